This design comes from an exercise in tuning for small area on the open sky130 flow, not from production work.
RTL that was checked went through simulation tests only; none was proved equivalent to the original.
Runs are listed by start time; runs that overlapped did not see each other's results, and the first one shown may already differ from the original design.
The series may have gaps, and a smaller design here may also do less where the tests do not look.
No functional check of the RTL was part of runs 3 to 11, 15, 16 and 19 to 21.
The flow treats the clock pin as an ideal source, which a real chip does not have.

==> flow/design.v <==
package rxTxPkg;
   typedef struct packed {
      logic [7:0]            marker;
      logic [7:0]            channel;
      logic [15:0]           seqNum;
      logic [7:0]            length;       
      logic [55:0]           reserved;
      logic [32-1:0] seed;
   } pktHeader_t;
   typedef union packed {
      pktHeader_t                 header;
      logic [3:0][32-1:0] sample;    
   } pktWord_u;
endpackage
`timescale 1ns/1ns
module lcbRegs (
   input  logic                                 lcbClk,
   input  logic                                 reset,
   input  logic [16-1:0]                lcbAddress,
   input  logic [32-1:0]                lcbDataIn,
   input  logic                                 lcbWrite,
   input  logic                                 lcbRead,
   input  logic                                 lcbCoreSelect,
   output logic [32-1:0]                lcbDataOut,
   output logic                                 lcbAck,
   output logic [4-1:0]              chanSelect,
   output logic                                 chanWrite,
   output logic                                 chanRead,
   output logic [3:0]                           chanOffset,
   output logic [32-1:0]                chanWriteData,
   input  logic [4-1:0]              chanAck,
   input  logic [4*32-1:0]   chanReadData
);
   logic                    strobe;
   logic                    chanHit;
   logic [1:0]              chanIdx;
   logic                    localAck;
   logic [32-1:0]   localData;
   logic [32-1:0]   scratch;
   logic [4*32-1:0] chanData;
   assign strobe  = lcbCoreSelect & (lcbWrite | lcbRead);
   assign chanHit = (lcbAddress[15:12] == 4'h1);
   assign chanIdx = lcbAddress[9:8];
   always_ff @(posedge lcbClk or posedge reset)
   begin
      if (reset)
      begin
         localAck  <= 1'b0;
         localData <= '0;
         scratch   <= '0;
      end
      else
      begin
         localAck  <= strobe & ~chanHit;
         localData <= '0;
         if (strobe & ~chanHit)
         begin
            if (lcbWrite && lcbAddress == 16'h0004)
               scratch <= lcbDataIn;
            if (lcbRead)
            begin
               case (lcbAddress)
                  16'h0000:      localData <= 32'h52580001;
                  16'h0004: localData <= scratch;
                  default:         localData <= '0;
               endcase
            end
         end
      end
   end
   assign chanWrite     = lcbWrite;
   assign chanRead      = lcbRead;
   assign chanOffset    = lcbAddress[3:0];
   assign chanWriteData = lcbDataIn;
   for (genvar i = 0; i < 4; i++)
   begin : genPort
      assign chanSelect[i] = strobe & chanHit & (chanIdx == 2'(i));
      assign chanData[i*32 +: 32] = chanAck[i] ? chanReadData[i*32 +: 32] : '0;    
   end
   assign lcbAck = localAck | (|chanAck);
   always_comb
   begin
      lcbDataOut = localAck ? localData : '0;
      for (int i = 0; i < 4; i++)
         lcbDataOut = lcbDataOut | chanData[i*32 +: 32];
   end
endmodule
`timescale 1ns/1ns
module packetChannel #(
   parameter int CHANNEL = 0
) (
   input  logic                  lcbClk,
   input  logic                  reset,
   input  logic                  trigIn,
   input  logic                  busSelect,
   input  logic                  busWrite,
   input  logic                  busRead,
   input  logic [3:0]            busOffset,
   input  logic [32-1:0] busWriteData,
   output logic                  busAck,
   output logic [32-1:0] busReadData,
   output logic                  c2sRequest,
   output logic                  c2sLast,
   output logic [128-1:0] c2sDataOut,
   input  logic                  c2sGrant
);
   logic                  enable;
   logic [3:0]            lenReg;
   logic [32-1:0] seedReg;
   logic [32-1:0] pktCount;
   logic                  busy;
   logic                  headerPhase;
   logic [3:0]            wordIdx;       
   logic [3:0]            capLen;
   logic [32-1:0] capSeed;
   logic [15:0]           seqCount;
   logic                  start;
   logic                  xfer;
   logic                  lastWord;
   logic [32-1:0] sampleBase;
   rxTxPkg::pktHeader_t   header;
   rxTxPkg::pktWord_u     word;
   always_ff @(posedge lcbClk or posedge reset)
   begin
      if (reset)
      begin
         enable      <= 1'b0;
         lenReg      <= 4'd1;
         seedReg     <= '0;
         busAck      <= 1'b0;
         busReadData <= '0;
      end
      else
      begin
         busAck      <= busSelect;
         busReadData <= '0;
         if (busSelect && busWrite)
         begin
            case (busOffset)
               4'h0: enable  <= busWriteData[0];
               4'h4:  lenReg  <= busWriteData[3:0];
               4'h8: seedReg <= busWriteData;
               default:     ;
            endcase
         end
         if (busSelect && busRead)
         begin
            case (busOffset)
               4'h0:  busReadData <= {31'd0, enable};
               4'h4:   busReadData <= {28'd0, lenReg};
               4'h8:  busReadData <= seedReg;
               4'hC: busReadData <= pktCount;
               default:      busReadData <= '0;
            endcase
         end
      end
   end
   assign start    = trigIn & enable & ~busy;    
   assign xfer     = c2sRequest & c2sGrant;
   assign lastWord = headerPhase ? (capLen == 4'd0) : (wordIdx == capLen - 4'd1);
   always_ff @(posedge lcbClk or posedge reset)
   begin
      if (reset)
      begin
         busy        <= 1'b0;
         headerPhase <= 1'b0;
         wordIdx     <= '0;
         seqCount    <= '0;
         pktCount    <= '0;
      end
      else if (start)
      begin
         busy        <= 1'b1;
         headerPhase <= 1'b1;
         wordIdx     <= '0;
      end
      else if (xfer)
      begin
         headerPhase <= 1'b0;
         if (lastWord)
         begin
            busy     <= 1'b0;
            seqCount <= seqCount + 16'd1;
            pktCount <= pktCount + 1'b1;
         end
         else if (!headerPhase)
            wordIdx <= wordIdx + 4'd1;
      end
   end
   always_ff @(posedge lcbClk)
   begin
      if (start)
      begin
         capLen  <= lenReg;
         capSeed <= seedReg;
      end
   end
   assign sampleBase = capSeed + {26'd0, wordIdx, 2'b00};
   always_comb
   begin
      header          = '0;
      header.marker   = 8'hA5;
      header.channel  = 8'(CHANNEL);
      header.seqNum   = seqCount;
      header.length   = {4'd0, capLen};
      header.seed     = capSeed;
      word            = '0;
      if (headerPhase)
         word.header = header;
      else
         for (int s = 0; s < 4; s++)
            word.sample[s] = sampleBase + s;
   end
   assign c2sRequest = busy;
   assign c2sLast    = lastWord;
   assign c2sDataOut = word;
endmodule
`timescale 1ns/1ns
module c2sArbiter (
   input  logic                               lcbClk,
   input  logic                               reset,
   input  logic                               c2sFifoFull,
   input  logic [4-1:0]            srcRequest,
   input  logic [4-1:0]            srcLast,
   input  logic [4*128-1:0] srcData,
   output logic [4-1:0]            srcGrant,
   output rxTxPkg::pktWord_u                   c2sData,
   output logic                               c2sWrite
);
   localparam int IDX_W = $clog2(4);
   logic [4-1:0] reqVec;
   logic [4-1:0] lastVec;
   logic [4-1:0] grantVec;
   logic                    locked;
   logic [IDX_W-1:0]        owner;
   logic [IDX_W-1:0]        rrPtr;       
   logic [IDX_W-1:0]        pickIdx;
   logic [IDX_W-1:0]        cand;
   logic                    pickValid;
   logic [IDX_W-1:0]        curIdx;
   logic                    curValid;
   logic                    xfer;
   assign reqVec   = srcRequest;
   assign lastVec  = srcLast;
   assign srcGrant = grantVec;
   always_comb
   begin
      pickIdx   = rrPtr;
      pickValid = 1'b0;
      cand      = rrPtr;
      for (int k = 4; k > 0; k--)
      begin
         cand = rrPtr + IDX_W'(k);
         if (reqVec[cand])
         begin
            pickIdx   = cand;
            pickValid = 1'b1;
         end
      end
   end
   assign curIdx   = locked ? owner : pickIdx;
   assign curValid = locked | pickValid;
   assign grantVec = (curValid & ~c2sFifoFull) ?
                     ({{(4-1){1'b0}}, 1'b1} << curIdx) : '0;
   assign xfer     = |(grantVec & reqVec);
   always_ff @(posedge lcbClk or posedge reset)
   begin
      if (reset)
      begin
         locked   <= 1'b0;
         owner    <= '0;
         rrPtr    <= '0;
         c2sWrite <= 1'b0;
      end
      else
      begin
         c2sWrite <= xfer;
         if (xfer)
         begin
            if (lastVec[curIdx])
            begin
               locked <= 1'b0;    
               rrPtr  <= curIdx;
            end
            else
            begin
               locked <= 1'b1;
               owner  <= curIdx;
            end
         end
      end
   end
   always_ff @(posedge lcbClk)
   begin
      if (xfer)
         c2sData <= srcData[curIdx*128 +: 128];
   end
endmodule
`timescale 1ns/1ns
module rxTxCore (
   input  logic                  lcbClk,
   input  logic                  reset,
   input  logic [16-1:0] lcbAddress,
   input  logic [32-1:0] lcbDataIn,
   input  logic                  lcbWrite,
   input  logic                  lcbRead,
   input  logic                  lcbCoreSelect,
   output logic [32-1:0] lcbDataOut,
   output logic                  lcbAck,
   input  logic                  trigIn,
   input  logic                  c2sFifoFull,
   output logic [128-1:0] c2sData,
   output logic                  c2sWrite
);
   logic [4-1:0]                chanSelect;
   logic                                   chanWrite;
   logic                                   chanRead;
   logic [3:0]                             chanOffset;
   logic [32-1:0]                  chanWriteData;
   logic [4-1:0]                chanAck;
   logic [4*32-1:0]     chanReadData;
   logic [4-1:0]                chanRequest;
   logic [4-1:0]                chanLast;
   logic [4*128-1:0]     chanData;
   logic [4-1:0]                chanGrant;
   lcbRegs regs (
      .lcbClk        (lcbClk),
      .reset         (reset),
      .lcbAddress    (lcbAddress),
      .lcbDataIn     (lcbDataIn),
      .lcbWrite      (lcbWrite),
      .lcbRead       (lcbRead),
      .lcbCoreSelect (lcbCoreSelect),
      .lcbDataOut    (lcbDataOut),
      .lcbAck        (lcbAck),
      .chanSelect    (chanSelect),
      .chanWrite     (chanWrite),
      .chanRead      (chanRead),
      .chanOffset    (chanOffset),
      .chanWriteData (chanWriteData),
      .chanAck       (chanAck),
      .chanReadData  (chanReadData)
   );
   for (genvar i = 0; i < 4; i++)
   begin : genChan
      packetChannel #(.CHANNEL(i)) channel (
         .lcbClk       (lcbClk),
         .reset        (reset),
         .trigIn       (trigIn),
         .busSelect    (chanSelect[i]),
         .busWrite     (chanWrite),
         .busRead      (chanRead),
         .busOffset    (chanOffset),
         .busWriteData (chanWriteData),
         .busAck       (chanAck[i]),
         .busReadData  (chanReadData[i*32 +: 32]),
         .c2sRequest   (chanRequest[i]),
         .c2sLast      (chanLast[i]),
         .c2sDataOut   (chanData[i*128 +: 128]),
         .c2sGrant     (chanGrant[i])
      );
   end
   c2sArbiter arbiter (
      .lcbClk      (lcbClk),
      .reset       (reset),
      .c2sFifoFull (c2sFifoFull),
      .srcRequest  (chanRequest),
      .srcLast     (chanLast),
      .srcData     (chanData),
      .srcGrant    (chanGrant),
      .c2sData     (c2sData),
      .c2sWrite    (c2sWrite)
   );
endmodule
==> flow/run.sh <==
#!/bin/bash
# synth_recipe.tcl (not shown) runs the flow's synth.tcl, then flattens the netlist and writes it again
# the make line also repeats each setting of config.mk as NAME=value (left out here)
make -C /OpenROAD-flow-scripts/flow DESIGN_CONFIG=/design/flow/config.mk WORK_HOME=/design/flow/orfs CLKGATE_MAP_FILE= SYNTH_SCRIPT=/design/flow/synth_recipe.tcl finish
==> flow/config.mk <==
export PLATFORM = sky130hd
export DESIGN_NAME = rxTxCore
export DESIGN_NICKNAME = rxTxCore
export VERILOG_FILES = /design/flow/design.v
export SDC_FILE = /design/flow/constraint.sdc
export NUM_CORES = 4
export LEC_CHECK = 0
export CAP_MARGIN = 20
export CORE_MARGIN = 2
export CORE_UTILIZATION = 40
export SLEW_MARGIN = 20
==> flow/constraint.sdc <==
create_clock -name core_clock -period 6.0 [get_ports {lcbClk}]
set_input_delay 1.2000 -clock core_clock [delete_from_list [all_inputs] [get_ports {lcbClk}]]
set_output_delay 1.2000 -clock core_clock [all_outputs]
set_load 0.01 [all_outputs]
==> flow_metrics.tcl, run 1 <==
set metrics [dict create \
    path_cells "ha_1 > fa_1 > a21o_1 > a21oi_2 > buf_4 > o31ai_1 > a22oi_1 > nand3_1 > nor4_1 > nand2_1 > mux2i_1 > or4_1" \
    die_y_um 350 \
    overflow 0 \
    cts_hold_buf 0 \
    start_util_pct 40.1 \
    die-area_um2 123000 \
    drc 0 \
    crit_slowest_cell "nor4_1" \
    yosys.area.top_type_share_pct 29.4 \
    post_cts_buffers 0 \
    dr.first_iter.drc_count 5485 \
    synth_area_per_cell_um2 10.0 \
    final_cells 6668 \
    port_buffers 216 \
    dp_cells 6494 \
    grt_max_degree 160 \
    firstDrtPassIters 7 \
    cts.path.max_buffers 3 \
    cts_htree_levels 3 \
    netlist_area_um2 48000 \
    synth_cells 4783 \
    via_per_inst 6.15 \
    synth-edff-count 272 \
    std_cell_rows 127 \
    worstSkewPairLatency_ns 0.72 \
    startpoint_type "flop" \
    max_freq_mhz 184 \
    hold_path_class "flop to flop" \
    core_um2 119000 \
    hpwl_mm 164 \
    layout-drive-gt1-share_pct 12.4 \
    period_needed_ns 5.43 \
    netlist_top_cells_area "dfrtp_1, edfxtp_1, xnor2_1, mux2_2, xor2_1" \
    cpPeakStageDelay_ns 0.69 \
    worstPathArrival_ns 5.89 \
    rsz0062_at_grt "false" \
    fin_nets 5082 \
    setup_viol 0 \
    relSlewSlack_pct 16.2 \
    synth-seq-area-share_pct 46.6 \
    cts_tree "built" \
    wl_per_cell_um 31.6 \
    ys_seq_elements 839 \
    async_flop_share_pct 67.6 \
    n_fill_cell 11300 \
    tightest_slew_ns 1.25 \
    r2r_slack_ns 0.57 \
    yosys.area.top_type "dfrtp_1" \
    grt_pass1_wl_mm 297 \
    grt_pass1_vias 39300 \
    ys.flop_type "dfrtp_1" \
    gp_congestion 1.08 \
    maxCapViolCount 0 \
    hold_viol 0 \
    clkSinkCount 839 \
    synth.distinct_cells 100 \
    worstPathRequired_ns 6.47 \
    cts.clk_slew.worst_paths_ns 0.07 \
    finalCritPeriodShare_pct 90.4 \
    syn2layout_area_growth_pct 16.4 \
    endpoint_kind "flop" \
    cts_buffers 89 \
    drv_slew 0 \
    die_w_um 350 \
    clock-root-buffer "clkbuf_16" \
    crit_type "flop to flop" \
    track_usage_pct 34.0 \
    ios 217 \
    num_vias 41000 \
    antenna_left 0 \
    worst-path-max-fanout 14 \
    synth_warnings 6 \
    clock_skew_ns 0.0834 \
    drt-total-wl_mm 211 \
    status "complete, no violations" \
    postCtsResizedCells 0 \
    antenna_found_initial 9 \
]
==> synth_stat cells, drive strengths merged, types with 85 or more instances <==
library cell,instances
nand4,133
nor2,434
o21ai,156
nand2,450
dfrtp,563
mux2,198
xnor2,426
nor3,146
edfxtp,272
a22oi,236
clkbuf,230
a21oi,98
mux2i,85
nand3,166
xor2,234
==> layout by cell type, fill, tap and decap left out, types with 16 or more instances in the layout <==
master,count
or3_1,50
a22oi_1,235
or2_2,19
nor3_1,142
a21o_1,18
inv_1,65
o22ai_1,30
or4_1,31
xnor2_1,425
clkdlybuf4s50_1,216
o221ai_1,22
dfrtp_1,557
clkbuf_1,16
nand3_1,166
buf_4,163
nand2_1,449
clkbuf_16,91
nor4_1,74
and2_1,75
o211ai_1,36
mux2i_1,85
mux2_2,198
nor2_1,422
xor2_1,231
ha_1,48
and4_1,24
o21ai_0,149
edfxtp_1,272
a21oi_1,96
nand3b_1,16
clkinv_2,17
a222oi_1,60
nand2b_1,24
and3_1,59
nand4_1,131
a211oi_1,16
==> per-layer routing <==
metal	part of all wire, %	vias up	track usage (%)
li1	-	17900	-
met5	0.022	-	0
met3	8.7	427	5.82
met2	44	2168	51.7
met1	42	20500	47.3
met4	5.0	6	15.6
==> through the flow <==
step	hold slack [ns]	TNS (ns)	cell area [µm²]	setup slack [ns]	utilization [%]
2_1_floorplan	0.441	-1646.05	48000	-2.92	-
3_3_place_gp	0.454	0	52600	0.582	44.0
3_5_place_dp	0.460	0	52600	0.616	44.0
4_1_cts	0.472	0	55700	0.592	46.6
5_1_grt	0.481	0	55800	0.403	46.7
6_report	0.468	0	55800	0.573	46.7
==> cell families (layout without fill, tap and decap cells) <==
family | after synthesis | after routing | synth area share [%]
AND/OR/NAND/NOR | 1780 | 1780 | 18.6
other | 0 | 4 | 0
multiplexers | 283 | 283 | 6.42
adder cells (fa/ha/maj) | 52 | 52 | 1.42
flip-flops | 839 | 839 | 46.6
XOR/XNOR | 660 | 660 | 12.1
buffers and inverters | 357 | 626 | 2.89
AO/OA/AOI/OAI | 812 | 812 | 12.0
==> cell type report <==
class	instances	area (µm²)	area share [%]
diodes	4	10.0	0.0179
clock buffers	121	2530	4.53
repair buffers	390	3600	6.45
multi-input cells	3587	24400	43.8
clock inverters	47	592	1.06
flip-flops and latches	839	22400	40.1
inverters	68	259	0.464
well taps	1612	2020	3.61
==> flip-flops by register name, indices dropped and copies added (netlist names) <==
register / flops
arbiter.c2sData: 128
genChan.channel.busReadData: 128
genChan.channel.capSeed: 128
genChan.channel.pktCount: 128
genChan.channel.seedReg: 128
genChan.channel.seqCount: 64
regs.localData: 32
regs.scratch: 32
genChan.channel.capLen: 16
genChan.channel.lenReg: 16
genChan.channel.wordIdx: 16
genChan.channel.busAck: 4
genChan.channel.busy: 4
genChan.channel.enable: 4
genChan.channel.headerPhase: 4
arbiter.owner: 2
arbiter.rrPtr: 2
arbiter.c2sWrite: 1
arbiter.locked: 1
regs.localAck: 1
==> final timing paths <==
path	from	end	depth (start not counted)
setup / recovery	genChan[1].channel.wordIdx[0]$_DFFE_PP0P_	arbiter.c2sData[61]$_DFFE_PN_	12
hold / removal	genChan[1].channel.pktCount[31]$_DFFE_PP0P_	genChan[1].channel.pktCount[31]$_DFFE_PP0P_	1
setup reg to reg	genChan[1].channel.wordIdx[0]$_DFFE_PP0P_	arbiter.c2sData[61]$_DFFE_PN_	12
hold reg to reg	genChan[1].channel.pktCount[31]$_DFFE_PP0P_	genChan[1].channel.pktCount[31]$_DFFE_PP0P_	1
max in group asynchronous	reset	genChan[2].channel.pktCount[30]$_DFFE_PP0P_	3
min in group asynchronous	reset	genChan[1].channel.busReadData[3]$_DFF_PP0_	2
==> worst max-delay path: cells and delay by family (launching register included) <==
kind / cells / cell delay [ns]
AOI/OAI and AO/OA: 4 / 1.59
adders and majority gates: 2 / 0.71
buffers and inverters: 1 / 0.33
DFF: 1 / 0.44
muxes: 1 / 0.16
and+or+nand+nor: 4 / 1.94
Power of run 1 is not shown: the default activity estimate is doubtful for this run.
==> run 2: changes to the inputs <==
==> flow/design.v (replaced) <==
package rxTxPkg;
   typedef struct packed {
      logic [7:0]            marker;
      logic [7:0]            channel;
      logic [15:0]           seqNum;
      logic [7:0]            length;       
      logic [55:0]           reserved;
      logic [32-1:0] seed;
   } pktHeader_t;
   typedef union packed {
      pktHeader_t                 header;
      logic [3:0][32-1:0] sample;    
   } pktWord_u;
endpackage
`timescale 1ns/1ns
module rxTxCore (
   input  logic                  lcbClk,
   input  logic                  reset,
   input  logic [16-1:0] lcbAddress,
   input  logic [32-1:0] lcbDataIn,
   input  logic                  lcbWrite,
   input  logic                  lcbRead,
   input  logic                  lcbCoreSelect,
   output logic [32-1:0] lcbDataOut,
   output logic                  lcbAck,
   input  logic                  trigIn,
   input  logic                  c2sFifoFull,
   output logic [128-1:0] c2sData,
   output logic                  c2sWrite
);
   localparam int NC = 4;
   logic       strobe, wrAcc, rdAcc, chanHit, globId, globScr;
   logic [1:0] aCh;
   logic [3:0] aOff;
   assign strobe  = lcbCoreSelect & (lcbWrite | lcbRead);
   assign wrAcc   = lcbCoreSelect & lcbWrite;
   assign rdAcc   = lcbCoreSelect & lcbRead;
   assign chanHit = (lcbAddress[15:12] == 4'h1);
   assign globId  = (lcbAddress == 16'h0000);
   assign globScr = (lcbAddress == 16'h0004);
   assign aCh     = lcbAddress[9:8];
   assign aOff    = lcbAddress[3:0];
   logic       selId, selScr, selCtrl, selLen, selSeed, selCnt;
   logic [1:0] selCh;
   logic [32-1:0] scratch;
   always_ff @(posedge lcbClk or posedge reset)
   begin
      if (reset)
      begin
         lcbAck  <= 1'b0;
         scratch <= '0;
      end
      else
      begin
         lcbAck <= strobe;
         if (wrAcc && globScr)
            scratch <= lcbDataIn;
      end
   end
   always_ff @(posedge lcbClk)
   begin
      selId   <= rdAcc & globId;
      selScr  <= rdAcc & globScr;
      selCtrl <= rdAcc & chanHit & (aOff == 4'h0);
      selLen  <= rdAcc & chanHit & (aOff == 4'h4);
      selSeed <= rdAcc & chanHit & (aOff == 4'h8);
      selCnt  <= rdAcc & chanHit & (aOff == 4'hC);
      selCh   <= aCh;
   end
   logic [NC-1:0]                 enable;
   logic [NC-1:0][3:0]            lenReg;
   logic [NC-1:0][32-1:0] seedReg;
   logic [NC-1:0][32-1:0] pktCount;
   logic [NC-1:0]                 busy;
   logic [NC-1:0][3:0]            capLen;
   logic [NC-1:0][32-1:0] capSeed;
   logic [NC-1:0]                 start;
   logic [NC-1:0]                 done;      
   logic       locked;
   logic [1:0] lastCh;       
   logic       hdrOut;       
   logic [3:0] wordOut;      
   logic       pending;      
   logic [32-1:0] curCount;
   assign pending  = c2sWrite & ~locked;
   assign curCount = pktCount[lastCh];
   for (genvar i = 0; i < NC; i++)
   begin : genChan
      logic wsel;
      assign wsel     = wrAcc & chanHit & (aCh == 2'(i));
      assign start[i] = trigIn & enable[i] & ~busy[i];
      always_ff @(posedge lcbClk or posedge reset)
      begin
         if (reset)
         begin
            enable[i]   <= 1'b0;
            lenReg[i]   <= 4'd1;
            seedReg[i]  <= '0;
            pktCount[i] <= '0;
            busy[i]     <= 1'b0;
         end
         else
         begin
            if (wsel && aOff == 4'h0) enable[i]  <= lcbDataIn[0];
            if (wsel && aOff == 4'h4)  lenReg[i]  <= lcbDataIn[3:0];
            if (wsel && aOff == 4'h8) seedReg[i] <= lcbDataIn;
            if (pending && lastCh == 2'(i))  pktCount[i] <= curCount + 32'd1;
            if (start[i])
               busy[i] <= 1'b1;
            else if (done[i])
               busy[i] <= 1'b0;
         end
      end
      always_ff @(posedge lcbClk)
      begin
         if (start[i])
         begin
            capLen[i]  <= lenReg[i];
            capSeed[i] <= seedReg[i];
         end
      end
   end
   logic [1:0] pickIdx, cand, curIdx;
   logic       pickValid, grant, lastWord;
   logic [3:0] ownLen;
   always_comb
   begin
      pickIdx   = lastCh;
      pickValid = 1'b0;
      for (int k = NC; k > 0; k--)
      begin
         cand = lastCh + 2'(k);
         if (busy[cand])
         begin
            pickIdx   = cand;
            pickValid = 1'b1;
         end
      end
   end
   assign ownLen   = capLen[lastCh];
   assign curIdx   = locked ? lastCh : pickIdx;
   assign grant    = (locked | pickValid) & ~c2sFifoFull;
   assign lastWord = locked ? (hdrOut ? (ownLen == 4'd1) : (wordOut + 4'd2 == ownLen))
                            : (capLen[pickIdx] == 4'd0);
   assign done     = (grant & lastWord) ? (NC'(1) << curIdx) : '0;
   always_ff @(posedge lcbClk or posedge reset)
   begin
      if (reset)
      begin
         locked   <= 1'b0;
         lastCh   <= '0;
         c2sWrite <= 1'b0;
      end
      else
      begin
         c2sWrite <= grant;
         if (grant)
         begin
            locked <= ~lastWord;
            lastCh <= curIdx;
         end
      end
   end
   always_ff @(posedge lcbClk)
   begin
      if (grant)
      begin
         hdrOut  <= ~locked;
         wordOut <= (locked & ~hdrOut) ? wordOut + 4'd1 : 4'd0;
      end
   end
   logic [32-1:0] selSeed2, base;
   logic [29:0]           baseUp, baseInc;
   logic [1:0]            lo;
   logic [32-1:0] s1, s2, s3;
   assign selSeed2 = capSeed[lastCh];
   assign lo       = selSeed2[1:0];
   assign baseUp   = selSeed2[31:2] + {26'd0, wordOut};
   assign baseInc  = baseUp + 30'd1;
   assign base     = {baseUp, lo};
   assign s1       = {(lo == 2'd3) ? baseInc : baseUp, lo + 2'd1};
   assign s2       = {lo[1] ? baseInc : baseUp, ~lo[1], lo[0]};
   assign s3       = {(lo != 2'd0) ? baseInc : baseUp, lo + 2'd3};
   always_comb
   begin
      if (hdrOut)
         c2sData = {8'hA5, 6'd0, lastCh, curCount[15:0], 4'd0, ownLen, 56'd0, base};
      else
         c2sData = {s3, s2, s1, base};
   end
   always_comb
   begin
      lcbDataOut = '0;
      if (selId)   lcbDataOut = lcbDataOut | 32'h52580001;
      if (selScr)  lcbDataOut = lcbDataOut | scratch;
      if (selCtrl) lcbDataOut = lcbDataOut | {31'd0, enable[selCh]};
      if (selLen)  lcbDataOut = lcbDataOut | {28'd0, lenReg[selCh]};
      if (selSeed) lcbDataOut = lcbDataOut | seedReg[selCh];
      if (selCnt)  lcbDataOut = lcbDataOut | pktCount[selCh];
   end
endmodule
==> run 2 against run 1 <==
Still clean. Clock-buffer cell count is 59 lower. Sequential share of layout area increased by 2.2 points. Via count decreased by 58%. Synthesized area is 50% lower. Synthesized cell count shrank 60%. Utilization is 2.9 points higher. Worst setup slack worse by 0.48 ns. Final cell count down 55%. Fmax decreased by 8.2%. Worst hold slack lost 0.0060 ns. Sequential cell count decreased by 365. Largest cell class is now sequential cells.
==> flow_metrics.tcl, run 2 <==
set metrics [dict create \
    clkSinkCount 474 \
    grt_max_degree 176 \
    status "complete, no violations" \
    syn2layout_area_growth_pct 23.1 \
    rr_endpoint "pktCount[63]$_DFFE_PP0P_" \
    async_flop_share_pct 66.9 \
    dr.max_layer_used "met5" \
    rsz0062_at_grt "true" \
    final_cell_mix "dfrtp_1, nand2_1, clkdlybuf4s50_1, mux2_2, edfxtp_1" \
    met2_length_mm 35.7 \
    cts_hold_buf 0 \
    synth_warnings 1 \
    ff2ff_path_depth 11 \
    crit_type "flop to output pin" \
    synth_area_per_cell_um2 12.5 \
    synth.distinct_cells 71 \
    die-area_um2 62400 \
    synth-edff-count 149 \
    port_buffers 216 \
    cts_htree_levels 2 \
    antenna_found_initial 1 \
    via_per_inst 5.69 \
    pre_cts_slack_ns -0.0658 \
    clock_skew_ns 0.0284 \
    synth.most_common_cell "dfrtp_1" \
    worstPathRequired_ns 4.80 \
    hpwl_mm 48.8 \
    grt_pass1_vias 17500 \
    finalCritPeriodShare_pct 98.5 \
    worst-path-max-fanout 7 \
    fin_nets 2251 \
    worstPathArrival_ns 4.71 \
    ys.flop_type "dfrtp_1" \
    startpoint "lastCh[0]$_DFFE_PP0P_" \
    setup_viol 0 \
    final_core_util_pct 49.6 \
    drt-total-wl_mm 73.4 \
    r2r_start "lastCh[0]$_DFFE_PP0P_" \
    num_antenna_cells 0 \
    antenna_left 0 \
    tightest_slew_ns 1.09 \
    layout-drive-gt1-share_pct 27.1 \
    cts_buffers 48 \
    n_fill_cell 5215 \
    worstSkewPairLatency_ns 0.59 \
    yosys.area.top_type_share_pct 32.4 \
    ys_top_cells_by_count "dfrtp_1, nand2_1, mux2_2" \
    hold_viol 0 \
    die_w_um 250 \
    wl_met1_mm 31.4 \
    grt_pass1_wl_mm 110 \
    drv_slew 0 \
    wl_per_cell_um 24.4 \
    cts_tree "built" \
    start_util_pct 40.3 \
    layout_setup_ws_ns 0.0885 \
    r2r_slack_ns 1.96 \
    synth_cells 1935 \
    synth-seq-area-share_pct 52.0 \
    relSlewSlack_pct 27.6 \
    setup_tns_ns 0 \
    startpoint_type "flop" \
    drc 0 \
    dr.first_iter.drc_count 1362 \
    max_freq_mhz 169 \
    maxCapViolCount 0 \
    cts.clk_slew.worst_paths_ns 0.06 \
    endpoint_kind "output pin" \
    track_usage_pct 23.2 \
    cts.path.max_buffers 3 \
    hold_slack_ns 0.462 \
    netlist_area_um2 24200 \
    overflow 0 \
    netlist_top_cells_area "dfrtp_1, edfxtp_1, mux4_2, mux2_2, nand2_1" \
    yosys.area.top_type "dfrtp_1" \
    ys_seq_elements 474 \
    wl_met3_mm 4.60 \
    hold_path_class "flop to flop" \
    period_needed_ns 5.91 \
    die_y_um 250 \
    gp_congestion 0.948 \
    firstDrtPassIters 7 \
    top_regs "capSeed x128, pktCount x128, seedReg x128" \
    num_vias 17100 \
    core_um2 60000 \
    layout_commonest_cell "dfrtp_1" \
    ios 217 \
    std_cell_rows 90 \
    clock-root-buffer "clkbuf_16" \
    endpoint "c2sData[86]" \
]
==> run 2: cell count changes in the layout (fill, tap and decap cells not counted), sizes merged, moves of 84 or more <==
cell / delta
edfxtp: -123
mux4: +136
a22oi: -223
nand4: -112
xnor2: -347
nand3: -136
nor3: -104
xor2: -200
buf: -84
nor2: -317
dfrtp: -250
nand2: -225
==> run 2: cells by family (layout without fill, tap and decap cells) <==
logic type,Yosys count,in the layout,share of synthesized area [%]
flip-flops,474,474,52.0
XOR/XNOR,113,113,4.16
AO/OA/AOI/OAI,253,254,6.23
buffers and inverters,173,457,2.99
AND/OR/NAND/NOR,555,556,11.2
adder cells (fa/ha/maj),15,15,0.807
multiplexers,352,352,22.7
==> run 2: what timing repair did <==
action | 4_1_cts | 5_1_grt
endpoints found under the setup margin | 41 | 37
pin swaps | 10 | 17
gates resized for setup | 66 | 54
gates cloned | 1 | 2
setup buffers | 10 | 13
==> run 2: final cells by class <==
class,count,area [µm²],share of cell area [%]
Clock buffer,62,1380,4.62
Clock inverter,28,304,1.02
Inverter,63,240,0.807
Multi-Input combinational cell,1290,11300,38.1
Sequential cell,474,12600,42.3
Tap cell,782,978,3.29
Timing Repair Buffer,304,2940,9.88
==> run 2: worst min path at each step <==
stage / startpoint / endpoint / slack, ns / cells past startpoint
2_1_floorplan: lenReg[11]$_DFFE_PP0P_ / capLen[11]$_DFFE_PP_ / 0.44 / 0
3_3_place_gp: seedReg[73]$_DFFE_PP0P_ / capSeed[73]$_DFFE_PP_ / 0.45 / 0
3_5_place_dp: seedReg[73]$_DFFE_PP0P_ / capSeed[73]$_DFFE_PP_ / 0.45 / 0
4_1_cts: seedReg[73]$_DFFE_PP0P_ / capSeed[73]$_DFFE_PP_ / 0.46 / 0
5_1_grt: seedReg[14]$_DFFE_PP0P_ / capSeed[14]$_DFFE_PP_ / 0.48 / 0
6_report: seedReg[73]$_DFFE_PP0P_ / capSeed[73]$_DFFE_PP_ / 0.46 / 0
==> run 2: layer usage <==
metal,global-route usage [%],vias up
met5,0,-
met4,5.13,2
met3,3.70,101
met2,39.4,618
met1,31.6,8743
li1,-,7612
==> run 2: worst max-delay path, stage by stage (launching register included) <==
cell             delay [ns]
dfrtp_4                0.52
mux4_2                 0.35
ha_2                   0.19
inv_1                  0.06
fa_2                   0.38
nor2b_4                0.15
o21a_4                 0.19
o211ai_1               0.12
xnor2_1                0.26
and4_4                 0.29
and4_4                 0.27
buf_4                  0.16
nand4_1                0.18
nor2_1                 0.19
mux2_2                 0.35
clkdlybuf4s50_1        0.48
==> run 2: stage by stage <==
step / cells / cell area (µm²)
global route: 3003 / 29800
floorplan: 1935 / 24200
detailed placement: 2887 / 27500
finish: 3003 / 29800
global placement: 2887 / 27500
CTS: 2988 / 29400
Power of run 2 is not shown: the default activity estimate is doubtful for this run.
==> run 3: changes to the inputs <==
--- a/flow/design.v
+++ b/flow/design.v
@@ -42,5 +42,7 @@
    assign aOff    = lcbAddress[3:0];
-   logic       selId, selScr, selCtrl, selLen, selSeed, selCnt;
+   logic       selId, selScr, selCtrl, selLen;
+   logic [3:0] selSeed, selCnt;    
    logic [1:0] selCh;
    logic [32-1:0] scratch;
+   logic                  scrValid;    
    always_ff @(posedge lcbClk or posedge reset)
@@ -49,4 +51,4 @@
       begin
-         lcbAck  <= 1'b0;
-         scratch <= '0;
+         lcbAck   <= 1'b0;
+         scrValid <= 1'b0;
       end
@@ -56,4 +58,9 @@
          if (wrAcc && globScr)
-            scratch <= lcbDataIn;
-      end
+            scrValid <= 1'b1;
+      end
+   end
+   always_ff @(posedge lcbClk)
+   begin
+      if (wrAcc && globScr)
+         scratch <= lcbDataIn;
    end
@@ -65,4 +72,7 @@
       selLen  <= rdAcc & chanHit & (aOff == 4'h4);
-      selSeed <= rdAcc & chanHit & (aOff == 4'h8);
-      selCnt  <= rdAcc & chanHit & (aOff == 4'hC);
+      for (int i = 0; i < 4; i++)
+      begin
+         selSeed[i] <= rdAcc & chanHit & (aOff == 4'h8) & (aCh == 2'(i));
+         selCnt[i]  <= rdAcc & chanHit & (aOff == 4'hC) & (aCh == 2'(i));
+      end
       selCh   <= aCh;
@@ -76,2 +86,5 @@
    logic [NC-1:0][32-1:0] capSeed;
+   logic [NC-1:0]                 seedValid;
+   logic [NC-1:0]                 cntValid;
+   logic [NC-1:0]                 capValid;
    logic [NC-1:0]                 start;
@@ -85,3 +98,3 @@
    assign pending  = c2sWrite & ~locked;
-   assign curCount = pktCount[lastCh];
+   assign curCount = cntValid[lastCh] ? pktCount[lastCh] : '0;
    for (genvar i = 0; i < NC; i++)
@@ -97,5 +110,5 @@
             lenReg[i]   <= 4'd1;
-            seedReg[i]  <= '0;
-            pktCount[i] <= '0;
-            busy[i]     <= 1'b0;
+            seedValid[i] <= 1'b0;
+            cntValid[i]  <= 1'b0;
+            busy[i]      <= 1'b0;
          end
@@ -105,4 +118,4 @@
             if (wsel && aOff == 4'h4)  lenReg[i]  <= lcbDataIn[3:0];
-            if (wsel && aOff == 4'h8) seedReg[i] <= lcbDataIn;
-            if (pending && lastCh == 2'(i))  pktCount[i] <= curCount + 32'd1;
+            if (wsel && aOff == 4'h8) seedValid[i] <= 1'b1;
+            if (pending && lastCh == 2'(i))  cntValid[i]  <= 1'b1;
             if (start[i])
@@ -115,6 +128,9 @@
       begin
+         if (wsel && aOff == 4'h8) seedReg[i]  <= lcbDataIn;
+         if (pending && lastCh == 2'(i))  pktCount[i] <= curCount + 32'd1;
          if (start[i])
          begin
-            capLen[i]  <= lenReg[i];
-            capSeed[i] <= seedReg[i];
+            capLen[i]   <= lenReg[i];
+            capSeed[i]  <= seedReg[i];
+            capValid[i] <= seedValid[i];
          end
@@ -171,21 +187,26 @@
    end
-   logic [32-1:0] selSeed2, base;
-   logic [29:0]           baseUp, baseInc;
+   logic [32-1:0] seedSel;
    logic [1:0]            lo;
-   logic [32-1:0] s1, s2, s3;
-   assign selSeed2 = capSeed[lastCh];
-   assign lo       = selSeed2[1:0];
-   assign baseUp   = selSeed2[31:2] + {26'd0, wordOut};
-   assign baseInc  = baseUp + 30'd1;
-   assign base     = {baseUp, lo};
-   assign s1       = {(lo == 2'd3) ? baseInc : baseUp, lo + 2'd1};
-   assign s2       = {lo[1] ? baseInc : baseUp, ~lo[1], lo[0]};
-   assign s3       = {(lo != 2'd0) ? baseInc : baseUp, lo + 2'd3};
+   logic [25:0]           hi, hiInc;
+   logic [4:0]            mid0, mid1;
+   logic [3:0][32-1:0] smp;
+   assign seedSel = capValid[lastCh] ? capSeed[lastCh] : '0;
+   assign lo      = seedSel[1:0];
+   assign hi      = seedSel[31:6];
+   assign hiInc   = hi + 26'd1;
+   assign mid0    = {1'b0, seedSel[5:2]} + {1'b0, wordOut};
+   assign mid1    = {1'b0, seedSel[5:2]} + {1'b0, wordOut} + 5'd1;
    always_comb
    begin
-      if (hdrOut)
-         c2sData = {8'hA5, 6'd0, lastCh, curCount[15:0], 4'd0, ownLen, 56'd0, base};
-      else
-         c2sData = {s3, s2, s1, base};
-   end
+      for (int k = 0; k < 4; k++)
+      begin
+         logic [2:0] l;
+         logic [4:0] m;
+         l = {1'b0, lo} + 3'(k);
+         m = l[2] ? mid1 : mid0;
+         smp[k] = {m[4] ? hiInc : hi, m[3:0], l[1:0]};
+      end
+   end
+   assign c2sData = {hdrOut ? 96'd0 : {smp[3], smp[2], smp[1]}, smp[0]}
+                  | (hdrOut ? {8'hA5, 6'd0, lastCh, curCount[15:0], 4'd0, ownLen, 56'd0, 32'd0} : '0);
    always_comb
@@ -194,7 +215,10 @@
       if (selId)   lcbDataOut = lcbDataOut | 32'h52580001;
-      if (selScr)  lcbDataOut = lcbDataOut | scratch;
+      if (selScr && scrValid) lcbDataOut = lcbDataOut | scratch;
       if (selCtrl) lcbDataOut = lcbDataOut | {31'd0, enable[selCh]};
       if (selLen)  lcbDataOut = lcbDataOut | {28'd0, lenReg[selCh]};
-      if (selSeed) lcbDataOut = lcbDataOut | seedReg[selCh];
-      if (selCnt)  lcbDataOut = lcbDataOut | pktCount[selCh];
+      for (int i = 0; i < NC; i++)
+      begin
+         lcbDataOut = lcbDataOut | ({32{selSeed[i] & seedValid[i]}} & seedReg[i]);
+         lcbDataOut = lcbDataOut | ({32{selCnt[i] & cntValid[i]}} & pktCount[i]);
+      end
    end
==> run 3 against run 2 <==
Via count fell by 6.2%. Register-to-register slack got worse by 0.41 ns. Still clean. Utilization fell by 0.98 points. Fmax fell by 0.32%. Critical path depth fell by 1. Highest routed layer unchanged. Sequential share of layout area rose by 9.6 points. First-iteration DRC count rose by 3.3%. Worst hold slack got worse by 0.015 ns. Synthesized cell count fell by 14%. Design area fell by 6.1%. Sequential cell count rose by 19.
==> flow_metrics.tcl, run 3 <==
set metrics [dict create \
    synth.distinct_cells 80 \
    async_flop_share_pct 7.71 \
    hold_viol 0 \
    cts.path.max_buffers 3 \
    hpwl_mm 48.5 \
    r2r_slack_ns 1.55 \
    ys.flop_type "edfxtp_1" \
    gp_congestion 0.906 \
    netlist_area_um2 23100 \
    synth_warnings 1 \
    clkSinkCount 493 \
    r2r_start "lastCh[0]$_DFFE_PP0P_" \
    seq_area_um2 14500 \
    place_area_um2 26200 \
    synth-edff-count 441 \
    ys_top_cells_by_count "edfxtp_1, nand2_1, nor2_1" \
    endpoint_kind "output pin" \
    grt_pass1_wl_mm 107 \
    via_per_inst 5.96 \
    cts_buffers 48 \
    ys_seq_elements 493 \
    cts_htree_levels 2 \
    die_w_um 244 \
    cts.clk_slew.worst_paths_ns 0.06 \
    hold_path_class "flop to flop" \
    wl_per_cell_um 27.2 \
    core_um2 57500 \
    port_buffers 216 \
    synth_area_per_cell_um2 13.9 \
    netlist_top_cells_area "edfxtp_1, mux4_2, dfrtp_1, nand2_1, nor2_1" \
    num_vias 16000 \
    endpoint "c2sData[89]" \
    max_freq_mhz 169 \
    synth.most_common_cell "edfxtp_1" \
    period_needed_ns 5.93 \
    std_cell_rows 88 \
    worst-path-max-fanout 11 \
    overflow 0 \
    grt_max_degree 67 \
    grt_pass1_vias 16000 \
    die_y_um 244 \
    ff2ff_path_depth 11 \
    hold_slack_ns 0.447 \
    final_cell_mix "edfxtp_1, clkdlybuf4s50_1, nand2_1, nor2_1, nand3_1" \
    worstSkewPairLatency_ns 0.57 \
    fin_nets 1955 \
    final_cells 2687 \
    yosys.area.top_type "edfxtp_1" \
    cts_hold_buf 0 \
    ios 217 \
    top_regs "capSeed x128, pktCount x128, seedReg x128" \
    status "complete, no violations" \
    dr.first_iter.drc_count 1407 \
    relSlewSlack_pct 20.1 \
    crit_type "flop to output pin" \
    rsz0062_at_grt "true" \
    die-area_um2 59800 \
    antenna_found_initial 2 \
    dp_cells 2581 \
    synth_cells 1659 \
    firstDrtPassIters 9 \
    startpoint "lastCh[0]$_DFFE_PP0P_" \
    drc 0 \
    rr_endpoint "pktCount[124]$_DFFE_PP_" \
    setup_viol 0 \
    syn2layout_area_growth_pct 20.8 \
    worstPathArrival_ns 4.73 \
    n_fill_cell 4989 \
    num_antenna_cells 0 \
    final_area_um2 27900 \
    drv_slew 0 \
    clock_skew_ns 0.0140 \
    worstPathRequired_ns 4.80 \
    multi_input_area_um2 8210 \
    drt-total-wl_mm 73.1 \
    layout-drive-gt1-share_pct 15.3 \
    antenna_left 0 \
    finalCritPeriodShare_pct 98.8 \
    cts_tree "built" \
    layout_commonest_cell "edfxtp_1" \
    clock-root-buffer "clkbuf_16" \
    synth-seq-area-share_pct 62.6 \
    tightest_slew_ns 1.20 \
    start_util_pct 40.2 \
    startpoint_type "flop" \
    maxCapViolCount 0 \
    track_usage_pct 24.2 \
    yosys.area.top_type_share_pct 57.2 \
    setup_tns_ns 0 \
]
-- run 3: changes by cell type after synthesis, moves of 68 or more --
cell,change
dfrtp_1,-279
o21ai_0,-124
mux2_2,-163
edfxtp_1,+292
nand2_1,-80
mux4_2,-68
-- run 3: cell type report --
type,count,share of cell area (%)
Clock inverter,26,0.667
Clock buffer,62,4.56
Multi-Input combinational cell,1042,29.4
Timing Repair Buffer,278,9.81
Sequential cell,493,51.9
Tap cell,765,3.43
Inverter,21,0.282
-- run 3: repair_timing --
item,in CTS,in global routing
setup buffers,7,9
gates resized for setup,33,38
pin swaps,6,4
endpoints found under the hold margin,0,0
setup endpoints to repair,42,55
gates cloned,2,0
-- run 3: critical path, stage by stage (launching register included) --
cell	delay, ns
dfrtp_4	0.45
mux4_2	0.52
and2_1	0.17
ha_1	0.19
inv_1	0.07
fa_1	0.45
inv_1	0.11
ha_2	0.21
nand2_1	0.10
or4b_4	0.53
xnor2_2	0.25
buf_6	0.20
nand4_1	0.12
a31oi_2	0.25
clkdlybuf4s50_1	0.57
-- run 3: cell families after synthesis --
kind of cell / Yosys count / synth area share, %
simple gates: 538 / 11.7
flops: 493 / 62.6
compound gates: 265 / 8.57
mux: 149 / 10.7
buf+inv: 126 / 2.76
xor+xnor: 72 / 2.87
fa+ha+maj: 16 / 0.898
-- run 3: how the worst min path moves through the flow --
stage	start	endpoint	slack, ns	depth (start not counted)
finish	seedReg[72]$_DFFE_PP_	capSeed[72]$_DFFE_PP_	0.45	0
floorplan	seedReg[16]$_DFFE_PP_	capSeed[16]$_DFFE_PP_	0.43	0
detailed placement	seedReg[62]$_DFFE_PP_	capSeed[62]$_DFFE_PP_	0.44	0
CTS	seedReg[72]$_DFFE_PP_	capSeed[72]$_DFFE_PP_	0.45	0
global route	seedReg[85]$_DFFE_PP_	capSeed[85]$_DFFE_PP_	0.46	0
global placement	seedReg[72]$_DFFE_PP_	capSeed[72]$_DFFE_PP_	0.43	0
-- run 3: stage by stage --
stage          utilization, %  setup WS (ns)
2_1_floorplan               -          0.220
3_3_place_gp             45.5          0.307
3_5_place_dp             45.5          0.176
4_1_cts                  48.3        0.00271
5_1_grt                  48.6         -0.141
6_report                 48.6         0.0697
-- run 3: layer usage --
metal | vias up | GRT usage, % | part of all wire, %
met4 | 2 | 7.30 | 2.9
met2 | 802 | 41.5 | 49
met3 | 131 | 3.19 | 7.1
met5 | - | 0 | 0.018
li1 | 6945 | - | -
met1 | 8133 | 31.9 | 41
Power of run 3 is not shown: the default activity estimate is doubtful for this run.
==> run 4: changes to the inputs <==
--- a/flow/config.mk
+++ b/flow/config.mk
@@ -10,2 +10,3 @@
 export CORE_UTILIZATION = 40
+export CTS_BUF_LIST = sky130_fd_sc_hd__clkbuf_2 sky130_fd_sc_hd__clkbuf_4 sky130_fd_sc_hd__clkbuf_8
 export SLEW_MARGIN = 20
==> run 4 against run 3 <==
Still clean. Synthesized cell count unchanged. Critical path depth is the same. Critical endpoint is now c2sData[110]. Utilization up 0.13 points. Via count rose by 1.1%. Sequential cell count unchanged. Critical path type unchanged. Worst hold slack got worse by 0.0079 ns. First-iteration DRC count up 8.7%. Routed wire length rose by 1.2%.
==> flow_metrics.tcl, run 4 <==
set metrics [dict create \
    port_buffers 216 \
    r2r_slack_ns 1.52 \
    worstSkewPairLatency_ns 0.63 \
    drv_slew 0 \
    synth-edff-count 441 \
    ys_seq_elements 493 \
    gp_congestion 0.906 \
    rr_endpoint "pktCount[60]$_DFFE_PP_" \
    relSlewSlack_pct 25.3 \
    cts_hold_buf 0 \
    antenna_left 0 \
    layout-drive-gt1-share_pct 17.6 \
    min_from "seedReg[99]$_DFFE_PP_" \
    tightest_slew_ns 1.12 \
    cts.clk_slew.worst_paths_ns 0.06 \
    cpPeakStageDelay_ns 0.59 \
    overflow 0 \
    start_util_pct 40.2 \
    top_regs "capSeed x128, pktCount x128, seedReg x128" \
    layout_commonest_cell "edfxtp_1" \
    cts_buffers 76 \
    track_usage_pct 24.4 \
    wl_per_cell_um 27.1 \
    clock_skew_ns 0.0346 \
    grt_max_degree 67 \
    async_flop_share_pct 7.71 \
    n_fill_cell 5038 \
    netlist_top_cells_area "edfxtp_1, mux4_2, dfrtp_1, nand2_1, nor2_1" \
    std_cell_rows 88 \
    clkSinkCount 493 \
    min_path_cells 0 \
    synth_warnings 1 \
    grt_pass1_vias 16200 \
    ff2ff_path_depth 11 \
    worstPathArrival_ns 4.68 \
    hold_slack_ns 0.440 \
    setup_tns_ns 0 \
    crit_type "flop to output pin" \
    crit_slowest_cell "clkdlybuf4s50_1" \
    max_freq_mhz 170 \
    ys.flop_type "edfxtp_1" \
    path_cells "mux4_2 > and2_1 > ha_1 > inv_1 > fa_2 > inv_2 > ha_4 > nand2_1 > or4_4 > xnor2_2 > buf_12 > o21ai_0 > a31oi_1 > clkdlybuf4s50_1" \
    synth-seq-area-share_pct 62.6 \
    setup_viol 0 \
    hold_path_class "flop to flop" \
    synth_cells 1659 \
    via_per_inst 5.92 \
    ys_top_cells_by_count "edfxtp_1, nand2_1, nor2_1" \
    ios 217 \
    period_needed_ns 5.88 \
    maxCapViolCount 0 \
    final_core_util_pct 48.7 \
    synth.distinct_cells 80 \
    dr.first_iter.drc_count 1529 \
    worstPathRequired_ns 4.80 \
    drt-total-wl_mm 74.0 \
    core_um2 57500 \
    grt_pass1_wl_mm 107 \
    num_vias 16200 \
    place_area_um2 26200 \
    rsz0062_at_grt "true" \
    die_w_um 244 \
    finalCritPeriodShare_pct 98.0 \
    drc 0 \
    hold_viol 0 \
    cts.path.max_buffers 3 \
    yosys.area.top_type_share_pct 57.2 \
    final_area_um2 28000 \
    clock-root-buffer "clkbuf_8" \
    endpoint_kind "output pin" \
    synth.most_common_cell "edfxtp_1" \
    synth_area_per_cell_um2 13.9 \
    startpoint_type "flop" \
    worst-path-max-fanout 25 \
    cts_htree_levels 3 \
    fin_nets 1986 \
    cts_tree "built" \
    die_y_um 244 \
    min_to "capSeed[99]$_DFFE_PP_" \
    status "complete, no violations" \
    syn2layout_area_growth_pct 21.1 \
    die-area_um2 59800 \
    antenna_found_initial 3 \
    netlist_area_um2 23100 \
    yosys.area.top_type "edfxtp_1" \
    final_cell_mix "edfxtp_1, clkdlybuf4s50_1, nand2_1, nor2_1, clkbuf_8" \
    hpwl_mm 48.5 \
    r2r_start "lastCh[0]$_DFFE_PP0P_" \
    firstDrtPassIters 6 \
]
[run 4: cell counts after synthesis]
No cell type changed its count.
[run 4: critical path: cells and delay by family, from the launching register on]
family | cells | cell delay [ns]
muxes | 1 | 0.52
AOI/OAI and AO/OA | 2 | 0.35
xor gates and xnor gates | 1 | 0.20
and+or+nand+nor | 3 | 0.72
buffers and inverters | 4 | 0.99
adders and majority gates | 3 | 0.80
DFF | 1 | 0.45
[run 4: layer usage]
metal	global-route usage, %	part of all wire (%)
met1	31.7	41
met2	41.8	49
met3	4.10	7.5
met4	7.28	3.0
met5	0	0.018
[run 4: worst max-delay path by stage]
stage / from / endpoint / slack, ns / cells past startpoint
floorplan: lastCh[0]$_DFFE_PP0P_ / c2sData[47] / 0.22 / 18
global placement: lastCh[0]$_DFFE_PP0P_ / c2sData[56] / 0.31 / 13
detailed placement: lastCh[0]$_DFFE_PP0P_ / c2sData[44] / 0.18 / 13
CTS: lastCh[0]$_DFFE_PP0P_ / c2sData[56] / 0.004 / 15
global route: lastCh[0]$_DFFE_PP0P_ / c2sData[28] / -0.02 / 13
finish: lastCh[0]$_DFFE_PP0P_ / c2sData[110] / 0.12 / 14
[run 4: cell families after synthesis]
| kind of cell | after synthesis | share of synthesized area [%] |
|---|---|---|
| adder cells (fa/ha/maj) | 16 | 0.898 |
| multiplexers | 149 | 10.7 |
| XOR/XNOR | 72 | 2.87 |
| AO/OA/AOI/OAI | 265 | 8.57 |
| buffers and inverters | 126 | 2.76 |
| flip-flops | 493 | 62.6 |
| AND/OR/NAND/NOR | 538 | 11.7 |
[run 4: final cells by class]
cell class	instances	area [µm²]	area share, %
flip-flops and latches	493	14500	51.7
multi-input cells	1043	8260	29.5
repair buffers	280	2800	9.98
clock buffers	99	1240	4.42
well taps	765	957	3.42
clock inverters	33	198	0.706
inverters	21	78.8	0.281
diodes	1	2.50	0.00893
[run 4: timing repair]
item                       CTS  global route
setup endpoints to repair   66            63
pin swaps                    6             5
resized for setup           54            35
setup buffers                9             8
cloned                       2             2
[run 4: per-stage QoR]
step                      instances  setup WS [ns]
after detailed placement       2581          0.176
final                          2735          0.122
after global placement         2581          0.307
after floorplan                1659          0.220
after CTS                      2724        0.00403
after global routing           2735        -0.0151
Power of run 4 is not shown: the default activity estimate is doubtful for this run.
==> run 5: changes to the inputs <==
--- a/flow/config.mk
+++ b/flow/config.mk
@@ -10,3 +10,3 @@
 export CORE_UTILIZATION = 40
-export CTS_BUF_LIST = sky130_fd_sc_hd__clkbuf_2 sky130_fd_sc_hd__clkbuf_4 sky130_fd_sc_hd__clkbuf_8
+export CTS_BUF_LIST = sky130_fd_sc_hd__clkbuf_4
 export SLEW_MARGIN = 20
==> run 5 against run 4 <==
Sequential cell count stayed put. Synthesized area stayed put. Clock skew is 0.040 ns higher. Sequential share of layout area is 0.34 points lower. Global-route usage is 0.19 points higher. First-iteration DRC count is 3.2% lower. Synthesized cell count stayed put. Design area is 0.67% higher. Die area stayed put. Critical endpoint is now c2sData[90]. Largest cell class unchanged.
==> flow_metrics.tcl, run 5 <==
set metrics [dict create \
    crit_family "simple AND/OR/NAND/NOR gates" \
    cts_buffers 117 \
    async_flop_share_pct 7.71 \
    r2r_start "lastCh[0]$_DFFE_PP0P_" \
    min_path_cells 0 \
    netlist_top_cells_area "edfxtp_1, mux4_2, dfrtp_1, nand2_1, nor2_1" \
    grt_util_met2_pct 42.1 \
    ys_top_cells_by_count "edfxtp_1, nand2_1, nor2_1" \
    firstDrtPassIters 8 \
    grt_pass1_wl_mm 108 \
    grt_pass1_vias 16600 \
    path_cells "mux4_2 > and2_4 > ha_4 > inv_2 > fa_1 > inv_2 > ha_4 > nand2_4 > or4b_4 > xnor2_2 > buf_12 > a22oi_1 > nand3_1 > clkdlybuf4s50_1" \
    core_um2 57500 \
    yosys.area_share.adder_pct 0.898 \
    syn2layout_area_growth_pct 21.9 \
    busiest_layer "met2" \
    antenna_found_initial 3 \
    cts.path.max_buffers 3 \
    num_vias 16600 \
    std_cell_rows 88 \
    cpPeakStageDelay_ns 0.55 \
    die_w_um 244 \
    hold_path_class "flop to flop" \
    min_to "capSeed[60]$_DFFE_PP_" \
    clock_skew_ns 0.0746 \
    hpwl_mm 48.5 \
    n_fill_cell 5059 \
    worstSkewPairLatency_ns 0.85 \
    layout_commonest_cell "edfxtp_1" \
    cts_hold_buf 0 \
    rsz0062_at_grt "true" \
    ys_seq_elements 493 \
    ios 217 \
    maxCapViolCount 0 \
    cts_htree_levels 3 \
    synth.distinct_cells 80 \
    relSlewSlack_pct 23.8 \
    drt-total-wl_mm 74.7 \
    synth-seq-area-share_pct 62.6 \
    tightest_slew_ns 1.14 \
    synth_area_per_cell_um2 13.9 \
    min_from "seedReg[60]$_DFFE_PP_" \
    muxShareOfSynthArea_pct 10.7 \
    startpoint_type "flop" \
    status "complete, no violations" \
    layout-drive-gt1-share_pct 21.8 \
    fin_nets 2036 \
    hold_viol 0 \
    dr.first_iter.drc_count 1480 \
    clkSinkCount 493 \
    setup_tns_ns 0 \
    synth_comb_area_leader "simple AND/OR/NAND/NOR gates" \
    worstPathRequired_ns 4.80 \
    final_cell_mix "edfxtp_1, clkbuf_4, nand2_1, clkdlybuf4s50_1, nor2_1" \
    hold_slack_ns 0.407 \
    via_per_inst 5.86 \
    port_buffers 216 \
    synth-edff-count 441 \
    crit_slowest_cell "clkdlybuf4s50_1" \
    track_usage_pct 24.5 \
    yosys.area.top_type "edfxtp_1" \
    cts.clk_slew.worst_paths_ns 0.07 \
    top_regs "capSeed x128, pktCount x128, seedReg x128" \
    die-area_um2 59800 \
    gp_congestion 0.906 \
    endpoint_kind "output pin" \
    die_y_um 244 \
    antenna_left 0 \
    synth.most_common_cell "edfxtp_1" \
    met3_usage_pct 4.21 \
    start_util_pct 40.2 \
    worstPathArrival_ns 4.73 \
    synth_simple_gate_area_share_pct 11.7 \
    overflow 0 \
    cp_num_cells 14 \
    clock-root-buffer "clkbuf_4" \
    finalCritPeriodShare_pct 98.8 \
    rr_endpoint "pktCount[60]$_DFFE_PP_" \
    synth-xor-area-share_pct 2.87 \
    period_needed_ns 5.93 \
    crit_type "flop to output pin" \
    netlist_area_um2 23100 \
    synth_warnings 1 \
    max_freq_mhz 169 \
    synth-compound-area-share_pct 8.57 \
    grt_use_met1_pct 31.5 \
    drv_slew 0 \
    synth_cells 1659 \
    cts_tree "built" \
    setup_viol 0 \
    worst-path-max-fanout 29 \
    r2r_slack_ns 1.60 \
    wl_per_cell_um 26.4 \
    grt_max_degree 67 \
    worst-path-buf-inv 4 \
    yosys.area.top_type_share_pct 57.2 \
    ys.flop_type "edfxtp_1" \
    ff2ff_path_depth 11 \
    drc 0 \
]
==> run 5: cell types whose count changed in the layout (fill, tap and decap cells not counted), sizes merged, moves of 2 or more <==
| cell | previous run | this run |
|---|---|---|
| buf | 62 | 78 |
| clkbuf | 102 | 185 |
| clkdlybuf4s15 | 1 | 3 |
| clkdlybuf4s50 | 160 | 140 |
| clkinv | 30 | 32 |
| dlygate4sd2 | 34 | 45 |
| dlymetal6s2s | 20 | 17 |
==> run 5: repair_timing <==
item | in CTS | in global routing
hold endpoints to repair | 0 | 0
endpoints found under the setup margin | 92 | 60
setup buffers | 23 | 3
pin swaps | 9 | 8
gates resized for setup | 119 | 42
cloned | 4 | 1
==> run 5: worst register-to-register path: stages (launching register included) <==
cell	delay, ns
dfrtp_4	0.52
buf_4	0.20
buf_16	0.21
mux4_2	0.75
nand2_1	0.41
inv_1	0.14
ha_1	0.22
nand3_1	0.21
nor4_4	0.77
nand4_1	0.38
xor2_1	0.24
nor2_1	0.22
==> run 5: stage by stage <==
step,instance area (µm²),utilization [%],instances,setup WS [ns]
2_1_floorplan,23100,-,1659,0.220
3_3_place_gp,26200,45.5,2581,0.307
3_5_place_dp,26200,45.5,2581,0.176
4_1_cts,28100,48.8,2822,-0.00583
5_1_grt,28200,49.1,2826,-0.124
6_report,28200,49.1,2827,0.0718
==> run 5: cell type report <==
type / count / area (µm²) / area share [%]
multi-input combinational: 1043 / 8320 / 29.5
clock buffer: 179 / 1340 / 4.76
antenna: 2 / 5.00 / 0.0177
inverter: 21 / 78.8 / 0.280
tap: 765 / 957 / 3.39
sequential: 493 / 14500 / 51.4
clock inverter: 35 / 196 / 0.697
timing repair buffer: 289 / 2810 / 9.96
==> run 5: how the worst max path moves through the flow <==
stage	from	to	slack, ns
after floorplan	lastCh[0]$_DFFE_PP0P_	c2sData[47]	0.22
after global placement	lastCh[0]$_DFFE_PP0P_	c2sData[56]	0.31
after detailed placement	lastCh[0]$_DFFE_PP0P_	c2sData[44]	0.18
after CTS	lastCh[0]$_DFFE_PP0P_	c2sData[47]	-0.006
after global routing	lastCh[0]$_DFFE_PP0P_	c2sData[90]	-0.12
final	lastCh[0]$_DFFE_PP0P_	c2sData[90]	0.07
==> run 5: cell families (layout without fill, tap and decap cells) <==
family                   count (synthesis)  count (layout)
AND/OR/NAND/NOR                        538             538
flip-flops                             493             493
AO/OA/AOI/OAI                          265             265
multiplexers                           149             149
buffers and inverters                  126             524
XOR/XNOR                                72              75
adder cells (fa/ha/maj)                 16              16
other                                    0               2
==> run 5: layer usage <==
layer  vias to the layer above  wire, µm  part of all wire [%]
li1                       7218         -                     -
met1                      8331     29600                    40
met2                       878     36900                    49
met3                       138      6050                   8.1
met4                         2      2100                   2.8
met5                         -        13                 0.017
Power of run 5 is not shown: the default activity estimate is doubtful for this run.
==> run 6: changes to the inputs <==
--- a/flow/config.mk
+++ b/flow/config.mk
@@ -10,3 +10,4 @@
 export CORE_UTILIZATION = 40
-export CTS_BUF_LIST = sky130_fd_sc_hd__clkbuf_4
+export CTS_CLUSTER_DIAMETER = 100
+export CTS_CLUSTER_SIZE = 30
 export SLEW_MARGIN = 20
==> run 6 against run 5 <==
Die area unchanged. Critical path type unchanged. Routed wire length down 2.5%. Highest routed layer unchanged. Final cell count down 7.0%. Register-to-register slack worse by 0.07 ns. Sequential cell count unchanged. Global-route usage down 0.72 points. First-iteration DRC count about the same. Clock skew down 0.056 ns. Worst setup slack better by 0.020 ns. Synthesized area unchanged. Critical endpoint is now c2sData[49]. Still clean. Synthesized cell count unchanged. Critical path depth unchanged.
==> flow_metrics.tcl, run 6 <==
set metrics [dict create \
    gp_congestion 0.906 \
    cts.path.max_buffers 3 \
    drt-total-wl_mm 72.8 \
    final_cell_mix "edfxtp_1, clkdlybuf4s50_1, nand2_1, nor2_1, nand3_1" \
    place_area_um2 26200 \
    crit_top_cell "inv_1" \
    met2_length_mm 35.7 \
    ios 217 \
    synth.most_common_cell "edfxtp_1" \
    hold_path_class "flop to flop" \
    worstPathRequired_ns 4.80 \
    cp_num_cells 14 \
    track_usage_pct 23.8 \
    grt_pass1_wl_mm 106 \
    ys.flop_type "edfxtp_1" \
    final_area_um2 27100 \
    status "complete, no violations" \
    syn2layout_area_growth_pct 17.2 \
    startpoint_type "flop" \
    setup_tns_ns 0 \
    die-area_um2 59800 \
    async_flop_share_pct 7.71 \
    drv_slew 0 \
    num_vias 15700 \
    synth-seq-area-share_pct 62.6 \
    synth_area_per_cell_um2 13.9 \
    cts_hold_buf 0 \
    netlist_area_um2 23100 \
    worstSkewPairLatency_ns 0.56 \
    via_per_inst 5.99 \
    die_w_um 244 \
    n_fill_cell 5046 \
    synth_cells 1659 \
    max_freq_mhz 169 \
    clock-root-buffer "clkbuf_16" \
    final_cells 2628 \
    core_um2 57500 \
    finalCritPeriodShare_pct 98.5 \
    port_buffers 216 \
    die_y_um 244 \
    rsz0062_at_grt "true" \
    dp_cells 2581 \
    start_util_pct 40.2 \
    antenna_found_initial 2 \
    startpoint "lastCh[0]$_DFFE_PP0P_" \
    setup_viol 0 \
    grt_max_degree 67 \
    clkSinkCount 493 \
    dr.first_iter.drc_count 1479 \
    synth_warnings 1 \
    period_needed_ns 5.91 \
    r2r_slack_ns 1.53 \
    worst-path-buf-inv 4 \
    hpwl_mm 48.5 \
    grt_pass1_vias 15800 \
    worstPathArrival_ns 4.71 \
    wl_met1_mm 29.7 \
    cts.clk_slew.worst_paths_ns 0.11 \
    top_regs "capSeed x128, pktCount x128, seedReg x128" \
    worst-path-max-fanout 13 \
    clock_skew_ns 0.0186 \
    num_antenna_cells 0 \
    ys_seq_elements 493 \
    endpoint "c2sData[49]" \
    layout-drive-gt1-share_pct 14.4 \
    synth.distinct_cells 80 \
    crit_family "simple AND/OR/NAND/NOR gates" \
    yosys.area.top_type "edfxtp_1" \
    endpoint_kind "output pin" \
    crit_type "flop to output pin" \
    rr_endpoint "pktCount[92]$_DFFE_PP_" \
    maxCapViolCount 0 \
    ff2ff_path_depth 11 \
    crit_slowest_cell "or4b_4" \
    antenna_left 0 \
    overflow 0 \
    r2r_start "lastCh[0]$_DFFE_PP0P_" \
    hold_viol 0 \
    dr.max_layer_used "met5" \
    relSlewSlack_pct 20.2 \
    drc 0 \
    path_cells "mux4_2 > and2_1 > ha_1 > inv_1 > fa_2 > inv_1 > ha_2 > nand2_1 > or4b_4 > buf_4 > xnor2_4 > or3_1 > a21oi_1 > dlygate4sd2_1" \
    wl_met3_mm 5.25 \
    ys_top_cells_by_count "edfxtp_1, nand2_1, nor2_1" \
    final_core_util_pct 47.2 \
    synth-edff-count 441 \
    cts_buffers 20 \
    wl_per_cell_um 27.7 \
    yosys.area.top_type_share_pct 57.2 \
    firstDrtPassIters 7 \
    tightest_slew_ns 1.20 \
    std_cell_rows 88 \
    cts_tree "built" \
    netlist_top_cells_area "edfxtp_1, mux4_2, dfrtp_1, nand2_1, nor2_1" \
    fin_nets 1928 \
    cpPeakStageDelay_ns 0.64 \
    layout_commonest_cell "edfxtp_1" \
    cts_htree_levels 1 \
]
run 6: cell counts after synthesis:
Identical to the previous run, type by type.
run 6: repair_timing:
| item | in CTS | in global routing |
|---|---|---|
| resized for setup | 40 | 74 |
| pin swaps | 2 | 4 |
| setup buffers | 5 | 11 |
| cloned | 2 | 1 |
| endpoints found under the setup margin | 45 | 48 |
| hold endpoints to repair | 0 | 0 |
run 6: final cells by class:
cell class                      instances  area (µm²)  share of cell area [%]
Multi-Input combinational cell       1042        8260                    30.5
Inverter                               21        78.8                   0.291
Timing Repair Buffer                  279        2760                    10.2
Tap cell                              765         957                    3.53
Clock buffer                           25         541                    1.99
Sequential cell                       493       14500                    53.4
Clock inverter                          3        25.0                  0.0923
run 6: layer usage:
layer | track usage [%] | up-vias
met5 | 0 | -
met4 | 6.40 | 2
met3 | 2.83 | 120
met2 | 41.3 | 766
met1 | 31.8 | 7988
li1 | - | 6855
run 6: cell families after synthesis:
logic type | share of synthesized area [%]
XOR/XNOR | 2.87
AND/OR/NAND/NOR | 11.7
AO/OA/AOI/OAI | 8.57
flip-flops | 62.6
multiplexers | 10.7
adder cells (fa/ha/maj) | 0.898
buffers and inverters | 2.76
run 6: worst min path at each step:
stage,from,to,cells past startpoint
after floorplan,seedReg[16]$_DFFE_PP_,capSeed[16]$_DFFE_PP_,0
after global placement,seedReg[72]$_DFFE_PP_,capSeed[72]$_DFFE_PP_,0
after detailed placement,seedReg[62]$_DFFE_PP_,capSeed[62]$_DFFE_PP_,0
after CTS,seedReg[60]$_DFFE_PP_,capSeed[60]$_DFFE_PP_,0
after global routing,seedReg[30]$_DFFE_PP_,capSeed[30]$_DFFE_PP_,0
final,seedReg[60]$_DFFE_PP_,capSeed[60]$_DFFE_PP_,0
run 6: per-stage QoR:
stage | hold slack [ns] | setup slack [ns]
final | 0.453 | 0.0917
after global routing | 0.466 | -0.0553
after CTS | 0.456 | 0.000258
after detailed placement | 0.435 | 0.176
after global placement | 0.434 | 0.307
after floorplan | 0.425 | 0.220
run 6: worst register-to-register path: stages, from the launching register on:
cell	delay, ns
dfrtp_4	0.47
buf_4	0.14
buf_12	0.38
mux4_2	0.75
nand2_1	0.39
inv_1	0.14
ha_1	0.22
nand3_1	0.21
nor4_4	0.78
nand4_1	0.37
xor2_1	0.24
nor2_1	0.22
Power of run 6 is not shown: the default activity estimate is doubtful for this run.
==> run 7: changes to the inputs <==
--- a/flow/config.mk
+++ b/flow/config.mk
@@ -9,3 +9,3 @@
 export CORE_MARGIN = 2
-export CORE_UTILIZATION = 40
+export CORE_UTILIZATION = 65
 export CTS_CLUSTER_DIAMETER = 100
==> run 7 against run 6 <==
Non-clock buffer count rose by 3. Synthesized area unchanged. Clock skew increased by 0.0050 ns. Global-route usage up 12 points. Die area shrank 38%. Sequential cell count unchanged. Worst hold slack worse by 0.0059 ns. Fmax is 0.68% higher. Highest routed layer is now met4.
==> flow_metrics.tcl, run 7 <==
set metrics [dict create \
    final_cell_mix "edfxtp_1, clkdlybuf4s50_1, nand2_1, nor2_1, nand3_1" \
    tightest_slew_ns 1.12 \
    hold_path_class "flop to flop" \
    start_util_pct 65.5 \
    status "complete, no violations" \
    cts.path.max_buffers 3 \
    cts_buffers 20 \
    synth.distinct_cells 80 \
    drv_slew 0 \
    setup_viol 0 \
    grt_pass1_vias 15600 \
    crit_type "flop to output pin" \
    cts_tree "built" \
    pre_cts_slack_ns 0.147 \
    n_fill_cell 2257 \
    synth_cells 1659 \
    die_y_um 193 \
    top_regs "capSeed x128, pktCount x128, seedReg x128" \
    clock-root-buffer "clkbuf_16" \
    gp_congestion 0.916 \
    hold_slack_ns 0.447 \
    r2r_start "lastCh[0]$_DFFE_PP0P_" \
    drc 0 \
    period_needed_ns 5.87 \
    yosys.area.top_type "edfxtp_1" \
    yosys.area.top_type_share_pct 57.2 \
    async_flop_share_pct 7.71 \
    num_vias 16200 \
    clkSinkCount 493 \
    track_usage_pct 36.0 \
    ff2ff_path_depth 11 \
    synth_area_per_cell_um2 13.9 \
    hold_viol 0 \
    netlist_area_um2 23100 \
    overflow 0 \
    layout_setup_ws_ns 0.131 \
    fin_nets 1930 \
    rr_endpoint "pktCount[118]$_DFFE_PP_" \
    drt-total-wl_mm 66.6 \
    synth_warnings 1 \
    min_to "capSeed[88]$_DFFE_PP_" \
    relSlewSlack_pct 25.4 \
    clock_skew_ns 0.0236 \
    setup_tns_ns 0 \
    syn2layout_area_growth_pct 15.1 \
    die_w_um 193 \
    ys_seq_elements 493 \
    worstSkewPairLatency_ns 0.56 \
    maxCapViolCount 0 \
    antenna_left 0 \
    worstPathArrival_ns 4.67 \
    synth.most_common_cell "edfxtp_1" \
    rsz0062_at_grt "true" \
    synth-seq-area-share_pct 62.6 \
    worstPathRequired_ns 4.80 \
    std_cell_rows 69 \
    num_antenna_cells 0 \
    max_freq_mhz 170 \
    cts.clk_slew.worst_paths_ns 0.12 \
    synth-edff-count 441 \
    netlist_top_cells_area "edfxtp_1, mux4_2, dfrtp_1, nand2_1, nor2_1" \
    firstDrtPassIters 6 \
    via_per_inst 6.94 \
    layout_commonest_cell "edfxtp_1" \
    port_buffers 216 \
    hpwl_mm 43.5 \
    grt_max_degree 67 \
    min_path_cells 0 \
    endpoint_kind "output pin" \
    core_um2 35300 \
    wl_per_cell_um 28.6 \
    cts_htree_levels 1 \
    layout-drive-gt1-share_pct 13.7 \
    die-area_um2 37100 \
    finalCritPeriodShare_pct 97.8 \
    grt_pass1_wl_mm 97.0 \
    dr.first_iter.drc_count 2320 \
    worst-path-max-fanout 4 \
    antenna_found_initial 0 \
    ys.flop_type "edfxtp_1" \
    ios 217 \
    min_from "seedReg[88]$_DFFE_PP_" \
    r2r_slack_ns 1.82 \
    final_core_util_pct 75.4 \
    ys_top_cells_by_count "edfxtp_1, nand2_1, nor2_1" \
    startpoint_type "flop" \
]
[run 7: cell count changes in the layout (fill, tap and decap cells not counted), moves of 4 or more]
cell	previous run	this run
clkbuf_2	11	4
buf_4	51	58
dlygate4sd2_1	15	24
buf_12	7	3
dlymetal6s2s_1	33	38
clkdlybuf4s50_1	155	146
[run 7: logic make-up (layout without fill, tap and decap cells)]
kind of cell	Yosys count	count (layout)	synth area share, %
compound gates	265	265	8.57
flops	493	493	62.6
mux	149	149	10.7
buf+inv	126	332	2.76
fa+ha+maj	16	16	0.898
xor+xnor	72	73	2.87
simple gates	538	538	11.7
[run 7: layout make-up]
type	count	area, µm²	share of cell area, %
Clock inverter	2	25.0	0.0939
Clock buffer	27	548	2.06
Tap cell	461	577	2.17
Timing Repair Buffer	282	2760	10.4
Sequential cell	493	14500	54.4
Multi-Input combinational cell	1041	8160	30.6
Inverter	21	78.8	0.296
[run 7: critical path, cell delays in order, from the launching register on]
cell and delay (ns):
dfrtp_4 0.46, mux4_2 0.54, and2_1 0.18, ha_1 0.20
inv_1 0.07, fa_1 0.45, inv_2 0.11, ha_2 0.21
nand2_1 0.10, or4_4 0.55, buf_4 0.18, xnor2_2 0.16
or4_1 0.53, o221ai_1 0.09, clkdlybuf4s15_1 0.29
[run 7: what timing repair did]
item | in CTS | in global routing
setup buffers | 1 | 9
gates resized for setup | 50 | 54
hold buffers | 0 | 0
pin swaps | 2 | 5
gates cloned | 2 | 0
endpoints found under the setup margin | 67 | 51
[run 7: metal layers]
| metal | GRT usage [%] | part of all wire, % |
|---|---|---|
| met1 | 49.9 | 38 |
| met4 | 13.0 | 3.6 |
| met2 | 57.5 | 47 |
| met3 | 7.09 | 12 |
| met5 | 0 | 0 |
[run 7: how the worst max path moves through the flow]
stage,from,endpoint,slack (ns),cells after the start
finish,lastCh[0]$_DFFE_PP0P_,c2sData[112],0.13,14
global route,lastCh[0]$_DFFE_PP0P_,c2sData[88],-0.03,15
CTS,lastCh[0]$_DFFE_PP0P_,c2sData[104],0.01,14
detailed placement,lastCh[0]$_DFFE_PP0P_,c2sData[63],0.15,14
global placement,lastCh[0]$_DFFE_PP0P_,c2sData[63],0.37,14
floorplan,lastCh[0]$_DFFE_PP0P_,c2sData[47],0.22,18
[run 7: metrics by stage]
stage | area, µm² | cells
2_1_floorplan | 23100 | 1659
3_3_place_gp | 25800 | 2286
3_5_place_dp | 25800 | 2286
4_1_cts | 26500 | 2318
5_1_grt | 26600 | 2327
6_report | 26600 | 2327
Power of run 7 is not shown: the default activity estimate is doubtful for this run.
==> run 8: changes to the inputs <==
--- a/flow/design.v
+++ b/flow/design.v
@@ -204,8 +204,12 @@
          logic [4:0] m;
-         l = {1'b0, lo} + 3'(k);
-         m = l[2] ? mid1 : mid0;
-         smp[k] = {m[4] ? hiInc : hi, m[3:0], l[1:0]};
-      end
-   end
-   assign c2sData = {hdrOut ? 96'd0 : {smp[3], smp[2], smp[1]}, smp[0]}
+         logic       keep, useInc, useSeed;
+         l       = {1'b0, lo} + 3'(k);
+         m       = l[2] ? mid1 : mid0;
+         keep    = (k == 0) | ~hdrOut;
+         useInc  = keep & m[4];
+         useSeed = keep & ~m[4];
+         smp[k]  = {({26{useInc}} & hiInc) | ({26{useSeed}} & hi), {4{keep}} & m[3:0], {2{keep}} & l[1:0]};
+      end
+   end
+   assign c2sData = {smp[3], smp[2], smp[1], smp[0]}
                   | (hdrOut ? {8'hA5, 6'd0, lastCh, curCount[15:0], 4'd0, ownLen, 56'd0, 32'd0} : '0);
==> flow/flow/run.sh (new file) <==
#!/bin/bash
set -euo pipefail
export BUFFER_PORTS_ARGS="-buffer_cell sky130_fd_sc_hd__buf_1"
export CTS_ARGS="-sink_clustering_enable -repair_clock_nets -dont_use_dummy_load"
bash standard.sh > standard_flow.log 2>&1
==> flow/standard.sh (new file) <==
#!/bin/bash
# synth_recipe.tcl (not shown) runs the flow's synth.tcl, then flattens the netlist and writes it again
# the make line also repeats each setting of config.mk as NAME=value (left out here)
make -C /OpenROAD-flow-scripts/flow DESIGN_CONFIG=/design/flow/config.mk WORK_HOME=/design/flow/orfs CLKGATE_MAP_FILE= SYNTH_SCRIPT=/design/flow/synth_recipe.tcl "${@:-finish}"
--- a/flow/config.mk
+++ b/flow/config.mk
@@ -9,5 +9,3 @@
 export CORE_MARGIN = 2
-export CORE_UTILIZATION = 65
-export CTS_CLUSTER_DIAMETER = 100
-export CTS_CLUSTER_SIZE = 30
+export CORE_UTILIZATION = 40
 export SLEW_MARGIN = 20
removed: flow/run.sh
==> run 8 against run 7 <==
Still clean on timing, DRC and antenna. Design area down 3.6%. Worst setup slack better by 0.051 ns. Clock skew up 0.024 ns. Largest cell class unchanged.
==> flow_metrics.tcl, run 8 <==
set metrics [dict create \
    min_from "seedReg[105]$_DFFE_PP_" \
    status "complete, no violations" \
    setup_tns_ns 0 \
    min_path_cells 0 \
    firstDrtPassIters 6 \
    cts_hold_buf 0 \
    n_fill_cell 5003 \
    ys_top_cells_by_count "edfxtp_1, nor2_1, nand2_1" \
    worstSkewPairLatency_ns 0.57 \
    hold_path_class "flop to flop" \
    ff2ff_path_depth 10 \
    fin_nets 1885 \
    wl_per_cell_um 26.5 \
    setup_viol 0 \
    crit_type "flop to output pin" \
    netlist_top_cells_area "edfxtp_1, mux4_2, dfrtp_1, xnor2_1, nor2_1" \
    seq_area_um2 14500 \
    rsz0062_at_grt "false" \
    hpwl_mm 45.0 \
    worst-path-max-fanout 15 \
    layout-drive-gt1-share_pct 12.5 \
    grt_use_met1_pct 31.0 \
    cts.clk_slew.worst_paths_ns 0.06 \
    ys_seq_elements 493 \
    start_util_pct 40.3 \
    min_to "capSeed[105]$_DFFE_PP_" \
    r2r_start "lastCh[1]$_DFFE_PP0P_" \
    die_w_um 242 \
    yosys.area.top_type_share_pct 58.3 \
    port_buffers 216 \
    layout_commonest_cell "edfxtp_1" \
    die-area_um2 58700 \
    via_per_inst 5.87 \
    grt_util_met2_pct 37.4 \
    die_y_um 242 \
    gp_congestion 0.927 \
    async_flop_share_pct 7.71 \
    clock_skew_ns 0.0475 \
    busiest_layer "met2" \
    track_usage_pct 22.5 \
    rr_endpoint "pktCount[90]$_DFFE_PP_" \
    period_needed_ns 5.82 \
    finalCritPeriodShare_pct 97.0 \
    tightest_slew_ns 1.09 \
    ios 217 \
    synth.most_common_cell "edfxtp_1" \
    synth_cells 1595 \
    cts_buffers 46 \
    synth-seq-area-share_pct 63.8 \
    antenna_left 0 \
    clkSinkCount 493 \
    grt_max_degree 72 \
    antenna_found_initial 4 \
    std_cell_rows 87 \
    clock-root-buffer "clkbuf_16" \
    yosys.area.top_type "edfxtp_1" \
    maxCapViolCount 0 \
    overflow 0 \
    r2r_slack_ns 1.69 \
    top_regs "capSeed x128, pktCount x128, seedReg x128" \
    max_freq_mhz 172 \
    worstPathArrival_ns 4.62 \
    core_um2 56300 \
    relSlewSlack_pct 27.7 \
    drc 0 \
    drv_slew 0 \
    netlist_area_um2 22700 \
    hold_viol 0 \
    ys.flop_type "edfxtp_1" \
    syn2layout_area_growth_pct 13.2 \
    cts.path.max_buffers 3 \
    final_cell_mix "edfxtp_1, buf_1, nor2_1, nand2_1, xnor2_1" \
    cts_htree_levels 2 \
    cts_tree "built" \
    drt-total-wl_mm 68.0 \
    synth_warnings 1 \
    startpoint_type "flop" \
    endpoint_kind "output pin" \
    synth-edff-count 441 \
    dr.first_iter.drc_count 1712 \
    grt_pass1_vias 14800 \
    synth_area_per_cell_um2 14.2 \
    num_vias 15100 \
    worstPathRequired_ns 4.80 \
    met3_usage_pct 3.91 \
    grt_pass1_wl_mm 98.5 \
    multi_input_area_um2 7800 \
    synth.distinct_cells 75 \
]
[run 8: changes by cell type in the layout (fill, tap and decap cells not counted), moves of 29 or more]
| cell | previous run | this run |
|---|---|---|
| xnor2_1 | 37 | 66 |
| dlymetal6s2s_1 | 38 | 0 |
| buf_1 | 0 | 216 |
| clkdlybuf4s50_1 | 146 | 0 |
| nand3_1 | 73 | 44 |
| mux2i_1 | 44 | 13 |
[run 8: area by class of cell]
type / count / share of cell area [%]
multi-input combinational: 987 / 30.4
sequential: 493 / 56.4
inverter: 26 / 0.380
timing repair buffer: 260 / 4.66
tap: 756 / 3.68
clock buffer: 46 / 4.48
antenna: 2 / 0.0195
[run 8: repair_timing]
action | in CTS | in global routing
setup buffers | 0 | 2
setup endpoints to repair | 27 | 51
hold endpoints to repair | 0 | 0
resized for setup | 5 | 13
pin swaps | 1 | 1
gates cloned | 1 | 1
[run 8: how the worst max path moves through the flow]
stage	from	end	slack, ns	depth (start not counted)
6_report	lastCh[0]$_DFFE_PP0P_	c2sData[88]	0.18	16
5_1_grt	lastCh[0]$_DFFE_PP0P_	c2sData[89]	0.004	16
4_1_cts	lastCh[0]$_DFFE_PP0P_	c2sData[111]	0.03	16
3_5_place_dp	lastCh[0]$_DFFE_PP0P_	c2sData[58]	0.29	15
3_3_place_gp	lastCh[0]$_DFFE_PP0P_	c2sData[56]	0.42	15
2_1_floorplan	lastCh[0]$_DFFE_PP0P_	c2sData[55]	0.008	21
[run 8: cell families (layout without fill, tap and decap cells)]
family	after synthesis	after routing	share of synthesized area [%]
AO/OA/AOI/OAI	238	238	7.94
XOR/XNOR	121	122	4.70
adder cells (fa/ha/maj)	16	16	0.915
buffers and inverters	116	332	2.45
flip-flops	493	493	63.8
multiplexers	112	112	9.48
other	0	2	0
AND/OR/NAND/NOR	499	499	10.7
[run 8: metal layers]
| layer | vias to the layer above | wire [µm] | part of all wire, % |
|---|---|---|---|
| li1 | 6589 | - | - |
| met1 | 7631 | 28300 | 42 |
| met2 | 774 | 32700 | 48 |
| met3 | 90 | 5820 | 8.6 |
| met4 | 6 | 1220 | 1.8 |
| met5 | - | 41 | 0.060 |
[run 8: critical path: stages (launching register included)]
cell	delay [ns]
dfrtp_4	0.48
mux4_2	0.58
and2_1	0.17
ha_1	0.20
inv_1	0.07
fa_1	0.44
inv_1	0.13
ha_2	0.25
nand4b_1	0.16
mux2i_4	0.26
o21ai_2	0.14
xnor2_2	0.32
buf_6	0.23
nor2_1	0.07
xor2_1	0.14
o21ai_0	0.22
buf_1	0.18
[run 8: per-stage QoR]
stage	std cells	hold slack (ns)	utilization [%]	cell area (µm²)	setup slack [ns]
floorplan	1595	0.425	-	22700	0.00830
global placement	2518	0.429	43.3	24400	0.421
detailed placement	2518	0.434	43.3	24400	0.288
CTS	2565	0.448	45.5	25600	0.0278
global route	2568	0.450	45.6	25700	0.00449
finish	2570	0.451	45.6	25700	0.183
Power of run 8 is not shown: the default activity estimate is doubtful for this run.
==> run 9: changes to the inputs <==
--- a/flow/design.v
+++ b/flow/design.v
@@ -95,2 +95,4 @@
    logic [3:0] wordOut;      
+   logic [3:0] carryOut;     
+   logic [3:0] carryNext;
    logic       pending;      
@@ -185,2 +187,3 @@
          wordOut <= (locked & ~hdrOut) ? wordOut + 4'd1 : 4'd0;
+         carryOut <= locked ? carryNext : 4'd0;
       end
@@ -190,3 +193,4 @@
    logic [25:0]           hi, hiInc;
-   logic [4:0]            mid0, mid1;
+   logic [3:0]            mid0, mid1;
+   logic [3:0]            nextWord;
    logic [3:0][32-1:0] smp;
@@ -196,4 +200,5 @@
    assign hiInc   = hi + 26'd1;
-   assign mid0    = {1'b0, seedSel[5:2]} + {1'b0, wordOut};
-   assign mid1    = {1'b0, seedSel[5:2]} + {1'b0, wordOut} + 5'd1;
+   assign mid0    = seedSel[5:2] + wordOut;
+   assign mid1    = seedSel[5:2] + wordOut + 4'd1;
+   assign nextWord = hdrOut ? 4'd0 : wordOut + 4'd1;
    always_comb
@@ -202,4 +207,13 @@
       begin
+         logic [6:0] t;
+         t = {1'b0, seedSel[5:0]} + {1'b0, nextWord, 2'b00} + 7'(k);
+         carryNext[k] = t[6];
+      end
+   end
+   always_comb
+   begin
+      for (int k = 0; k < 4; k++)
+      begin
          logic [2:0] l;
-         logic [4:0] m;
+         logic [3:0] m;
          logic       keep, useInc, useSeed;
@@ -208,4 +222,4 @@
          keep    = (k == 0) | ~hdrOut;
-         useInc  = keep & m[4];
-         useSeed = keep & ~m[4];
+         useInc  = keep & carryOut[k];
+         useSeed = keep & ~carryOut[k];
          smp[k]  = {({26{useInc}} & hiInc) | ({26{useSeed}} & hi), {4{keep}} & m[3:0], {2{keep}} & l[1:0]};
==> flow/run.sh (new file) <==
#!/bin/bash
# synth_recipe.tcl (not shown) runs the flow's synth.tcl, then flattens the netlist and writes it again
# the make line also repeats each setting of config.mk as NAME=value (left out here)
make -C /OpenROAD-flow-scripts/flow DESIGN_CONFIG=/design/flow/config.mk WORK_HOME=/design/flow/orfs CLKGATE_MAP_FILE= SYNTH_SCRIPT=/design/flow/synth_recipe.tcl finish
--- a/flow/config.mk
+++ b/flow/config.mk
@@ -9,3 +9,5 @@
 export CORE_MARGIN = 2
-export CORE_UTILIZATION = 40
+export CORE_UTILIZATION = 65
+export CTS_CLUSTER_DIAMETER = 100
+export CTS_CLUSTER_SIZE = 30
 export SLEW_MARGIN = 20
removed: flow/flow/run.sh
removed: flow/standard.sh
==> run 9 against run 8 <==
Design area up 1.7%. Clock-buffer cell count decreased by 19. Still clean on timing, DRC and antenna. Synthesized cell count up 0.94%. Synthesized area increased by 0.98%. Global-route usage increased by 13 points. Via count up 2.7%. Critical path depth fell by 5. Largest cell class unchanged. Sequential cell count up 4.
==> flow_metrics.tcl, run 9 <==
set metrics [dict create \
    yosys.area.top_type "edfxtp_1" \
    cts_tree "built" \
    die-area_um2 36800 \
    worstSkewPairLatency_ns 0.56 \
    finalCritPeriodShare_pct 95.5 \
    num_vias 15500 \
    cts_buffers 20 \
    setup_tns_ns 0 \
    cts_hold_buf 0 \
    grt_pass1_vias 14900 \
    wl_met3_mm 7.60 \
    netlist_area_um2 22900 \
    cts.path.max_buffers 3 \
    clock-root-buffer "clkbuf_16" \
    gp_congestion 0.958 \
    synth_area_per_cell_um2 14.2 \
    async_flop_share_pct 7.65 \
    via_per_inst 6.86 \
    post_cts_buffers 0 \
    wl_met1_mm 24.1 \
    ios 217 \
    drv_slew 0 \
    startpoint_type "flop" \
    setup_viol 0 \
    top_regs "capSeed x128, pktCount x128, seedReg x128" \
    synth.most_common_cell "edfxtp_1" \
    overflow 0 \
    period_needed_ns 5.73 \
    max_freq_mhz 175 \
    cts_htree_levels 1 \
    start_util_pct 66.2 \
    num_antenna_cells 0 \
    tightest_slew_ns 1.13 \
    postCtsResizedCells 0 \
    firstDrtPassIters 8 \
    dr.max_layer_used "met4" \
    clkSinkCount 497 \
    layout_commonest_cell "edfxtp_1" \
    drc 0 \
    fin_nets 1871 \
    drt-total-wl_mm 65.6 \
    antenna_left 0 \
    maxCapViolCount 0 \
    hpwl_mm 42.5 \
    synth-seq-area-share_pct 63.7 \
    layout-drive-gt1-share_pct 11.1 \
    clock_skew_ns 0.0203 \
    dr.first_iter.drc_count 2065 \
    wl_per_cell_um 29.0 \
    ys_seq_elements 497 \
    core_um2 34600 \
    netlist_top_cells_area "edfxtp_1, mux4_2, dfrtp_1, xnor2_1, nand2_1" \
    met2_length_mm 31.7 \
    grt_pass1_wl_mm 95.1 \
    cts.clk_slew.worst_paths_ns 0.11 \
    synth_cells 1610 \
    ys_top_cells_by_count "edfxtp_1, nand2_1, nor2_1" \
    track_usage_pct 35.7 \
    relSlewSlack_pct 24.7 \
    hold_viol 0 \
    std_cell_rows 68 \
    rsz0062_at_grt "false" \
    die_y_um 192 \
    endpoint_kind "output pin" \
    hold_path_class "flop to flop" \
    final_cell_mix "edfxtp_1, clkdlybuf4s50_1, nand2_1, nor2_1, xnor2_1" \
    worstPathRequired_ns 4.80 \
    synth-edff-count 445 \
    worstPathArrival_ns 4.53 \
    syn2layout_area_growth_pct 14.0 \
    grt_max_degree 58 \
    synth_warnings 1 \
    yosys.area.top_type_share_pct 58.3 \
    crit_type "flop to output pin" \
    status "complete, no violations" \
    ys.flop_type "edfxtp_1" \
    port_buffers 216 \
    antenna_found_initial 1 \
    worst-path-max-fanout 23 \
    die_w_um 192 \
    synth.distinct_cells 73 \
]
## run 9: cell count changes after synthesis, moves of 7 or more
| cell | change |
|---|---|
| xnor2_1 | +19 |
| a22oi_1 | +15 |
| nand3_1 | +14 |
| nand2_1 | +13 |
| buf_1 | +11 |
| o21ai_0 | -10 |
| inv_1 | -8 |
| nor2_1 | -8 |
| nor3_1 | -8 |
| nand2b_1 | -7 |
| nand4_1 | +7 |
## run 9: area by class of cell
class,instances,area (µm²)
well taps,455,569
flip-flops and latches,497,14600
repair buffers,259,2510
fillers,2190,8500
inverters,19,71.3
clock inverters,2,17.5
multi-input cells,999,7810
clock buffers,27,548
## run 9: per-stage QoR
stage          worst slack (ns)  cells  hold slack, ns  instance area [µm²]  util [%]
3_3_place_gp              0.869   2225           0.430                25500      73.6
5_1_grt                  0.0284   2258           0.471                26100      75.5
6_report                  0.273   2258           0.454                26100      75.5
3_5_place_dp              0.775   2225           0.432                25500      73.6
4_1_cts                   0.153   2254           0.455                26100      75.3
2_1_floorplan              1.08   1610           0.425                22900         -
## run 9: logic make-up after synthesis
logic type,Yosys count,share of synthesized area (%)
buf+inv,115,2.61
fa+ha+maj,20,1.16
simple gates,515,10.9
flops,497,63.7
mux,109,9.23
compound gates,218,7.20
xor+xnor,136,5.20
## run 9: worst paths after layout
path | endpoint | from | cells past startpoint | slack (ns)
min | capSeed[80]$_DFFE_PP_ | seedReg[80]$_DFFE_PP_ | 0 | 0.45
min in group asynchronous | busy[2]$_DFFE_PP0P_ | reset | 3 | 1.06
max in group asynchronous | lastCh[0]$_DFFE_PP0P_ | reset | 3 | 4.55
min reg2reg | capSeed[80]$_DFFE_PP_ | seedReg[80]$_DFFE_PP_ | 0 | 0.45
max | c2sData[90] | lastCh[0]$_DFFE_PP0P_ | 11 | 0.27
max reg2reg | pktCount[92]$_DFFE_PP_ | lastCh[0]$_DFFE_PP0P_ | 11 | 1.27
## run 9: metal layers
metal  vias to the layer above  GRT usage [%]
met5                         -              0
met4                         0           12.0
met3                       149           6.14
met2                      1164           58.2
met1                      7645           49.4
li1                       6541              -
## run 9: critical path, cell delays in order, from the launching register on
cell and delay (ns):
dfrtp_4 0.66, mux4_4 0.58, nand2_1 0.21, inv_1 0.10, ha_1 0.23, nand3_1 0.16, or4b_4 0.65, nor3_4 0.38
nand2_1 0.11, xnor2_1 0.14, o21ai_0 0.16, clkdlybuf4s50_1 0.56
Power of run 9 is not shown: the default activity estimate is doubtful for this run.
==> run 10: changes to the inputs <==
==> flow/flow/run.sh (new file) <==
#!/bin/bash
set -euo pipefail
export BUFFER_PORTS_ARGS="-buffer_cell sky130_fd_sc_hd__buf_1"
export CTS_ARGS="-sink_clustering_enable -repair_clock_nets -dont_use_dummy_load"
bash standard.sh > standard_flow.log 2>&1
==> flow/standard.sh (new file) <==
#!/bin/bash
# synth_recipe.tcl (not shown) runs the flow's synth.tcl, then flattens the netlist and writes it again
# the make line also repeats each setting of config.mk as NAME=value (left out here)
make -C /OpenROAD-flow-scripts/flow DESIGN_CONFIG=/design/flow/config.mk WORK_HOME=/design/flow/orfs CLKGATE_MAP_FILE= SYNTH_SCRIPT=/design/flow/synth_recipe.tcl "${@:-finish}"
removed: flow/run.sh
==> run 10 against run 9 <==
Fmax rose by 5.0%. Clock-buffer cell count rose by 22. Non-clock buffer count fell by 5.
==> flow_metrics.tcl, run 10 <==
set metrics [dict create \
    cts_tree "built" \
    ys_seq_elements 497 \
    die_w_um 192 \
    via_per_inst 6.83 \
    cts.path.max_buffers 3 \
    async_flop_share_pct 7.65 \
    syn2layout_area_growth_pct 10.7 \
    overflow 0 \
    postCtsResizedCells 0 \
    tightest_slew_ns 1.16 \
    cts_htree_levels 2 \
    cts_buffers 49 \
    num_vias 15500 \
    cpPeakStageDelay_ns 0.66 \
    netlist_top_cells_area "edfxtp_1, mux4_2, dfrtp_1, xnor2_1, nand2_1" \
    synth_simple_gate_area_share_pct 10.9 \
    cts_hold_buf 0 \
    hold_path_class "flop to flop" \
    synth_cells 1610 \
    synth_warnings 1 \
    die_y_um 192 \
    finalCritPeriodShare_pct 90.9 \
    drt-total-wl_mm 65.3 \
    hold_viol 0 \
    grt_max_degree 101 \
    yosys.area.top_type "edfxtp_1" \
    yosys.area_share.adder_pct 1.16 \
    crit_type "flop to output pin" \
    muxShareOfSynthArea_pct 9.23 \
    period_needed_ns 5.46 \
    worstPathArrival_ns 4.26 \
    die-area_um2 36800 \
    setup_tns_ns 0 \
    path_cells "mux4_4 > nand2_1 > inv_1 > ha_1 > nand3_1 > nor2_1 > and3_1 > nand4_1 > xnor2_1 > nor2_1 > buf_1" \
    synth_area_per_cell_um2 14.2 \
    synth-edff-count 445 \
    rsz0062_at_grt "false" \
    crit_slowest_cell "dfrtp_4" \
    grt_pass1_wl_mm 95.4 \
    worst-path-buf-inv 2 \
    worst-path-max-fanout 27 \
    clock_skew_ns 0.0457 \
    maxCapViolCount 0 \
    firstDrtPassIters 6 \
    antenna_found_initial 1 \
    yosys.area.top_type_share_pct 58.3 \
    wl_per_cell_um 28.7 \
    startpoint_type "flop" \
    start_util_pct 66.2 \
    synth-compound-area-share_pct 7.20 \
    crit_top_cell "nor2_1" \
    antenna_left 0 \
    relSlewSlack_pct 22.7 \
    netlist_area_um2 22900 \
    drc 0 \
    clkSinkCount 497 \
    status "complete, no violations" \
    crit_family "simple AND/OR/NAND/NOR gates" \
    post_cts_buffers 0 \
    worstSkewPairLatency_ns 0.57 \
    std_cell_rows 68 \
    fin_nets 1894 \
    clock-root-buffer "clkbuf_16" \
    hpwl_mm 42.4 \
    top_regs "capSeed x128, pktCount x128, seedReg x128" \
    worstPathRequired_ns 4.80 \
    max_freq_mhz 183 \
    endpoint_kind "output pin" \
    track_usage_pct 36.0 \
    ys_top_cells_by_count "edfxtp_1, nand2_1, nor2_1" \
    core_um2 34600 \
    synth.most_common_cell "edfxtp_1" \
    ys.flop_type "edfxtp_1" \
    setup_viol 0 \
    grt_pass1_vias 15000 \
    final_cell_mix "edfxtp_1, buf_1, nand2_1, nor2_1, xnor2_1" \
    synth.distinct_cells 73 \
    synth-xor-area-share_pct 5.20 \
    layout-drive-gt1-share_pct 12.0 \
    synth_comb_area_leader "simple AND/OR/NAND/NOR gates" \
    drv_slew 0 \
    dr.first_iter.drc_count 2043 \
    port_buffers 216 \
    ios 217 \
    gp_congestion 1.02 \
    layout_commonest_cell "edfxtp_1" \
    cts.clk_slew.worst_paths_ns 0.06 \
    synth-seq-area-share_pct 63.7 \
]
run 10: area by class of cell:
class | instances | area [µm²]
repair buffers | 254 | 1110
well taps | 455 | 569
inverters | 19 | 71.3
diodes | 1 | 2.50
multi-input cells | 998 | 7780
fillers | 2287 | 9260
flip-flops and latches | 497 | 14600
clock buffers | 49 | 1230
run 10: final timing paths:
path / slack [ns] / depth (start not counted) / start / to
max: 0.54 / 11 / lastCh[0]$_DFFE_PP0P_ / c2sData[116]
min: 0.42 / 0 / seedReg[117]$_DFFE_PP_ / capSeed[117]$_DFFE_PP_
max reg2reg: 1.46 / 10 / lastCh[1]$_DFFE_PP0P_ / pktCount[82]$_DFFE_PP_
min reg2reg: 0.42 / 0 / seedReg[117]$_DFFE_PP_ / capSeed[117]$_DFFE_PP_
max in group asynchronous: 4.84 / 3 / reset / lastCh[0]$_DFFE_PP0P_
min in group asynchronous: 0.75 / 3 / reset / lenReg[2]$_DFFE_PP0P_
run 10: per-layer routing:
metal  track usage, %  wire, µm
met4             13.6      2540
met3             5.77      7460
met2             57.9     30600
met5                0         0
met1             50.5     24700
run 10: metrics by stage:
stage,cells,setup WS [ns],util (%),cell area (µm²),hold slack (ns)
after CTS,2270,0.542,73.2,25300,0.429
after global routing,2272,0.243,73.3,25400,0.443
after floorplan,1610,1.08,-,22900,0.425
after detailed placement,2221,1.12,69.6,24100,0.434
after global placement,2221,1.19,69.6,24100,0.429
final,2273,0.544,73.3,25400,0.424
run 10: cell families (layout without fill, tap and decap cells):
group	count (synthesis)	count (layout)
AOI/OAI and AO/OA	218	218
xor gates and xnor gates	136	136
adders and majority gates	20	20
buffers and inverters	115	322
DFF	497	497
muxes	109	109
other	0	1
and+or+nand+nor	515	515
Power of run 10 is not shown: the default activity estimate is doubtful for this run.
==> run 11: changes to the inputs <==
--- a/flow/flow/run.sh
+++ b/flow/flow/run.sh
@@ -4,2 +4,4 @@
 export CTS_ARGS="-sink_clustering_enable -repair_clock_nets -dont_use_dummy_load"
+export REMOVE_ABC_BUFFERS=1
+export RECOVER_POWER=100
 bash standard.sh > standard_flow.log 2>&1
==> run 11 against run 10 <==
Now fails the layout checks on max-capacitance violations, max-slew violations. Routed wire length shrank 4.6%. Fmax decreased by 2.4%. Critical path depth is the same. Synthesized area unchanged. Final cell count about the same.
==> flow_metrics.tcl, run 11 <==
set metrics [dict create \
    status "failed layout checks" \
    checkFailReasons "max-capacitance violations, max-slew violations" \
    wl_per_cell_um 27.4 \
    cts_tree "built" \
    worstSkewPairLatency_ns 0.56 \
    synth_comb_area_leader "simple AND/OR/NAND/NOR gates" \
    clock-root-buffer "clkbuf_16" \
    finalCritPeriodShare_pct 93.2 \
    min_to "capSeed[83]$_DFFE_PP_" \
    cts_hold_buf 0 \
    cts_htree_levels 2 \
    layout_commonest_cell "edfxtp_1" \
    final_cell_mix "edfxtp_1, buf_1, nand2_1, nor2_1, xnor2_1" \
    hold_viol 0 \
    die_y_um 192 \
    worstPathArrival_ns 4.39 \
    worstPathRequired_ns 4.80 \
    dp_cells 2222 \
    die_w_um 192 \
    grt_use_met1_pct 47.1 \
    crit_family "simple AND/OR/NAND/NOR gates" \
    met3_usage_pct 9.85 \
    muxShareOfSynthArea_pct 9.23 \
    cts_buffers 47 \
    top_regs "capSeed x128, pktCount x128, seedReg x128" \
    grt_pass1_wl_mm 91.2 \
    layout-drive-gt1-share_pct 9.37 \
    synth-seq-area-share_pct 63.7 \
    antenna_found_initial 4 \
    netlist_area_um2 22900 \
    grt_pass1_vias 14500 \
    synth_warnings 1 \
    ys_top_cells_by_count "edfxtp_1, nand2_1, nor2_1" \
    hold_path_class "flop to flop" \
    busiest_layer "met2" \
    gp_congestion 0.881 \
    drc 0 \
    endpoint_kind "output pin" \
    final_core_util_pct 72.6 \
    firstDrtPassIters 6 \
    r2r_start "lastCh[1]$_DFFE_PP0P_" \
    worst-path-buf-inv 2 \
    ys.flop_type "edfxtp_1" \
    fin_nets 1891 \
    start_util_pct 66.2 \
    rsz0062_at_grt "false" \
    synth-edff-count 445 \
    synth.most_common_cell "edfxtp_1" \
    yosys.area.top_type_share_pct 58.3 \
    die-area_um2 36800 \
    synth.distinct_cells 73 \
    drt-total-wl_mm 62.3 \
    setup_viol 0 \
    antenna_left 0 \
    ios 217 \
    crit_top_cell "nand2_1" \
    via_per_inst 6.67 \
    clock_skew_ns 0.0285 \
    cpPeakStageDelay_ns 0.74 \
    final_cells 2271 \
    path_cells "mux4_4 > nand2_1 > inv_1 > ha_1 > nand3_1 > or4b_4 > nor3_1 > nand2_1 > xnor2_1 > nor2_1 > buf_1" \
    worst-path-max-fanout 43 \
    relSlewSlack_pct -106 \
    cp_num_cells 11 \
    startpoint_type "flop" \
    r2r_slack_ns 1.15 \
    n_fill_cell 2357 \
    postCtsResizedCells 0 \
    track_usage_pct 34.5 \
    yosys.area.top_type "edfxtp_1" \
    clkSinkCount 497 \
    grt_max_degree 51 \
    port_buffers 216 \
    maxCapViolCount 16 \
    min_path_cells 0 \
    yosys.area_share.adder_pct 1.16 \
    overflow 0 \
    post_cts_buffers 0 \
    min_from "seedReg[83]$_DFFE_PP_" \
    synth_area_per_cell_um2 14.2 \
    max_freq_mhz 179 \
    final_area_um2 25200 \
    grt_util_met2_pct 54.3 \
    synth-xor-area-share_pct 5.20 \
    place_area_um2 24200 \
    period_needed_ns 5.59 \
    tightest_slew_ns 3.08 \
    synth_simple_gate_area_share_pct 10.9 \
    crit_slowest_cell "dfrtp_4" \
    netlist_top_cells_area "edfxtp_1, mux4_2, dfrtp_1, xnor2_1, nand2_1" \
    std_cell_rows 68 \
    synth-compound-area-share_pct 7.20 \
    cts.clk_slew.worst_paths_ns 0.06 \
    ff2ff_path_depth 9 \
    syn2layout_area_growth_pct 9.74 \
    hpwl_mm 40.6 \
    dr.first_iter.drc_count 1723 \
    drv_slew 441 \
    num_vias 15200 \
    crit_type "flop to output pin" \
    core_um2 34600 \
    cts.path.max_buffers 3 \
    synth_cells 1610 \
    ys_seq_elements 497 \
    rr_endpoint "pktCount[28]$_DFFE_PP_" \
    async_flop_share_pct 7.65 \
    hold_slack_ns 0.445 \
]
run 11: how the worst max path moves through the flow:
| stage | from | endpoint | slack, ns |
|---|---|---|---|
| floorplan | lastCh[0]$_DFFE_PP0P_ | c2sData[90] | -1.12 |
| global placement | lastCh[0]$_DFFE_PP0P_ | c2sData[118] | 1.12 |
| detailed placement | lastCh[1]$_DFFE_PP0P_ | c2sData[118] | 0.98 |
| CTS | lastCh[1]$_DFFE_PP0P_ | c2sData[118] | 0.40 |
| global route | lastCh[1]$_DFFE_PP0P_ | c2sData[118] | 0.11 |
| finish | lastCh[1]$_DFFE_PP0P_ | c2sData[118] | 0.41 |
run 11: layout make-up:
type	instances	area (µm²)	area share, %
antenna	2	5.00	0.0199
clock buffer	47	1180	4.68
inverter	19	71.3	0.284
multi-input combinational	998	7680	30.5
sequential	497	14600	58.1
tap	455	569	2.26
timing repair buffer	253	1040	4.14
run 11: routing by layer:
layer  wire, µm  up-vias
met5         13        -
li1           -     6587
met2      28900      997
met4       1900        2
met1      23500     7441
met3       7970      123
run 11: through the flow:
step | worst slack (ns) | setup TNS [ns]
after floorplan | -1.12 | -53.44
after global placement | 1.12 | 0
after detailed placement | 0.984 | 0
after CTS | 0.400 | 0
after global routing | 0.111 | 0
final | 0.407 | 0
run 11: cells by family (layout without fill, tap and decap cells):
group | after synthesis | in the layout
buf+inv | 115 | 319
fa+ha+maj | 20 | 20
flops | 497 | 497
xor+xnor | 136 | 136
compound gates | 218 | 218
simple gates | 515 | 515
other cells | 0 | 2
mux | 109 | 109
Power of run 11 is not shown: the default activity estimate is doubtful for this run.
==> run 12: changes to the inputs <==
--- a/flow/design.v
+++ b/flow/design.v
@@ -43,3 +43,3 @@
    logic       selId, selScr, selCtrl, selLen;
-   logic [3:0] selSeed, selCnt;    
+   logic       selSeed, selCnt;
    logic [1:0] selCh;
@@ -72,7 +72,4 @@
       selLen  <= rdAcc & chanHit & (aOff == 4'h4);
-      for (int i = 0; i < 4; i++)
-      begin
-         selSeed[i] <= rdAcc & chanHit & (aOff == 4'h8) & (aCh == 2'(i));
-         selCnt[i]  <= rdAcc & chanHit & (aOff == 4'hC) & (aCh == 2'(i));
-      end
+      selSeed <= rdAcc & chanHit & (aOff == 4'h8);
+      selCnt  <= rdAcc & chanHit & (aOff == 4'hC);
       selCh   <= aCh;
@@ -100,3 +97,7 @@
    assign pending  = c2sWrite & ~locked;
-   assign curCount = cntValid[lastCh] ? pktCount[lastCh] : '0;
+   logic [NC-1:0] ownHot;
+   always_comb
+      for (int i = 0; i < NC; i++)
+         ownHot[i] = (lastCh == 2'(i));
+   hotSel4 cntSel (.hot(ownHot & cntValid), .d(pktCount), .q(curCount));
    for (genvar i = 0; i < NC; i++)
@@ -196,3 +197,3 @@
    logic [3:0][32-1:0] smp;
-   assign seedSel = capValid[lastCh] ? capSeed[lastCh] : '0;
+   hotSel4 seedPick (.hot(ownHot & capValid), .d(capSeed), .q(seedSel));
    assign lo      = seedSel[1:0];
@@ -212,16 +213,15 @@
    end
-   always_comb
-   begin
-      for (int k = 0; k < 4; k++)
-      begin
-         logic [2:0] l;
-         logic [3:0] m;
-         logic       keep, useInc, useSeed;
-         l       = {1'b0, lo} + 3'(k);
-         m       = l[2] ? mid1 : mid0;
-         keep    = (k == 0) | ~hdrOut;
-         useInc  = keep & carryOut[k];
-         useSeed = keep & ~carryOut[k];
-         smp[k]  = {({26{useInc}} & hiInc) | ({26{useSeed}} & hi), {4{keep}} & m[3:0], {2{keep}} & l[1:0]};
-      end
+   for (genvar k = 0; k < 4; k++)
+   begin : genSmp
+      logic [2:0]  l;
+      logic [3:0]  m;
+      logic        keep, useInc, useSeed;
+      logic [25:0] smpHi;
+      assign l       = {1'b0, lo} + 3'(k);
+      assign m       = l[2] ? mid1 : mid0;
+      assign keep    = (k == 0) | ~hdrOut;
+      assign useInc  = keep & carryOut[k];
+      assign useSeed = keep & ~carryOut[k];
+      pick2 #(.W(26)) hiPick (.sa(useInc), .a(hiInc), .sb(useSeed), .b(hi), .q(smpHi));
+      assign smp[k]  = {smpHi, {4{keep}} & m[3:0], {2{keep}} & l[1:0]};
    end
@@ -229,15 +229,55 @@
                   | (hdrOut ? {8'hA5, 6'd0, lastCh, curCount[15:0], 4'd0, ownLen, 56'd0, 32'd0} : '0);
-   always_comb
-   begin
-      lcbDataOut = '0;
+   logic [8:0]             rdHot;
+   logic [8:0][31:0]       rdWord;
+   logic [31:0]            rdData;
+   always_comb
+   begin
+      for (int i = 0; i < NC; i++)
+      begin
+         rdHot[i]      = selSeed & (selCh == 2'(i)) & seedValid[i];
+         rdHot[NC + i] = selCnt & (selCh == 2'(i)) & cntValid[i];
+         rdWord[i]      = seedReg[i];
+         rdWord[NC + i] = pktCount[i];
+      end
+      rdHot[8]  = selScr & scrValid;
+      rdWord[8] = scratch;
+   end
+   logic [2:0][31:0] rdPartN;
+   for (genvar g = 0; g < 3; g++)
+   begin : genRd
+      hotSel3n rdSel (.hot(rdHot[3*g +: 3]), .d(rdWord[3*g +: 3]), .qn(rdPartN[g]));
+   end
+   assign rdData = ~(rdPartN[0] & rdPartN[1] & rdPartN[2]);
+   always_comb
+   begin
+      lcbDataOut = rdData;
       if (selId)   lcbDataOut = lcbDataOut | 32'h52580001;
-      if (selScr && scrValid) lcbDataOut = lcbDataOut | scratch;
       if (selCtrl) lcbDataOut = lcbDataOut | {31'd0, enable[selCh]};
       if (selLen)  lcbDataOut = lcbDataOut | {28'd0, lenReg[selCh]};
-      for (int i = 0; i < NC; i++)
-      begin
-         lcbDataOut = lcbDataOut | ({32{selSeed[i] & seedValid[i]}} & seedReg[i]);
-         lcbDataOut = lcbDataOut | ({32{selCnt[i] & cntValid[i]}} & pktCount[i]);
-      end
-   end
-endmodule
+   end
+endmodule
+module hotSel4 (
+   input  logic [3:0]       hot,
+   input  logic [3:0][31:0] d,
+   output logic [31:0]      q
+);
+   assign q = ({32{hot[0]}} & d[0]) | ({32{hot[1]}} & d[1]) | ({32{hot[2]}} & d[2]) | ({32{hot[3]}} & d[3]);
+endmodule
+module pick2 #(
+   parameter int W = 26
+) (
+   input  logic         sa,
+   input  logic [W-1:0] a,
+   input  logic         sb,
+   input  logic [W-1:0] b,
+   output logic [W-1:0] q
+);
+   assign q = ({W{sa}} & a) | ({W{sb}} & b);
+endmodule
+module hotSel3n (
+   input  logic [2:0]       hot,
+   input  logic [2:0][31:0] d,
+   output logic [31:0]      qn
+);
+   assign qn = ~(({32{hot[0]}} & d[0]) | ({32{hot[1]}} & d[1]) | ({32{hot[2]}} & d[2]));
+endmodule
==> flow/flow/run.sh (replaced) <==
#!/bin/bash
set -euo pipefail
export BUFFER_PORTS_ARGS="-buffer_cell sky130_fd_sc_hd__buf_1"
export CTS_ARGS="-sink_clustering_enable -repair_clock_nets -dont_use_dummy_load -sink_clustering_size 20 -sink_clustering_max_diameter 100 -buf_list sky130_fd_sc_hd__clkbuf_8"
bash standard.sh > standard_flow.log 2>&1
--- a/flow/config.mk
+++ b/flow/config.mk
@@ -10,4 +10,4 @@
 export CORE_UTILIZATION = 65
-export CTS_CLUSTER_DIAMETER = 100
-export CTS_CLUSTER_SIZE = 30
 export SLEW_MARGIN = 20
+export SYNTH_HIERARCHICAL = 1
+export SYNTH_MINIMUM_KEEP_SIZE = 0
==> run 12 against run 11 <==
The run now finishes clean. Non-clock buffer count up 8. Sequential share of layout area up 4.0 points. Utilization down 2.7 points. Critical endpoint is now c2sData[127]. Synthesized cell count down 7.7%. Synthesized area down 4.4%. Sequential cell count down 6. First-iteration DRC count up 33%. Worst hold slack worse by 0.018 ns. Register-to-register slack better by 0.63 ns. Clock-buffer cell count down 19. Via count up 0.38%. Die area down 4.3%.
==> flow_metrics.tcl, run 12 <==
set metrics [dict create \
    status "complete, no violations" \
    syn2layout_area_growth_pct 6.41 \
    worstSkewPairLatency_ns 0.65 \
    port_buffers 216 \
    worstPathArrival_ns 4.58 \
    synth_cells 1486 \
    final_cell_mix "edfxtp_1, buf_1, a22oi_1, nand2_1, a222oi_1" \
    num_antenna_cells 0 \
    startpoint_type "flop" \
    setup_tns_ns 0 \
    overflow 0 \
    cts.clk_slew.worst_paths_ns 0.12 \
    maxCapViolCount 0 \
    layout_commonest_cell "edfxtp_1" \
    synth-seq-area-share_pct 66.0 \
    num_vias 15200 \
    cts.path.max_buffers 3 \
    async_flop_share_pct 7.74 \
    via_per_inst 7.14 \
    firstDrtPassIters 8 \
    crit_top_cell "nand2_1" \
    grt_max_degree 54 \
    die-area_um2 35200 \
    cts_htree_levels 1 \
    dr.first_iter.drc_count 2293 \
    fin_nets 1760 \
    max_freq_mhz 173 \
    cpPeakStageDelay_ns 0.50 \
    pre_cts_slack_ns 0.595 \
    post_cts_buffers 0 \
    std_cell_rows 67 \
    setup_viol 0 \
    crit_slowest_cell "or3_1" \
    endpoint_kind "output pin" \
    synth.distinct_cells 59 \
    final_core_util_pct 69.9 \
    drt-total-wl_mm 63.2 \
    crit_type "flop to output pin" \
    grt_pass1_wl_mm 92.9 \
    clkSinkCount 491 \
    hold_viol 0 \
    die_w_um 188 \
    yosys.area.top_type_share_pct 61.0 \
    worst-path-max-fanout 12 \
    antenna_found_initial 0 \
    path_cells "inv_1 > ha_1 > and2_2 > a22oi_1 > nand2_1 > nand2_1 > or3_1 > nor2_2 > and3_1 > nand3_1 > xnor2_2 > a22o_2 > or2_2 > buf_1" \
    top_regs "capSeed x128, pktCount x128, seedReg x128" \
    finalCritPeriodShare_pct 96.3 \
    clock-root-buffer "clkbuf_8" \
    core_um2 33400 \
    start_util_pct 65.7 \
    period_needed_ns 5.78 \
    netlist_top_cells_area "edfxtp_1, a22oi_1, a222oi_1, dfrtp_1, a22o_1" \
    final_cells 2131 \
    drc 0 \
    antenna_left 0 \
    clock_skew_ns 0.0622 \
    dp_cells 2102 \
    grt_pass1_vias 15000 \
    layout-drive-gt1-share_pct 10.5 \
    netlist_area_um2 21900 \
    startpoint "lastCh[1]$_DFFE_PP0P_" \
    synth_warnings 7 \
    wl_per_cell_um 29.7 \
    synth_area_per_cell_um2 14.8 \
    rsz0062_at_grt "false" \
    tightest_slew_ns 1.17 \
    drv_slew 0 \
    n_fill_cell 2391 \
    yosys.area.top_type "edfxtp_1" \
    ys_top_cells_by_count "edfxtp_1, a22oi_1, nand2_1" \
    r2r_start "lastCh[1]$_DFFE_PP0P_" \
    cts_buffers 28 \
    layout_setup_ws_ns 0.223 \
    gp_congestion 0.891 \
    min_from "lenReg[1]$_DFFE_PP0P_" \
    track_usage_pct 35.6 \
    worstPathRequired_ns 4.80 \
    synth-edff-count 445 \
    hold_path_class "flop to flop" \
    cts_tree "built" \
    ios 217 \
    synth.most_common_cell "edfxtp_1" \
    die_y_um 188 \
    cts_hold_buf 0 \
    hpwl_mm 40.6 \
    ys.flop_type "edfxtp_1" \
    relSlewSlack_pct 22.1 \
    ys_seq_elements 491 \
]
==> run 12: cell count changes after synthesis, sizes merged, moves of 47 or more <==
cell    change
nor2       -88
clkbuf     -47
mux4       -62
a22oi      +95
a22o       +79
a222oi     +71
==> run 12: path summary, 6_finish.rpt <==
path | end | slack, ns | depth (start not counted)
worst min-delay path | capLen[1]$_DFFE_PP_ | 0.43 | 0
max in group asynchronous | lenReg[8]$_DFFE_PP1P_ | 4.96 | 3
worst max-delay path | c2sData[127] | 0.22 | 14
worst max register to register | pktCount[31]$_DFFE_PP_ | 1.78 | 11
min in group asynchronous | c2sWrite$_DFF_PP0_ | 0.62 | 3
worst min register to register | capLen[1]$_DFFE_PP_ | 0.43 | 0
==> run 12: stage by stage <==
step	hold slack [ns]	instance area, µm²
after floorplan	0.425	21900
after global placement	0.430	22900
after detailed placement	0.433	22900
after CTS	0.422	23300
after global routing	0.449	23300
final	0.427	23300
==> run 12: repair_timing <==
action,in CTS,in global routing
pin swaps,0,0
gates cloned,0,0
hold endpoints to repair,0,0
endpoints found under the setup margin,5,7
resized for setup,3,3
==> run 12: Yosys stat by module, one instance, submodules excluded, a selection <==
module    area, µm²  times used
hotSel3n        403           3
hotSel4         679           2
rxTxCore      18100           1
==> run 12: kinds of logic (layout without fill, tap and decap cells) <==
logic type      count (synthesis)  after routing  synth area share (%)
compound gates                393            393                  15.0
xor+xnor                       78             78                  3.12
fa+ha+maj                      20             20                  1.21
buf+inv                       112            309                  3.84
flops                         491            491                  66.0
mux                            38             38                  2.59
simple gates                  354            354                  8.17
==> run 12: critical path: cells and delay by family, from the launching register on <==
family                   cells  cell delay (ns)
XOR/XNOR                     1             0.26
flip-flops                   1             0.43
buffers and inverters        2             0.29
AND/OR/NAND/NOR              8             2.28
adder cells (fa/ha/maj)      1             0.21
AO/OA/AOI/OAI                2             0.44
==> run 12: per-layer routing <==
| layer | up-vias | share of wire [%] | track usage (%) |
|---|---|---|---|
| met5 | - | 0 | 0 |
| met3 | 179 | 11 | 6.25 |
| met2 | 1060 | 47 | 57.9 |
| met1 | 7569 | 36 | 47.3 |
| met4 | 0 | 4.9 | 16.6 |
| li1 | 6399 | - | - |
==> run 12: area by class of cell <==
cell class                      count  area [µm²]  share of cell area [%]
Tap cell                          448         561                    2.40
Timing Repair Buffer              261        1160                    4.98
Multi-Input combinational cell    883        6670                    28.6
Clock buffer                       28         385                    1.65
Sequential cell                   491       14500                    62.1
Inverter                           20        75.1                   0.322
Power of run 12 is not shown: the default activity estimate is doubtful for this run.
==> run 13: changes to the inputs <==
--- a/flow/design.v
+++ b/flow/design.v
@@ -97,7 +97,3 @@
    assign pending  = c2sWrite & ~locked;
-   logic [NC-1:0] ownHot;
-   always_comb
-      for (int i = 0; i < NC; i++)
-         ownHot[i] = (lastCh == 2'(i));
-   hotSel4 cntSel (.hot(ownHot & cntValid), .d(pktCount), .q(curCount));
+   assign curCount = cntValid[lastCh] ? pktCount[lastCh] : '0;
    for (genvar i = 0; i < NC; i++)
@@ -197,3 +193,3 @@
    logic [3:0][32-1:0] smp;
-   hotSel4 seedPick (.hot(ownHot & capValid), .d(capSeed), .q(seedSel));
+   assign seedSel = capValid[lastCh] ? capSeed[lastCh] : '0;
    assign lo      = seedSel[1:0];
@@ -213,15 +209,16 @@
    end
-   for (genvar k = 0; k < 4; k++)
-   begin : genSmp
-      logic [2:0]  l;
-      logic [3:0]  m;
-      logic        keep, useInc, useSeed;
-      logic [25:0] smpHi;
-      assign l       = {1'b0, lo} + 3'(k);
-      assign m       = l[2] ? mid1 : mid0;
-      assign keep    = (k == 0) | ~hdrOut;
-      assign useInc  = keep & carryOut[k];
-      assign useSeed = keep & ~carryOut[k];
-      pick2 #(.W(26)) hiPick (.sa(useInc), .a(hiInc), .sb(useSeed), .b(hi), .q(smpHi));
-      assign smp[k]  = {smpHi, {4{keep}} & m[3:0], {2{keep}} & l[1:0]};
+   always_comb
+   begin
+      for (int k = 0; k < 4; k++)
+      begin
+         logic [2:0] l;
+         logic [3:0] m;
+         logic       keep, useInc, useSeed;
+         l       = {1'b0, lo} + 3'(k);
+         m       = l[2] ? mid1 : mid0;
+         keep    = (k == 0) | ~hdrOut;
+         useInc  = keep & carryOut[k];
+         useSeed = keep & ~carryOut[k];
+         smp[k]  = {({26{useInc}} & hiInc) | ({26{useSeed}} & hi), {4{keep}} & m[3:0], {2{keep}} & l[1:0]};
+      end
    end
@@ -229,55 +226,15 @@
                   | (hdrOut ? {8'hA5, 6'd0, lastCh, curCount[15:0], 4'd0, ownLen, 56'd0, 32'd0} : '0);
-   logic [8:0]             rdHot;
-   logic [8:0][31:0]       rdWord;
-   logic [31:0]            rdData;
-   always_comb
-   begin
-      for (int i = 0; i < NC; i++)
-      begin
-         rdHot[i]      = selSeed & (selCh == 2'(i)) & seedValid[i];
-         rdHot[NC + i] = selCnt & (selCh == 2'(i)) & cntValid[i];
-         rdWord[i]      = seedReg[i];
-         rdWord[NC + i] = pktCount[i];
-      end
-      rdHot[8]  = selScr & scrValid;
-      rdWord[8] = scratch;
-   end
-   logic [2:0][31:0] rdPartN;
-   for (genvar g = 0; g < 3; g++)
-   begin : genRd
-      hotSel3n rdSel (.hot(rdHot[3*g +: 3]), .d(rdWord[3*g +: 3]), .qn(rdPartN[g]));
-   end
-   assign rdData = ~(rdPartN[0] & rdPartN[1] & rdPartN[2]);
-   always_comb
-   begin
-      lcbDataOut = rdData;
+   always_comb
+   begin
+      lcbDataOut = '0;
       if (selId)   lcbDataOut = lcbDataOut | 32'h52580001;
+      if (selScr && scrValid) lcbDataOut = lcbDataOut | scratch;
       if (selCtrl) lcbDataOut = lcbDataOut | {31'd0, enable[selCh]};
       if (selLen)  lcbDataOut = lcbDataOut | {28'd0, lenReg[selCh]};
+      for (int i = 0; i < NC; i++)
+      begin
+         lcbDataOut = lcbDataOut | ({32{selSeed & (selCh == 2'(i)) & seedValid[i]}} & seedReg[i]);
+         lcbDataOut = lcbDataOut | ({32{selCnt & (selCh == 2'(i)) & cntValid[i]}} & pktCount[i]);
+      end
    end
 endmodule
-module hotSel4 (
-   input  logic [3:0]       hot,
-   input  logic [3:0][31:0] d,
-   output logic [31:0]      q
-);
-   assign q = ({32{hot[0]}} & d[0]) | ({32{hot[1]}} & d[1]) | ({32{hot[2]}} & d[2]) | ({32{hot[3]}} & d[3]);
-endmodule
-module pick2 #(
-   parameter int W = 26
-) (
-   input  logic         sa,
-   input  logic [W-1:0] a,
-   input  logic         sb,
-   input  logic [W-1:0] b,
-   output logic [W-1:0] q
-);
-   assign q = ({W{sa}} & a) | ({W{sb}} & b);
-endmodule
-module hotSel3n (
-   input  logic [2:0]       hot,
-   input  logic [2:0][31:0] d,
-   output logic [31:0]      qn
-);
-   assign qn = ~(({32{hot[0]}} & d[0]) | ({32{hot[1]}} & d[1]) | ({32{hot[2]}} & d[2]));
-endmodule
==> flow/flow/run.sh (replaced) <==
#!/bin/bash
set -euo pipefail
export BUFFER_PORTS_ARGS="-buffer_cell sky130_fd_sc_hd__buf_1"
export CTS_ARGS="-sink_clustering_enable -repair_clock_nets -dont_use_dummy_load -sink_clustering_size 30 -sink_clustering_max_diameter 100"
bash standard.sh > standard_flow.log 2>&1
--- a/flow/config.mk
+++ b/flow/config.mk
@@ -10,4 +10,4 @@
 export CORE_UTILIZATION = 65
+export CTS_CLUSTER_DIAMETER = 100
+export CTS_CLUSTER_SIZE = 30
 export SLEW_MARGIN = 20
-export SYNTH_HIERARCHICAL = 1
-export SYNTH_MINIMUM_KEEP_SIZE = 0
==> run 13 against run 12 <==
Still clean. Sequential cell count is the same. Utilization grew 0.94 points. Critical path depth down 3. Global-route usage down 0.33 points. Die area rose by 3.2%. Routed wire length up 0.59%. First-iteration DRC count is 8.3% lower. Fmax grew 2.8%. Clock-buffer cell count is 8 lower. Worst hold slack gained 0.021 ns. Final cell count rose by 5.3%. Synthesized cell count grew 9.0%. Critical path type unchanged.
==> flow_metrics.tcl, run 13 <==
set metrics [dict create \
    startpoint_type "flop" \
    async_flop_share_pct 7.74 \
    hpwl_mm 41.0 \
    die-area_um2 36300 \
    layout-drive-gt1-share_pct 11.0 \
    std_cell_rows 68 \
    n_fill_cell 2398 \
    maxCapViolCount 0 \
    setup_tns_ns 0 \
    synth-edff-count 445 \
    track_usage_pct 35.3 \
    grt_pass1_vias 14700 \
    endpoint_kind "output pin" \
    clock_skew_ns 0.0275 \
    rsz0062_at_grt "false" \
    gp_congestion 0.940 \
    cts.clk_slew.worst_paths_ns 0.10 \
    relSlewSlack_pct 24.9 \
    ff2ff_path_depth 10 \
    clock-root-buffer "clkbuf_16" \
    ys_top_cells_by_count "edfxtp_1, nand2_1, nor2_1" \
    period_needed_ns 5.62 \
    antenna_found_initial 3 \
    firstDrtPassIters 8 \
    yosys.area.top_type_share_pct 59.0 \
    hold_path_class "flop to flop" \
    core_um2 34500 \
    finalCritPeriodShare_pct 93.7 \
    worstSkewPairLatency_ns 0.54 \
    worst-path-max-fanout 47 \
    yosys.area.top_type "edfxtp_1" \
    grt_max_degree 71 \
    synth_warnings 1 \
    synth.distinct_cells 62 \
    hold_viol 0 \
    start_util_pct 65.7 \
    worstPathRequired_ns 4.80 \
    num_vias 15300 \
    netlist_area_um2 22600 \
    drv_slew 0 \
    cts.path.max_buffers 3 \
    wl_per_cell_um 28.4 \
    tightest_slew_ns 1.13 \
    antenna_left 0 \
    clkSinkCount 491 \
    status "complete, no violations" \
    worstPathArrival_ns 4.42 \
    ios 217 \
    ys_seq_elements 491 \
    max_freq_mhz 178 \
    via_per_inst 6.83 \
    netlist_top_cells_area "edfxtp_1, mux4_2, dfrtp_1, xnor2_1, nand2_1" \
    cts_buffers 20 \
    dr.first_iter.drc_count 2102 \
    multi_input_area_um2 7690 \
    final_cell_mix "edfxtp_1, buf_1, nand2_1, nor2_1, xnor2_1" \
    layout_commonest_cell "edfxtp_1" \
    crit_type "flop to output pin" \
    synth.most_common_cell "edfxtp_1" \
    drc 0 \
    port_buffers 216 \
    grt_pass1_wl_mm 93.2 \
    synth-seq-area-share_pct 63.9 \
    min_path_cells 0 \
    ys.flop_type "edfxtp_1" \
    synth_area_per_cell_um2 14.0 \
    syn2layout_area_growth_pct 7.84 \
    setup_viol 0 \
    die_y_um 191 \
    overflow 0 \
    cts_tree "built" \
    die_w_um 191 \
    cts_htree_levels 1 \
    seq_area_um2 14500 \
    top_regs "capSeed x128, pktCount x128, seedReg x128" \
    drt-total-wl_mm 63.6 \
    synth_cells 1619 \
    fin_nets 1864 \
]
==> run 13: cell count changes after synthesis, sizes merged, moves of 17 or more <==
| cell | delta |
|---|---|
| a21o | -17 |
| a21oi | +24 |
| a221oi | +38 |
| a222oi | -64 |
| a22o | -76 |
| a22oi | -101 |
| buf | -50 |
| clkbuf | +60 |
| mux4 | +63 |
| nand2 | +47 |
| nor2 | +87 |
| nor3 | +19 |
| xnor2 | +26 |
| xor2 | +24 |
==> run 13: stage by stage <==
step           utilization, %  cells  setup slack (ns)  hold WS (ns)  instance area (µm²)
6_report                 70.9   2243             0.378         0.448                24400
5_1_grt                  70.9   2243            0.0378         0.454                24400
4_1_cts                  70.8   2242             0.150         0.448                24400
3_5_place_dp             69.4   2222             0.752         0.435                23900
3_3_place_gp             69.4   2222             0.915         0.431                23900
2_1_floorplan               -   1619             0.416         0.425                22600
==> run 13: path summary, 6_finish.rpt <==
path	startpoint	to	slack, ns
worst max-delay path	lastCh[0]$_DFFE_PP0P_	c2sData[62]	0.38
worst min register to register	seedReg[93]$_DFFE_PP_	capSeed[93]$_DFFE_PP_	0.45
worst max register to register	lastCh[0]$_DFFE_PP0P_	pktCount[86]$_DFFE_PP_	1.31
max in group asynchronous	reset	lcbAck$_DFF_PP0_	4.84
min in group asynchronous	reset	locked$_DFFE_PP0P_	0.75
worst min-delay path	seedReg[93]$_DFFE_PP_	capSeed[93]$_DFFE_PP_	0.45
==> run 13: layout make-up <==
type / count / area share, %
diodes: 1 / 0.0102
clock buffers: 20 / 2.05
inverters: 25 / 0.384
multi-input cells: 1001 / 31.5
flip-flops and latches: 491 / 59.3
well taps: 455 / 2.33
repair buffers: 250 / 4.42
==> run 13: cells by family after synthesis <==
family	count (synthesis)	share of synthesized area, %
fa+ha+maj	20	1.17
xor+xnor	128	4.95
buf+inv	127	2.35
simple gates	528	11.0
compound gates	207	6.96
mux	118	9.60
flops	491	63.9
==> run 13: routing by layer <==
metal / GRT usage, % / routed length (µm) / vias up
met1: 50.9 / 24500 / 7537
met2: 56.1 / 29600 / 1122
met4: 10.8 / 1990 / 4
li1: - / - / 6521
met3: 5.72 / 7460 / 146
met5: 0 / 22 / -
==> run 13: critical path: stages (launching register included) <==
cell	delay [ns]
dfrtp_4	0.64
buf_12	0.39
mux4_2	0.34
nand2_1	0.19
inv_1	0.11
ha_1	0.25
nand3_1	0.44
nor4_2	0.62
and3_1	0.34
nand2_1	0.09
mux2_2	0.31
buf_1	0.12
==> run 13: timing repair <==
| action | 4_1_cts | 5_1_grt |
|---|---|---|
| setup buffers | 0 | 0 |
| endpoints found under the hold margin | 0 | 0 |
| endpoints found under the setup margin | 0 | 6 |
| resized for setup | 0 | 4 |
| hold buffers | 0 | 0 |
Power of run 13 is not shown: the default activity estimate is doubtful for this run.
==> run 14: changes to the inputs <==
==> flow/design.v: back to that of run 12 <==
--- a/flow/config.mk
+++ b/flow/config.mk
@@ -10,4 +10,4 @@
 export CORE_UTILIZATION = 65
-export CTS_CLUSTER_DIAMETER = 100
-export CTS_CLUSTER_SIZE = 30
 export SLEW_MARGIN = 20
+export SYNTH_HIERARCHICAL = 1
+export SYNTH_MINIMUM_KEEP_SIZE = 0
==> run 14 against run 13 <==
Critical path type unchanged. Global-route usage up 0.25 points. Sequential cell count unchanged. Largest cell class unchanged. Routed wire length down 0.55%. Design area down 4.0%. First-iteration DRC count up 22%. Non-clock buffer count up 11. Still clean. Synthesized cell count down 8.2%.
==> flow_metrics.tcl, run 14 <==
set metrics [dict create \
    final_core_util_pct 70.2 \
    drt-total-wl_mm 63.2 \
    core_um2 33400 \
    die-area_um2 35200 \
    cts.path.max_buffers 3 \
    synth-edff-count 445 \
    ys_top_cells_by_count "edfxtp_1, a22oi_1, nand2_1" \
    fin_nets 1752 \
    grt_pass1_vias 14900 \
    tightest_slew_ns 1.21 \
    gp_congestion 0.891 \
    std_cell_rows 67 \
    top_regs "capSeed x128, pktCount x128, seedReg x128" \
    dp_cells 2102 \
    maxCapViolCount 0 \
    grt_max_degree 54 \
    clkSinkCount 491 \
    overflow 0 \
    relSlewSlack_pct 19.3 \
    hold_viol 0 \
    post_cts_buffers 0 \
    num_vias 15100 \
    via_per_inst 7.11 \
    cts_htree_levels 1 \
    dr.first_iter.drc_count 2558 \
    antenna_found_initial 0 \
    synth-seq-area-share_pct 66.0 \
    path_cells "inv_1 > ha_1 > and2_2 > a22oi_1 > nand2_1 > nand2_1 > or3_1 > nor2_1 > and3_1 > nand3_1 > xnor2_1 > a22o_2 > or2_2 > buf_1" \
    die_w_um 188 \
    synth.distinct_cells 59 \
    ys.flop_type "edfxtp_1" \
    endpoint_kind "output pin" \
    worstPathRequired_ns 4.80 \
    setup_viol 0 \
    port_buffers 216 \
    netlist_top_cells_area "edfxtp_1, a22oi_1, a222oi_1, dfrtp_1, a22o_1" \
    netlist_area_um2 21900 \
    worst-path-max-fanout 12 \
    drc 0 \
    synth_area_per_cell_um2 14.8 \
    num_antenna_cells 0 \
    firstDrtPassIters 7 \
    yosys.area.top_type "edfxtp_1" \
    worstSkewPairLatency_ns 0.55 \
    cts_tree "built" \
    synth_cells 1486 \
    ios 217 \
    finalCritPeriodShare_pct 97.5 \
    antenna_left 0 \
    yosys.area.top_type_share_pct 61.0 \
    crit_top_cell "nand2_1" \
    rsz0062_at_grt "false" \
    clock_skew_ns 0.0460 \
    layout_commonest_cell "edfxtp_1" \
    wl_per_cell_um 29.8 \
    period_needed_ns 5.85 \
    track_usage_pct 35.5 \
    grt_pass1_wl_mm 92.7 \
    worst-path-buf-inv 2 \
    die_y_um 188 \
    crit_type "flop to output pin" \
    synth_warnings 7 \
    hold_path_class "flop to flop" \
    startpoint_type "flop" \
    cts.clk_slew.worst_paths_ns 0.11 \
    crit_family "simple AND/OR/NAND/NOR gates" \
    synth.most_common_cell "edfxtp_1" \
    hpwl_mm 40.6 \
    cpPeakStageDelay_ns 0.56 \
    crit_slowest_cell "xnor2_1" \
    drv_slew 0 \
    layout-drive-gt1-share_pct 9.91 \
    worstPathArrival_ns 4.65 \
    async_flop_share_pct 7.74 \
    clock-root-buffer "clkbuf_16" \
    final_cells 2123 \
    max_freq_mhz 171 \
    start_util_pct 65.7 \
    setup_tns_ns 0 \
    ys_seq_elements 491 \
    final_cell_mix "edfxtp_1, buf_1, a22oi_1, nand2_1, a222oi_1" \
    cts_buffers 20 \
    cts_hold_buf 0 \
    status "complete, no violations" \
    syn2layout_area_growth_pct 6.89 \
]
## run 14: area by class of cell
class / instances / area (µm²)
inverters: 20 / 75.1
multi-input cells: 883 / 6660
flip-flops and latches: 491 / 14500
clock buffers: 20 / 500
repair buffers: 261 / 1160
well taps: 448 / 561
fillers: 2354 / 9930
## run 14: through the flow
stage | worst slack (ns) | hold slack (ns) | area [µm²]
CTS | 0.0219 | 0.422 | 23400
finish | 0.151 | 0.418 | 23400
detailed placement | 0.595 | 0.433 | 22900
global placement | 0.724 | 0.430 | 22900
global route | 0.00124 | 0.442 | 23400
floorplan | 1.44 | 0.425 | 21900
## run 14: per-module statistics from Yosys, one instance, submodules excluded, excerpt
module    times used  cells  flip-flops and latches
hotSel4            2    108                       0
hotSel3n           3     41                       0
rxTxCore           1   1019                     491
## run 14: layer usage
| layer | wire, µm | share of wire (%) | vias to the layer above | global-route usage [%] |
|---|---|---|---|---|
| li1 | - | - | 6397 | - |
| met1 | 22900 | 36 | 7523 | 47.0 |
| met2 | 30600 | 48 | 1024 | 58.8 |
| met3 | 7150 | 11 | 158 | 6.42 |
| met4 | 2560 | 4.0 | 0 | 14.6 |
| met5 | 0 | 0 | - | 0 |
## run 14: path summary, 6_finish.rpt
path | end | slack, ns | cells past startpoint | from
worst max-delay path | c2sData[127] | 0.15 | 14 | lastCh[1]$_DFFE_PP0P_
worst min-delay path | capLen[1]$_DFFE_PP_ | 0.42 | 0 | lenReg[1]$_DFFE_PP0P_
worst max register to register | pktCount[95]$_DFFE_PP_ | 1.75 | 11 | lastCh[1]$_DFFE_PP0P_
worst min register to register | capLen[1]$_DFFE_PP_ | 0.42 | 0 | lenReg[1]$_DFFE_PP0P_
max in group asynchronous | lenReg[14]$_DFFE_PP0P_ | 4.88 | 3 | reset
min in group asynchronous | lenReg[7]$_DFFE_PP0P_ | 0.72 | 3 | reset
## run 14: timing repair
item | in CTS | in global routing
hold endpoints to repair | 0 | 0
resized for setup | 1 | 3
endpoints found under the setup margin | 1 | 9
## run 14: logic make-up after synthesis
logic type                 synth area share, %
AOI/OAI and AO/OA                         15.0
xor gates and xnor gates                  3.12
DFF                                       66.0
and+or+nand+nor                           8.17
muxes                                     2.59
buffers and inverters                     3.84
adders and majority gates                 1.21
Power of run 14 is not shown: the default activity estimate is doubtful for this run.
==> run 15: changes to the inputs <==
--- a/flow/design.v
+++ b/flow/design.v
@@ -95,3 +95,3 @@
    logic       pending;      
-   logic [32-1:0] curCount;
+   logic [32-1:0] curCount, countInc;
    assign pending  = c2sWrite & ~locked;
@@ -102,2 +102,3 @@
    hotSel4 cntSel (.hot(ownHot & cntValid), .d(pktCount), .q(curCount));
+   incr #(.W(32), .S(11)) cntIncr (.a(curCount), .q(countInc));
    for (genvar i = 0; i < NC; i++)
@@ -132,3 +133,3 @@
          if (wsel && aOff == 4'h8) seedReg[i]  <= lcbDataIn;
-         if (pending && lastCh == 2'(i))  pktCount[i] <= curCount + 32'd1;
+         if (pending && lastCh == 2'(i))  pktCount[i] <= countInc;
          if (start[i])
@@ -265,2 +266,20 @@
 endmodule
+module incr #(
+   parameter int W = 32,
+   parameter int S = 8
+) (
+   input  logic [W-1:0] a,
+   output logic [W-1:0] q
+);
+   logic [W-1:0] c;    
+   always_comb
+   begin
+      for (int i = 0; i < W; i++)
+         if (i % S == 0)
+            c[i] = (i == 0) ? 1'b1 : &(a | ~((W'(1) << i) - W'(1)));
+         else
+            c[i] = c[i-1] & a[i-1];
+   end
+   assign q = a ^ c;
+endmodule
 module pick2 #(
==> run 15 against run 14 <==
Clock skew is essentially flat. Via count shrank 2.2%. Critical path type unchanged. Clock-buffer cell count is the same. Sequential cell count is the same. Worst setup slack gained 0.13 ns. First-iteration DRC count grew 5.6%. Design area shrank 0.12%. Non-clock buffer count grew 8. Sequential share of layout area grew 0.078 points. Still clean on timing, DRC and antenna.
==> flow_metrics.tcl, run 15 <==
set metrics [dict create \
    setup_tns_ns 0 \
    hpwl_mm 38.2 \
    final_area_um2 23400 \
    syn2layout_area_growth_pct 7.38 \
    worst-path-max-fanout 25 \
    hold_path_class "flop to flop" \
    post_cts_buffers 0 \
    period_needed_ns 5.72 \
    final_core_util_pct 70.3 \
    place_area_um2 22900 \
    die-area_um2 35000 \
    top_regs "capSeed x128, pktCount x128, seedReg x128" \
    grt_use_met1_pct 48.4 \
    die_w_um 187 \
    worstPathArrival_ns 4.52 \
    layout_commonest_cell "edfxtp_1" \
    cts.path.max_buffers 3 \
    ios 217 \
    clock_skew_ns 0.0456 \
    core_um2 33300 \
    yosys.area.top_type "edfxtp_1" \
    antenna_left 0 \
    port_buffers 216 \
    status "complete, no violations" \
    grt_max_degree 40 \
    cts_buffers 20 \
    drt-total-wl_mm 61.0 \
    clock-root-buffer "clkbuf_16" \
    r2r_start "lastCh[1]$_DFFE_PP0P_" \
    track_usage_pct 34.6 \
    relSlewSlack_pct 16.3 \
    synth_area_per_cell_um2 15.1 \
    netlist_area_um2 21800 \
    antenna_found_initial 1 \
    fin_nets 1741 \
    dp_cells 2064 \
    synth.most_common_cell "edfxtp_1" \
    cts_tree "built" \
    synth.distinct_cells 57 \
    max_freq_mhz 175 \
    min_path_cells 0 \
    grt_pass1_wl_mm 90.1 \
    seq_area_um2 14500 \
    num_vias 14800 \
    cts.clk_slew.worst_paths_ns 0.11 \
    overflow 0 \
    busiest_layer "met2" \
    n_fill_cell 2344 \
    ys_seq_elements 491 \
    startpoint "lastCh[0]$_DFFE_PP0P_" \
    hold_viol 0 \
    tightest_slew_ns 1.26 \
    synth_warnings 8 \
    multi_input_area_um2 6530 \
    via_per_inst 7.08 \
    worstPathRequired_ns 4.80 \
    worstSkewPairLatency_ns 0.55 \
    synth_cells 1440 \
    r2r_slack_ns 1.15 \
    endpoint_kind "output pin" \
    final_cells 2085 \
    grt_pass1_vias 14600 \
    layout-drive-gt1-share_pct 10.7 \
    met3_usage_pct 5.80 \
    clkSinkCount 491 \
    firstDrtPassIters 8 \
    final_cell_mix "edfxtp_1, buf_1, a22oi_1, nand2_1, a222oi_1" \
    yosys.area.top_type_share_pct 61.3 \
    gp_congestion 0.910 \
    ys.flop_type "edfxtp_1" \
    drv_slew 0 \
    cts_htree_levels 1 \
    dr.first_iter.drc_count 2702 \
    rr_endpoint "pktCount[95]$_DFFE_PP_" \
    die_y_um 187 \
    synth-seq-area-share_pct 66.4 \
    maxCapViolCount 0 \
    setup_viol 0 \
    rsz0062_at_grt "false" \
    startpoint_type "flop" \
    synth-edff-count 445 \
    grt_util_met2_pct 55.9 \
    start_util_pct 65.5 \
    num_antenna_cells 0 \
    async_flop_share_pct 7.74 \
    finalCritPeriodShare_pct 95.4 \
    drc 0 \
    ff2ff_path_depth 19 \
    ys_top_cells_by_count "edfxtp_1, a22oi_1, nand2_1" \
    std_cell_rows 67 \
    crit_type "flop to output pin" \
    wl_per_cell_um 29.3 \
    min_from "lenReg[6]$_DFFE_PP0P_" \
    netlist_top_cells_area "edfxtp_1, a22oi_1, a222oi_1, dfrtp_1, a22o_1" \
    min_to "capLen[6]$_DFFE_PP_" \
]
## run 15: cell types whose count changed after synthesis, moves of 4 or more
cell,before,now
xnor2_1,54,35
ha_1,18,45
clkbuf_1,12,6
buf_6,49,53
and4_1,9,5
buf_1,0,4
nor2b_1,15,11
nand2_1,111,104
and3_1,21,12
xor2_1,24,15
nand3_1,52,40
## run 15: critical path: stages, from the launching register on
cell     delay, ns
dfrtp_1       0.43
inv_1         0.09
buf_4         0.17
ha_1          0.19
and2_1        0.18
buf_4         0.37
a22oi_1       0.17
nand2_1       0.24
nand4_1       0.17
nor3_1        0.21
buf_4         0.20
nand2_1       0.11
nor2_2        0.24
nand3_1       0.24
xnor2_2       0.26
a22o_2        0.29
or2_2         0.26
buf_1         0.13
## run 15: worst max-delay path by stage
| stage | cells past startpoint | end | slack [ns] |
|---|---|---|---|
| floorplan | 4 | seedReg[64]$_DFFE_PP_ | 1.20 |
| global placement | 16 | c2sData[127] | 0.73 |
| detailed placement | 16 | c2sData[127] | 0.60 |
| CTS | 16 | c2sData[127] | 0.01 |
| global route | 15 | c2sData[90] | 0.02 |
| finish | 17 | c2sData[127] | 0.28 |
## run 15: per-layer routing
layer	vias to the layer above	part of all wire [%]
li1	6247	-
met4	2	3.3
met1	7350	37
met5	-	0.020
met3	133	12
met2	1032	48
## run 15: cells by family after synthesis
logic type      Yosys count  share of synthesized area (%)
buf+inv                 115                           3.98
simple gates            310                           7.01
mux                      40                           2.66
compound gates          386                           15.0
fa+ha+maj                47                           2.77
xor+xnor                 51                           2.14
flops                   491                           66.4
## run 15: per-module statistics from Yosys, one instance, submodules excluded, excerpt
module	area, µm²	cells inside	times used	flops+latches
hotSel3n	403	41	3	0
hotSel4	679	108	2	0
rxTxCore	17600	932	1	491
## run 15: final cells by class
| type | count | share of cell area (%) |
|---|---|---|
| repair buffers | 269 | 5.36 |
| flip-flops and latches | 491 | 61.9 |
| multi-input cells | 834 | 27.9 |
| well taps | 448 | 2.39 |
| clock buffers | 20 | 2.14 |
| inverters | 23 | 0.369 |
## run 15: stage by stage
step	setup slack, ns	hold WS (ns)
5_1_grt	0.0166	0.457
4_1_cts	0.0128	0.446
6_report	0.277	0.445
2_1_floorplan	1.20	0.425
3_3_place_gp	0.729	0.431
3_5_place_dp	0.605	0.433
## run 15: repair_timing
item / CTS / global route
setup endpoints to repair: 1 / 14
hold buffers: 0 / 0
resized for setup: 1 / 4
Power of run 15 is not shown: the default activity estimate is doubtful for this run.
==> run 16: changes to the inputs <==
--- a/flow/design.v
+++ b/flow/design.v
@@ -97,6 +97,3 @@
    assign pending  = c2sWrite & ~locked;
-   logic [NC-1:0] ownHot;
-   always_comb
-      for (int i = 0; i < NC; i++)
-         ownHot[i] = (lastCh == 2'(i));
+   logic [NC-1:0] ownHot;    
    hotSel4 cntSel (.hot(ownHot & cntValid), .d(pktCount), .q(curCount));
@@ -171,2 +168,3 @@
          lastCh   <= '0;
+         ownHot   <= NC'(1);
          c2sWrite <= 1'b0;
@@ -180,2 +178,3 @@
             lastCh <= curIdx;
+            ownHot <= NC'(1) << curIdx;
          end
@@ -201,3 +200,3 @@
    assign hi      = seedSel[31:6];
-   assign hiInc   = hi + 26'd1;
+   incr #(.W(26), .S(7)) hiIncr (.a(hi), .q(hiInc));
    assign mid0    = seedSel[5:2] + wordOut;
==> run 16 against run 15 <==
Global-route usage grew 0.53 points. Design area is essentially flat. Clock skew shrank 0.0097 ns. Routed wire length grew 2.6%. Die area grew 0.53%. Utilization shrank 0.23 points. Via count is essentially flat. Critical endpoint is now c2sData[122].
==> flow_metrics.tcl, run 16 <==
set metrics [dict create \
    antenna_found_initial 2 \
    hold_viol 0 \
    top_regs "capSeed x128, pktCount x128, seedReg x128" \
    cts_tree "built" \
    synth_warnings 9 \
    r2r_slack_ns 1.18 \
    period_needed_ns 5.73 \
    min_to "capSeed[79]$_DFFE_PP_" \
    gp_congestion 0.864 \
    synth-seq-area-share_pct 66.5 \
    status "complete, no violations" \
    worstPathRequired_ns 4.80 \
    synth_cells 1436 \
    layout_commonest_cell "edfxtp_1" \
    drt-total-wl_mm 62.6 \
    maxCapViolCount 0 \
    synth-edff-count 445 \
    overflow 0 \
    ys_seq_elements 495 \
    setup_viol 0 \
    die-area_um2 35200 \
    netlist_area_um2 21900 \
    worst-path-buf-inv 2 \
    grt_max_degree 43 \
    cts.clk_slew.worst_paths_ns 0.11 \
    syn2layout_area_growth_pct 6.72 \
    crit_slowest_cell "dfstp_2" \
    hpwl_mm 40.6 \
    grt_pass1_wl_mm 90.8 \
    clock-root-buffer "clkbuf_16" \
    startpoint_type "flop" \
    dr.first_iter.drc_count 2590 \
    layout-drive-gt1-share_pct 10.1 \
    netlist_top_cells_area "edfxtp_1, a22oi_1, a222oi_1, dfrtp_1, ha_1" \
    hold_path_class "flop to flop" \
    finalCritPeriodShare_pct 95.5 \
    grt_pass1_vias 14300 \
    final_cell_mix "edfxtp_1, buf_1, a22oi_1, nand2_1, a222oi_1" \
    crit_type "flop to output pin" \
    max_freq_mhz 174 \
    wl_per_cell_um 30.4 \
    cts.path.max_buffers 3 \
    ys_top_cells_by_count "edfxtp_1, a22oi_1, nand2_1" \
    drc 0 \
    ff2ff_path_depth 17 \
    worstSkewPairLatency_ns 0.56 \
    firstDrtPassIters 10 \
    path_cells "and2_2 > buf_4 > a22oi_1 > nand2_1 > nand4_1 > nor4_4 > ha_1 > ha_1 > ha_1 > ha_1 > ha_1 > ha_1 > xor2_1 > a22o_1 > or2_2 > buf_1" \
    rsz0062_at_grt "false" \
    clkSinkCount 495 \
    dp_cells 2036 \
    synth.distinct_cells 69 \
    port_buffers 216 \
    rr_endpoint "pktCount[127]$_DFFE_PP_" \
    min_from "seedReg[79]$_DFFE_PP_" \
    antenna_left 0 \
    crit_family "simple AND/OR/NAND/NOR gates" \
    yosys.area.top_type "edfxtp_1" \
    cpPeakStageDelay_ns 0.57 \
    final_cells 2058 \
    ys.flop_type "edfxtp_1" \
    drv_slew 0 \
    worst-path-max-fanout 21 \
    num_vias 14800 \
    r2r_start "cntValid[2]$_DFFE_PP0P_" \
    tightest_slew_ns 1.21 \
    via_per_inst 7.18 \
    synth_area_per_cell_um2 15.3 \
    endpoint_kind "output pin" \
    cts_buffers 20 \
    core_um2 33400 \
    synth.most_common_cell "edfxtp_1" \
    worstPathArrival_ns 4.53 \
    async_flop_share_pct 8.48 \
    yosys.area.top_type_share_pct 61.0 \
    fin_nets 1733 \
    std_cell_rows 67 \
    cts_htree_levels 1 \
    clock_skew_ns 0.0359 \
    setup_tns_ns 0 \
    ios 217 \
    crit_top_cell "ha_1" \
    die_w_um 188 \
    relSlewSlack_pct 19.1 \
    min_path_cells 0 \
    die_y_um 188 \
    track_usage_pct 35.1 \
    start_util_pct 65.7 \
]
## run 16: worst max-delay path by stage
stage	from	endpoint	slack, ns	cells after the start
final	ownHot[0]$_DFFE_PP1N_	c2sData[122]	0.27	16
after global routing	ownHot[2]$_DFFE_PP0N_	c2sData[90]	0.03	16
after CTS	ownHot[0]$_DFFE_PP1N_	c2sData[122]	0.08	16
after detailed placement	ownHot[0]$_DFFE_PP1N_	c2sData[122]	0.67	16
after global placement	ownHot[0]$_DFFE_PP1N_	c2sData[122]	0.81	16
after floorplan	lcbAddress[13]	seedReg[64]$_DFFE_PP_	1.50	4
## run 16: logic make-up after synthesis
kind of cell	count (synthesis)	share of synthesized area [%]
flip-flops	495	66.5
AO/OA/AOI/OAI	402	15.6
AND/OR/NAND/NOR	295	6.79
buffers and inverters	114	3.85
adder cells (fa/ha/maj)	67	3.89
multiplexers	37	2.35
XOR/XNOR	26	1.04
## run 16: cell type report
| type | instances | area (µm²) |
|---|---|---|
| fillers | 2306 | 9980 |
| inverters | 19 | 71.3 |
| multi-input cells | 827 | 6600 |
| repair buffers | 248 | 1070 |
| well taps | 448 | 561 |
| flip-flops and latches | 495 | 14600 |
| clock buffers | 20 | 500 |
| diodes | 1 | 2.50 |
## run 16: per-stage QoR
stage / utilization [%] / hold slack (ns) / worst slack [ns] / cell area, µm²
2_1_floorplan: - / 0.425 / 1.50 / 21900
3_3_place_gp: 68.5 / 0.430 / 0.814 / 22800
3_5_place_dp: 68.5 / 0.432 / 0.670 / 22800
4_1_cts: 70.0 / 0.435 / 0.0791 / 23300
5_1_grt: 70.1 / 0.452 / 0.0266 / 23400
6_report: 70.1 / 0.436 / 0.269 / 23400
## run 16: modules after synthesis, one instance, submodules excluded, a selection
module	copies in the design	cell area, µm²
hotSel4	2	679
hotSel3n	3	403
rxTxCore	1	17300
## run 16: timing repair
item / in CTS / in global routing
endpoints found under the setup margin: 0 / 7
endpoints found under the hold margin: 0 / 0
setup buffers: 0 / 0
gates resized for setup: 0 / 2
hold buffers: 0 / 0
## run 16: layer usage
layer	GRT usage (%)	share of wire, %	vias to the layer above
met2	56.7	47	1063
li1	-	-	6228
met4	10.7	3.0	2
met1	49.5	38	7351
met5	0	0.030	-
met3	6.53	12	134
Power of run 16 is not shown: the default activity estimate is doubtful for this run.
==> run 17: changes to the inputs <==
--- a/flow/design.v
+++ b/flow/design.v
@@ -95,7 +95,9 @@
    logic       pending;      
-   logic [32-1:0] curCount, countInc;
+   logic [32-1:0] curCount;
    assign pending  = c2sWrite & ~locked;
-   logic [NC-1:0] ownHot;    
+   logic [NC-1:0] ownHot;
+   always_comb
+      for (int i = 0; i < NC; i++)
+         ownHot[i] = (lastCh == 2'(i));
    hotSel4 cntSel (.hot(ownHot & cntValid), .d(pktCount), .q(curCount));
-   incr #(.W(32), .S(11)) cntIncr (.a(curCount), .q(countInc));
    for (genvar i = 0; i < NC; i++)
@@ -130,3 +132,3 @@
          if (wsel && aOff == 4'h8) seedReg[i]  <= lcbDataIn;
-         if (pending && lastCh == 2'(i))  pktCount[i] <= countInc;
+         if (pending && lastCh == 2'(i))  pktCount[i] <= curCount + 32'd1;
          if (start[i])
@@ -168,3 +170,2 @@
          lastCh   <= '0;
-         ownHot   <= NC'(1);
          c2sWrite <= 1'b0;
@@ -178,3 +179,2 @@
             lastCh <= curIdx;
-            ownHot <= NC'(1) << curIdx;
          end
@@ -200,3 +200,3 @@
    assign hi      = seedSel[31:6];
-   incr #(.W(26), .S(7)) hiIncr (.a(hi), .q(hiInc));
+   assign hiInc   = hi + 26'd1;
    assign mid0    = seedSel[5:2] + wordOut;
@@ -265,20 +265,2 @@
 endmodule
-module incr #(
-   parameter int W = 32,
-   parameter int S = 8
-) (
-   input  logic [W-1:0] a,
-   output logic [W-1:0] q
-);
-   logic [W-1:0] c;    
-   always_comb
-   begin
-      for (int i = 0; i < W; i++)
-         if (i % S == 0)
-            c[i] = (i == 0) ? 1'b1 : &(a | ~((W'(1) << i) - W'(1)));
-         else
-            c[i] = c[i-1] & a[i-1];
-   end
-   assign q = a ^ c;
-endmodule
 module pick2 #(
==> flow/flow/run.sh (replaced) <==
#!/bin/bash
set -euo pipefail
export BUFFER_PORTS_ARGS="-buffer_cell sky130_fd_sc_hd__buf_1"
export CTS_ARGS="-sink_clustering_enable -repair_clock_nets -dont_use_dummy_load -sink_clustering_size 16 -sink_clustering_max_diameter 100 -buf_list sky130_fd_sc_hd__clkbuf_8"
bash standard.sh > standard_flow.log 2>&1
==> run 17 against run 16 <==
Worst hold slack barely moved. Still clean. Critical endpoint is now c2sData[127]. Sequential share of layout area fell by 0.61 points. Global-route usage is 0.67 points higher. Synthesized area about the same. Worst setup slack got worse by 0.048 ns.
==> flow_metrics.tcl, run 17 <==
set metrics [dict create \
    status "complete, no violations" \
    synth_warnings 7 \
    seq_area_um2 14500 \
    track_usage_pct 35.8 \
    drt-total-wl_mm 63.5 \
    path_cells "inv_1 > ha_1 > and2_2 > a22oi_1 > nand2_1 > nand2_1 > or3_1 > nor2_1 > and3_1 > nand3_1 > xnor2_2 > a22o_2 > or2_2 > buf_1" \
    cts.clk_slew.worst_paths_ns 0.10 \
    worstPathRequired_ns 4.80 \
    ys.flop_type "edfxtp_1" \
    relSlewSlack_pct 20.1 \
    crit_top_cell "nand2_1" \
    rsz0062_at_grt "false" \
    cts_htree_levels 2 \
    layout-drive-gt1-share_pct 10.9 \
    antenna_left 0 \
    clock-root-buffer "clkbuf_8" \
    hold_viol 0 \
    final_core_util_pct 70.3 \
    startpoint_type "flop" \
    synth_cells 1486 \
    n_fill_cell 2377 \
    synth-seq-area-share_pct 66.0 \
    overflow 0 \
    setup_tns_ns 0 \
    cpPeakStageDelay_ns 0.49 \
    drv_slew 0 \
    synth_area_per_cell_um2 14.8 \
    gp_congestion 0.891 \
    grt_pass1_wl_mm 93.0 \
    maxCapViolCount 0 \
    die_y_um 188 \
    tightest_slew_ns 1.20 \
    std_cell_rows 67 \
    finalCritPeriodShare_pct 96.3 \
    startpoint "lastCh[1]$_DFFE_PP0P_" \
    r2r_start "lastCh[1]$_DFFE_PP0P_" \
    fin_nets 1769 \
    start_util_pct 65.7 \
    via_per_inst 7.13 \
    setup_viol 0 \
    hpwl_mm 40.6 \
    multi_input_area_um2 6670 \
    clock_skew_ns 0.0393 \
    netlist_top_cells_area "edfxtp_1, a22oi_1, a222oi_1, dfrtp_1, a22o_1" \
    port_buffers 216 \
    hold_path_class "flop to flop" \
    antenna_found_initial 0 \
    crit_type "flop to output pin" \
    cts_tree "built" \
    max_freq_mhz 173 \
    worst-path-buf-inv 2 \
    cts_hold_buf 0 \
    ios 217 \
    top_regs "capSeed x128, pktCount x128, seedReg x128" \
    wl_per_cell_um 29.7 \
    synth-edff-count 445 \
    clkSinkCount 491 \
    worst-path-max-fanout 12 \
    crit_family "simple AND/OR/NAND/NOR gates" \
    yosys.area.top_type_share_pct 61.0 \
    num_antenna_cells 0 \
    worstSkewPairLatency_ns 0.60 \
    cts_buffers 36 \
    final_cell_mix "edfxtp_1, buf_1, a22oi_1, nand2_1, a222oi_1" \
    synth.most_common_cell "edfxtp_1" \
    async_flop_share_pct 7.74 \
    die_w_um 188 \
    firstDrtPassIters 8 \
    worstPathArrival_ns 4.58 \
    period_needed_ns 5.78 \
    crit_slowest_cell "or3_1" \
    num_vias 15300 \
    layout_commonest_cell "edfxtp_1" \
    dr.first_iter.drc_count 2507 \
    cts.path.max_buffers 3 \
    ys_seq_elements 491 \
    min_from "seedReg[93]$_DFFE_PP_" \
    synth.distinct_cells 59 \
    yosys.area.top_type "edfxtp_1" \
    die-area_um2 35200 \
    ys_top_cells_by_count "edfxtp_1, a22oi_1, nand2_1" \
    grt_max_degree 54 \
    syn2layout_area_growth_pct 6.99 \
    grt_pass1_vias 15100 \
    core_um2 33400 \
    netlist_area_um2 21900 \
    drc 0 \
    endpoint_kind "output pin" \
]
[run 17: through the flow]
| stage | worst slack, ns | instances | hold WS, ns | area (µm²) |
|---|---|---|---|---|
| after floorplan | 1.44 | 1486 | 0.425 | 21900 |
| after global placement | 0.724 | 2102 | 0.430 | 22900 |
| after detailed placement | 0.595 | 2102 | 0.433 | 22900 |
| after CTS | 0.00766 | 2138 | 0.429 | 23400 |
| after global routing | 0.0174 | 2140 | 0.459 | 23500 |
| final | 0.221 | 2140 | 0.436 | 23500 |
[run 17: worst paths after layout]
path / endpoint / slack [ns] / cells after the start
setup / recovery: c2sData[127] / 0.22 / 14
hold / removal: capSeed[93]$_DFFE_PP_ / 0.44 / 0
setup reg to reg: pktCount[31]$_DFFE_PP_ / 1.78 / 11
hold reg to reg: capSeed[93]$_DFFE_PP_ / 0.44 / 0
max in group asynchronous: lenReg[8]$_DFFE_PP1P_ / 4.89 / 3
min in group asynchronous: seedValid[3]$_DFFE_PP0P_ / 0.70 / 3
[run 17: per-module statistics from Yosys, one instance, submodules excluded, a selection]
module    flops+latches  area, µm²  cells
hotSel4               0        679    108
rxTxCore            491      18100   1019
hotSel3n              0        403     41
[run 17: repair_timing]
item	4_1_cts	5_1_grt
endpoints found under the setup margin	1	8
resized for setup	1	4
setup buffers	0	0
[run 17: final cells by class]
cell class,instances,share of cell area (%)
repair buffers,262,5.04
clock buffers,36,2.11
inverters,20,0.320
well taps,448,2.39
multi-input cells,883,28.4
flip-flops and latches,491,61.7
[run 17: worst reg2reg max path, cell delays in order (launching register included)]
cell and delay (ns):
dfrtp_1 0.42, inv_1 0.16, ha_1 0.19, and2_1 0.59, a22oi_1 0.18, nand2_1 0.25
nand4_1 0.40, nor3_2 0.52, nand3b_1 0.29, nor2_1 0.47, nand3_1 0.20, xnor2_1 0.33
[run 17: logic make-up after synthesis]
logic type	count (synthesis)	synth area share (%)
flops	491	66.0
fa+ha+maj	20	1.21
simple gates	354	8.17
buf+inv	112	3.84
mux	38	2.59
xor+xnor	78	3.12
compound gates	393	15.0
[run 17: per-layer routing]
metal / vias to the layer above / track usage [%] / share of wire [%] / wire length, µm
li1: 6417 / - / - / -
met5: - / 0 / 0 / 0
met4: 0 / 17.1 / 4.8 / 3020
met1: 7564 / 47.0 / 36 / 22800
met2: 1092 / 58.4 / 48 / 30300
met3: 194 / 6.74 / 12 / 7420
Power of run 17 is not shown: the default activity estimate is doubtful for this run.
==> run 18: changes to the inputs <==
--- a/flow/design.v
+++ b/flow/design.v
@@ -95,3 +95,3 @@
    logic       pending;      
-   logic [32-1:0] curCount;
+   logic [32-1:0] curCount, countInc;
    assign pending  = c2sWrite & ~locked;
@@ -102,2 +102,3 @@
    hotSel4 cntSel (.hot(ownHot & cntValid), .d(pktCount), .q(curCount));
+   incr #(.W(32), .S(11)) cntIncr (.a(curCount), .q(countInc));
    for (genvar i = 0; i < NC; i++)
@@ -132,3 +133,3 @@
          if (wsel && aOff == 4'h8) seedReg[i]  <= lcbDataIn;
-         if (pending && lastCh == 2'(i))  pktCount[i] <= curCount + 32'd1;
+         if (pending && lastCh == 2'(i))  pktCount[i] <= countInc;
          if (start[i])
@@ -200,3 +201,3 @@
    assign hi      = seedSel[31:6];
-   assign hiInc   = hi + 26'd1;
+   incr #(.W(26), .S(7)) hiIncr (.a(hi), .q(hiInc));
    assign mid0    = seedSel[5:2] + wordOut;
@@ -265,2 +266,20 @@
 endmodule
+module incr #(
+   parameter int W = 32,
+   parameter int S = 8
+) (
+   input  logic [W-1:0] a,
+   output logic [W-1:0] q
+);
+   logic [W-1:0] c;    
+   always_comb
+   begin
+      for (int i = 0; i < W; i++)
+         if (i % S == 0)
+            c[i] = (i == 0) ? 1'b1 : &(a | ~((W'(1) << i) - W'(1)));
+         else
+            c[i] = c[i-1] & a[i-1];
+   end
+   assign q = a ^ c;
+endmodule
 module pick2 #(
==> flow/flow/run.sh (replaced) <==
#!/bin/bash
set -euo pipefail
export BUFFER_PORTS_ARGS="-buffer_cell sky130_fd_sc_hd__buf_1"
export CTS_ARGS="-sink_clustering_enable -repair_clock_nets -dont_use_dummy_load -sink_clustering_size 30 -sink_clustering_max_diameter 100"
bash standard.sh > standard_flow.log 2>&1
==> run 18 against run 17 <==
Still clean. Final cell count decreased by 4.7%. Fmax grew 0.55%. Critical path depth increased by 4. Global-route usage shrank 0.40 points. Synthesized cell count is 5.2% lower. Via count is 4.2% lower.
==> flow_metrics.tcl, run 18 <==
set metrics [dict create \
    status "complete, no violations" \
    layout_setup_ws_ns 0.253 \
    synth.most_common_cell "edfxtp_1" \
    final_area_um2 23200 \
    cts.clk_slew.worst_paths_ns 0.11 \
    layout_commonest_cell "edfxtp_1" \
    num_vias 14600 \
    die_y_um 187 \
    async_flop_share_pct 7.74 \
    grt_max_degree 54 \
    yosys.area.top_type "edfxtp_1" \
    drt-total-wl_mm 62.8 \
    hold_path_class "flop to flop" \
    drc 0 \
    min_from "lenReg[3]$_DFFE_PP0P_" \
    tightest_slew_ns 1.22 \
    top_regs "capSeed x128, pktCount x128, seedReg x128" \
    crit_type "flop to output pin" \
    core_um2 32700 \
    min_path_cells 0 \
    netlist_area_um2 21700 \
    worst-path-max-fanout 12 \
    final_cell_mix "edfxtp_1, buf_1, a22oi_1, a222oi_1, nand2_1" \
    relSlewSlack_pct 18.9 \
    rsz0062_at_grt "false" \
    r2r_start "lastCh[1]$_DFFE_PP0P_" \
    place_area_um2 22700 \
    dr.first_iter.drc_count 2654 \
    grt_pass1_vias 14400 \
    track_usage_pct 35.4 \
    min_to "capLen[3]$_DFFE_PP_" \
    overflow 0 \
    via_per_inst 7.17 \
    std_cell_rows 66 \
    cts_htree_levels 1 \
    worstSkewPairLatency_ns 0.56 \
    ff2ff_path_depth 19 \
    hold_viol 0 \
    cts_hold_buf 0 \
    ios 217 \
    worstPathRequired_ns 4.80 \
    fin_nets 1720 \
    grt_pass1_wl_mm 90.7 \
    drv_slew 0 \
    cts_tree "built" \
    yosys.area.top_type_share_pct 61.7 \
    syn2layout_area_growth_pct 7.09 \
    rr_endpoint "pktCount[117]$_DFFE_PP_" \
    firstDrtPassIters 8 \
    ys_seq_elements 491 \
    wl_per_cell_um 30.8 \
    clock-root-buffer "clkbuf_16" \
    layout-drive-gt1-share_pct 10.5 \
    clkSinkCount 491 \
    synth-seq-area-share_pct 66.9 \
    synth.distinct_cells 59 \
    max_freq_mhz 174 \
    setup_tns_ns 0 \
    synth_area_per_cell_um2 15.4 \
    clock_skew_ns 0.0660 \
    finalCritPeriodShare_pct 95.8 \
    cts_buffers 20 \
    die_w_um 187 \
    start_util_pct 66.2 \
    die-area_um2 34800 \
    period_needed_ns 5.75 \
    ys.flop_type "edfxtp_1" \
    pre_cts_slack_ns 0.321 \
    ys_top_cells_by_count "edfxtp_1, a22oi_1, nand2_1" \
    r2r_slack_ns 1.00 \
    antenna_found_initial 1 \
    synth_cells 1408 \
    synth-edff-count 445 \
    antenna_left 0 \
    post_cts_buffers 0 \
    synth_warnings 9 \
    worstPathArrival_ns 4.55 \
    maxCapViolCount 0 \
    setup_viol 0 \
    cts.path.max_buffers 3 \
    port_buffers 216 \
    final_core_util_pct 70.9 \
    netlist_top_cells_area "edfxtp_1, a22oi_1, a222oi_1, dfrtp_1, ha_1" \
    endpoint_kind "output pin" \
    hpwl_mm 39.3 \
    startpoint_type "flop" \
    gp_congestion 0.880 \
]
==> run 18: cell families (layout without fill, tap and decap cells) <==
group / Yosys count / after routing / share of synthesized area [%]
DFF: 491 / 491 / 66.9
other: 0 / 1 / 0
buffers and inverters: 110 / 298 / 3.81
muxes: 36 / 36 / 2.41
and+or+nand+nor: 285 / 285 / 6.59
xor gates and xnor gates: 27 / 27 / 1.09
adders and majority gates: 67 / 67 / 3.94
AOI/OAI and AO/OA: 392 / 392 / 15.3
==> run 18: area by class of cell <==
class	count	area (µm²)
multi-input cells	807	6460
well taps	442	553
inverters	20	75.1
repair buffers	258	1130
clock buffers	20	500
diodes	1	2.50
fillers	2269	9510
flip-flops and latches	491	14500
==> run 18: timing repair <==
action                     4_1_cts  5_1_grt
resized for setup                4        7
setup endpoints to repair        5        8
pin swaps                        0        2
==> run 18: worst max path at each step <==
stage	end	cells past startpoint	slack, ns	startpoint
CTS	c2sData[90]	18	0.04	lastCh[1]$_DFFE_PP0P_
global placement	c2sData[90]	18	0.44	lastCh[1]$_DFFE_PP0P_
detailed placement	c2sData[90]	18	0.32	lastCh[1]$_DFFE_PP0P_
finish	c2sData[90]	18	0.25	lastCh[1]$_DFFE_PP0P_
global route	c2sData[90]	18	0.004	lastCh[1]$_DFFE_PP0P_
floorplan	c2sData[122]	20	0.99	lastCh[0]$_DFFE_PP0P_
==> run 18: Yosys stat by module, one instance, submodules excluded, excerpt <==
module | flops+latches | cells | cell area [µm²]
hotSel3n | 0 | 41 | 403
hotSel4 | 0 | 108 | 679
rxTxCore | 491 | 864 | 17100
==> run 18: stage by stage <==
step	cells	hold slack (ns)
floorplan	1408	0.425
global placement	2018	0.431
detailed placement	2018	0.432
CTS	2038	0.432
global route	2038	0.448
finish	2039	0.432
==> run 18: critical path: stages (launching register included) <==
cell     delay (ns)
dfrtp_1        0.36
buf_4          0.19
ha_1           0.20
and2_1         0.27
buf_4          0.25
a22oi_1        0.08
nand2_1        0.26
nand4_1        0.19
nor4_4         0.35
ha_1           0.21
ha_1           0.14
ha_1           0.15
ha_1           0.15
ha_1           0.14
ha_1           0.19
xor2_2         0.25
a22o_1         0.30
a21o_1         0.14
buf_1          0.16
==> run 18: layer usage <==
metal | track usage [%] | routed length, µm | vias up
met4 | 13.1 | 2470 | 0
li1 | - | - | 6150
met5 | 0 | 0 | -
met3 | 8.24 | 8450 | 160
met1 | 49.0 | 23100 | 7192
met2 | 55.7 | 28800 | 1124
Power of run 18 is not shown: the default activity estimate is doubtful for this run.
==> run 19: changes to the inputs <==
--- a/flow/design.v
+++ b/flow/design.v
@@ -201,3 +201,5 @@
    assign hi      = seedSel[31:6];
-   incr #(.W(26), .S(7)) hiIncr (.a(hi), .q(hiInc));
+   logic [25:0] hiN, hiIncN;
+   incr #(.W(26), .S(7), .INV(1)) hiIncr (.a(hi), .q(hiIncN));
+   assign hiN = ~hi;
    assign mid0    = seedSel[5:2] + wordOut;
@@ -225,3 +227,3 @@
       assign useSeed = keep & ~carryOut[k];
-      pick2 #(.W(26)) hiPick (.sa(useInc), .a(hiInc), .sb(useSeed), .b(hi), .q(smpHi));
+      pick2n #(.W(26)) hiPick (.san(~useInc), .an(hiIncN), .sbn(~useSeed), .bn(hiN), .q(smpHi));
       assign smp[k]  = {smpHi, {4{keep}} & m[3:0], {2{keep}} & l[1:0]};
@@ -248,3 +250,4 @@
    begin : genRd
-      hotSel3n rdSel (.hot(rdHot[3*g +: 3]), .d(rdWord[3*g +: 3]), .qn(rdPartN[g]));
+      hotSel3n rdSel (.hot(rdHot[3*g +: 3]), .d0(rdWord[3*g]), .d1(rdWord[3*g + 1]),
+                      .d2(rdWord[3*g + 2]), .qn(rdPartN[g]));
    end
@@ -267,4 +270,5 @@
 module incr #(
-   parameter int W = 32,
-   parameter int S = 8
+   parameter int W   = 32,
+   parameter int S   = 8,
+   parameter bit INV = 0     
 ) (
@@ -282,21 +286,23 @@
    end
-   assign q = a ^ c;
+   assign q = INV ? ~(a ^ c) : a ^ c;
 endmodule
-module pick2 #(
+module pick2n #(
    parameter int W = 26
 ) (
-   input  logic         sa,
-   input  logic [W-1:0] a,
-   input  logic         sb,
-   input  logic [W-1:0] b,
+   input  logic         san,
+   input  logic [W-1:0] an,
+   input  logic         sbn,
+   input  logic [W-1:0] bn,
    output logic [W-1:0] q
 );
-   assign q = ({W{sa}} & a) | ({W{sb}} & b);
+   assign q = ~(({W{san}} | an) & ({W{sbn}} | bn));
 endmodule
 module hotSel3n (
-   input  logic [2:0]       hot,
-   input  logic [2:0][31:0] d,
-   output logic [31:0]      qn
+   input  logic [2:0]  hot,
+   input  logic [31:0] d0,
+   input  logic [31:0] d1,
+   input  logic [31:0] d2,
+   output logic [31:0] qn
 );
-   assign qn = ~(({32{hot[0]}} & d[0]) | ({32{hot[1]}} & d[1]) | ({32{hot[2]}} & d[2]));
+   assign qn = ~(({32{hot[0]}} & d0) | ({32{hot[1]}} & d1) | ({32{hot[2]}} & d2));
 endmodule
==> run 19 against run 18 <==
Still clean. Critical path depth unchanged. Sequential share of layout area unchanged. Final cell count increased by 2.5%. Die area increased by 0.31%. Global-route usage increased by 0.43 points. Fmax decreased by 1.6%. Worst hold slack improved by 0.014 ns. Synthesized cell count increased by 4.6%. Critical endpoint is now c2sData[89].
==> flow_metrics.tcl, run 19 <==
set metrics [dict create \
    std_cell_rows 66 \
    grt_pass1_vias 14600 \
    cts_buffers 20 \
    rsz0062_at_grt "false" \
    startpoint "lastCh[1]$_DFFE_PP0P_" \
    via_per_inst 7.25 \
    synth-seq-area-share_pct 66.6 \
    antenna_found_initial 1 \
    post_cts_buffers 0 \
    ff2ff_path_depth 19 \
    met2_length_mm 29.5 \
    antenna_left 0 \
    die_w_um 187 \
    max_freq_mhz 171 \
    path_cells "inv_1 > ha_1 > and2_2 > a22oi_1 > nand2_1 > ha_1 > nand2_1 > nor4_4 > ha_1 > ha_1 > ha_1 > ha_1 > ha_1 > ha_1 > inv_1 > o22ai_1 > a21o_1 > buf_1" \
    tightest_slew_ns 1.22 \
    crit_slowest_cell "dfrtp_1" \
    netlist_top_cells_area "edfxtp_1, a22oi_1, a222oi_1, dfrtp_1, ha_1" \
    grt_pass1_wl_mm 92.8 \
    synth-edff-count 445 \
    n_fill_cell 2258 \
    finalCritPeriodShare_pct 97.3 \
    drt-total-wl_mm 63.8 \
    clock-root-buffer "clkbuf_16" \
    ys_seq_elements 491 \
    cpPeakStageDelay_ns 0.47 \
    fin_nets 1772 \
    synth_cells 1473 \
    startpoint_type "flop" \
    num_vias 15200 \
    ys_top_cells_by_count "edfxtp_1, a22oi_1, o22ai_1" \
    drc 0 \
    top_regs "capSeed x128, pktCount x128, seedReg x128" \
    cts_htree_levels 1 \
    status "complete, no violations" \
    min_path_cells 0 \
    hold_path_class "flop to flop" \
    cts.clk_slew.worst_paths_ns 0.11 \
    port_buffers 216 \
    layout_commonest_cell "edfxtp_1" \
    track_usage_pct 35.8 \
    start_util_pct 66.4 \
    setup_tns_ns 0 \
    yosys.area.top_type_share_pct 61.5 \
    ios 217 \
    core_um2 32700 \
    crit_type "flop to output pin" \
    synth.distinct_cells 64 \
    grt_max_degree 41 \
    wl_met1_mm 23.5 \
    syn2layout_area_growth_pct 6.76 \
    crit_top_cell "ha_1" \
    hold_viol 0 \
    die-area_um2 34900 \
    firstDrtPassIters 9 \
    die_y_um 187 \
    gp_congestion 0.895 \
    drv_slew 0 \
    clkSinkCount 491 \
    clock_skew_ns 0.0267 \
    worstSkewPairLatency_ns 0.55 \
    cts_tree "built" \
    worstPathArrival_ns 4.64 \
    async_flop_share_pct 7.74 \
    setup_viol 0 \
    dr.first_iter.drc_count 2647 \
    r2r_slack_ns 0.91 \
    yosys.area.top_type "edfxtp_1" \
    num_antenna_cells 0 \
    ys.flop_type "edfxtp_1" \
    r2r_start "lastCh[1]$_DFFE_PP0P_" \
    period_needed_ns 5.84 \
    synth_area_per_cell_um2 14.7 \
    worst-path-max-fanout 11 \
    netlist_area_um2 21700 \
    relSlewSlack_pct 18.4 \
    cts.path.max_buffers 3 \
    synth.most_common_cell "edfxtp_1" \
    wl_met3_mm 8.05 \
    worstPathRequired_ns 4.80 \
    dr.max_layer_used "met5" \
    endpoint_kind "output pin" \
    rr_endpoint "pktCount[53]$_DFFE_PP_" \
    layout-drive-gt1-share_pct 8.74 \
    wl_per_cell_um 30.5 \
    endpoint "c2sData[89]" \
    synth_warnings 9 \
    final_cell_mix "edfxtp_1, buf_1, a22oi_1, o22ai_1, a222oi_1" \
    hpwl_mm 40.6 \
    overflow 0 \
    min_from "seedReg[98]$_DFFE_PP_" \
    maxCapViolCount 0 \
]
## run 19: cell types whose count changed after synthesis, moves of 6 or more
cell	before	now
mux2_2	20	26
a22o_1	80	1
o22ai_1	1	101
buf_4	0	11
a22o_2	24	0
buf_8	0	8
inv_1	20	68
buf_6	50	34
## run 19: final cells by class
cell class	instances	area, µm²	area share (%)
tap	442	553	2.38
inverter	68	255	1.10
clock buffer	20	500	2.16
timing repair buffer	251	1100	4.74
multi-input combinational	818	6310	27.2
sequential	491	14500	62.4
## run 19: timing repair
action                     CTS  global route
pin swaps                    0             0
hold endpoints to repair     0             0
setup endpoints to repair    3             4
gates resized for setup      2             3
hold buffers                 0             0
## run 19: Yosys stat by module, one instance, submodules excluded, a selection
| module | copies in the design | area (µm²) | cells inside | flops+latches |
|---|---|---|---|---|
| rxTxCore | 1 | 17300 | 908 | 491 |
| hotSel4 | 2 | 679 | 108 | 0 |
| hotSel3n | 3 | 403 | 41 | 0 |
## run 19: worst min path at each step
stage                                   to  slack, ns
finish               capSeed[98]$_DFFE_PP_       0.45
global route         capSeed[46]$_DFFE_PP_       0.47
CTS                  capSeed[89]$_DFFE_PP_       0.46
detailed placement    capSeed[5]$_DFFE_PP_       0.43
global placement     capSeed[19]$_DFFE_PP_       0.43
floorplan           capSeed[126]$_DFFE_PP_       0.43
## run 19: cell families after synthesis
kind of cell             after synthesis  share of synthesized area (%)
AO/OA/AOI/OAI                        399                           14.3
XOR/XNOR                              29                           1.17
adder cells (fa/ha/maj)               67                           3.93
buffers and inverters                164                           4.77
flip-flops                           491                           66.6
multiplexers                          40                           2.63
AND/OR/NAND/NOR                      283                           6.57
## run 19: worst max-delay path, delay by kind of cell, from the launching register on
family                   cells  cell delay (ns)
AND/OR/NAND/NOR              4             1.12
buffers and inverters        3             0.43
flip-flops                   1             0.47
AO/OA/AOI/OAI                3             0.59
adder cells (fa/ha/maj)      8             1.46
## run 19: through the flow
step           util [%]  instance area (µm²)  setup slack (ns)  instances  hold WS [ns]
2_1_floorplan         -                21700              1.15       1473         0.425
3_3_place_gp       69.3                22700             0.589       2070         0.430
3_5_place_dp       69.3                22700             0.510       2070         0.433
4_1_cts            70.8                23200            0.0641       2090         0.456
5_1_grt            70.9                23200           0.00379       2090         0.468
6_report           70.9                23200             0.160       2090         0.445
## run 19: layer usage
metal / track usage (%) / up-vias
li1: - / 6301
met1: 49.6 / 7500
met2: 56.5 / 1178
met3: 7.73 / 172
met4: 13.8 / 2
met5: 0 / -
Power of run 19 is not shown: the default activity estimate is doubtful for this run.
==> run 20: changes to the inputs <==
--- a/flow/config.mk
+++ b/flow/config.mk
@@ -10,2 +10,3 @@
 export CORE_UTILIZATION = 65
+export GPL_TIMING_DRIVEN = 0
 export SLEW_MARGIN = 20
==> run 20 against run 19 <==
Die area is the same. Clock skew rose by 0.027 ns. Synthesized cell count unchanged. Register-to-register slack improved by 0.35 ns. First-iteration DRC count decreased by 0.23%. Via count is 1.6% higher. Global-route usage is essentially flat. Sequential share of layout area fell by 2.8 points. Critical path type unchanged. Largest cell class unchanged. Highest routed layer is now met4.
==> flow_metrics.tcl, run 20 <==
set metrics [dict create \
    status "complete, no violations" \
    cts.path.max_buffers 3 \
    max_freq_mhz 170 \
    worstPathArrival_ns 4.70 \
    dr.max_layer_used "met4" \
    path_cells "buf_4 > ha_1 > and2_1 > clkbuf_4 > a22oi_1 > nand2_1 > nand4_1 > nor4_4 > buf_4 > ha_1 > ha_1 > ha_1 > ha_1 > ha_1 > ha_1 > inv_1 > o22ai_2 > a21o_1 > buf_1" \
    antenna_left 0 \
    seq_area_um2 14500 \
    cts.clk_slew.worst_paths_ns 0.11 \
    relSlewSlack_pct 46.7 \
    firstDrtPassIters 12 \
    ys_top_cells_by_count "edfxtp_1, a22oi_1, o22ai_1" \
    final_cell_mix "edfxtp_1, buf_1, a22oi_1, o22ai_1, a222oi_1" \
    cts_tree "built" \
    dp_cells 2154 \
    async_flop_share_pct 7.74 \
    fin_nets 1864 \
    gp_congestion 0.894 \
    ios 217 \
    muxShareOfSynthArea_pct 2.63 \
    core_um2 32700 \
    yosys.area.top_type "edfxtp_1" \
    endpoint_kind "output pin" \
    grt_pass1_wl_mm 92.6 \
    synth_comb_area_leader "compound AO/OA/AOI/OAI gates" \
    wl_met3_mm 7.97 \
    n_fill_cell 2167 \
    via_per_inst 7.05 \
    syn2layout_area_growth_pct 11.8 \
    startpoint_type "flop" \
    hold_path_class "flop to flop" \
    met2_length_mm 29.8 \
    worstPathRequired_ns 4.80 \
    crit_slowest_cell "dfrtp_2" \
    setup_tns_ns 0 \
    layout-drive-gt1-share_pct 13.0 \
    drt-total-wl_mm 63.6 \
    layout_commonest_cell "edfxtp_1" \
    period_needed_ns 5.90 \
    wl_met1_mm 23.5 \
    synth-compound-area-share_pct 14.3 \
    dr.first_iter.drc_count 2641 \
    ys.flop_type "edfxtp_1" \
    clock_skew_ns 0.0532 \
    die_y_um 187 \
    cpPeakStageDelay_ns 0.44 \
    multi_input_area_um2 6340 \
    worstSkewPairLatency_ns 0.56 \
    grt_max_degree 31 \
    worst-path-max-fanout 10 \
    grt_pass1_vias 14800 \
    die-area_um2 34900 \
    yosys.area_share.adder_pct 3.93 \
    wl_per_cell_um 29.1 \
    cts_htree_levels 1 \
    start_util_pct 66.4 \
    netlist_area_um2 21700 \
    final_area_um2 24300 \
    finalCritPeriodShare_pct 98.3 \
    rsz0062_at_grt "false" \
    synth.distinct_cells 64 \
    drv_slew 0 \
    crit_top_cell "ha_1" \
    top_regs "capSeed x128, pktCount x128, seedReg x128" \
    synth.most_common_cell "edfxtp_1" \
    std_cell_rows 66 \
    final_cells 2184 \
    synth_area_per_cell_um2 14.7 \
    netlist_top_cells_area "edfxtp_1, a22oi_1, a222oi_1, dfrtp_1, ha_1" \
    tightest_slew_ns 0.796 \
    synth_cells 1473 \
    clock-root-buffer "clkbuf_16" \
    place_area_um2 23600 \
    port_buffers 216 \
    track_usage_pct 35.9 \
    synth_simple_gate_area_share_pct 6.57 \
    drc 0 \
    hpwl_mm 43.9 \
    clkSinkCount 491 \
    crit_type "flop to output pin" \
    num_vias 15400 \
    antenna_found_initial 2 \
    ys_seq_elements 491 \
    cts_buffers 20 \
    synth-seq-area-share_pct 66.6 \
    yosys.area.top_type_share_pct 61.5 \
    synth_warnings 9 \
    synth-xor-area-share_pct 1.17 \
    die_w_um 187 \
    synth-edff-count 445 \
    maxCapViolCount 0 \
    setup_viol 0 \
    hold_viol 0 \
    overflow 0 \
]
## run 20: cell counts after synthesis
No cell type changed its count.
## run 20: final timing paths
path	startpoint	end	slack, ns	cells after the start
max in group asynchronous	reset	lenReg[0]$_DFFE_PP1P_	4.96	3
hold reg to reg	lenReg[6]$_DFFE_PP0P_	capLen[6]$_DFFE_PP_	0.44	0
min in group asynchronous	reset	locked$_DFFE_PP0P_	0.54	2
setup / recovery	lastCh[0]$_DFFE_PP0P_	c2sData[89]	0.10	19
setup reg to reg	lastCh[1]$_DFFE_PP0P_	pktCount[95]$_DFFE_PP_	1.26	21
hold / removal	lenReg[6]$_DFFE_PP0P_	capLen[6]$_DFFE_PP_	0.44	0
## run 20: logic make-up (layout without fill, tap and decap cells)
group,count (synthesis),after routing
other cells,0,2
flops,491,491
fa+ha+maj,67,67
mux,40,40
buf+inv,164,431
compound gates,399,399
xor+xnor,29,29
simple gates,283,283
## run 20: through the flow
step	hold slack (ns)	setup slack, ns	utilization (%)
after floorplan	0.425	1.15	-
after global placement	0.430	-1.82	70.6
after detailed placement	0.433	-0.260	72.2
after CTS	0.438	0.00369	74.0
after global routing	0.457	0.00329	74.2
final	0.438	0.103	74.3
## run 20: critical path: cells and delay by family, from the launching register on
kind,cells,cell delay (ns)
adder cells (fa/ha/maj),7,1.42
buffers and inverters,5,0.86
flip-flops,1,0.44
AND/OR/NAND/NOR,4,0.78
AO/OA/AOI/OAI,3,0.67
## run 20: area by class of cell
type	instances	area share, %
diodes	2	0.0206
repair buffers	248	5.50
plain buffers	95	3.35
multi-input cells	818	26.1
clock buffers	20	2.06
inverters	68	1.05
flip-flops and latches	491	59.6
well taps	442	2.28
## run 20: what timing repair did
item | 4_1_cts | 5_1_grt
setup buffers | 5 | 4
setup endpoints to repair | 43 | 8
resized for setup | 16 | 14
hold buffers | 0 | 0
pin swaps | 3 | 3
## run 20: modules after synthesis (local to each module, per instance), excerpt
| module | flip-flops and latches | cell area, µm² | cells inside |
|---|---|---|---|
| hotSel3n | 0 | 403 | 41 |
| rxTxCore | 491 | 17300 | 908 |
| hotSel4 | 0 | 679 | 108 |
## run 20: routing by layer
| layer | global-route usage (%) | up-vias |
|---|---|---|
| li1 | - | 6497 |
| met1 | 49.0 | 7589 |
| met2 | 57.5 | 1165 |
| met3 | 7.94 | 150 |
| met4 | 13.0 | 0 |
| met5 | 0 | - |
Power of run 20 is not shown: the default activity estimate is doubtful for this run.
==> run 21: changes to the inputs <==
--- a/flow/config.mk
+++ b/flow/config.mk
@@ -9,4 +9,3 @@
 export CORE_MARGIN = 2
-export CORE_UTILIZATION = 65
-export GPL_TIMING_DRIVEN = 0
+export CORE_UTILIZATION = 55
 export SLEW_MARGIN = 20
==> run 21 against run 20 <==
Critical path type unchanged. Global-route usage fell by 3.9 points. Critical path depth fell by 1. Die area rose by 18%. Via count fell by 3.6%. Sequential share of layout area rose by 2.4 points. Worst hold slack improved by 0.019 ns. Fmax rose by 1.6%. Clock-buffer cell count did not move. Clock skew fell by 0.0014 ns. Critical endpoint is now c2sData[90]. Still clean on timing, DRC and antenna. Sequential cell count did not move. Routed wire length rose by 5.0%. Non-clock buffer count fell by 83.
==> flow_metrics.tcl, run 21 <==
set metrics [dict create \
    finalCritPeriodShare_pct 96.7 \
    top_regs "capSeed x128, pktCount x128, seedReg x128" \
    period_needed_ns 5.80 \
    via_per_inst 6.82 \
    antenna_found_initial 0 \
    crit_top_cell "ha_1" \
    die_y_um 203 \
    status "complete, no violations" \
    ys.flop_type "edfxtp_1" \
    syn2layout_area_growth_pct 7.40 \
    synth_warnings 9 \
    clock_skew_ns 0.0518 \
    crit_family "adder cells" \
    netlist_top_cells_area "edfxtp_1, a22oi_1, a222oi_1, dfrtp_1, ha_1" \
    cts_htree_levels 1 \
    die_w_um 203 \
    maxCapViolCount 0 \
    yosys.area.top_type_share_pct 61.5 \
    worstSkewPairLatency_ns 0.55 \
    drc 0 \
    grt_pass1_vias 14200 \
    post_cts_buffers 0 \
    clock-root-buffer "clkbuf_16" \
    tightest_slew_ns 1.20 \
    track_usage_pct 32.0 \
    hold_path_class "flop to flop" \
    cts.path.max_buffers 3 \
    ys_seq_elements 491 \
    dr.first_iter.drc_count 2227 \
    crit_type "flop to output pin" \
    num_antenna_cells 0 \
    core_um2 38800 \
    synth-seq-area-share_pct 66.6 \
    die-area_um2 41100 \
    firstDrtPassIters 7 \
    netlist_area_um2 21700 \
    endpoint_kind "output pin" \
    clkSinkCount 491 \
    ios 217 \
    drt-total-wl_mm 66.7 \
    min_path_cells 0 \
    worstPathArrival_ns 4.60 \
    overflow 0 \
    gp_congestion 0.929 \
    worstPathRequired_ns 4.80 \
    synth-edff-count 445 \
    multi_input_area_um2 6300 \
    drv_slew 0 \
    ff2ff_path_depth 19 \
    antenna_left 0 \
    port_buffers 216 \
    startpoint_type "flop" \
    seq_area_um2 14500 \
    grt_pass1_wl_mm 95.4 \
    cpPeakStageDelay_ns 0.42 \
    worst-path-max-fanout 22 \
    ys_top_cells_by_count "edfxtp_1, a22oi_1, o22ai_1" \
    start_util_pct 56.0 \
    layout-drive-gt1-share_pct 9.05 \
    synth_cells 1473 \
    async_flop_share_pct 7.74 \
    synth_area_per_cell_um2 14.7 \
    fin_nets 1781 \
    setup_tns_ns 0 \
    yosys.area.top_type "edfxtp_1" \
    n_fill_cell 3106 \
    num_vias 14800 \
    max_freq_mhz 172 \
    cts.clk_slew.worst_paths_ns 0.12 \
    rsz0062_at_grt "false" \
    synth.distinct_cells 64 \
    hold_viol 0 \
    grt_max_degree 39 \
    cts_buffers 20 \
    synth.most_common_cell "edfxtp_1" \
    cts_tree "built" \
    crit_slowest_cell "xnor2_1" \
    hpwl_mm 43.9 \
    cp_num_cells 18 \
    layout_commonest_cell "edfxtp_1" \
    wl_per_cell_um 30.7 \
    final_cell_mix "edfxtp_1, buf_1, a22oi_1, o22ai_1, a222oi_1" \
    setup_viol 0 \
    path_cells "buf_6 > ha_1 > and2_4 > a22oi_1 > nand2_1 > ha_1 > nand2_1 > nor4_4 > ha_1 > ha_1 > ha_1 > ha_1 > ha_1 > ha_1 > xnor2_1 > o22ai_2 > a21o_1 > buf_1" \
    std_cell_rows 72 \
    worst-path-buf-inv 2 \
    relSlewSlack_pct 20.2 \
]
-- run 21: layout make-up --
class                   instances  area share [%]
inverters                      68            1.09
multi-input cells             818            27.0
repair buffers                260            4.94
well taps                     518            2.78
flip-flops and latches        491            62.1
clock buffers                  20            2.15
-- run 21: cells by family after synthesis --
group	after synthesis	synth area share [%]
mux	40	2.63
xor+xnor	29	1.17
buf+inv	164	4.77
simple gates	283	6.57
flops	491	66.6
compound gates	399	14.3
fa+ha+maj	67	3.93
-- run 21: path summary, 6_finish.rpt --
kind | start | to | slack (ns)
min | seedReg[87]$_DFFE_PP_ | capSeed[87]$_DFFE_PP_ | 0.46
min in group asynchronous | reset | lenReg[14]$_DFFE_PP0P_ | 0.75
max reg2reg | lastCh[0]$_DFFE_PP0P_ | pktCount[63]$_DFFE_PP_ | 1.08
min reg2reg | seedReg[87]$_DFFE_PP_ | capSeed[87]$_DFFE_PP_ | 0.46
max in group asynchronous | reset | busy[3]$_DFFE_PP0P_ | 4.81
max | lastCh[0]$_DFFE_PP0P_ | c2sData[90] | 0.20
-- run 21: Yosys stat by module, one instance, submodules excluded, a selection --
module	flip-flops and latches	copies in the design	cells
hotSel3n	0	3	41
hotSel4	0	2	108
rxTxCore	491	1	908
-- run 21: repair_timing --
item,in CTS,in global routing
endpoints found under the setup margin,5,6
hold buffers,0,0
resized for setup,5,7
pin swaps,0,1
-- run 21: metrics by stage --
step / setup WS (ns) / util, % / hold slack, ns / std cells / area (µm²)
final: 0.197 / 60.1 / 0.458 / 2175 / 23300
after global routing: 0.0188 / 60.1 / 0.464 / 2175 / 23300
after CTS: 0.0254 / 60.1 / 0.455 / 2175 / 23300
after detailed placement: 0.309 / 58.7 / 0.433 / 2155 / 22800
after global placement: 0.420 / 58.7 / 0.429 / 2155 / 22800
after floorplan: 1.15 / - / 0.425 / 1473 / 21700
-- run 21: layer usage --
metal | up-vias | track usage, % | routed length [µm]
li1 | 6323 | - | -
met1 | 7508 | 46.1 | 27100
met2 | 909 | 50.4 | 31100
met3 | 99 | 4.70 | 6300
met4 | 0 | 10.5 | 2230
met5 | - | 0 | 0
Power of run 21 is not shown: the default activity estimate is doubtful for this run.
==> run 22: changes to the inputs <==
--- a/flow/design.v
+++ b/flow/design.v
@@ -92,4 +92,2 @@
    logic [3:0] wordOut;      
-   logic [3:0] carryOut;     
-   logic [3:0] carryNext;
    logic       pending;      
@@ -189,3 +187,2 @@
          wordOut <= (locked & ~hdrOut) ? wordOut + 4'd1 : 4'd0;
-         carryOut <= locked ? carryNext : 4'd0;
       end
@@ -195,4 +192,3 @@
    logic [25:0]           hi, hiInc;
-   logic [3:0]            mid0, mid1;
-   logic [3:0]            nextWord;
+   logic [4:0]            mid0, mid1;
    logic [3:0][32-1:0] smp;
@@ -204,14 +200,4 @@
    assign hiN = ~hi;
-   assign mid0    = seedSel[5:2] + wordOut;
-   assign mid1    = seedSel[5:2] + wordOut + 4'd1;
-   assign nextWord = hdrOut ? 4'd0 : wordOut + 4'd1;
-   always_comb
-   begin
-      for (int k = 0; k < 4; k++)
-      begin
-         logic [6:0] t;
-         t = {1'b0, seedSel[5:0]} + {1'b0, nextWord, 2'b00} + 7'(k);
-         carryNext[k] = t[6];
-      end
-   end
+   assign mid0    = {1'b0, seedSel[5:2]} + {1'b0, wordOut};
+   assign mid1    = {1'b0, seedSel[5:2]} + {1'b0, wordOut} + 5'd1;
    for (genvar k = 0; k < 4; k++)
@@ -219,3 +205,3 @@
       logic [2:0]  l;
-      logic [3:0]  m;
+      logic [4:0]  m;
       logic        keep, useInc, useSeed;
@@ -225,4 +211,4 @@
       assign keep    = (k == 0) | ~hdrOut;
-      assign useInc  = keep & carryOut[k];
-      assign useSeed = keep & ~carryOut[k];
+      assign useInc  = keep & m[4];
+      assign useSeed = keep & ~m[4];
       pick2n #(.W(26)) hiPick (.san(~useInc), .an(hiIncN), .sbn(~useSeed), .bn(hiN), .q(smpHi));
--- a/flow/config.mk
+++ b/flow/config.mk
@@ -9,3 +9,3 @@
 export CORE_MARGIN = 2
-export CORE_UTILIZATION = 55
+export CORE_UTILIZATION = 65
 export SLEW_MARGIN = 20
==> run 22 against run 21 <==
Fmax decreased by 2.0%. Sequential cell count decreased by 4. Routed wire length fell by 7.9%. Highest routed layer is now met5. Still clean on timing, DRC and antenna. Worst setup slack worse by 0.12 ns. Worst hold slack worse by 0.016 ns. Critical endpoint is now c2sData[113]. Final cell count down 5.1%. Utilization is 11 points higher.
==> flow_metrics.tcl, run 22 <==
set metrics [dict create \
    clkSinkCount 487 \
    relSlewSlack_pct 14.2 \
    firstDrtPassIters 6 \
    wl_per_cell_um 29.8 \
    die-area_um2 34200 \
    ff2ff_path_depth 20 \
    ys_seq_elements 487 \
    min_from "seedReg[4]$_DFFE_PP_" \
    synth.most_common_cell "edfxtp_1" \
    pre_cts_slack_ns 0.549 \
    hpwl_mm 39.2 \
    overflow 0 \
    synth_warnings 9 \
    ios 217 \
    hold_path_class "flop to flop" \
    max_freq_mhz 169 \
    hold_viol 0 \
    netlist_area_um2 21300 \
    min_path_cells 0 \
    setup_viol 0 \
    endpoint_kind "output pin" \
    cts.clk_slew.worst_paths_ns 0.11 \
    synth_area_per_cell_um2 14.9 \
    std_cell_rows 66 \
    cts_htree_levels 1 \
    grt_pass1_vias 13800 \
    yosys.area.top_type "edfxtp_1" \
    num_vias 14600 \
    status "complete, no violations" \
    dp_cells 2039 \
    crit_slowest_cell "fa_1" \
    syn2layout_area_growth_pct 7.82 \
    track_usage_pct 35.1 \
    worstPathRequired_ns 4.80 \
    rsz0062_at_grt "true" \
    worstPathArrival_ns 4.72 \
    die_w_um 185 \
    setup_tns_ns 0 \
    antenna_left 0 \
    worst-path-max-fanout 15 \
    top_regs "capSeed x128, pktCount x128, seedReg x128" \
    drt-total-wl_mm 61.4 \
    r2r_start "lastCh[1]$_DFFE_PP0P_" \
    fin_nets 1741 \
    startpoint_type "flop" \
    cts.path.max_buffers 3 \
    finalCritPeriodShare_pct 98.7 \
    ys_top_cells_by_count "edfxtp_1, a22oi_1, o22ai_1" \
    path_cells "inv_1 > ha_1 > and2_1 > buf_6 > a22oi_1 > nand2_1 > inv_1 > fa_1 > inv_1 > ha_1 > and3_1 > nor2b_2 > xnor2_2 > nand2b_1 > buf_4 > o22ai_1 > a21o_1 > buf_1" \
    async_flop_share_pct 7.80 \
    period_needed_ns 5.92 \
    ys.flop_type "edfxtp_1" \
    core_um2 32400 \
    clock-root-buffer "clkbuf_16" \
    tightest_slew_ns 1.29 \
    gp_congestion 0.933 \
    grt_pass1_wl_mm 87.1 \
    hold_slack_ns 0.442 \
    grt_max_degree 39 \
    via_per_inst 7.09 \
    crit_type "flop to output pin" \
    antenna_found_initial 3 \
    die_y_um 185 \
    dr.first_iter.drc_count 2316 \
    synth-seq-area-share_pct 67.5 \
    drc 0 \
    yosys.area.top_type_share_pct 62.2 \
    layout_setup_ws_ns 0.0776 \
    final_cells 2064 \
    maxCapViolCount 0 \
    drv_slew 0 \
    synth_cells 1426 \
    min_to "capSeed[4]$_DFFE_PP_" \
    final_cell_mix "edfxtp_1, buf_1, a22oi_1, nand2_1, o22ai_1" \
    synth.distinct_cells 60 \
    layout-drive-gt1-share_pct 9.38 \
    start_util_pct 65.8 \
    cts_buffers 20 \
    crit_top_cell "inv_1" \
    layout_commonest_cell "edfxtp_1" \
    cpPeakStageDelay_ns 0.57 \
    cts_tree "built" \
    r2r_slack_ns 1.15 \
    synth-edff-count 441 \
    clock_skew_ns 0.0380 \
    port_buffers 216 \
    netlist_top_cells_area "edfxtp_1, a22oi_1, a222oi_1, dfrtp_1, ha_1" \
    worstSkewPairLatency_ns 0.57 \
    rr_endpoint "pktCount[63]$_DFFE_PP_" \
]
-- run 22: cells by family (layout without fill, tap and decap cells) --
family          after synthesis  after routing  share of synthesized area [%]
compound gates              389            389                           14.2
xor+xnor                     26             26                           1.11
fa+ha+maj                    63             63                           3.74
buf+inv                     154            347                           4.64
flops                       487            487                           67.5
mux                          34             34                           2.29
other cells                   0              1                              0
simple gates                273            275                           6.55
-- run 22: worst max-delay path by stage --
stage	start	endpoint	cells after the start
after floorplan	lastCh[0]$_DFFE_PP0P_	c2sData[107]	19
after global placement	lastCh[0]$_DFFE_PP0P_	c2sData[120]	17
after detailed placement	lastCh[0]$_DFFE_PP0P_	c2sData[90]	17
after CTS	lastCh[1]$_DFFE_PP0P_	c2sData[122]	19
after global routing	lastCh[0]$_DFFE_PP0P_	c2sData[113]	18
final	lastCh[0]$_DFFE_PP0P_	c2sData[113]	18
-- run 22: area by class of cell --
type / count / area [µm²]
Antenna cell: 1 / 2.50
Clock buffer: 20 / 500
Fill cell: 2256 / 9420
Inverter: 63 / 236
Multi-Input combinational cell: 787 / 6100
Sequential cell: 487 / 14400
Tap cell: 442 / 553
Timing Repair Buffer: 264 / 1200
-- run 22: Yosys stat by module, one instance, submodules excluded, a selection --
| module | area [µm²] | cells inside | copies in the design |
|---|---|---|---|
| hotSel4 | 679 | 108 | 2 |
| hotSel3n | 403 | 41 | 3 |
| rxTxCore | 16900 | 861 | 1 |
-- run 22: metal layers --
layer	up-vias	track usage, %	share of wire, %
li1	6169	-	-
met3	183	6.29	12
met4	2	13.3	4.7
met5	-	0	0.020
met1	7220	47.0	36
met2	1070	58.1	47
-- run 22: critical path, delay by kind of cell, from the launching register on --
| family | cells | cell delay, ns |
|---|---|---|
| xor gates and xnor gates | 1 | 0.40 |
| and+or+nand+nor | 5 | 0.86 |
| DFF | 1 | 0.45 |
| adders and majority gates | 3 | 0.98 |
| buffers and inverters | 6 | 0.89 |
| AOI/OAI and AO/OA | 3 | 0.56 |
-- run 22: stage by stage --
step	cell area, µm²	utilization (%)
after floorplan	21300	-
after global placement	22300	69.0
after detailed placement	22300	69.0
after CTS	22800	70.6
after global routing	22900	70.9
final	22900	70.9
-- run 22: what timing repair did --
item	CTS	global route
cloned	0	2
hold buffers	0	0
pin swaps	0	2
setup buffers	0	2
gates resized for setup	3	12
endpoints found under the setup margin	4	15
Power of run 22 is not shown: the default activity estimate is doubtful for this run.
==> run 23: changes to the inputs <==
--- a/flow/config.mk
+++ b/flow/config.mk
@@ -10,2 +10,3 @@
 export CORE_UTILIZATION = 65
+export SETUP_SLACK_MARGIN = 0.1
 export SLEW_MARGIN = 20
==> run 23 against run 22 <==
Still clean on timing, DRC and antenna. Synthesized area is the same. Non-clock buffer count grew 3. Via count grew 0.28%. Die area is the same. Synthesized cell count is the same. Worst hold slack gained 0.0024 ns. Critical path type unchanged.
==> flow_metrics.tcl, run 23 <==
set metrics [dict create \
    drv_slew 0 \
    worstPathArrival_ns 4.56 \
    worstPathRequired_ns 4.80 \
    synth_warnings 9 \
    die-area_um2 34200 \
    overflow 0 \
    rr_endpoint "pktCount[63]$_DFFE_PP_" \
    max_freq_mhz 174 \
    cts.path.max_buffers 3 \
    track_usage_pct 35.1 \
    worst-path-max-fanout 15 \
    clock_skew_ns 0.0390 \
    netlist_area_um2 21300 \
    maxCapViolCount 0 \
    core_um2 32400 \
    synth-seq-area-share_pct 67.5 \
    synth.distinct_cells 60 \
    std_cell_rows 66 \
    ff2ff_path_depth 20 \
    hold_viol 0 \
    die_w_um 185 \
    antenna_found_initial 2 \
    r2r_slack_ns 1.17 \
    final_cell_mix "edfxtp_1, buf_1, a22oi_1, nand2_1, a222oi_1" \
    min_to "capSeed[11]$_DFFE_PP_" \
    cts.clk_slew.worst_paths_ns 0.11 \
    synth_area_per_cell_um2 14.9 \
    grt_pass1_wl_mm 87.1 \
    rsz0062_at_grt "true" \
    layout_commonest_cell "edfxtp_1" \
    fin_nets 1744 \
    endpoint_kind "output pin" \
    via_per_inst 7.10 \
    setup_tns_ns 0 \
    status "complete, no violations" \
    firstDrtPassIters 9 \
    start_util_pct 65.8 \
    ios 217 \
    min_path_cells 0 \
    synth.most_common_cell "edfxtp_1" \
    relSlewSlack_pct 22.4 \
    gp_congestion 0.933 \
    top_regs "capSeed x128, pktCount x128, seedReg x128" \
    hpwl_mm 39.2 \
    ys_top_cells_by_count "edfxtp_1, a22oi_1, o22ai_1" \
    async_flop_share_pct 7.80 \
    ys.flop_type "edfxtp_1" \
    clkSinkCount 487 \
    netlist_top_cells_area "edfxtp_1, a22oi_1, a222oi_1, dfrtp_1, ha_1" \
    tightest_slew_ns 1.16 \
    yosys.area.top_type "edfxtp_1" \
    worstSkewPairLatency_ns 0.57 \
    finalCritPeriodShare_pct 96.0 \
    drc 0 \
    startpoint_type "flop" \
    setup_viol 0 \
    die_y_um 185 \
    synth-edff-count 441 \
    ys_seq_elements 487 \
    layout-drive-gt1-share_pct 9.98 \
    port_buffers 216 \
    hold_path_class "flop to flop" \
    grt_pass1_vias 13800 \
    num_vias 14700 \
    cts_buffers 20 \
    r2r_start "lastCh[1]$_DFFE_PP0P_" \
    yosys.area.top_type_share_pct 62.2 \
    antenna_left 0 \
    crit_type "flop to output pin" \
    drt-total-wl_mm 61.5 \
    syn2layout_area_growth_pct 8.14 \
    cts_htree_levels 1 \
    cts_tree "built" \
    min_from "seedReg[11]$_DFFE_PP_" \
    dr.first_iter.drc_count 2276 \
    grt_max_degree 39 \
    period_needed_ns 5.76 \
    synth_cells 1426 \
    wl_per_cell_um 29.7 \
    clock-root-buffer "clkbuf_16" \
]
run 23: worst max-delay path by stage:
stage          cells past startpoint             startpoint            to
5_1_grt                           19  lastCh[0]$_DFFE_PP0P_  c2sData[122]
3_5_place_dp                      17  lastCh[0]$_DFFE_PP0P_   c2sData[90]
2_1_floorplan                     19  lastCh[0]$_DFFE_PP0P_  c2sData[107]
4_1_cts                           19  lastCh[1]$_DFFE_PP0P_  c2sData[122]
6_report                          18  lastCh[1]$_DFFE_PP0P_  c2sData[107]
3_3_place_gp                      17  lastCh[0]$_DFFE_PP0P_  c2sData[120]
run 23: layer usage:
metal	up-vias	wire (µm)	GRT usage [%]
li1	6180	-	-
met1	7241	22000	47.0
met2	1088	29400	58.1
met3	174	7390	6.29
met4	2	2630	13.3
met5	-	12	0
run 23: final cells by class:
class / instances / area, µm²
sequential: 487 / 14400
antenna: 1 / 2.50
tap: 442 / 553
multi-input combinational: 787 / 6140
inverter: 63 / 236
clock buffer: 20 / 500
fill: 2257 / 9360
timing repair buffer: 267 / 1220
run 23: critical path, cell delays in order, from the launching register on:
cell	delay (ns)
dfrtp_1	0.42
inv_1	0.13
ha_1	0.20
and2_1	0.22
buf_8	0.19
a22oi_1	0.09
nand2_1	0.11
inv_1	0.07
fa_1	0.57
inv_1	0.10
ha_1	0.23
and3_4	0.17
nor2b_2	0.16
xnor2_2	0.39
or2_4	0.33
buf_4	0.17
o22ai_1	0.10
a21o_1	0.19
buf_1	0.13
run 23: kinds of logic after synthesis:
kind of cell	count (synthesis)	synth area share (%)
AOI/OAI and AO/OA	389	14.2
buffers and inverters	154	4.64
DFF	487	67.5
and+or+nand+nor	273	6.55
muxes	34	2.29
adders and majority gates	63	3.74
xor gates and xnor gates	26	1.11
run 23: modules after synthesis, one instance, submodules excluded, excerpt:
module	flip-flops and latches	area [µm²]	cells inside
rxTxCore	487	16900	861
hotSel4	0	679	108
hotSel3n	0	403	41
run 23: timing repair:
item | CTS | global route
pin swaps | 0 | 2
cloned | 0 | 2
gates resized for setup | 5 | 22
hold buffers | 0 | 0
setup buffers | 0 | 4
endpoints found under the setup margin | 10 | 63
run 23: metrics by stage:
stage	cells	hold WS [ns]	area, µm²	util, %	setup slack [ns]
after global placement	2039	0.429	22300	69.0	0.710
after detailed placement	2039	0.432	22300	69.0	0.549
after CTS	2059	0.439	22900	70.6	0.138
after floorplan	1426	0.425	21300	-	1.03
after global routing	2067	0.455	23000	71.1	0.0766
final	2067	0.444	23000	71.1	0.241
Power of run 23 is not shown: the default activity estimate is doubtful for this run.

port drivers added, routing unchanged:
How much do the figures lean on ideal ports? The routed layouts below were timed once more, with nothing changed but the port constraints. Step 1 assumes that a clkbuf_16 drives the clock port and a buf_2 every other input. Step 2 adds t to the input delays and takes it off the output delays; t is the mean of the earliest and latest rising clock arrival at the registers after step 1. Input paths then give back, and output paths get back, about the clock's delay inside the block. a / b / c = ideal ports / drivers / drivers and shift; a / b = the first two.
run	shift t [ns]	slack for setup (ns)	worst slew at a driven data input, ns
run 1	0.766	0.573 / 0.573 / 0.573	0.13
run 2	0.633	0.089 / 0.031 / 0.665	0.09
run 3	0.621	0.070 / 0.012 / 0.633	0.09
run 4	0.667	0.122 / 0.068 / 0.736	0.10
run 5	0.860	0.072 / 0.022 / 0.882	0.10
run 6	0.613	0.092 / 0.034 / 0.647	0.10
run 7	0.599	0.131 / 0.077 / 0.676	0.08
run 8	0.609	0.183 / 0.124 / 0.734	0.11
run 9	0.603	0.273 / 0.218 / 0.821	0.09
run 10	0.602	0.544 / 0.493 / 1.095	0.10
run 11	0.603	0.407 / 0.352 / 0.176	0.10
run 12	0.667	0.223 / 0.173 / 0.841	0.06
run 13	0.585	0.378 / 0.326 / 0.912	0.15
run 14	0.580	0.151 / 0.099 / 0.679	0.07
run 15	0.584	0.277 / 0.220 / 0.804	0.07
run 16	0.596	0.269 / 0.212 / 0.808	0.09
run 17	0.619	0.221 / 0.169 / 0.789	0.07
run 18	0.585	0.253 / 0.197 / 0.781	0.10
run 19	0.591	0.160 / 0.108 / 0.699	0.09
run 20	0.586	0.103 / 0.050 / 0.636	0.09
run 21	0.582	0.197 / 0.138 / 0.720	0.08
run 22	0.602	0.078 / 0.023 / 0.625	0.09
run 23	0.601	0.241 / 0.187 / 0.788	0.09
For run 11, which loses most, drivers alone change the setup slack by -0.055 ns; drivers and shift together by -0.231 ns.
